This design comes from an exercise in tuning for small area, a short achievable clock period and few clock cycles per item on the open sky130 flow, not from production work.
Function was checked by simulation only, so behaviour that the tests miss may differ from the original.
Order is by start time. A run may have started before the one above it ended, and the first run may already hold edits.
The series may have gaps, and a smaller design here may also do less where the tests do not look.
Power and IR drop assume default switching activity.

==> flow/config.mk <==
export PLATFORM = sky130hd
export DESIGN_NAME = int8_zero_point_matvec_core
export DESIGN_NICKNAME = int8_zero_point_matvec_core
export VERILOG_FILES = /design/flow/design.v
export SDC_FILE = /design/flow/constraint.sdc
export NUM_CORES = 4
export LEC_CHECK = 0
export ABC_CLOCK_PERIOD_IN_PS = 3000
export CAP_MARGIN = 20
export CORE_MARGIN = 2
export CORE_UTILIZATION = 40
export SETUP_SLACK_MARGIN = 1.5
export SLEW_MARGIN = 20
==> flow/constraint.sdc <==
create_clock -name core_clock -period 4.6 [get_ports {clk}]
set_input_delay 0.9200 -clock core_clock [delete_from_list [all_inputs] [get_ports {clk}]]
set_output_delay 0.9200 -clock core_clock [all_outputs]
set_load 0.01 [all_outputs]
==> flow/design.v <==
package zpmv_pkg;
  localparam int MAX_COLUMNS_DEF = 256;
  localparam int MAX_ROWS_DEF    = 256;
  localparam int CFG_ADDR_W      = 4;
  localparam int CFG_DATA_W      = 32;
  localparam int COUNT_W         = 9;
  typedef enum logic [1:0] {
    REG_ZERO_POINT = 2'd0,
    REG_ROWS       = 2'd1,
    REG_COLUMNS    = 2'd2
  } reg_idx_t;
  typedef struct packed {
    logic signed [7:0]    zero_point;
    logic [COUNT_W-1:0]   rows_in_use;
    logic [COUNT_W-1:0]   columns_in_use;
  } cfg_t;
  typedef struct packed {
    logic              valid;
    logic signed [7:0] weight;
    logic              end_row;
    logic [7:0]        row_num;
    logic              last;
  } ctl_t;
endpackage
module zpmv_cfg (
  input  logic                            clk,
  input  logic                            rst,
  input  logic                            psel,
  input  logic                            penable,
  input  logic                            pwrite,
  input  logic [zpmv_pkg::CFG_ADDR_W-1:0] paddr,
  input  logic [zpmv_pkg::CFG_DATA_W-1:0] pwdata,
  output logic [zpmv_pkg::CFG_DATA_W-1:0] prdata,
  output logic                            pready,
  output zpmv_pkg::cfg_t                  cfg
);
  logic               wr;
  zpmv_pkg::reg_idx_t idx;
  assign pready = 1'b1;
  assign wr     = psel && penable && pwrite;
  assign idx    = zpmv_pkg::reg_idx_t'(paddr[3:2]);
  always_ff @(posedge clk) begin
    if (rst) begin
      cfg.zero_point     <= 8'sd0;
      cfg.rows_in_use    <= zpmv_pkg::COUNT_W'(1);
      cfg.columns_in_use <= zpmv_pkg::COUNT_W'(1);
    end else if (wr) begin
      unique case (idx)
        zpmv_pkg::REG_ZERO_POINT: cfg.zero_point     <= pwdata[7:0];
        zpmv_pkg::REG_ROWS:       cfg.rows_in_use    <= pwdata[zpmv_pkg::COUNT_W-1:0];
        zpmv_pkg::REG_COLUMNS:    cfg.columns_in_use <= pwdata[zpmv_pkg::COUNT_W-1:0];
        default: ;
      endcase
    end
  end
  always_comb begin
    unique case (idx)
      zpmv_pkg::REG_ZERO_POINT: prdata = zpmv_pkg::CFG_DATA_W'(unsigned'(cfg.zero_point));
      zpmv_pkg::REG_ROWS:       prdata = zpmv_pkg::CFG_DATA_W'(cfg.rows_in_use);
      zpmv_pkg::REG_COLUMNS:    prdata = zpmv_pkg::CFG_DATA_W'(cfg.columns_in_use);
      default:                  prdata = '0;
    endcase
  end
endmodule
module zpmv_seq #(
  parameter int MAX_COLUMNS = zpmv_pkg::MAX_COLUMNS_DEF,
  parameter int MAX_ROWS    = zpmv_pkg::MAX_ROWS_DEF,
  parameter int CPOS_W      = (MAX_COLUMNS > 1) ? $clog2(MAX_COLUMNS) : 1
) (
  input  logic               clk,
  input  logic               rst,
  input  logic               adv,
  input  logic               in_valid,
  input  logic               mode,
  input  logic signed [7:0]  value,
  input  logic [7:0]         vector_index,
  input  zpmv_pkg::cfg_t     cfg,
  output logic               mem_we,
  output logic [CPOS_W-1:0]  mem_waddr,
  output logic [7:0]         mem_wdata,
  output logic               mem_re,
  output logic [CPOS_W-1:0]  mem_raddr,
  output zpmv_pkg::ctl_t     s1
);
  localparam int RPOS_W = (MAX_ROWS > 1) ? $clog2(MAX_ROWS) : 1;
  localparam int CMP_W  = $clog2(MAX_COLUMNS + MAX_ROWS + 1024) + 1;
  logic [CPOS_W-1:0] col_pos;
  logic [RPOS_W-1:0] row_pos;
  logic [CMP_W-1:0]  cols_raw;
  logic [CMP_W-1:0]  rows_raw;
  logic [CMP_W-1:0]  cols_c;
  logic [CMP_W-1:0]  rows_c;
  logic              col_end;
  logic              row_end;
  logic              take_w;
  logic              in_range;
  assign cols_raw = CMP_W'(cfg.columns_in_use);
  assign rows_raw = CMP_W'(cfg.rows_in_use);
  always_comb begin
    if (cols_raw == '0) begin
      cols_c = CMP_W'(1);
    end else if (cols_raw > CMP_W'(MAX_COLUMNS)) begin
      cols_c = CMP_W'(MAX_COLUMNS);
    end else begin
      cols_c = cols_raw;
    end
    if (rows_raw == '0) begin
      rows_c = CMP_W'(1);
    end else if (rows_raw > CMP_W'(MAX_ROWS)) begin
      rows_c = CMP_W'(MAX_ROWS);
    end else begin
      rows_c = rows_raw;
    end
  end
  assign col_end  = (CMP_W'(col_pos) + CMP_W'(1)) >= cols_c;
  assign row_end  = (CMP_W'(row_pos) + CMP_W'(1)) >= rows_c;
  assign take_w   = adv && in_valid && mode;
  assign in_range = 32'(vector_index) < 32'(MAX_COLUMNS);
  assign mem_we    = adv && in_valid && !mode && in_range;
  assign mem_waddr = CPOS_W'(vector_index);
  assign mem_wdata = 8'(value - cfg.zero_point);
  assign mem_re    = adv;
  assign mem_raddr = col_pos;
  always_ff @(posedge clk) begin
    if (rst) begin
      col_pos <= '0;
      row_pos <= '0;
    end else if (take_w) begin
      if (!col_end) begin
        col_pos <= col_pos + CPOS_W'(1);
      end else begin
        col_pos <= '0;
        row_pos <= row_end ? '0 : row_pos + RPOS_W'(1);
      end
    end
  end
  always_ff @(posedge clk) begin
    if (rst) begin
      s1 <= '0;
    end else if (adv) begin
      s1.valid   <= in_valid && mode;
      s1.weight  <= value;
      s1.end_row <= col_end;
      s1.row_num <= 8'(row_pos);
      s1.last    <= row_end;
    end
  end
endmodule
module zpmv_vec_mem #(
  parameter int DEPTH  = zpmv_pkg::MAX_COLUMNS_DEF,
  parameter int ADDR_W = (DEPTH > 1) ? $clog2(DEPTH) : 1
) (
  input  logic              clk,
  input  logic              we,
  input  logic [ADDR_W-1:0] waddr,
  input  logic [7:0]        wdata,
  input  logic              re,
  input  logic [ADDR_W-1:0] raddr,
  output logic signed [7:0] rdata
);
  logic [7:0] mem [DEPTH];
  always_ff @(posedge clk) begin
    if (we) begin
      mem[waddr] <= wdata;
    end
  end
  always_ff @(posedge clk) begin
    if (re) begin
      rdata <= mem[raddr];
    end
  end
endmodule
module zpmv_mac (
  input  logic               clk,
  input  logic               rst,
  input  zpmv_pkg::ctl_t     s1,
  input  logic signed [7:0]  rdata,
  output logic               adv,
  output logic               out_valid,
  input  logic               out_ready,
  output logic signed [15:0] row_sum,
  output logic [7:0]         row_number,
  output logic               last_row
);
  zpmv_pkg::ctl_t     s2;
  logic signed [15:0] prod;
  logic signed [15:0] acc;
  logic signed [15:0] sum;
  logic               emit;
  assign adv  = !(s2.valid && s2.end_row && out_valid && !out_ready);
  assign sum  = acc + prod;
  assign emit = adv && s2.valid && s2.end_row;
  always_ff @(posedge clk) begin
    if (rst) begin
      s2 <= '0;
    end else if (adv) begin
      s2 <= s1;
    end
  end
  always_ff @(posedge clk) begin
    if (adv) begin
      prod <= s1.weight * rdata;
    end
  end
  always_ff @(posedge clk) begin
    if (rst) begin
      acc <= '0;
    end else if (adv && s2.valid) begin
      acc <= s2.end_row ? 16'sd0 : sum;
    end
  end
  always_ff @(posedge clk) begin
    if (rst) begin
      out_valid <= 1'b0;
    end else if (emit) begin
      out_valid <= 1'b1;
    end else if (out_ready) begin
      out_valid <= 1'b0;
    end
  end
  always_ff @(posedge clk) begin
    if (emit) begin
      row_sum    <= sum;
      row_number <= s2.row_num;
      last_row   <= s2.last;
    end
  end
endmodule
module int8_zero_point_matvec_core #(
  parameter int MAX_COLUMNS = zpmv_pkg::MAX_COLUMNS_DEF,
  parameter int MAX_ROWS    = zpmv_pkg::MAX_ROWS_DEF
) (
  input  logic                            clk,
  input  logic                            rst,
  input  logic                            in_valid,
  output logic                            in_ready,
  input  logic                            in_mode,
  input  logic signed [7:0]               in_value,
  input  logic [7:0]                      in_vector_index,
  output logic                            out_valid,
  input  logic                            out_ready,
  output logic signed [15:0]              out_row_sum,
  output logic [7:0]                      out_row_number,
  output logic                            out_last_row,
  input  logic                            psel,
  input  logic                            penable,
  input  logic                            pwrite,
  input  logic [zpmv_pkg::CFG_ADDR_W-1:0] paddr,
  input  logic [zpmv_pkg::CFG_DATA_W-1:0] pwdata,
  output logic [zpmv_pkg::CFG_DATA_W-1:0] prdata,
  output logic                            pready
);
  localparam int CPOS_W = (MAX_COLUMNS > 1) ? $clog2(MAX_COLUMNS) : 1;
  zpmv_pkg::cfg_t     cfg;
  zpmv_pkg::ctl_t     s1;
  logic               adv;
  logic               mem_we;
  logic [CPOS_W-1:0]  mem_waddr;
  logic [7:0]         mem_wdata;
  logic               mem_re;
  logic [CPOS_W-1:0]  mem_raddr;
  logic signed [7:0]  mem_rdata;
  assign in_ready = adv;
  zpmv_cfg u_cfg (
    .clk     (clk),
    .rst     (rst),
    .psel    (psel),
    .penable (penable),
    .pwrite  (pwrite),
    .paddr   (paddr),
    .pwdata  (pwdata),
    .prdata  (prdata),
    .pready  (pready),
    .cfg     (cfg)
  );
  zpmv_seq #(
    .MAX_COLUMNS (MAX_COLUMNS),
    .MAX_ROWS    (MAX_ROWS),
    .CPOS_W      (CPOS_W)
  ) u_seq (
    .clk          (clk),
    .rst          (rst),
    .adv          (adv),
    .in_valid     (in_valid),
    .mode         (in_mode),
    .value        (in_value),
    .vector_index (in_vector_index),
    .cfg          (cfg),
    .mem_we       (mem_we),
    .mem_waddr    (mem_waddr),
    .mem_wdata    (mem_wdata),
    .mem_re       (mem_re),
    .mem_raddr    (mem_raddr),
    .s1           (s1)
  );
  zpmv_vec_mem #(
    .DEPTH  (MAX_COLUMNS),
    .ADDR_W (CPOS_W)
  ) u_mem (
    .clk   (clk),
    .we    (mem_we),
    .waddr (mem_waddr),
    .wdata (mem_wdata),
    .re    (mem_re),
    .raddr (mem_raddr),
    .rdata (mem_rdata)
  );
  zpmv_mac u_mac (
    .clk        (clk),
    .rst        (rst),
    .s1         (s1),
    .rdata      (mem_rdata),
    .adv        (adv),
    .out_valid  (out_valid),
    .out_ready  (out_ready),
    .row_sum    (out_row_sum),
    .row_number (out_row_number),
    .last_row   (out_last_row)
  );
endmodule
==> flow/run.sh <==
#!/bin/bash
# synth_recipe.tcl (not shown) runs the flow's synth.tcl, then flattens the netlist and writes it again
# the make line also repeats each setting of config.mk as NAME=value (left out here)
make -C /OpenROAD-flow-scripts/flow DESIGN_CONFIG=/design/flow/config.mk WORK_HOME=/design/flow/orfs CLKGATE_MAP_FILE= SYNTH_SCRIPT=/design/flow/synth_recipe.tcl finish
==> results of run 1 <==
-- logic make-up after synthesis --
family	share of synthesized area [%]
flip-flops	74.1
AND/OR/NAND/NOR	3.40
multiplexers	13.5
AO/OA/AOI/OAI	4.29
buffers and inverters	1.95
adder cells (fa/ha/maj)	2.32
XOR/XNOR	0.491
other	0.00859
-- per-stage QoR --
stage               util [%]  hold slack [ns]
finish                  48.9            0.430
global route            48.9            0.447
CTS                     48.4            0.430
detailed placement      43.8            0.415
global placement        43.8            0.423
floorplan                  -            0.408
-- area by class of cell --
type,instances,area share [%]
clock buffers,258,5.31
clock inverters,152,1.36
inverters,101,0.383
multi-input cells,1934,21.8
flip-flops and latches,2186,60.9
well taps,2854,3.36
repair buffers,702,6.88
-- what timing repair did --
item / in CTS / in global routing
setup buffers: 68 / 56
pin swaps: 99 / 98
hold endpoints to repair: 0 / 0
resized for setup: 344 / 127
setup endpoints to repair: 294 / 1307
gates cloned: 20 / 3
-- worst reg2reg max path, cell delays in order (launching register included) --
cell and delay, ns:
sky130_fd_sc_hd__edfxtp_1 0.38, sky130_fd_sc_hd__and2_4 0.16, sky130_fd_sc_hd__fa_1 0.52, sky130_fd_sc_hd__inv_2 0.04, sky130_fd_sc_hd__fa_1 0.48, sky130_fd_sc_hd__inv_2 0.04
sky130_fd_sc_hd__fa_1 0.57, sky130_fd_sc_hd__inv_2 0.05, sky130_fd_sc_hd__fa_1 0.51, sky130_fd_sc_hd__inv_2 0.05, sky130_fd_sc_hd__ha_4 0.26, sky130_fd_sc_hd__buf_6 0.09
sky130_fd_sc_hd__inv_2 0.04, sky130_fd_sc_hd__o21a_4 0.21, sky130_fd_sc_hd__o31ai_4 0.30, sky130_fd_sc_hd__nor3_2 0.08, sky130_fd_sc_hd__o21bai_1 0.16, sky130_fd_sc_hd__xnor2_1 0.09
-- synthesized netlist by cell type, drive strengths merged (3+ instances only) --
| cell | count |
|---|---|
| nand2b | 12 |
| o21ai | 25 |
| inv | 99 |
| nor3 | 25 |
| nand3b | 6 |
| a31oi | 4 |
| mux2i | 25 |
| a21oi | 99 |
| nor2 | 310 |
| a22o | 67 |
| or4 | 3 |
| o21bai | 5 |
| buf | 118 |
| edfxtp | 2097 |
| nand3 | 26 |
| nor4 | 3 |
| o221ai | 25 |
| o22ai | 16 |
| a221oi | 66 |
| xor2 | 14 |
| and3 | 11 |
| nand2 | 189 |
| xnor2 | 35 |
| nor2b | 24 |
| mux4 | 512 |
| dfxtp | 89 |
| clkbuf | 153 |
| o21a | 5 |
| o211ai | 6 |
| a22oi | 159 |
| a21o | 18 |
| a211oi | 4 |
| nor3b | 9 |
| a32o | 6 |
| and2 | 50 |
| fa | 57 |
| nand4 | 3 |
| ha | 71 |
-- where the power goes --
part           switching (W)  internal, W
sequential         0.0000532       0.0223
clock                0.00775      0.00978
combinational        0.00171      0.00105
-- worst max-delay path by stage --
stage               slack (ns)      startpoint         endpoint
floorplan                -0.63     in_value[0]  u_mem.mem[0][6]
global placement          0.04  u_mem.rdata[0]   u_mac.prod[14]
detailed placement        0.04  u_mem.rdata[0]   u_mac.prod[14]
CTS                       0.33  u_mem.rdata[4]   u_mac.prod[15]
global route              0.20  u_mem.rdata[4]   u_mac.prod[15]
finish                    0.31  u_mem.rdata[0]   u_mac.prod[15]
-- layer usage --
| metal | up-vias | wire length (um) |
|---|---|---|
| met5 | - | 50 |
| met4 | 8 | 6890 |
| met3 | 369 | 13900 |
| met2 | 1741 | 109000 |
| met1 | 24500 | 93700 |
| li1 | 19500 | - |
-- registers in the layout, indices dropped and copies added, names as in the netlist, 11 cells and up --
register,count
u_mem.mem,2048
u_cfg.cfg,26
u_seq.s1,19
u_mac.acc,16
u_mac.prod,16
u_mac.row_sum,16
u_mac.s2,11
==> notes.md, run 1 <==
# TYPE chip_impl_metric gauge
chip_impl_info{name="run_status",value="finished clean"} 1
chip_impl_metric{name="post-route-drc-count",unit=""} 0
chip_impl_metric{name="floorplan.die_area",unit="um2"} 222000
chip_impl_metric{name="grt.total_usage",unit="%"} 19.8
chip_impl_metric{name="floorplan.core_area",unit="um2"} 217000
chip_impl_info{name="crit_chain",value="and2_4 > fa_1 > inv_2 > fa_1 > inv_2 > fa_1 > inv_2 > fa_1 > inv_2 > ha_4 > buf_6 > inv_2 > o21a_4 > o31ai_4 > nor3_2 > o21bai_1 > xnor2_1"} 1
chip_impl_metric{name="dp_hpwl",unit="mm"} 136
chip_impl_info{name="kind_of_start_point_of_the_critical_path",value="register"} 1
chip_impl_metric{name="std_cell_rows",unit=""} 171
chip_impl_metric{name="grt_overflow",unit=""} 0
chip_impl_info{name="cts_root_buf",value="sky130_fd_sc_hd__clkbuf_16"} 1
chip_impl_info{name="crit-reg2reg-launch",value="u_mem.rdata[0]"} 1
chip_impl_metric{name="tritoncts.num_buffers",unit=""} 218
chip_impl_metric{name="drt-total-wl",unit="mm"} 223
chip_impl_metric{name="cp_data_arrival_time",unit="ns"} 4.88
chip_impl_info{name="final_cell_mix",value="2097 x sky130_fd_sc_hd__edfxtp_1, 512 x sky130_fd_sc_hd__mux4_2, 475 x sky130_fd_sc_hd__buf_4"} 1
chip_impl_info{name="critPathKind",value="reg -> reg"} 1
chip_impl_info{name="min_to",value="u_mac.row_number[1]"} 1
chip_impl_metric{name="syn_inst",unit=""} 4469
chip_impl_metric{name="period_minus_slack",unit="ns"} 4.29
chip_impl_metric{name="die_w",unit="um"} 472
chip_impl_metric{name="setup_violations",unit=""} 0
chip_impl_metric{name="critical_path_buffers_and_inverters",unit=""} 6
chip_impl_metric{name="multiInputGateArea",unit="um2"} 23100
chip_impl_metric{name="gr-usage-met3",unit="%"} 2.98
chip_impl_metric{name="finish.instance_area",unit="um2"} 106000
chip_impl_metric{name="layout.area.seq",unit="um2"} 64800
chip_impl_metric{name="initial_antenna_violation_count",unit=""} 8
chip_impl_metric{name="cts_max_path_buffers",unit=""} 3
chip_impl_metric{name="grt_pass1_vias",unit=""} 46700
chip_impl_metric{name="initial_util",unit="%"} 40.3
chip_impl_metric{name="grt_start_max_net_pins",unit=""} 98
chip_impl_info{name="grt_busiest_layer",value="met2"} 1
chip_impl_metric{name="final_min_period_over_clock_period",unit="%"} 93.2
chip_impl_metric{name="synth-edff-count",unit=""} 2097
chip_impl_metric{name="gp_congestion",unit=""} 0.830
chip_impl_metric{name="cellPowerDensity",unit="nW/um2"} 401
chip_impl_info{name="cp-end-kind",value="register"} 1
chip_impl_metric{name="num-fill-cells",unit=""} 17500
chip_impl_metric{name="synth_cell_types",unit=""} 59
chip_impl_metric{name="placement.setup.worst_slack",unit="ns"} 0.0434
chip_impl_metric{name="wl_per_cell",unit="um"} 27.3
chip_impl_metric{name="detailroute.via_count",unit=""} 46100
chip_impl_metric{name="worst_setup_hold_path_clk_slew",unit="ns"} 0.06
chip_impl_metric{name="max_stage_delay",unit="ns"} 0.57
chip_impl_metric{name="synth_warnings",unit=""} 4
chip_impl_metric{name="firstDrtPassIters",unit=""} 5
chip_impl_metric{name="flip_flop_and_latch_count_after_synthesis",unit=""} 2186
chip_impl_metric{name="antenna_diode_count",unit=""} 0
chip_impl_metric{name="use_met1",unit="%"} 27.6
chip_impl_metric{name="holdBufCountCts",unit=""} 0
chip_impl_metric{name="timing.critical_path.depth",unit=""} 17
chip_impl_metric{name="first_iter_violations",unit=""} 5083
chip_impl_metric{name="drive_gt1_share",unit="%"} 33.8
chip_impl_metric{name="static-leakage-power",unit="nW"} 34.4
chip_impl_metric{name="reg2reg_setup_slack",unit="ns"} 0.31
chip_impl_metric{name="cp.required",unit="ns"} 5.19
chip_impl_metric{name="hold_depth",unit=""} 0
chip_impl_metric{name="dieHeight",unit="um"} 472
chip_impl_metric{name="final_nets",unit=""} 5331
chip_impl_info{name="r2r-end",value="u_mac.prod[15]"} 1
chip_impl_metric{name="design.portCount",unit=""} 120
chip_impl_info{name="ys.flop_type",value="sky130_fd_sc_hd__edfxtp_1"} 1
chip_impl_info{name="grt_setup_unrepaired",value="true"} 1
chip_impl_metric{name="fin_setup_tns",unit="ns"} 0
chip_impl_metric{name="grt_pass1_wl",unit="mm"} 324
chip_impl_metric{name="htree_levels",unit=""} 4
chip_impl_info{name="tritoncts",value="built"} 1
chip_impl_metric{name="asr_flop_ratio_synth",unit="%"} 0
chip_impl_metric{name="maxSlewHeadroom",unit="%"} 32.8
chip_impl_metric{name="max_cap_viols",unit=""} 0
chip_impl_metric{name="placedCellCount",unit=""} 7629
chip_impl_metric{name="synth_seq_area_share",unit="%"} 74.1
chip_impl_metric{name="post_dp_cell_area",unit="um2"} 95100
chip_impl_info{name="synth_top_area_cell",value="sky130_fd_sc_hd__edfxtp_1"} 1
chip_impl_info{name="worst_path_dominant_cell_family",value="adder cells"} 1
chip_impl_metric{name="globalRouteMet2Util",unit="%"} 32.1
chip_impl_metric{name="syn2layout_area_growth",unit="%"} 21.6
chip_impl_metric{name="final-instance-count-excl-fill",unit=""} 8187
chip_impl_metric{name="worstMarginPinSlew",unit="ns"} 1.01
chip_impl_metric{name="netlist.area_leader.share",unit="%"} 72.0
chip_impl_metric{name="clock-sinks",unit=""} 2186
chip_impl_metric{name="place.port_buffers",unit=""} 70
chip_impl_info{name="timing.critical_path.slowest_stage_cell",value="sky130_fd_sc_hd__fa_1"} 1
chip_impl_metric{name="ff2ff_path_depth",unit=""} 17
chip_impl_info{name="hold_wc_path_type",value="reg -> reg"} 1
chip_impl_metric{name="irDropWorstVdd",unit="mV"} 0.410
chip_impl_metric{name="timing.critical_path.fanout_max",unit=""} 2
chip_impl_metric{name="drv_slew",unit=""} 0
chip_impl_metric{name="viasPerCell",unit=""} 5.63
chip_impl_metric{name="final_hold_viol_count",unit=""} 0
chip_impl_metric{name="drtAntennaViolNets",unit=""} 0
chip_impl_info{name="crit_top_cell",value="sky130_fd_sc_hd__inv_2"} 1
chip_impl_info{name="synth_top_cells_by_area",value="sky130_fd_sc_hd__edfxtp_1 72%, sky130_fd_sc_hd__mux4_2 13%, sky130_fd_sc_hd__dfxtp_1 2.0%"} 1
chip_impl_metric{name="synth.cell_area",unit="um2"} 87400
chip_impl_metric{name="clock_insertion_delay_worst_skew",unit="ns"} 0.88
chip_impl_metric{name="achievable-frequency",unit="GHz"} 0.233
chip_impl_metric{name="fin_total_pwr",unit="W"} 0.0426
chip_impl_metric{name="finClkSkew",unit="ns"} 0.0625
chip_impl_metric{name="worst_slack",unit="ns"} 0.313
chip_impl_metric{name="avg_cell_area_syn",unit="um2"} 19.6
chip_impl_info{name="mostFrequentLayoutCell",value="sky130_fd_sc_hd__edfxtp_1"} 1
chip_impl_info{name="hold_path.startpoint",value="u_mac.s2[2]"} 1
Testbench counts, summed over its fixed seeds: cycles 126,967, items 126,647.
==> inputs of run 2 (changes only) <==
==> flow/design.v (replaced) <==
package zpmv_pkg;
  localparam int MAX_COLUMNS_DEF = 256;
  localparam int MAX_ROWS_DEF    = 256;
  localparam int CFG_ADDR_W      = 4;
  localparam int CFG_DATA_W      = 32;
  localparam int COUNT_W         = 9;
  localparam int RES_SLOTS       = 3;
endpackage
module zpmv_cfg (
  input  logic                            clk,
  input  logic                            rst,
  input  logic                            psel,
  input  logic                            penable,
  input  logic                            pwrite,
  input  logic [zpmv_pkg::CFG_ADDR_W-1:0] paddr,
  input  logic [zpmv_pkg::CFG_DATA_W-1:0] pwdata,
  output logic [zpmv_pkg::CFG_DATA_W-1:0] prdata,
  output logic                            pready,
  output logic [7:0]                      zp_d,      
  output logic [7:0]                      cm1_d,     
  output logic [7:0]                      rm1_d      
);
  logic       wr;
  logic [7:0] zero_point;
  logic [8:0] rows_in_use;
  logic [8:0] columns_in_use;
  assign pready = 1'b1;
  assign wr     = psel && penable && pwrite;
  always_ff @(posedge clk) begin
    if (rst) begin
      zero_point     <= 8'd0;
      rows_in_use    <= 9'd1;
      columns_in_use <= 9'd1;
    end else if (wr) begin
      case (paddr[3:2])
        2'd0: zero_point     <= pwdata[7:0];
        2'd1: rows_in_use    <= pwdata[8:0];
        2'd2: columns_in_use <= pwdata[8:0];
        default: ;
      endcase
    end
  end
  always_comb begin
    case (paddr[3:2])
      2'd0:    prdata = {24'd0, zero_point};
      2'd1:    prdata = {23'd0, rows_in_use};
      2'd2:    prdata = {23'd0, columns_in_use};
      default: prdata = '0;
    endcase
  end
  logic [8:0] cols_m1;
  logic [8:0] rows_m1;
  assign cols_m1 = columns_in_use - 9'd1;
  assign rows_m1 = rows_in_use - 9'd1;
  always_ff @(posedge clk) begin
    zp_d  <= zero_point;
    cm1_d <= (columns_in_use == 9'd0) ? 8'd0 : columns_in_use[8] ? 8'd255 : cols_m1[7:0];
    rm1_d <= (rows_in_use == 9'd0) ? 8'd0 : rows_in_use[8] ? 8'd255 : rows_m1[7:0];
  end
endmodule
module zpmv_seq (
  input  logic        clk,
  input  logic        rst,
  input  logic        in_valid,
  output logic        in_ready,
  input  logic        in_mode,
  input  logic [7:0]  in_value,
  input  logic [7:0]  in_vector_index,
  input  logic        res_taken,           
  input  logic [7:0]  zp_d,
  input  logic [7:0]  cm1_d,
  input  logic [7:0]  rm1_d,
  output logic        mem_we,
  output logic [7:0]  mem_waddr,
  output logic [7:0]  mem_wdata,
  output logic [7:0]  mem_raddr,
  output logic        s1_valid,
  output logic [7:0]  s1_weight,
  output logic        s1_end,
  output logic [7:0]  s1_row,
  output logic        s1_last
);
  localparam int CR_W = $clog2(zpmv_pkg::RES_SLOTS + 1);
  logic            s0_valid;
  logic            s0_mode;
  logic [7:0]      s0_value;
  logic [7:0]      s0_index;
  logic [7:0]      col_pos;
  logic [7:0]      row_pos;
  logic            col_end;
  logic            row_end;
  logic            s0_weight;
  logic            take_w;
  logic            refund;
  logic [CR_W-1:0] credits;
  logic [CR_W-1:0] credits_nx;
  always_ff @(posedge clk) begin
    s0_mode  <= in_mode;
    s0_value <= in_value;
    s0_index <= in_vector_index;
  end
  always_ff @(posedge clk) begin
    if (rst) begin
      s0_valid <= 1'b0;
    end else begin
      s0_valid <= in_valid && in_ready;
    end
  end
  assign take_w    = in_valid && in_ready && in_mode;
  assign s0_weight = s0_valid && s0_mode;
  assign refund    = s0_weight && !col_end;
  always_comb begin
    credits_nx = credits;
    if (take_w)    credits_nx = credits_nx - CR_W'(1);
    if (refund)    credits_nx = credits_nx + CR_W'(1);
    if (res_taken) credits_nx = credits_nx + CR_W'(1);
  end
  always_ff @(posedge clk) begin
    if (rst) begin
      credits  <= CR_W'(zpmv_pkg::RES_SLOTS);
      in_ready <= 1'b0;
    end else begin
      credits  <= credits_nx;
      in_ready <= credits_nx != '0;
    end
  end
  assign col_end = col_pos >= cm1_d;
  assign row_end = row_pos >= rm1_d;
  always_ff @(posedge clk) begin
    if (rst) begin
      col_pos <= '0;
      row_pos <= '0;
    end else if (s0_weight) begin
      if (!col_end) begin
        col_pos <= col_pos + 8'd1;
      end else begin
        col_pos <= '0;
        row_pos <= row_end ? 8'd0 : row_pos + 8'd1;
      end
    end
  end
  assign mem_we    = s0_valid && !s0_mode;
  assign mem_waddr = s0_index;
  assign mem_wdata = s0_value - zp_d;
  assign mem_raddr = col_pos;
  always_ff @(posedge clk) begin
    if (rst) begin
      s1_valid <= 1'b0;
    end else begin
      s1_valid <= s0_weight;
    end
  end
  always_ff @(posedge clk) begin
    s1_weight <= s0_value;
    s1_end    <= col_end;
    s1_row    <= row_pos;
    s1_last   <= row_end;
  end
endmodule
module zpmv_vec_mem #(
  parameter int DEPTH  = zpmv_pkg::MAX_COLUMNS_DEF,
  parameter int ADDR_W = (DEPTH > 1) ? $clog2(DEPTH) : 1
) (
  input  logic              clk,
  input  logic              we,
  input  logic [ADDR_W-1:0] waddr,
  input  logic [7:0]        wdata,
  input  logic [ADDR_W-1:0] raddr,
  output logic [7:0]        rdata
);
  logic [7:0] mem [DEPTH];
  always_ff @(posedge clk) begin
    if (we) begin
      mem[waddr] <= wdata;
    end
  end
  assign rdata = mem[raddr];
endmodule
module zpmv_mac (
  input  logic        clk,
  input  logic        rst,
  input  logic        s1_valid,
  input  logic signed [7:0] s1_weight,
  input  logic signed [7:0] s1_rdata,
  input  logic        s1_end,
  input  logic [7:0]  s1_row,
  input  logic        s1_last,
  output logic        res_taken,
  output logic        out_valid,
  input  logic        out_ready,
  output logic [15:0] row_sum,
  output logic [7:0]  row_number,
  output logic        last_row
);
  localparam int EW = 16 + 8 + 1;
  logic        s2_valid;
  logic        s2_end;
  logic [7:0]  s2_row;
  logic        s2_last;
  logic signed [15:0] prod;
  logic [15:0] acc;
  logic [15:0] sum;
  logic        push;
  logic [EW-1:0] pdata;
  always_ff @(posedge clk) begin
    if (rst) begin
      s2_valid <= 1'b0;
    end else begin
      s2_valid <= s1_valid;
    end
  end
  always_ff @(posedge clk) begin
    prod    <= s1_weight * s1_rdata;
    s2_end  <= s1_end;
    s2_row  <= s1_row;
    s2_last <= s1_last;
  end
  assign sum   = acc + prod;
  assign push  = s2_valid && s2_end;
  assign pdata = {sum, s2_row, s2_last};
  always_ff @(posedge clk) begin
    if (rst) begin
      acc <= '0;
    end else if (s2_valid) begin
      acc <= s2_end ? 16'd0 : sum;
    end
  end
  logic [EW-1:0] q0, q1, q2;
  logic [2:0]    qv;
  logic          deq;
  assign deq       = qv[0] && out_ready;
  assign res_taken = deq;
  always_ff @(posedge clk) begin
    if (rst) begin
      qv <= '0;
    end else begin
      if (deq) begin
        qv[0] <= qv[1] || push;
        qv[1] <= qv[2] || (qv[1] && push);
        qv[2] <= qv[2] && push;
      end else begin
        qv[0] <= qv[0] || push;
        qv[1] <= qv[1] || (qv[0] && push);
        qv[2] <= qv[2] || (qv[1] && push);
      end
    end
  end
  always_ff @(posedge clk) begin
    if (deq) begin
      q0 <= qv[1] ? q1 : pdata;
      q1 <= qv[2] ? q2 : pdata;
      q2 <= pdata;
    end else begin
      if (!qv[0])          q0 <= pdata;
      if (qv[0] && !qv[1]) q1 <= pdata;
      if (qv[1] && !qv[2]) q2 <= pdata;
    end
  end
  assign out_valid  = qv[0];
  assign row_sum    = q0[EW-1:9];
  assign row_number = q0[8:1];
  assign last_row   = q0[0];
endmodule
module int8_zero_point_matvec_core #(
  parameter int MAX_COLUMNS = zpmv_pkg::MAX_COLUMNS_DEF,
  parameter int MAX_ROWS    = zpmv_pkg::MAX_ROWS_DEF
) (
  input  logic                            clk,
  input  logic                            rst,
  input  logic                            in_valid,
  output logic                            in_ready,
  input  logic                            in_mode,
  input  logic signed [7:0]               in_value,
  input  logic [7:0]                      in_vector_index,
  output logic                            out_valid,
  input  logic                            out_ready,
  output logic signed [15:0]              out_row_sum,
  output logic [7:0]                      out_row_number,
  output logic                            out_last_row,
  input  logic                            psel,
  input  logic                            penable,
  input  logic                            pwrite,
  input  logic [zpmv_pkg::CFG_ADDR_W-1:0] paddr,
  input  logic [zpmv_pkg::CFG_DATA_W-1:0] pwdata,
  output logic [zpmv_pkg::CFG_DATA_W-1:0] prdata,
  output logic                            pready
);
  logic [7:0]  zp_d;
  logic [7:0]  cm1_d;
  logic [7:0]  rm1_d;
  logic        res_taken;
  logic        mem_we;
  logic [7:0]  mem_waddr;
  logic [7:0]  mem_wdata;
  logic [7:0]  mem_raddr;
  logic [7:0]  mem_rdata;
  logic        s1_valid;
  logic [7:0]  s1_weight;
  logic        s1_end;
  logic [7:0]  s1_row;
  logic        s1_last;
  logic [7:0]  s1_rdata;
  zpmv_cfg u_cfg (
    .clk     (clk),
    .rst     (rst),
    .psel    (psel),
    .penable (penable),
    .pwrite  (pwrite),
    .paddr   (paddr),
    .pwdata  (pwdata),
    .prdata  (prdata),
    .pready  (pready),
    .zp_d    (zp_d),
    .cm1_d   (cm1_d),
    .rm1_d   (rm1_d)
  );
  zpmv_seq u_seq (
    .clk             (clk),
    .rst             (rst),
    .in_valid        (in_valid),
    .in_ready        (in_ready),
    .in_mode         (in_mode),
    .in_value        (in_value),
    .in_vector_index (in_vector_index),
    .res_taken       (res_taken),
    .zp_d            (zp_d),
    .cm1_d           (cm1_d),
    .rm1_d           (rm1_d),
    .mem_we          (mem_we),
    .mem_waddr       (mem_waddr),
    .mem_wdata       (mem_wdata),
    .mem_raddr       (mem_raddr),
    .s1_valid        (s1_valid),
    .s1_weight       (s1_weight),
    .s1_end          (s1_end),
    .s1_row          (s1_row),
    .s1_last         (s1_last)
  );
  zpmv_vec_mem u_mem (
    .clk   (clk),
    .we    (mem_we),
    .waddr (mem_waddr),
    .wdata (mem_wdata),
    .raddr (mem_raddr),
    .rdata (mem_rdata)
  );
  always_ff @(posedge clk) begin
    s1_rdata <= mem_rdata;
  end
  zpmv_mac u_mac (
    .clk        (clk),
    .rst        (rst),
    .s1_valid   (s1_valid),
    .s1_weight  (s1_weight),
    .s1_rdata   (s1_rdata),
    .s1_end     (s1_end),
    .s1_row     (s1_row),
    .s1_last    (s1_last),
    .res_taken  (res_taken),
    .out_valid  (out_valid),
    .out_ready  (out_ready),
    .row_sum    (out_row_sum),
    .row_number (out_row_number),
    .last_row   (out_last_row)
  );
endmodule
==> notes.md, run 2 <==
# TYPE chip_impl_metric gauge
chip_impl_info{name="run_status",value="finished clean"} 1
chip_impl_info{name="registers.top_by_ff_count",value="u_mem.mem"} 1
chip_impl_metric{name="final_nets",unit=""} 5229
chip_impl_metric{name="first_iter_violations",unit=""} 4762
chip_impl_metric{name="netSwitchingPower",unit="W"} 0.00986
chip_impl_metric{name="avg_cell_area_syn",unit="um2"} 19.0
chip_impl_metric{name="std_cell_rows",unit=""} 175
chip_impl_metric{name="number_of_flip_flops_in_the_largest_register",unit=""} 2048
chip_impl_info{name="synth_top_area_cell",value="sky130_fd_sc_hd__edfxtp_1"} 1
chip_impl_metric{name="cp.required",unit="ns"} 5.34
chip_impl_metric{name="synth_warnings",unit=""} 5
chip_impl_info{name="ys.flop_type",value="sky130_fd_sc_hd__edfxtp_1"} 1
chip_impl_metric{name="irDropWorstVdd",unit="mV"} 0.337
chip_impl_metric{name="netlist.area_leader.share",unit="%"} 69.8
chip_impl_metric{name="grt.total_usage",unit="%"} 18.9
chip_impl_metric{name="die_w",unit="um"} 482
chip_impl_metric{name="num-fill-cells",unit=""} 18800
chip_impl_info{name="grt_setup_unrepaired",value="true"} 1
chip_impl_info{name="crit-reg2reg-launch",value="u_seq.s1_weight[6]"} 1
chip_impl_metric{name="worstMarginPinSlew",unit="ns"} 1.16
chip_impl_metric{name="syn2layout_area_growth",unit="%"} 15.1
chip_impl_metric{name="tritoncts.num_buffers",unit=""} 227
chip_impl_metric{name="drive_gt1_share",unit="%"} 24.6
chip_impl_info{name="r2r-end",value="u_mac.prod[12]"} 1
chip_impl_metric{name="clock_insertion_delay_worst_skew",unit="ns"} 0.90
chip_impl_metric{name="maxSlewHeadroom",unit="%"} 22.8
chip_impl_metric{name="max_cap_viols",unit=""} 0
chip_impl_metric{name="dp_hpwl",unit="mm"} 133
chip_impl_metric{name="place.port_buffers",unit=""} 70
chip_impl_metric{name="viasPerCell",unit=""} 5.56
chip_impl_metric{name="final_min_period_over_clock_period",unit="%"} 85.5
chip_impl_metric{name="design.portCount",unit=""} 120
chip_impl_metric{name="post-route-drc-count",unit=""} 0
chip_impl_metric{name="cp_data_arrival_time",unit="ns"} 4.68
chip_impl_metric{name="grt_pass1_vias",unit=""} 46100
chip_impl_metric{name="syn_inst",unit=""} 4798
chip_impl_metric{name="internal-power",unit="W"} 0.0346
chip_impl_metric{name="grt_overflow",unit=""} 0
chip_impl_info{name="critPathKind",value="reg -> reg"} 1
chip_impl_metric{name="holdBufCountCts",unit=""} 0
chip_impl_metric{name="clockPowerShare",unit="%"} 41.2
chip_impl_metric{name="hold_depth",unit=""} 0
chip_impl_metric{name="cts_max_path_buffers",unit=""} 3
chip_impl_metric{name="synth_seq_area_share",unit="%"} 73.3
chip_impl_metric{name="timing.critical_path.fanout_max",unit=""} 6
chip_impl_metric{name="initial_util",unit="%"} 40.2
chip_impl_metric{name="finClkSkew",unit="ns"} 0.0711
chip_impl_metric{name="htree_levels",unit=""} 4
chip_impl_metric{name="floorplan.core_area",unit="um2"} 227000
chip_impl_metric{name="gp_congestion",unit=""} 0.803
chip_impl_metric{name="post_dp_cell_area",unit="um2"} 96200
chip_impl_metric{name="final_hold_viol_count",unit=""} 0
chip_impl_metric{name="firstDrtPassIters",unit=""} 6
chip_impl_info{name="synth_top_cells_by_area",value="sky130_fd_sc_hd__edfxtp_1 70%, sky130_fd_sc_hd__mux4_2 13%, sky130_fd_sc_hd__dfxtp_1 3.5%"} 1
chip_impl_info{name="final_cell_mix",value="2123 x sky130_fd_sc_hd__edfxtp_1, 536 x sky130_fd_sc_hd__mux4_2, 348 x sky130_fd_sc_hd__nor2_1"} 1
chip_impl_metric{name="placement.setup.worst_slack",unit="ns"} 0.254
chip_impl_metric{name="reg2reg_setup_slack",unit="ns"} 0.67
chip_impl_metric{name="cellPowerDensity",unit="nW/um2"} 423
chip_impl_metric{name="drv_slew",unit=""} 0
chip_impl_metric{name="initial_antenna_violation_count",unit=""} 3
chip_impl_info{name="kind_of_start_point_of_the_critical_path",value="register"} 1
chip_impl_metric{name="floorplan.die_area",unit="um2"} 232000
chip_impl_metric{name="drtAntennaViolNets",unit=""} 0
chip_impl_metric{name="sw_frac_of_total",unit="%"} 22.2
chip_impl_metric{name="asr_flop_ratio_synth",unit="%"} 0
chip_impl_metric{name="fin_total_pwr",unit="W"} 0.0445
chip_impl_metric{name="grt_start_max_net_pins",unit=""} 185
chip_impl_metric{name="achievable-frequency",unit="GHz"} 0.254
chip_impl_info{name="hold_path.startpoint",value="u_seq.s1_row[0]"} 1
chip_impl_metric{name="clock-sinks",unit=""} 2283
chip_impl_metric{name="worst_hold_slack",unit="ns"} 0.322
chip_impl_metric{name="seqPwrFrac",unit="%"} 52.5
chip_impl_metric{name="power.combinational.fraction",unit="%"} 6.4
chip_impl_metric{name="dieHeight",unit="um"} 482
chip_impl_info{name="cts_root_buf",value="sky130_fd_sc_hd__clkbuf_16"} 1
chip_impl_metric{name="grt_pass1_wl",unit="mm"} 320
chip_impl_metric{name="static-leakage-power",unit="nW"} 32.7
chip_impl_info{name="cp-end-kind",value="register"} 1
chip_impl_info{name="hold_wc_path_type",value="reg -> reg"} 1
chip_impl_metric{name="ff2ff_path_depth",unit=""} 18
chip_impl_metric{name="detailroute.via_count",unit=""} 45900
chip_impl_metric{name="synth_cell_types",unit=""} 65
chip_impl_metric{name="placedCellCount",unit=""} 7778
chip_impl_info{name="min_to",value="u_mac.s2_row[0]"} 1
chip_impl_metric{name="synth.cell_area",unit="um2"} 91300
chip_impl_metric{name="wl_per_cell",unit="um"} 26.7
chip_impl_metric{name="period_minus_slack",unit="ns"} 3.93
chip_impl_metric{name="worst_slack",unit="ns"} 0.666
chip_impl_metric{name="final-instance-count-excl-fill",unit=""} 8248
chip_impl_metric{name="worst_setup_hold_path_clk_slew",unit="ns"} 0.06
chip_impl_metric{name="flip_flop_and_latch_count_after_synthesis",unit=""} 2283
chip_impl_metric{name="finish.instance_area",unit="um2"} 105000
chip_impl_info{name="tritoncts",value="built"} 1
chip_impl_info{name="synth_top_cells_by_count",value="2123 x sky130_fd_sc_hd__edfxtp_1, 536 x sky130_fd_sc_hd__mux4_2, 360 x sky130_fd_sc_hd__nor2_1, 252 x sky130_fd_sc_hd__nand2_1, 160 x sky130_fd_sc_hd__dfxtp_1"} 1
chip_impl_info{name="mostFrequentLayoutCell",value="sky130_fd_sc_hd__edfxtp_1"} 1
chip_impl_metric{name="setup_violations",unit=""} 0
chip_impl_metric{name="drt-total-wl",unit="mm"} 220
chip_impl_info{name="yosysMostFrequentCell",value="sky130_fd_sc_hd__edfxtp_1"} 1
chip_impl_metric{name="synth-edff-count",unit=""} 2123
-- run 2: changes by cell type after synthesis, sizes merged, moves of 26 or more --
cell / previous run / this run
mux2i: 25 / 124
o21ai: 25 / 65
clkbuf: 153 / 124
dfxtp: 89 / 160
a22o: 67 / 13
buf: 118 / 147
a22oi: 159 / 45
edfxtp: 2097 / 2123
nand2: 189 / 252
inv: 99 / 141
nor2: 310 / 360
a221oi: 66 / 10
-- run 2: power groups by stage --
stage	logic (W)	clock network, W	registers [W]
6_report	0.00283	0.0183	0.0233
5_1_grt	0.00314	0.0194	0.0233
4_1_cts	0.00275	0.0186	0.0233
3_5_place_dp	0.00258	0	0.0238
3_3_place_gp	0.00250	0	0.0238
2_1_floorplan	0.00160	0	0.0239
-- run 2: cell families (layout without fill, tap and decap cells) --
kind of cell / after synthesis / after routing / share of synthesized area (%)
AOI/OAI and AO/OA: 393 / 393 / 2.82
xor gates and xnor gates: 57 / 57 / 0.547
adders and majority gates: 128 / 128 / 2.22
buffers and inverters: 412 / 828 / 2.16
DFF: 2283 / 2283 / 73.3
muxes: 685 / 685 / 14.9
other: 2 / 26 / 0.00823
and+or+nand+nor: 838 / 839 / 4.02
-- run 2: area by class of cell --
class                           instances  area, um2  share of cell area, %
Antenna cell                            2       5.00                0.00476
Clock buffer                          276       5960                   5.67
Clock inverter                        149       1460                   1.39
Inverter                              141        549                  0.523
Multi-Input combinational cell       2126      23300                   22.2
Sequential cell                      2283      67000                   63.8
Tap cell                             3009       3760                   3.58
Timing Repair Buffer                  262       2990                   2.85
-- run 2: worst max-delay path, stage by stage, from the launching register on --
cell and delay (ns):
sky130_fd_sc_hd__dfxtp_4 0.37, sky130_fd_sc_hd__and2_4 0.16, sky130_fd_sc_hd__fa_1 0.48, sky130_fd_sc_hd__inv_1 0.05, sky130_fd_sc_hd__fa_1 0.51, sky130_fd_sc_hd__inv_2 0.05, sky130_fd_sc_hd__fa_1 0.52, sky130_fd_sc_hd__inv_1 0.05
sky130_fd_sc_hd__fa_2 0.52, sky130_fd_sc_hd__inv_2 0.04, sky130_fd_sc_hd__ha_4 0.15, sky130_fd_sc_hd__buf_4 0.12, sky130_fd_sc_hd__buf_6 0.11, sky130_fd_sc_hd__inv_4 0.04, sky130_fd_sc_hd__a21boi_2 0.06, sky130_fd_sc_hd__o21ai_2 0.16
sky130_fd_sc_hd__a21oi_2 0.08, sky130_fd_sc_hd__or2_4 0.23, sky130_fd_sc_hd__xnor2_1 0.12
-- run 2: worst max-delay path by stage --
stage	start	to	slack (ns)	depth (start not counted)
final	u_seq.s1_weight[6]	u_mac.prod[12]	0.67	18
after global routing	u_seq.s1_weight[6]	u_mac.prod[13]	0.53	15
after CTS	u_seq.s1_weight[3]	u_mac.prod[13]	0.69	15
after detailed placement	s1_rdata[0]	u_mac.prod[14]	0.25	16
after global placement	u_seq.s1_weight[6]	u_mac.prod[14]	0.27	16
after floorplan	u_cfg.zp_d[1]	u_mem.mem[0][7]	-0.001	8
-- run 2: metal layers --
layer / track usage [%] / share of wire (%)
met5: 0 / 0
met1: 27.8 / 44
met3: 3.31 / 7.1
met4: 4.95 / 2.1
met2: 29.0 / 47
-- run 2: stage by stage --
| stage | TNS [ns] | utilization [%] |
|---|---|---|
| after global routing | 0 | 46.3 |
| after floorplan | -0.251 | - |
| after detailed placement | 0 | 42.4 |
| after global placement | 0 | 42.4 |
| final | 0 | 46.3 |
| after CTS | 0 | 46.0 |
-- run 2: repair_timing --
item                                    CTS  global route
setup buffers                            22            15
endpoints found under the setup margin   34            67
gates resized for setup                 155           100
pin swaps                                36            46
cloned                                    4             2
Testbench counts for the RTL of run 2, summed over its fixed seeds: cycles 126,975, items 126,647.
==> inputs of run 3 (changes only) <==
--- a/flow/design.v
+++ b/flow/design.v
@@ -180,8 +180,8 @@
   input  logic        clk,
   input  logic        rst,
   input  logic        s1_valid,
-  input  logic signed [7:0] s1_weight,
-  input  logic signed [7:0] s1_rdata,
+  input  logic [7:0]  s1_weight,
+  input  logic [7:0]  s1_rdata,
   input  logic        s1_end,
   input  logic [7:0]  s1_row,
   input  logic        s1_last,
@@ -193,15 +193,446 @@
   output logic        last_row
 );
   localparam int EW = 16 + 8 + 1;
+  logic [7:0]  w;
+  logic [7:0]  x;
   logic        s2_valid;
   logic        s2_end;
   logic [7:0]  s2_row;
   logic        s2_last;
-  logic signed [15:0] prod;
-  logic [15:0] acc;
+  logic        s3_end;
+  logic [7:0]  s3_row;
+  logic        s3_last;
+  logic        acc_clear;
+  logic [15:0] acc_s;
+  logic [15:0] acc_c;
+  logic [15:0] acc_s_g;
+  logic [15:0] acc_c_g;
+  logic [15:0] acc_s_nx;
+  logic [15:0] acc_c_nx;
   logic [15:0] sum;
   logic        push;
   logic [EW-1:0] pdata;
+  assign w = s1_weight;
+  assign x = s1_rdata;
+  logic ta_1;
+  logic ta_2;
+  logic ta_3;
+  logic ta_4;
+  logic ta_5;
+  logic ta_6;
+  logic ta_7;
+  logic ta_8;
+  logic ta_9;
+  logic ta_10;
+  logic ta_11;
+  logic ta_12;
+  logic ta_13;
+  logic ta_14;
+  logic ta_15;
+  logic ta_16;
+  logic ta_17;
+  logic ta_18;
+  logic ta_19;
+  logic ta_20;
+  logic ta_21;
+  logic ta_22;
+  logic ta_23;
+  logic ta_24;
+  logic ta_25;
+  logic ta_26;
+  logic ta_27;
+  logic ta_28;
+  logic ta_29;
+  logic ta_30;
+  logic ta_31;
+  logic ta_32;
+  logic ta_33;
+  logic ta_34;
+  logic ta_35;
+  logic ta_36;
+  logic ta_37;
+  logic ta_38;
+  logic ta_39;
+  logic ta_40;
+  logic ta_41;
+  logic ta_42;
+  logic ta_43;
+  logic ta_44;
+  logic ta_45;
+  logic ta_46;
+  logic ta_47;
+  logic ta_48;
+  logic ta_49;
+  logic ta_50;
+  logic ta_51;
+  logic ta_52;
+  logic ta_53;
+  logic ta_54;
+  logic ta_55;
+  logic ta_56;
+  logic ta_57;
+  logic ta_58;
+  logic ta_59;
+  logic ta_60;
+  logic ta_61;
+  logic ta_62;
+  logic ta_63;
+  logic ta_64;
+  logic ta_65;
+  logic ta_66;
+  logic ta_67;
+  logic ta_68;
+  logic ta_69;
+  logic ta_70;
+  logic ta_71;
+  logic ta_72;
+  logic ta_73;
+  logic ta_74;
+  logic ta_75;
+  logic ta_76;
+  logic ta_77;
+  logic ta_78;
+  logic ta_79;
+  logic ta_80;
+  logic ta_81;
+  logic ta_82;
+  logic ta_83;
+  logic ta_84;
+  logic ta_85;
+  logic ta_86;
+  logic ta_87;
+  logic ta_88;
+  logic ta_89;
+  logic ta_90;
+  logic ta_91;
+  logic ta_92;
+  logic ta_93;
+  logic ta_94;
+  logic ta_95;
+  logic ta_96;
+  logic ta_97;
+  logic ta_98;
+  logic ta_99;
+  logic ta_100;
+  logic ta_101;
+  logic ta_102;
+  logic ta_103;
+  logic ta_104;
+  logic ta_105;
+  logic ta_106;
+  logic ta_107;
+  logic ta_108;
+  logic ta_109;
+  logic ta_110;
+  logic ta_111;
+  logic ta_112;
+  logic ta_113;
+  logic ta_114;
+  logic ta_115;
+  logic ta_116;
+  logic ta_117;
+  logic ta_118;
+  logic ta_119;
+  logic ta_120;
+  logic ta_121;
+  logic ta_122;
+  logic ta_123;
+  logic ta_124;
+  logic tb_1;
+  logic tb_2;
+  logic tb_3;
+  logic tb_4;
+  logic tb_5;
+  logic tb_6;
+  logic tb_7;
+  logic tb_8;
+  logic tb_9;
+  logic tb_10;
+  logic tb_11;
+  logic tb_12;
+  logic tb_13;
+  logic tb_14;
+  logic tb_15;
+  logic tb_16;
+  logic tb_17;
+  logic tb_18;
+  logic tb_19;
+  logic tb_20;
+  logic tb_21;
+  logic tb_22;
+  logic tb_23;
+  logic tb_24;
+  logic tb_25;
+  logic tb_26;
+  logic tb_27;
+  logic tb_28;
+  logic tb_29;
+  logic tb_30;
+  logic tb_31;
+  logic tb_32;
+  logic tb_33;
+  logic tb_34;
+  logic tb_35;
+  logic tb_36;
+  logic tb_37;
+  logic tb_38;
+  logic tb_39;
+  logic tb_40;
+  logic tb_41;
+  logic tb_42;
+  logic tb_43;
+  logic tb_44;
+  logic tb_45;
+  logic tb_46;
+  logic tb_47;
+  logic tb_48;
+  logic tb_49;
+  logic tb_50;
+  logic tb_51;
+  logic tb_52;
+  logic tb_53;
+  logic tb_54;
+  logic tb_55;
+  logic tb_56;
+  logic tb_57;
+  logic tb_58;
+  logic tb_59;
+  logic tb_60;
+  logic tb_61;
+  logic tb_62;
+  logic tb_63;
+  logic tb_64;
+  logic tb_65;
+  logic tb_66;
+  logic tb_67;
+  logic tb_68;
+  logic tb_69;
+  logic tb_70;
+  logic tb_71;
+  logic tb_72;
+  logic tb_73;
+  logic tb_74;
+  logic tb_75;
+  logic tb_76;
+  logic tb_77;
+  logic tb_78;
+  logic tb_79;
+  logic tb_80;
+  logic tb_81;
+  logic tb_82;
+  logic tb_83;
+  logic tb_84;
+  logic tb_85;
+  logic tb_86;
+  logic a_q_0_0;
+  logic a_q_1_0;
+  logic a_q_1_1;
+  logic a_q_2_0;
+  logic a_q_2_1;
+  logic a_q_2_2;
+  logic a_q_3_0;
+  logic a_q_3_1;
+  logic a_q_3_2;
+  logic a_q_4_0;
+  logic a_q_4_1;
+  logic a_q_4_2;
+  logic a_q_5_0;
+  logic a_q_5_1;
+  logic a_q_5_2;
+  logic a_q_6_0;
+  logic a_q_6_1;
+  logic a_q_6_2;
+  logic a_q_7_0;
+  logic a_q_7_1;
+  logic a_q_7_2;
+  logic a_q_8_0;
+  logic a_q_8_1;
+  logic a_q_8_2;
+  logic a_q_9_0;
+  logic a_q_9_1;
+  logic a_q_9_2;
+  logic a_q_10_0;
+  logic a_q_10_1;
+  logic a_q_10_2;
+  logic a_q_11_0;
+  logic a_q_11_1;
+  logic a_q_11_2;
+  logic a_q_12_0;
+  logic a_q_12_1;
+  logic a_q_12_2;
+  logic a_q_13_0;
+  logic a_q_13_1;
+  logic a_q_13_2;
+  logic a_q_14_0;
+  assign ta_1 = (w[0] & x[0]);
+  assign ta_2 = (w[0] & x[1]);
+  assign ta_3 = (w[1] & x[0]);
+  assign ta_4 = (w[0] & x[2]);
+  assign ta_5 = (w[1] & x[1]);
+  assign ta_6 = (w[2] & x[0]);
+  assign ta_7 = (w[0] & x[3]);
+  assign ta_8 = (w[1] & x[2]);
+  assign ta_9 = (w[2] & x[1]);
+  assign ta_10 = (w[3] & x[0]);
+  assign ta_11 = (w[0] & x[4]);
+  assign ta_12 = (w[1] & x[3]);
+  assign ta_13 = (w[2] & x[2]);
+  assign ta_14 = (w[3] & x[1]);
+  assign ta_15 = (w[4] & x[0]);
+  assign ta_16 = (w[0] & x[5]);
+  assign ta_17 = (w[1] & x[4]);
+  assign ta_18 = (w[2] & x[3]);
+  assign ta_19 = (w[3] & x[2]);
+  assign ta_20 = (w[4] & x[1]);
+  assign ta_21 = (w[5] & x[0]);
+  assign ta_22 = (w[0] & x[6]);
+  assign ta_23 = (w[1] & x[5]);
+  assign ta_24 = (w[2] & x[4]);
+  assign ta_25 = (w[3] & x[3]);
+  assign ta_26 = (w[4] & x[2]);
+  assign ta_27 = (w[5] & x[1]);
+  assign ta_28 = (w[6] & x[0]);
+  assign ta_29 = ~(w[0] & x[7]);
+  assign ta_30 = (w[1] & x[6]);
+  assign ta_31 = (w[2] & x[5]);
+  assign ta_32 = (w[3] & x[4]);
+  assign ta_33 = (w[4] & x[3]);
+  assign ta_34 = (w[5] & x[2]);
+  assign ta_35 = (w[6] & x[1]);
+  assign ta_36 = ~(w[7] & x[0]);
+  assign ta_37 = ~(w[1] & x[7]);
+  assign ta_38 = (w[2] & x[6]);
+  assign ta_39 = (w[3] & x[5]);
+  assign ta_40 = (w[4] & x[4]);
+  assign ta_41 = (w[5] & x[3]);
+  assign ta_42 = (w[6] & x[2]);
+  assign ta_43 = ~(w[7] & x[1]);
+  assign ta_44 = ~(w[2] & x[7]);
+  assign ta_45 = (w[3] & x[6]);
+  assign ta_46 = (w[4] & x[5]);
+  assign ta_47 = (w[5] & x[4]);
+  assign ta_48 = (w[6] & x[3]);
+  assign ta_49 = ~(w[7] & x[2]);
+  assign ta_50 = ~(w[3] & x[7]);
+  assign ta_51 = (w[4] & x[6]);
+  assign ta_52 = (w[5] & x[5]);
+  assign ta_53 = (w[6] & x[4]);
+  assign ta_54 = ~(w[7] & x[3]);
+  assign ta_55 = ~(w[4] & x[7]);
+  assign ta_56 = (w[5] & x[6]);
+  assign ta_57 = (w[6] & x[5]);
+  assign ta_58 = ~(w[7] & x[4]);
+  assign ta_59 = ~(w[5] & x[7]);
+  assign ta_60 = (w[6] & x[6]);
+  assign ta_61 = ~(w[7] & x[5]);
+  assign ta_62 = ~(w[6] & x[7]);
+  assign ta_63 = ~(w[7] & x[6]);
+  assign ta_64 = (w[7] & x[7]);
+  assign ta_65 = ta_22 ^ ta_23;
+  assign ta_66 = ta_22 & ta_23;
+  assign ta_67 = ta_29 ^ ta_30 ^ ta_31;
+  assign ta_68 = (ta_29 & ta_30) | (ta_29 & ta_31) | (ta_30 & ta_31);
+  assign ta_69 = ta_32 ^ ta_33;
+  assign ta_70 = ta_32 & ta_33;
+  assign ta_71 = ta_37 ^ ta_38 ^ ta_39;
+  assign ta_72 = (ta_37 & ta_38) | (ta_37 & ta_39) | (ta_38 & ta_39);
+  assign ta_73 = ta_40 ^ ta_41 ^ ta_42;
+  assign ta_74 = (ta_40 & ta_41) | (ta_40 & ta_42) | (ta_41 & ta_42);
+  assign ta_75 = ta_44 ^ ta_45 ^ ta_46;
+  assign ta_76 = (ta_44 & ta_45) | (ta_44 & ta_46) | (ta_45 & ta_46);
+  assign ta_77 = ta_11 ^ ta_12;
+  assign ta_78 = ta_11 & ta_12;
+  assign ta_79 = ta_16 ^ ta_17 ^ ta_18;
+  assign ta_80 = (ta_16 & ta_17) | (ta_16 & ta_18) | (ta_17 & ta_18);
+  assign ta_81 = ta_19 ^ ta_20;
+  assign ta_82 = ta_19 & ta_20;
+  assign ta_83 = ta_65 ^ ta_24 ^ ta_25;
+  assign ta_84 = (ta_65 & ta_24) | (ta_65 & ta_25) | (ta_24 & ta_25);
+  assign ta_85 = ta_26 ^ ta_27 ^ ta_28;
+  assign ta_86 = (ta_26 & ta_27) | (ta_26 & ta_28) | (ta_27 & ta_28);
+  assign ta_87 = ta_66 ^ ta_67 ^ ta_69;
+  assign ta_88 = (ta_66 & ta_67) | (ta_66 & ta_69) | (ta_67 & ta_69);
+  assign ta_89 = ta_34 ^ ta_35 ^ ta_36;
+  assign ta_90 = (ta_34 & ta_35) | (ta_34 & ta_36) | (ta_35 & ta_36);
+  assign ta_91 = ta_68 ^ ta_70 ^ ta_71;
+  assign ta_92 = (ta_68 & ta_70) | (ta_68 & ta_71) | (ta_70 & ta_71);
+  assign ta_93 = ta_73 ^ ta_43 ^ 1'b1;
+  assign ta_94 = (ta_73 & ta_43) | (ta_73 & 1'b1) | (ta_43 & 1'b1);
+  assign ta_95 = ta_72 ^ ta_74 ^ ta_75;
+  assign ta_96 = (ta_72 & ta_74) | (ta_72 & ta_75) | (ta_74 & ta_75);
+  assign ta_97 = ta_47 ^ ta_48 ^ ta_49;
+  assign ta_98 = (ta_47 & ta_48) | (ta_47 & ta_49) | (ta_48 & ta_49);
+  assign ta_99 = ta_76 ^ ta_50 ^ ta_51;
+  assign ta_100 = (ta_76 & ta_50) | (ta_76 & ta_51) | (ta_50 & ta_51);
+  assign ta_101 = ta_52 ^ ta_53 ^ ta_54;
+  assign ta_102 = (ta_52 & ta_53) | (ta_52 & ta_54) | (ta_53 & ta_54);
+  assign ta_103 = ta_55 ^ ta_56 ^ ta_57;
+  assign ta_104 = (ta_55 & ta_56) | (ta_55 & ta_57) | (ta_56 & ta_57);
+  assign ta_105 = ta_7 ^ ta_8;
+  assign ta_106 = ta_7 & ta_8;
+  assign ta_107 = ta_77 ^ ta_13 ^ ta_14;
+  assign ta_108 = (ta_77 & ta_13) | (ta_77 & ta_14) | (ta_13 & ta_14);
+  assign ta_109 = ta_78 ^ ta_79 ^ ta_81;
+  assign ta_110 = (ta_78 & ta_79) | (ta_78 & ta_81) | (ta_79 & ta_81);
+  assign ta_111 = ta_80 ^ ta_82 ^ ta_83;
+  assign ta_112 = (ta_80 & ta_82) | (ta_80 & ta_83) | (ta_82 & ta_83);
+  assign ta_113 = ta_84 ^ ta_86 ^ ta_87;
+  assign ta_114 = (ta_84 & ta_86) | (ta_84 & ta_87) | (ta_86 & ta_87);
+  assign ta_115 = ta_88 ^ ta_90 ^ ta_91;
+  assign ta_116 = (ta_88 & ta_90) | (ta_88 & ta_91) | (ta_90 & ta_91);
+  assign ta_117 = ta_92 ^ ta_94 ^ ta_95;
+  assign ta_118 = (ta_92 & ta_94) | (ta_92 & ta_95) | (ta_94 & ta_95);
+  assign ta_119 = ta_96 ^ ta_98 ^ ta_99;
+  assign ta_120 = (ta_96 & ta_98) | (ta_96 & ta_99) | (ta_98 & ta_99);
+  assign ta_121 = ta_100 ^ ta_102 ^ ta_103;
+  assign ta_122 = (ta_100 & ta_102) | (ta_100 & ta_103) | (ta_102 & ta_103);
+  assign ta_123 = ta_104 ^ ta_59 ^ ta_60;
+  assign ta_124 = (ta_104 & ta_59) | (ta_104 & ta_60) | (ta_59 & ta_60);
+  always_ff @(posedge clk) begin
+    a_q_0_0 <= ta_1;
+    a_q_1_0 <= ta_2;
+    a_q_1_1 <= ta_3;
+    a_q_2_0 <= ta_4;
+    a_q_2_1 <= ta_5;
+    a_q_2_2 <= ta_6;
+    a_q_3_0 <= ta_105;
+    a_q_3_1 <= ta_9;
+    a_q_3_2 <= ta_10;
+    a_q_4_0 <= ta_106;
+    a_q_4_1 <= ta_107;
+    a_q_4_2 <= ta_15;
+    a_q_5_0 <= ta_108;
+    a_q_5_1 <= ta_109;
+    a_q_5_2 <= ta_21;
+    a_q_6_0 <= ta_110;
+    a_q_6_1 <= ta_111;
+    a_q_6_2 <= ta_85;
+    a_q_7_0 <= ta_112;
+    a_q_7_1 <= ta_113;
+    a_q_7_2 <= ta_89;
+    a_q_8_0 <= ta_114;
+    a_q_8_1 <= ta_115;
+    a_q_8_2 <= ta_93;
+    a_q_9_0 <= ta_116;
+    a_q_9_1 <= ta_117;
+    a_q_9_2 <= ta_97;
+    a_q_10_0 <= ta_118;
+    a_q_10_1 <= ta_119;
+    a_q_10_2 <= ta_101;
+    a_q_11_0 <= ta_120;
+    a_q_11_1 <= ta_121;
+    a_q_11_2 <= ta_58;
+    a_q_12_0 <= ta_122;
+    a_q_12_1 <= ta_123;
+    a_q_12_2 <= ta_61;
+    a_q_13_0 <= ta_124;
+    a_q_13_1 <= ta_62;
+    a_q_13_2 <= ta_63;
+    a_q_14_0 <= ta_64;
+    s2_end  <= s1_end;
+    s2_row  <= s1_row;
+    s2_last <= s1_last;
+  end
   always_ff @(posedge clk) begin
     if (rst) begin
       s2_valid <= 1'b0;
@@ -209,22 +640,147 @@
       s2_valid <= s1_valid;
     end
   end
+  assign acc_s_g = acc_clear ? 16'd0 : acc_s;
+  assign acc_c_g = acc_clear ? 16'd0 : acc_c;
+  assign tb_1 = acc_s_g[2] ^ acc_c_g[2];
+  assign tb_2 = acc_s_g[2] & acc_c_g[2];
+  assign tb_3 = acc_s_g[3] ^ acc_c_g[3] ^ a_q_3_0;
+  assign tb_4 = (acc_s_g[3] & acc_c_g[3]) | (acc_s_g[3] & a_q_3_0) | (acc_c_g[3] & a_q_3_0);
+  assign tb_5 = acc_s_g[4] ^ acc_c_g[4] ^ a_q_4_0;
+  assign tb_6 = (acc_s_g[4] & acc_c_g[4]) | (acc_s_g[4] & a_q_4_0) | (acc_c_g[4] & a_q_4_0);
+  assign tb_7 = acc_s_g[5] ^ acc_c_g[5] ^ a_q_5_0;
+  assign tb_8 = (acc_s_g[5] & acc_c_g[5]) | (acc_s_g[5] & a_q_5_0) | (acc_c_g[5] & a_q_5_0);
+  assign tb_9 = acc_s_g[6] ^ acc_c_g[6] ^ a_q_6_0;
+  assign tb_10 = (acc_s_g[6] & acc_c_g[6]) | (acc_s_g[6] & a_q_6_0) | (acc_c_g[6] & a_q_6_0);
+  assign tb_11 = acc_s_g[7] ^ acc_c_g[7] ^ a_q_7_0;
+  assign tb_12 = (acc_s_g[7] & acc_c_g[7]) | (acc_s_g[7] & a_q_7_0) | (acc_c_g[7] & a_q_7_0);
+  assign tb_13 = acc_s_g[8] ^ acc_c_g[8] ^ a_q_8_0;
+  assign tb_14 = (acc_s_g[8] & acc_c_g[8]) | (acc_s_g[8] & a_q_8_0) | (acc_c_g[8] & a_q_8_0);
+  assign tb_15 = acc_s_g[9] ^ acc_c_g[9] ^ a_q_9_0;
+  assign tb_16 = (acc_s_g[9] & acc_c_g[9]) | (acc_s_g[9] & a_q_9_0) | (acc_c_g[9] & a_q_9_0);
+  assign tb_17 = acc_s_g[10] ^ acc_c_g[10] ^ a_q_10_0;
+  assign tb_18 = (acc_s_g[10] & acc_c_g[10]) | (acc_s_g[10] & a_q_10_0) | (acc_c_g[10] & a_q_10_0);
+  assign tb_19 = acc_s_g[11] ^ acc_c_g[11] ^ a_q_11_0;
+  assign tb_20 = (acc_s_g[11] & acc_c_g[11]) | (acc_s_g[11] & a_q_11_0) | (acc_c_g[11] & a_q_11_0);
+  assign tb_21 = acc_s_g[12] ^ acc_c_g[12] ^ a_q_12_0;
+  assign tb_22 = (acc_s_g[12] & acc_c_g[12]) | (acc_s_g[12] & a_q_12_0) | (acc_c_g[12] & a_q_12_0);
+  assign tb_23 = acc_s_g[13] ^ acc_c_g[13] ^ a_q_13_0;
+  assign tb_24 = (acc_s_g[13] & acc_c_g[13]) | (acc_s_g[13] & a_q_13_0) | (acc_c_g[13] & a_q_13_0);
+  assign tb_25 = acc_s_g[1] ^ acc_c_g[1];
+  assign tb_26 = acc_s_g[1] & acc_c_g[1];
+  assign tb_27 = tb_1 ^ a_q_2_0 ^ a_q_2_1;
+  assign tb_28 = (tb_1 & a_q_2_0) | (tb_1 & a_q_2_1) | (a_q_2_0 & a_q_2_1);
+  assign tb_29 = tb_2 ^ tb_3 ^ a_q_3_1;
+  assign tb_30 = (tb_2 & tb_3) | (tb_2 & a_q_3_1) | (tb_3 & a_q_3_1);
+  assign tb_31 = tb_4 ^ tb_5 ^ a_q_4_1;
+  assign tb_32 = (tb_4 & tb_5) | (tb_4 & a_q_4_1) | (tb_5 & a_q_4_1);
+  assign tb_33 = tb_6 ^ tb_7 ^ a_q_5_1;
+  assign tb_34 = (tb_6 & tb_7) | (tb_6 & a_q_5_1) | (tb_7 & a_q_5_1);
+  assign tb_35 = tb_8 ^ tb_9 ^ a_q_6_1;
+  assign tb_36 = (tb_8 & tb_9) | (tb_8 & a_q_6_1) | (tb_9 & a_q_6_1);
+  assign tb_37 = tb_10 ^ tb_11 ^ a_q_7_1;
+  assign tb_38 = (tb_10 & tb_11) | (tb_10 & a_q_7_1) | (tb_11 & a_q_7_1);
+  assign tb_39 = tb_12 ^ tb_13 ^ a_q_8_1;
+  assign tb_40 = (tb_12 & tb_13) | (tb_12 & a_q_8_1) | (tb_13 & a_q_8_1);
+  assign tb_41 = tb_14 ^ tb_15 ^ a_q_9_1;
+  assign tb_42 = (tb_14 & tb_15) | (tb_14 & a_q_9_1) | (tb_15 & a_q_9_1);
+  assign tb_43 = tb_16 ^ tb_17 ^ a_q_10_1;
+  assign tb_44 = (tb_16 & tb_17) | (tb_16 & a_q_10_1) | (tb_17 & a_q_10_1);
+  assign tb_45 = tb_18 ^ tb_19 ^ a_q_11_1;
+  assign tb_46 = (tb_18 & tb_19) | (tb_18 & a_q_11_1) | (tb_19 & a_q_11_1);
+  assign tb_47 = tb_20 ^ tb_21 ^ a_q_12_1;
+  assign tb_48 = (tb_20 & tb_21) | (tb_20 & a_q_12_1) | (tb_21 & a_q_12_1);
+  assign tb_49 = tb_22 ^ tb_23 ^ a_q_13_1;
+  assign tb_50 = (tb_22 & tb_23) | (tb_22 & a_q_13_1) | (tb_23 & a_q_13_1);
+  assign tb_51 = tb_24 ^ acc_s_g[14] ^ acc_c_g[14];
+  assign tb_52 = (tb_24 & acc_s_g[14]) | (tb_24 & acc_c_g[14]) | (acc_s_g[14] & acc_c_g[14]);
+  assign tb_53 = acc_s_g[15] ^ acc_c_g[15];
+  assign tb_54 = acc_s_g[15] & acc_c_g[15];
+  assign tb_55 = acc_s_g[0] ^ acc_c_g[0];
+  assign tb_56 = acc_s_g[0] & acc_c_g[0];
+  assign tb_57 = tb_25 ^ a_q_1_0 ^ a_q_1_1;
+  assign tb_58 = (tb_25 & a_q_1_0) | (tb_25 & a_q_1_1) | (a_q_1_0 & a_q_1_1);
+  assign tb_59 = tb_26 ^ tb_27 ^ a_q_2_2;
+  assign tb_60 = (tb_26 & tb_27) | (tb_26 & a_q_2_2) | (tb_27 & a_q_2_2);
+  assign tb_61 = tb_28 ^ tb_29 ^ a_q_3_2;
+  assign tb_62 = (tb_28 & tb_29) | (tb_28 & a_q_3_2) | (tb_29 & a_q_3_2);
+  assign tb_63 = tb_30 ^ tb_31 ^ a_q_4_2;
+  assign tb_64 = (tb_30 & tb_31) | (tb_30 & a_q_4_2) | (tb_31 & a_q_4_2);
+  assign tb_65 = tb_32 ^ tb_33 ^ a_q_5_2;
+  assign tb_66 = (tb_32 & tb_33) | (tb_32 & a_q_5_2) | (tb_33 & a_q_5_2);
+  assign tb_67 = tb_34 ^ tb_35 ^ a_q_6_2;
+  assign tb_68 = (tb_34 & tb_35) | (tb_34 & a_q_6_2) | (tb_35 & a_q_6_2);
+  assign tb_69 = tb_36 ^ tb_37 ^ a_q_7_2;
+  assign tb_70 = (tb_36 & tb_37) | (tb_36 & a_q_7_2) | (tb_37 & a_q_7_2);
+  assign tb_71 = tb_38 ^ tb_39 ^ a_q_8_2;
+  assign tb_72 = (tb_38 & tb_39) | (tb_38 & a_q_8_2) | (tb_39 & a_q_8_2);
+  assign tb_73 = tb_40 ^ tb_41 ^ a_q_9_2;
+  assign tb_74 = (tb_40 & tb_41) | (tb_40 & a_q_9_2) | (tb_41 & a_q_9_2);
+  assign tb_75 = tb_42 ^ tb_43 ^ a_q_10_2;
+  assign tb_76 = (tb_42 & tb_43) | (tb_42 & a_q_10_2) | (tb_43 & a_q_10_2);
+  assign tb_77 = tb_44 ^ tb_45 ^ a_q_11_2;
+  assign tb_78 = (tb_44 & tb_45) | (tb_44 & a_q_11_2) | (tb_45 & a_q_11_2);
+  assign tb_79 = tb_46 ^ tb_47 ^ a_q_12_2;
+  assign tb_80 = (tb_46 & tb_47) | (tb_46 & a_q_12_2) | (tb_47 & a_q_12_2);
+  assign tb_81 = tb_48 ^ tb_49 ^ a_q_13_2;
+  assign tb_82 = (tb_48 & tb_49) | (tb_48 & a_q_13_2) | (tb_49 & a_q_13_2);
+  assign tb_83 = tb_50 ^ tb_51 ^ a_q_14_0;
+  assign tb_84 = (tb_50 & tb_51) | (tb_50 & a_q_14_0) | (tb_51 & a_q_14_0);
+  assign tb_85 = tb_52 ^ tb_53 ^ 1'b1;
+  assign tb_86 = (tb_52 & tb_53) | (tb_52 & 1'b1) | (tb_53 & 1'b1);
+  assign acc_s_nx[0] = tb_55;
+  assign acc_c_nx[0] = a_q_0_0;
+  assign acc_s_nx[1] = tb_56;
+  assign acc_c_nx[1] = tb_57;
+  assign acc_s_nx[2] = tb_58;
+  assign acc_c_nx[2] = tb_59;
+  assign acc_s_nx[3] = tb_60;
+  assign acc_c_nx[3] = tb_61;
+  assign acc_s_nx[4] = tb_62;
+  assign acc_c_nx[4] = tb_63;
+  assign acc_s_nx[5] = tb_64;
+  assign acc_c_nx[5] = tb_65;
+  assign acc_s_nx[6] = tb_66;
+  assign acc_c_nx[6] = tb_67;
+  assign acc_s_nx[7] = tb_68;
+  assign acc_c_nx[7] = tb_69;
+  assign acc_s_nx[8] = tb_70;
+  assign acc_c_nx[8] = tb_71;
+  assign acc_s_nx[9] = tb_72;
+  assign acc_c_nx[9] = tb_73;
+  assign acc_s_nx[10] = tb_74;
+  assign acc_c_nx[10] = tb_75;
+  assign acc_s_nx[11] = tb_76;
+  assign acc_c_nx[11] = tb_77;
+  assign acc_s_nx[12] = tb_78;
+  assign acc_c_nx[12] = tb_79;
+  assign acc_s_nx[13] = tb_80;
+  assign acc_c_nx[13] = tb_81;
+  assign acc_s_nx[14] = tb_82;
+  assign acc_c_nx[14] = tb_83;
+  assign acc_s_nx[15] = tb_84;
+  assign acc_c_nx[15] = tb_85;
   always_ff @(posedge clk) begin
-    prod    <= s1_weight * s1_rdata;
-    s2_end  <= s1_end;
-    s2_row  <= s1_row;
-    s2_last <= s1_last;
+    if (s2_valid) begin
+      acc_s <= acc_s_nx;
+      acc_c <= acc_c_nx;
+    end
   end
-  assign sum   = acc + prod;
-  assign push  = s2_valid && s2_end;
-  assign pdata = {sum, s2_row, s2_last};
   always_ff @(posedge clk) begin
     if (rst) begin
-      acc <= '0;
-    end else if (s2_valid) begin
-      acc <= s2_end ? 16'd0 : sum;
+      acc_clear <= 1'b1;
+      push      <= 1'b0;
+    end else begin
+      if (s2_valid) acc_clear <= s2_end;
+      push <= s2_valid && s2_end;
     end
   end
+  always_ff @(posedge clk) begin
+    s3_row  <= s2_row;
+    s3_last <= s2_last;
+  end
+  assign sum   = acc_s + acc_c;
+  assign pdata = {sum, s3_row, s3_last};
   logic [EW-1:0] q0, q1, q2;
   logic [2:0]    qv;
   logic          deq;
==> notes.md, run 3 <==
# TYPE chip_impl_metric gauge
chip_impl_metric{name="flip_flop_and_latch_count_after_synthesis",unit=""} 2334
chip_impl_metric{name="holdBufCountCts",unit=""} 0
chip_impl_metric{name="clock-sinks",unit=""} 2334
chip_impl_metric{name="finClkSkew",unit="ns"} 0.0765
chip_impl_info{name="final_cell_mix",value="2155 x sky130_fd_sc_hd__edfxtp_1, 542 x sky130_fd_sc_hd__mux4_2, 242 x sky130_fd_sc_hd__clkbuf_16"} 1
chip_impl_metric{name="maxSlewHeadroom",unit="%"} 23.9
chip_impl_metric{name="cp_data_arrival_time",unit="ns"} 3.65
chip_impl_metric{name="drv_slew",unit=""} 0
chip_impl_metric{name="grt_pass1_vias",unit=""} 45100
chip_impl_metric{name="layout.area.seq",unit="um2"} 68300
chip_impl_metric{name="worst_slack",unit="ns"} 1.48
chip_impl_metric{name="synth_compound_area_share",unit="%"} 2.16
chip_impl_metric{name="drive_gt1_share",unit="%"} 27.0
chip_impl_info{name="synth_comb_area_leader",value="multiplexers"} 1
chip_impl_metric{name="floorplan.core_area",unit="um2"} 228000
chip_impl_metric{name="period_minus_slack",unit="ns"} 3.12
chip_impl_metric{name="final_nets",unit=""} 5037
chip_impl_metric{name="finish.instance_area",unit="um2"} 106000
chip_impl_metric{name="timing.critical_path.fanout_max",unit=""} 8
chip_impl_metric{name="synth_adder_area_share",unit="%"} 2.10
chip_impl_info{name="synth_top_cells_by_area",value="sky130_fd_sc_hd__edfxtp_1 70%, sky130_fd_sc_hd__mux4_2 13%, sky130_fd_sc_hd__dfxtp_1 3.9%"} 1
chip_impl_info{name="hold_wc_path_type",value="reg -> reg"} 1
chip_impl_metric{name="grt_start_max_net_pins",unit=""} 173
chip_impl_metric{name="cp.required",unit="ns"} 5.13
chip_impl_metric{name="floorplan.die_area",unit="um2"} 234000
chip_impl_metric{name="syn_inst",unit=""} 4592
chip_impl_metric{name="setup_violations",unit=""} 0
chip_impl_metric{name="final_hold_viol_count",unit=""} 0
chip_impl_metric{name="met2_wirelength",unit="mm"} 102
chip_impl_info{name="synth_top_cells_by_count",value="2155 x sky130_fd_sc_hd__edfxtp_1, 542 x sky130_fd_sc_hd__mux4_2, 315 x sky130_fd_sc_hd__nor2_1, 179 x sky130_fd_sc_hd__dfxtp_1, 147 x sky130_fd_sc_hd__mux2i_1"} 1
chip_impl_info{name="yosysMostFrequentCell",value="sky130_fd_sc_hd__edfxtp_1"} 1
chip_impl_info{name="top_signal_layer_used",value="met5"} 1
chip_impl_metric{name="max_stage_delay",unit="ns"} 0.62
chip_impl_info{name="registers.top_by_ff_count",value="u_mem.mem"} 1
chip_impl_metric{name="drt-total-wl",unit="mm"} 213
chip_impl_metric{name="dieHeight",unit="um"} 483
chip_impl_info{name="kind_of_start_point_of_the_critical_path",value="register"} 1
chip_impl_metric{name="synth_seq_area_share",unit="%"} 74.3
chip_impl_metric{name="detailroute.via_count",unit=""} 44400
chip_impl_metric{name="std_cell_rows",unit=""} 175
chip_impl_info{name="cts_root_buf",value="sky130_fd_sc_hd__clkbuf_16"} 1
chip_impl_info{name="run_status",value="finished clean"} 1
chip_impl_metric{name="htree_levels",unit=""} 4
chip_impl_metric{name="wl_met1",unit="mm"} 92.3
chip_impl_metric{name="worstMarginPinSlew",unit="ns"} 1.14
chip_impl_metric{name="clock_insertion_delay_worst_skew",unit="ns"} 0.90
chip_impl_metric{name="final_min_period_over_clock_period",unit="%"} 67.8
chip_impl_metric{name="cellPowerDensity",unit="nW/um2"} 417
chip_impl_metric{name="static-leakage-power",unit="nW"} 32.4
chip_impl_metric{name="post_dp_cell_area",unit="um2"} 96800
chip_impl_metric{name="drtAntennaViolNets",unit=""} 0
chip_impl_info{name="grt_setup_unrepaired",value="true"} 1
chip_impl_info{name="critPathKind",value="reg -> reg"} 1
chip_impl_metric{name="fin_setup_tns",unit="ns"} 0
chip_impl_info{name="ys.flop_type",value="sky130_fd_sc_hd__edfxtp_1"} 1
chip_impl_info{name="timing.critical_path.slowest_stage_cell",value="sky130_fd_sc_hd__nor2_1"} 1
chip_impl_metric{name="die_w",unit="um"} 483
chip_impl_metric{name="grt.total_usage",unit="%"} 17.8
chip_impl_metric{name="grt_pass1_wl",unit="mm"} 309
chip_impl_metric{name="number_of_flip_flops_in_the_largest_register",unit=""} 2048
chip_impl_metric{name="design.portCount",unit=""} 120
chip_impl_metric{name="worst_setup_hold_path_clk_slew",unit="ns"} 0.06
chip_impl_metric{name="synth_warnings",unit=""} 5
chip_impl_metric{name="netlist.area_leader.share",unit="%"} 70.4
chip_impl_metric{name="synth-edff-count",unit=""} 2155
chip_impl_metric{name="max_cap_viols",unit=""} 0
chip_impl_metric{name="asr_flop_ratio_synth",unit="%"} 0
chip_impl_info{name="cp-end-kind",value="register"} 1
chip_impl_metric{name="gp_congestion",unit=""} 0.800
chip_impl_info{name="crit_chain",value="nand2b_1 > nor3b_2 > nand2_2 > buf_4 > nor2_1"} 1
chip_impl_info{name="mostFrequentLayoutCell",value="sky130_fd_sc_hd__edfxtp_1"} 1
chip_impl_metric{name="met3_length",unit="mm"} 13.8
chip_impl_metric{name="initial_util",unit="%"} 40.3
chip_impl_metric{name="cts_max_path_buffers",unit=""} 3
chip_impl_metric{name="place.port_buffers",unit=""} 70
chip_impl_info{name="tritoncts",value="built"} 1
chip_impl_metric{name="synth_cell_types",unit=""} 59
chip_impl_info{name="synth_top_area_cell",value="sky130_fd_sc_hd__edfxtp_1"} 1
chip_impl_metric{name="irDropWorstVdd",unit="mV"} 0.426
chip_impl_metric{name="wl_per_cell",unit="um"} 26.4
chip_impl_metric{name="dp_hpwl",unit="mm"} 126
chip_impl_metric{name="achievable-frequency",unit="GHz"} 0.320
chip_impl_metric{name="multiInputGateArea",unit="um2"} 22600
chip_impl_metric{name="syn2layout_area_growth",unit="%"} 15.3
chip_impl_metric{name="firstDrtPassIters",unit=""} 5
chip_impl_metric{name="post-route-drc-count",unit=""} 0
chip_impl_metric{name="synth.cell_area",unit="um2"} 91900
chip_impl_metric{name="num-fill-cells",unit=""} 18800
chip_impl_metric{name="first_iter_violations",unit=""} 4223
chip_impl_metric{name="worst_hold_slack",unit="ns"} 0.325
chip_impl_metric{name="synth_xor_xnor_area_share",unit="%"} 0.429
chip_impl_metric{name="grt_overflow",unit=""} 0
chip_impl_metric{name="synth_simple_gate_area_share",unit="%"} 3.25
chip_impl_metric{name="avg_cell_area_syn",unit="um2"} 20.0
chip_impl_metric{name="placement.setup.worst_slack",unit="ns"} 0.730
chip_impl_metric{name="initial_antenna_violation_count",unit=""} 4
chip_impl_metric{name="viasPerCell",unit=""} 5.49
chip_impl_metric{name="tritoncts.num_buffers",unit=""} 234
chip_impl_metric{name="synth.mux.area_fraction",unit="%"} 15.7
==> run 3: changes by cell type after synthesis, moves of 23 or more <==
cell / change
sky130_fd_sc_hd__edfxtp_1: +32
sky130_fd_sc_hd__nor3_1: +28
sky130_fd_sc_hd__o21ai_0: -23
sky130_fd_sc_hd__a211oi_1: +23
sky130_fd_sc_hd__mux2i_1: +23
sky130_fd_sc_hd__mux2_2: +41
sky130_fd_sc_hd__a21oi_1: -50
sky130_fd_sc_hd__nor2_1: -45
sky130_fd_sc_hd__o22ai_1: +37
sky130_fd_sc_hd__nand2_1: -142
sky130_fd_sc_hd__a22oi_1: -45
sky130_fd_sc_hd__nand2b_1: +25
==> run 3: worst max-delay path, delay by kind of cell, from the launching register on <==
kind	cells	cell delay, ns
buffers and inverters	1	0.37
flip-flops	1	0.32
AND/OR/NAND/NOR	4	2.06
==> run 3: cell families after synthesis <==
| group | count (synthesis) |
|---|---|
| flops | 2334 |
| mux | 755 |
| simple gates | 660 |
| buf+inv | 381 |
| compound gates | 299 |
| fa+ha+maj | 116 |
| xor+xnor | 45 |
| other cells | 2 |
==> run 3: stage by stage <==
stage	power, W	util (%)	std cells
floorplan	0.0250	-	4614
global placement	0.0255	42.5	7584
global route	0.0455	46.5	8077
CTS	0.0445	46.2	8049
finish	0.0441	46.5	8077
detailed placement	0.0256	42.5	7584
==> run 3: path summary, 6_finish.rpt <==
check / from / endpoint / slack (ns) / cells after the start
max reg2reg: u_seq.s0_mode / u_mem.mem[213][7] / 1.48 / 5
min: u_mac.s2_row[1] / u_mac.s3_row[1] / 0.32 / 0
max: u_seq.s0_mode / u_mem.mem[213][7] / 1.48 / 5
min reg2reg: u_mac.s2_row[1] / u_mac.s3_row[1] / 0.32 / 0
==> run 3: area by class of cell <==
cell class | instances | area share (%)
repair buffers | 263 | 2.85
diodes | 1 | 0.00236
clock inverters | 143 | 1.45
inverters | 129 | 0.475
clock buffers | 298 | 5.83
well taps | 3009 | 3.55
flip-flops and latches | 2334 | 64.5
multi-input cells | 1900 | 21.4
==> run 3: repair_timing <==
action / in CTS / in global routing
setup buffers: 20 / 17
endpoints found under the setup margin: 1104 / 1541
resized for setup: 160 / 105
cloned: 4 / 8
pin swaps: 1 / 11
==> run 3: layer usage <==
metal | up-vias | global-route usage [%]
met5 | - | 0
met4 | 2 | 4.93
met3 | 304 | 3.26
met2 | 1390 | 28.4
met1 | 23700 | 25.3
li1 | 19000 | -
==> run 3: power breakdown <==
group	internal [W]	switching (W)
Sequential	0.0236	0.0000595
Combinational	0.000465	0.00109
Clock	0.0107	0.00819
Total	0.0348	0.00934
Testbench counts for the RTL of run 3, summed over its fixed seeds: cycles 126,983, items 126,647.
==> inputs of run 4 (changes only) <==
--- a/flow/config.mk
+++ b/flow/config.mk
@@ -5,9 +5,9 @@
 export SDC_FILE = /design/flow/constraint.sdc
 export NUM_CORES = 4
 export LEC_CHECK = 0
-export ABC_CLOCK_PERIOD_IN_PS = 3000
+export ABC_CLOCK_PERIOD_IN_PS = 2200
 export CAP_MARGIN = 20
 export CORE_MARGIN = 2
 export CORE_UTILIZATION = 40
-export SETUP_SLACK_MARGIN = 1.5
+export SETUP_SLACK_MARGIN = 2.2
 export SLEW_MARGIN = 20
==> notes.md, run 4 <==
# TYPE chip_impl_metric gauge
chip_impl_info{name="run_status",value="finished clean"} 1
chip_impl_metric{name="floorplan.die_area",unit="um2"} 234000
chip_impl_metric{name="die_w",unit="um"} 483
chip_impl_metric{name="gp_congestion",unit=""} 0.800
chip_impl_metric{name="synth_warnings",unit=""} 5
chip_impl_metric{name="irDropWorstVdd",unit="mV"} 0.428
chip_impl_info{name="grt_setup_unrepaired",value="true"} 1
chip_impl_metric{name="final_util",unit="%"} 50.1
chip_impl_metric{name="static-leakage-power",unit="nW"} 35.7
chip_impl_metric{name="fin_total_pwr",unit="W"} 0.0458
chip_impl_metric{name="avg_cell_area_syn",unit="um2"} 20.0
chip_impl_info{name="timing.critical_path.slowest_stage_cell",value="sky130_fd_sc_hd__mux4_2"} 1
chip_impl_metric{name="worst_slack",unit="ns"} 1.55
chip_impl_metric{name="clock_insertion_delay_worst_skew",unit="ns"} 0.90
chip_impl_metric{name="grt_overflow",unit=""} 0
chip_impl_metric{name="grt_pass1_wl",unit="mm"} 336
chip_impl_info{name="hold_wc_path_type",value="reg -> reg"} 1
chip_impl_metric{name="syn2layout_area_growth",unit="%"} 24.1
chip_impl_metric{name="synth_seq_area_share",unit="%"} 74.3
chip_impl_info{name="critPathKind",value="reg -> reg"} 1
chip_impl_info{name="synth_top_cells_by_count",value="2155 x sky130_fd_sc_hd__edfxtp_1, 542 x sky130_fd_sc_hd__mux4_2, 315 x sky130_fd_sc_hd__nor2_1, 179 x sky130_fd_sc_hd__dfxtp_1, 147 x sky130_fd_sc_hd__mux2i_1"} 1
chip_impl_metric{name="cp_data_arrival_time",unit="ns"} 3.80
chip_impl_metric{name="initial_antenna_violation_count",unit=""} 7
chip_impl_metric{name="achievable-frequency",unit="GHz"} 0.328
chip_impl_metric{name="grt_pass1_vias",unit=""} 47000
chip_impl_metric{name="maxSlewHeadroom",unit="%"} 34.2
chip_impl_metric{name="setup_violations",unit=""} 0
chip_impl_metric{name="drv_slew",unit=""} 0
chip_impl_metric{name="cellPowerDensity",unit="nW/um2"} 401
chip_impl_metric{name="cts_max_path_buffers",unit=""} 3
chip_impl_metric{name="number_of_flip_flops_in_the_largest_register",unit=""} 2048
chip_impl_metric{name="netlist.area_leader.share",unit="%"} 70.4
chip_impl_metric{name="viasPerCell",unit=""} 5.62
chip_impl_metric{name="worstMarginPinSlew",unit="ns"} 0.986
chip_impl_metric{name="first_iter_violations",unit=""} 5033
chip_impl_info{name="cts_root_buf",value="sky130_fd_sc_hd__clkbuf_16"} 1
chip_impl_metric{name="std_cell_rows",unit=""} 175
chip_impl_metric{name="tritoncts.num_buffers",unit=""} 234
chip_impl_info{name="kind_of_start_point_of_the_critical_path",value="register"} 1
chip_impl_metric{name="firstDrtPassIters",unit=""} 6
chip_impl_metric{name="place.port_buffers",unit=""} 70
chip_impl_metric{name="syn_inst",unit=""} 4592
chip_impl_info{name="ys.flop_type",value="sky130_fd_sc_hd__edfxtp_1"} 1
chip_impl_metric{name="drive_gt1_share",unit="%"} 37.4
chip_impl_metric{name="fin_setup_tns",unit="ns"} 0
chip_impl_metric{name="flip_flop_and_latch_count_after_synthesis",unit=""} 2334
chip_impl_metric{name="synth.cell_area",unit="um2"} 91900
chip_impl_metric{name="floorplan.core_area",unit="um2"} 228000
chip_impl_metric{name="finClkSkew",unit="ns"} 0.0737
chip_impl_metric{name="htree_levels",unit=""} 4
chip_impl_metric{name="worst_setup_hold_path_clk_slew",unit="ns"} 0.06
chip_impl_metric{name="final_hold_viol_count",unit=""} 0
chip_impl_info{name="crit_chain",value="buf_16 > buf_12 > buf_16 > mux4_2 > mux4_2 > mux2i_1 > a21oi_2 > nor3_2 > a211oi_1"} 1
chip_impl_metric{name="timing.critical_path.fanout_max",unit=""} 8
chip_impl_metric{name="max_cap_viols",unit=""} 0
chip_impl_metric{name="grt.total_usage",unit="%"} 19.7
chip_impl_info{name="synth_top_cells_by_area",value="sky130_fd_sc_hd__edfxtp_1 70%, sky130_fd_sc_hd__mux4_2 13%, sky130_fd_sc_hd__dfxtp_1 3.9%"} 1
chip_impl_metric{name="drtAntennaViolNets",unit=""} 0
chip_impl_metric{name="initial_util",unit="%"} 40.3
chip_impl_metric{name="max_stage_delay",unit="ns"} 0.56
chip_impl_info{name="cp-end-kind",value="register"} 1
chip_impl_metric{name="final_min_period_over_clock_period",unit="%"} 66.3
chip_impl_metric{name="wl_per_cell",unit="um"} 28.6
chip_impl_metric{name="cp.required",unit="ns"} 5.35
chip_impl_metric{name="dieHeight",unit="um"} 483
chip_impl_metric{name="clock-sinks",unit=""} 2334
chip_impl_info{name="yosysMostFrequentCell",value="sky130_fd_sc_hd__edfxtp_1"} 1
chip_impl_metric{name="detailroute.via_count",unit=""} 47000
chip_impl_metric{name="asr_flop_ratio_synth",unit="%"} 0
chip_impl_metric{name="design.portCount",unit=""} 120
chip_impl_info{name="registers.top_by_ff_count",value="u_mem.mem"} 1
chip_impl_metric{name="drt-total-wl",unit="mm"} 239
chip_impl_info{name="final_cell_mix",value="2155 x sky130_fd_sc_hd__edfxtp_1, 542 x sky130_fd_sc_hd__mux4_2, 259 x sky130_fd_sc_hd__clkbuf_16"} 1
chip_impl_metric{name="worst_hold_slack",unit="ns"} 0.325
chip_impl_metric{name="synth_cell_types",unit=""} 59
chip_impl_metric{name="holdBufCountCts",unit=""} 0
chip_impl_metric{name="post-route-drc-count",unit=""} 0
chip_impl_metric{name="synth-edff-count",unit=""} 2155
chip_impl_metric{name="placement.setup.worst_slack",unit="ns"} 0.730
chip_impl_metric{name="final_nets",unit=""} 5322
chip_impl_metric{name="grt_start_max_net_pins",unit=""} 173
chip_impl_info{name="synth_top_area_cell",value="sky130_fd_sc_hd__edfxtp_1"} 1
chip_impl_metric{name="dp_hpwl",unit="mm"} 126
chip_impl_info{name="tritoncts",value="built"} 1
chip_impl_metric{name="period_minus_slack",unit="ns"} 3.05
chip_impl_info{name="mostFrequentLayoutCell",value="sky130_fd_sc_hd__edfxtp_1"} 1
==> run 4: cell counts after synthesis <==
Identical to the previous run, type by type.
==> run 4: cell families (layout without fill, tap and decap cells) <==
family	count (synthesis)	after routing	share of synthesized area (%)
DFF	2334	2334	74.3
AOI/OAI and AO/OA	299	299	2.16
muxes	755	755	15.7
adders and majority gates	116	116	2.10
buffers and inverters	381	1118	2.05
other	2	26	0.00817
xor gates and xnor gates	45	45	0.429
and+or+nand+nor	660	661	3.25
==> run 4: report_power, final <==
group          switching, W  leakage, nW  internal (W)
sequential        0.0000660         20.9        0.0236
clock               0.00828         3.72        0.0107
combinational       0.00167         11.1       0.00143
total                0.0100         35.7        0.0357
==> run 4: stage by stage <==
stage                     std cells  instance area [um2]
after detailed placement       7584                96800
after floorplan                4614                92100
after global placement         7584                96800
after global routing           8362               114000
after CTS                      8263               112000
final                          8363               114000
==> run 4: path summary, 6_finish.rpt <==
path | start | endpoint | slack, ns | cells after the start
min | u_mac.s2_row[1] | u_mac.s3_row[1] | 0.33 | 0
max reg2reg | u_seq.col_pos[0] | s1_rdata[2] | 1.55 | 9
max | u_seq.col_pos[0] | s1_rdata[2] | 1.55 | 9
min reg2reg | u_mac.s2_row[1] | u_mac.s3_row[1] | 0.33 | 0
==> run 4: worst max-delay path: cells and delay by family, from the launching register on <==
kind	cells	cell delay, ns
AND/OR/NAND/NOR	1	0.34
AO/OA/AOI/OAI	2	0.26
flip-flops	1	0.48
multiplexers	3	1.33
buffers and inverters	3	0.49
==> run 4: layer usage <==
layer  wire length [um]  vias to the layer above  track usage [%]
met4               6270                        0             5.21
met3              18900                      322             3.69
li1                   -                    19700                -
met1              99700                    25100             28.0
met2             114000                     1821             31.2
met5                  0                        -                0
==> run 4: cell type report <==
class,count,area [um2]
well taps,3009,3760
multi-input cells,1900,25300
diodes,2,5.00
flip-flops and latches,2334,68400
clock inverters,143,1540
fillers,17900,114000
inverters,129,518
repair buffers,548,8450
clock buffers,298,6180
==> run 4: repair_timing <==
item                       in CTS  in global routing
cloned                         94                 34
resized for setup            1020                239
setup endpoints to repair    3549               2850
pin swaps                     100                 97
setup buffers                 144                 63
==> inputs of run 5 (changes only) <==
--- a/flow/design.v
+++ b/flow/design.v
@@ -16,12 +16,11 @@
   input  logic [zpmv_pkg::CFG_DATA_W-1:0] pwdata,
   output logic [zpmv_pkg::CFG_DATA_W-1:0] prdata,
   output logic                            pready,
-  output logic [7:0]                      zp_d,      
+  output logic [7:0]                      zero_point,
   output logic [7:0]                      cm1_d,     
   output logic [7:0]                      rm1_d      
 );
   logic       wr;
-  logic [7:0] zero_point;
   logic [8:0] rows_in_use;
   logic [8:0] columns_in_use;
   assign pready = 1'b1;
@@ -53,7 +52,6 @@
   assign cols_m1 = columns_in_use - 9'd1;
   assign rows_m1 = rows_in_use - 9'd1;
   always_ff @(posedge clk) begin
-    zp_d  <= zero_point;
     cm1_d <= (columns_in_use == 9'd0) ? 8'd0 : columns_in_use[8] ? 8'd255 : cols_m1[7:0];
     rm1_d <= (rows_in_use == 9'd0) ? 8'd0 : rows_in_use[8] ? 8'd255 : rows_m1[7:0];
   end
@@ -67,13 +65,14 @@
   input  logic [7:0]  in_value,
   input  logic [7:0]  in_vector_index,
   input  logic        res_taken,           
-  input  logic [7:0]  zp_d,
+  input  logic [7:0]  zero_point,          
   input  logic [7:0]  cm1_d,
   input  logic [7:0]  rm1_d,
-  output logic        mem_we,
-  output logic [7:0]  mem_waddr,
+  output logic [15:0] mem_we_hi,
+  output logic [15:0] mem_we_lo,
   output logic [7:0]  mem_wdata,
-  output logic [7:0]  mem_raddr,
+  output logic [15:0] mem_rd_hi,
+  output logic [15:0] mem_rd_lo,
   output logic        s1_valid,
   output logic [7:0]  s1_weight,
   output logic        s1_end,
@@ -81,34 +80,40 @@
   output logic        s1_last
 );
   localparam int CR_W = $clog2(zpmv_pkg::RES_SLOTS + 1);
-  logic            s0_valid;
-  logic            s0_mode;
+  logic            take;
+  logic            s0_weight;
   logic [7:0]      s0_value;
-  logic [7:0]      s0_index;
   logic [7:0]      col_pos;
   logic [7:0]      row_pos;
+  logic [15:0]     col_hi;
+  logic [15:0]     col_lo;
   logic            col_end;
   logic            row_end;
-  logic            s0_weight;
   logic            take_w;
   logic            refund;
   logic [CR_W-1:0] credits;
   logic [CR_W-1:0] credits_nx;
+  assign take   = in_valid && in_ready;
+  assign take_w = take && in_mode;
   always_ff @(posedge clk) begin
-    s0_mode  <= in_mode;
-    s0_value <= in_value;
-    s0_index <= in_vector_index;
+    s0_value  <= in_value;
+    mem_wdata <= in_value - zero_point;
+    for (int i = 0; i < 16; i++) begin
+      mem_we_lo[i] <= in_vector_index[3:0] == 4'(i);
+    end
   end
   always_ff @(posedge clk) begin
     if (rst) begin
-      s0_valid <= 1'b0;
+      s0_weight <= 1'b0;
+      mem_we_hi <= '0;
     end else begin
-      s0_valid <= in_valid && in_ready;
+      s0_weight <= take_w;
+      for (int i = 0; i < 16; i++) begin
+        mem_we_hi[i] <= take && !in_mode && in_vector_index[7:4] == 4'(i);
+      end
     end
   end
-  assign take_w    = in_valid && in_ready && in_mode;
-  assign s0_weight = s0_valid && s0_mode;
-  assign refund    = s0_weight && !col_end;
+  assign refund = s0_weight && !col_end;
   always_comb begin
     credits_nx = credits;
     if (take_w)    credits_nx = credits_nx - CR_W'(1);
@@ -129,20 +134,26 @@
   always_ff @(posedge clk) begin
     if (rst) begin
       col_pos <= '0;
+      col_hi  <= 16'd1;
+      col_lo  <= 16'd1;
       row_pos <= '0;
     end else if (s0_weight) begin
       if (!col_end) begin
         col_pos <= col_pos + 8'd1;
+        col_lo  <= {col_lo[14:0], col_lo[15]};
+        if (col_lo[15]) begin
+          col_hi <= {col_hi[14:0], col_hi[15]};
+        end
       end else begin
         col_pos <= '0;
+        col_hi  <= 16'd1;
+        col_lo  <= 16'd1;
         row_pos <= row_end ? 8'd0 : row_pos + 8'd1;
       end
     end
   end
-  assign mem_we    = s0_valid && !s0_mode;
-  assign mem_waddr = s0_index;
-  assign mem_wdata = s0_value - zp_d;
-  assign mem_raddr = col_pos;
+  assign mem_rd_hi = col_hi;
+  assign mem_rd_lo = col_lo;
   always_ff @(posedge clk) begin
     if (rst) begin
       s1_valid <= 1'b0;
@@ -157,24 +168,38 @@
     s1_last   <= row_end;
   end
 endmodule
-module zpmv_vec_mem #(
-  parameter int DEPTH  = zpmv_pkg::MAX_COLUMNS_DEF,
-  parameter int ADDR_W = (DEPTH > 1) ? $clog2(DEPTH) : 1
-) (
-  input  logic              clk,
-  input  logic              we,
-  input  logic [ADDR_W-1:0] waddr,
-  input  logic [7:0]        wdata,
-  input  logic [ADDR_W-1:0] raddr,
-  output logic [7:0]        rdata
+module zpmv_vec_mem (
+  input  logic        clk,
+  input  logic [15:0] we_hi,      
+  input  logic [15:0] we_lo,      
+  input  logic [7:0]  wdata,
+  input  logic [15:0] rd_hi,      
+  input  logic [15:0] rd_lo,      
+  output logic [7:0]  rdata
 );
-  logic [7:0] mem [DEPTH];
+  logic [255:0][7:0] mem;
+  logic [15:0][7:0]  grp;
   always_ff @(posedge clk) begin
-    if (we) begin
-      mem[waddr] <= wdata;
+    for (int h = 0; h < 16; h++) begin
+      for (int l = 0; l < 16; l++) begin
+        if (we_hi[h] && we_lo[l]) begin
+          mem[h*16+l] <= wdata;
+        end
+      end
+    end
+  end
+  always_comb begin
+    for (int h = 0; h < 16; h++) begin
+      grp[h] = '0;
+      for (int l = 0; l < 16; l++) begin
+        grp[h] = grp[h] | ({8{rd_lo[l]}} & mem[h*16+l]);
+      end
+    end
+    rdata = '0;
+    for (int h = 0; h < 16; h++) begin
+      rdata = rdata | ({8{rd_hi[h]}} & grp[h]);
     end
   end
-  assign rdata = mem[raddr];
 endmodule
 module zpmv_mac (
   input  logic        clk,
@@ -841,14 +866,15 @@
   output logic [zpmv_pkg::CFG_DATA_W-1:0] prdata,
   output logic                            pready
 );
-  logic [7:0]  zp_d;
+  logic [7:0]  zero_point;
   logic [7:0]  cm1_d;
   logic [7:0]  rm1_d;
   logic        res_taken;
-  logic        mem_we;
-  logic [7:0]  mem_waddr;
+  logic [15:0] mem_we_hi;
+  logic [15:0] mem_we_lo;
   logic [7:0]  mem_wdata;
-  logic [7:0]  mem_raddr;
+  logic [15:0] mem_rd_hi;
+  logic [15:0] mem_rd_lo;
   logic [7:0]  mem_rdata;
   logic        s1_valid;
   logic [7:0]  s1_weight;
@@ -866,7 +892,7 @@
     .pwdata  (pwdata),
     .prdata  (prdata),
     .pready  (pready),
-    .zp_d    (zp_d),
+    .zero_point (zero_point),
     .cm1_d   (cm1_d),
     .rm1_d   (rm1_d)
   );
@@ -879,13 +905,14 @@
     .in_value        (in_value),
     .in_vector_index (in_vector_index),
     .res_taken       (res_taken),
-    .zp_d            (zp_d),
+    .zero_point      (zero_point),
     .cm1_d           (cm1_d),
     .rm1_d           (rm1_d),
-    .mem_we          (mem_we),
-    .mem_waddr       (mem_waddr),
+    .mem_we_hi       (mem_we_hi),
+    .mem_we_lo       (mem_we_lo),
     .mem_wdata       (mem_wdata),
-    .mem_raddr       (mem_raddr),
+    .mem_rd_hi       (mem_rd_hi),
+    .mem_rd_lo       (mem_rd_lo),
     .s1_valid        (s1_valid),
     .s1_weight       (s1_weight),
     .s1_end          (s1_end),
@@ -894,10 +921,11 @@
   );
   zpmv_vec_mem u_mem (
     .clk   (clk),
-    .we    (mem_we),
-    .waddr (mem_waddr),
+    .we_hi (mem_we_hi),
+    .we_lo (mem_we_lo),
     .wdata (mem_wdata),
-    .raddr (mem_raddr),
+    .rd_hi (mem_rd_hi),
+    .rd_lo (mem_rd_lo),
     .rdata (mem_rdata)
   );
   always_ff @(posedge clk) begin
--- a/flow/config.mk
+++ b/flow/config.mk
@@ -5,9 +5,9 @@
 export SDC_FILE = /design/flow/constraint.sdc
 export NUM_CORES = 4
 export LEC_CHECK = 0
-export ABC_CLOCK_PERIOD_IN_PS = 2200
+export ABC_CLOCK_PERIOD_IN_PS = 3000
 export CAP_MARGIN = 20
 export CORE_MARGIN = 2
 export CORE_UTILIZATION = 40
-export SETUP_SLACK_MARGIN = 2.2
+export SETUP_SLACK_MARGIN = 1.5
 export SLEW_MARGIN = 20
==> notes.md, run 5 <==
# TYPE chip_impl_metric gauge
chip_impl_info{name="run_status",value="finished clean"} 1
chip_impl_info{name="synth_top_cells_by_count",value="2155 x sky130_fd_sc_hd__edfxtp_1, 418 x sky130_fd_sc_hd__a22oi_1, 331 x sky130_fd_sc_hd__a221oi_1, 322 x sky130_fd_sc_hd__a22o_1, 311 x sky130_fd_sc_hd__and2_1"} 1
chip_impl_metric{name="asr_flop_ratio_synth",unit="%"} 0
chip_impl_metric{name="finish.instance_area",unit="um2"} 101000
chip_impl_metric{name="critical_path_buffers_and_inverters",unit=""} 1
chip_impl_metric{name="cellPowerDensity",unit="nW/um2"} 439
chip_impl_metric{name="timing.critical_path.fanout_max",unit=""} 40
chip_impl_metric{name="design.portCount",unit=""} 120
chip_impl_metric{name="place.port_buffers",unit=""} 70
chip_impl_metric{name="dieHeight",unit="um"} 476
chip_impl_metric{name="wl_per_cell",unit="um"} 30.3
chip_impl_metric{name="worst_setup_hold_path_clk_slew",unit="ns"} 0.06
chip_impl_metric{name="post_dp_cell_area",unit="um2"} 93600
chip_impl_metric{name="initial_antenna_violation_count",unit=""} 21
chip_impl_metric{name="drive_gt1_share",unit="%"} 9.96
chip_impl_metric{name="ff2ff_path_depth",unit=""} 6
chip_impl_info{name="mostFrequentLayoutCell",value="sky130_fd_sc_hd__edfxtp_1"} 1
chip_impl_info{name="crit_top_cell",value="sky130_fd_sc_hd__nand4_1"} 1
chip_impl_metric{name="clock-sinks",unit=""} 2389
chip_impl_info{name="yosysMostFrequentCell",value="sky130_fd_sc_hd__edfxtp_1"} 1
chip_impl_metric{name="cts_max_path_buffers",unit=""} 3
chip_impl_info{name="registers.top_by_ff_count",value="u_mem.mem"} 1
chip_impl_metric{name="irDropWorstVdd",unit="mV"} 0.380
chip_impl_metric{name="grt.total_usage",unit="%"} 22.5
chip_impl_metric{name="max_cap_viols",unit=""} 0
chip_impl_info{name="grt_setup_unrepaired",value="false"} 1
chip_impl_metric{name="post-route-drc-count",unit=""} 0
chip_impl_metric{name="std_cell_rows",unit=""} 173
chip_impl_metric{name="achievable-frequency",unit="GHz"} 0.314
chip_impl_metric{name="floorplan.die_area",unit="um2"} 226000
chip_impl_metric{name="tritoncts.num_buffers",unit=""} 229
chip_impl_metric{name="timing.critical_path.depth",unit=""} 6
chip_impl_metric{name="syn2layout_area_growth",unit="%"} 13.8
chip_impl_metric{name="hold_depth",unit=""} 0
chip_impl_metric{name="num-fill-cells",unit=""} 18800
chip_impl_metric{name="setup_violations",unit=""} 0
chip_impl_metric{name="first_iter_violations",unit=""} 6871
chip_impl_info{name="cts_root_buf",value="sky130_fd_sc_hd__clkbuf_16"} 1
chip_impl_info{name="critPathKind",value="reg -> reg"} 1
chip_impl_metric{name="grt_start_max_net_pins",unit=""} 189
chip_impl_metric{name="viasPerCell",unit=""} 5.98
chip_impl_metric{name="synth_seq_area_share",unit="%"} 77.9
chip_impl_metric{name="detailroute.via_count",unit=""} 51300
chip_impl_info{name="hold_wc_path_type",value="reg -> reg"} 1
chip_impl_info{name="tritoncts",value="built"} 1
chip_impl_metric{name="initial_util",unit="%"} 40.1
chip_impl_info{name="worst_path_dominant_cell_family",value="compound AO/OA/AOI/OAI gates"} 1
chip_impl_metric{name="maxSlewHeadroom",unit="%"} 18.5
chip_impl_metric{name="htree_levels",unit=""} 4
chip_impl_metric{name="synth.cell_area",unit="um2"} 89000
chip_impl_metric{name="syn_inst",unit=""} 5240
chip_impl_metric{name="firstDrtPassIters",unit=""} 5
chip_impl_metric{name="worstMarginPinSlew",unit="ns"} 1.22
chip_impl_metric{name="floorplan.core_area",unit="um2"} 222000
chip_impl_metric{name="static-leakage-power",unit="nW"} 32.4
chip_impl_info{name="kind_of_start_point_of_the_critical_path",value="register"} 1
chip_impl_metric{name="holdBufCountCts",unit=""} 0
chip_impl_metric{name="synth_warnings",unit=""} 5
chip_impl_metric{name="worst_hold_slack",unit="ns"} 0.322
chip_impl_metric{name="drv_slew",unit=""} 0
chip_impl_metric{name="flip_flop_and_latch_count_after_synthesis",unit=""} 2389
chip_impl_info{name="final_cell_mix",value="2155 x sky130_fd_sc_hd__edfxtp_1, 418 x sky130_fd_sc_hd__a22oi_1, 327 x sky130_fd_sc_hd__a221oi_1"} 1
chip_impl_metric{name="die_w",unit="um"} 476
chip_impl_metric{name="netlist.area_leader.share",unit="%"} 72.7
chip_impl_metric{name="final_nets",unit=""} 5549
chip_impl_info{name="timing.critical_path.slowest_stage_cell",value="sky130_fd_sc_hd__dfxtp_4"} 1
chip_impl_metric{name="grt_pass1_wl",unit="mm"} 366
chip_impl_metric{name="grt_overflow",unit=""} 0
chip_impl_metric{name="fin_setup_tns",unit="ns"} 0
chip_impl_info{name="cp-end-kind",value="register"} 1
chip_impl_metric{name="gp_congestion",unit=""} 0.840
chip_impl_info{name="synth_top_area_cell",value="sky130_fd_sc_hd__edfxtp_1"} 1
chip_impl_metric{name="cp_data_arrival_time",unit="ns"} 3.89
chip_impl_info{name="crit_chain",value="buf_4 > a22o_1 > a221oi_1 > nand4_1 > a221oi_2 > nand4_1"} 1
chip_impl_metric{name="synth_cell_types",unit=""} 67
chip_impl_metric{name="dp_hpwl",unit="mm"} 151
chip_impl_metric{name="clock_insertion_delay_worst_skew",unit="ns"} 0.87
chip_impl_info{name="synth_top_cells_by_area",value="sky130_fd_sc_hd__edfxtp_1 73%, sky130_fd_sc_hd__dfxtp_1 5.3%, sky130_fd_sc_hd__a22oi_1 3.5%"} 1
chip_impl_metric{name="final_min_period_over_clock_period",unit="%"} 69.2
chip_impl_metric{name="placedCellCount",unit=""} 8107
chip_impl_metric{name="final_hold_viol_count",unit=""} 0
chip_impl_metric{name="drtAntennaViolNets",unit=""} 0
chip_impl_metric{name="max_stage_delay",unit="ns"} 0.58
chip_impl_metric{name="drt-total-wl",unit="mm"} 260
chip_impl_metric{name="period_minus_slack",unit="ns"} 3.19
chip_impl_metric{name="synth-edff-count",unit=""} 2155
chip_impl_metric{name="avg_cell_area_syn",unit="um2"} 17.0
chip_impl_metric{name="final-instance-count-excl-fill",unit=""} 8586
chip_impl_info{name="ys.flop_type",value="sky130_fd_sc_hd__edfxtp_1"} 1
chip_impl_metric{name="number_of_flip_flops_in_the_largest_register",unit=""} 2048
chip_impl_metric{name="finClkSkew",unit="ns"} 0.0680
chip_impl_metric{name="grt_pass1_vias",unit=""} 49100
chip_impl_metric{name="cp.required",unit="ns"} 5.31
## run 5: power breakdown
| part | internal, W | switching (W) |
|---|---|---|
| Combinational | 0.000288 | 0.000914 |
| Sequential | 0.0241 | 0.000235 |
| Clock | 0.0107 | 0.00830 |
## run 5: through the flow
step / total power (W) / worst slack (ns) / util, %
floorplan: 0.0254 / 1.92 / -
CTS: 0.0447 / 1.52 / 45.6
finish: 0.0445 / 1.41 / 45.7
detailed placement: 0.0260 / 0.778 / 42.2
global placement: 0.0259 / 0.776 / 42.2
global route: 0.0456 / 1.50 / 45.7
## run 5: logic make-up after synthesis
family,Yosys count,share of synthesized area [%]
buffers and inverters,413,1.89
muxes,39,0.457
other,2,0.00843
xor gates and xnor gates,38,0.382
adders and majority gates,115,2.16
and+or+nand+nor,966,5.83
DFF,2389,77.9
AOI/OAI and AO/OA,1278,11.3
## run 5: final timing paths
kind                                 startpoint              end  slack (ns)
worst min-delay path            u_seq.s1_row[5]  u_mac.s2_row[5]        0.32
worst max-delay path            u_seq.col_lo[7]      s1_rdata[4]        1.41
worst min register to register  u_seq.s1_row[5]  u_mac.s2_row[5]        0.32
worst max register to register  u_seq.col_lo[7]      s1_rdata[4]        1.41
## run 5: metal layers
metal	global-route usage, %	vias up	share of wire, %
met5	0	-	0.018
met4	7.22	8	3.2
met3	4.75	443	10
met2	35.1	3010	46
met1	31.4	26500	40
li1	-	21400	-
## run 5: what timing repair did
action,CTS,global route
gates resized for setup,36,9
endpoints found under the setup margin,16,15
hold endpoints to repair,0,0
pin swaps,2,2
setup buffers,9,1
cloned,1,0
## run 5: cell type report
type / count / area [um2] / share of cell area [%]
diodes: 31 / 77.6 / 0.0765
clock buffers: 307 / 6200 / 6.12
clock inverters: 130 / 1380 / 1.36
inverters: 79 / 297 / 0.293
multi-input cells: 2460 / 18100 / 17.9
flip-flops and latches: 2389 / 69500 / 68.6
well taps: 2975 / 3720 / 3.67
repair buffers: 215 / 2090 / 2.06
Testbench counts for the RTL of run 5, summed over its fixed seeds: cycles 126,983, items 126,647.
==> inputs of run 6 (changes only) <==
--- a/flow/config.mk
+++ b/flow/config.mk
@@ -9,5 +9,7 @@
 export CAP_MARGIN = 20
 export CORE_MARGIN = 2
 export CORE_UTILIZATION = 40
+export CTS_CLUSTER_DIAMETER = 100
+export CTS_CLUSTER_SIZE = 30
 export SETUP_SLACK_MARGIN = 1.5
 export SLEW_MARGIN = 20
==> notes.md, run 6 <==
# TYPE chip_impl_metric gauge
chip_impl_info{name="run_status",value="finished clean"} 1
chip_impl_metric{name="wl_per_cell",unit="um"} 30.8
chip_impl_info{name="synth_top_cells_by_area",value="sky130_fd_sc_hd__edfxtp_1 73%, sky130_fd_sc_hd__dfxtp_1 5.3%, sky130_fd_sc_hd__a22oi_1 3.5%"} 1
chip_impl_metric{name="synth_warnings",unit=""} 5
chip_impl_info{name="synth_comb_area_leader",value="compound AO/OA/AOI/OAI gates"} 1
chip_impl_metric{name="grt_pass1_wl",unit="mm"} 359
chip_impl_metric{name="finClkSkew",unit="ns"} 0.0450
chip_impl_metric{name="max_stage_delay",unit="ns"} 0.60
chip_impl_metric{name="irDropWorstVdd",unit="mV"} 0.331
chip_impl_metric{name="final-instance-count-excl-fill",unit=""} 8301
chip_impl_metric{name="hold_depth",unit=""} 0
chip_impl_metric{name="gp_congestion",unit=""} 0.840
chip_impl_metric{name="avg_cell_area_syn",unit="um2"} 17.0
chip_impl_metric{name="post_dp_cell_area",unit="um2"} 93600
chip_impl_metric{name="cp_data_arrival_time",unit="ns"} 3.81
chip_impl_metric{name="cp.required",unit="ns"} 5.23
chip_impl_info{name="tritoncts",value="built"} 1
chip_impl_metric{name="num-fill-cells",unit=""} 19300
chip_impl_info{name="mostFrequentLayoutCell",value="sky130_fd_sc_hd__edfxtp_1"} 1
chip_impl_metric{name="timing.critical_path.fanout_max",unit=""} 40
chip_impl_metric{name="design.portCount",unit=""} 120
chip_impl_metric{name="synth.cell_area",unit="um2"} 89000
chip_impl_info{name="timing.critical_path.slowest_stage_cell",value="sky130_fd_sc_hd__dfxtp_4"} 1
chip_impl_metric{name="clock_insertion_delay_worst_skew",unit="ns"} 0.79
chip_impl_metric{name="final_min_period_over_clock_period",unit="%"} 69.0
chip_impl_metric{name="worst_setup_hold_path_clk_slew",unit="ns"} 0.12
chip_impl_info{name="yosysMostFrequentCell",value="sky130_fd_sc_hd__edfxtp_1"} 1
chip_impl_info{name="hold_path.startpoint",value="u_seq.s0_value[6]"} 1
chip_impl_info{name="worst_path_dominant_cell_family",value="compound AO/OA/AOI/OAI gates"} 1
chip_impl_metric{name="syn2layout_area_growth",unit="%"} 8.28
chip_impl_metric{name="clock-sinks",unit=""} 2389
chip_impl_metric{name="synth-edff-count",unit=""} 2155
chip_impl_metric{name="ff2ff_path_depth",unit=""} 6
chip_impl_info{name="cts_root_buf",value="sky130_fd_sc_hd__clkbuf_16"} 1
chip_impl_metric{name="max_cap_viols",unit=""} 0
chip_impl_metric{name="holdBufCountCts",unit=""} 0
chip_impl_metric{name="layout.area.seq",unit="um2"} 69500
chip_impl_metric{name="synth_seq_area_share",unit="%"} 77.9
chip_impl_info{name="crit-reg2reg-launch",value="u_seq.col_lo[7]"} 1
chip_impl_metric{name="dp_hpwl",unit="mm"} 151
chip_impl_metric{name="firstDrtPassIters",unit=""} 6
chip_impl_metric{name="drive_gt1_share",unit="%"} 6.03
chip_impl_metric{name="placedCellCount",unit=""} 8107
chip_impl_metric{name="number_of_flip_flops_in_the_largest_register",unit=""} 2048
chip_impl_metric{name="viasPerCell",unit=""} 6.06
chip_impl_info{name="r2r-end",value="s1_rdata[4]"} 1
chip_impl_metric{name="critical_path_buffers_and_inverters",unit=""} 1
chip_impl_info{name="crit_top_cell",value="sky130_fd_sc_hd__nand4_1"} 1
chip_impl_metric{name="dieHeight",unit="um"} 476
chip_impl_info{name="synth_top_cells_by_count",value="2155 x sky130_fd_sc_hd__edfxtp_1, 418 x sky130_fd_sc_hd__a22oi_1, 331 x sky130_fd_sc_hd__a221oi_1, 322 x sky130_fd_sc_hd__a22o_1, 311 x sky130_fd_sc_hd__and2_1"} 1
chip_impl_metric{name="floorplan.core_area",unit="um2"} 222000
chip_impl_metric{name="drv_slew",unit=""} 0
chip_impl_metric{name="syn_inst",unit=""} 5240
chip_impl_metric{name="worstMarginPinSlew",unit="ns"} 1.20
chip_impl_metric{name="setup_violations",unit=""} 0
chip_impl_info{name="synth_top_area_cell",value="sky130_fd_sc_hd__edfxtp_1"} 1
chip_impl_metric{name="achievable-frequency",unit="GHz"} 0.315
chip_impl_info{name="cp-end-kind",value="register"} 1
chip_impl_metric{name="reg2reg_setup_slack",unit="ns"} 1.43
chip_impl_info{name="critPathKind",value="reg -> reg"} 1
chip_impl_metric{name="cts_max_path_buffers",unit=""} 3
chip_impl_metric{name="synth_xor_xnor_area_share",unit="%"} 0.382
chip_impl_metric{name="grt_overflow",unit=""} 0
chip_impl_metric{name="die_w",unit="um"} 476
chip_impl_metric{name="multiInputGateArea",unit="um2"} 18100
chip_impl_info{name="final_cell_mix",value="2155 x sky130_fd_sc_hd__edfxtp_1, 418 x sky130_fd_sc_hd__a22oi_1, 328 x sky130_fd_sc_hd__a221oi_1"} 1
chip_impl_metric{name="netlist.area_leader.share",unit="%"} 72.7
chip_impl_metric{name="asr_flop_ratio_synth",unit="%"} 0
chip_impl_metric{name="grt.total_usage",unit="%"} 22.1
chip_impl_metric{name="tritoncts.num_buffers",unit=""} 91
chip_impl_metric{name="drtAntennaViolNets",unit=""} 0
chip_impl_metric{name="grt_pass1_vias",unit=""} 47500
chip_impl_metric{name="finish.instance_area",unit="um2"} 96400
chip_impl_metric{name="maxSlewHeadroom",unit="%"} 20.3
chip_impl_metric{name="htree_levels",unit=""} 3
chip_impl_metric{name="flip_flop_and_latch_count_after_synthesis",unit=""} 2389
chip_impl_metric{name="drt-total-wl",unit="mm"} 256
chip_impl_metric{name="cellPowerDensity",unit="nW/um2"} 372
chip_impl_metric{name="initial_antenna_violation_count",unit=""} 18
chip_impl_metric{name="period_minus_slack",unit="ns"} 3.17
chip_impl_metric{name="place.port_buffers",unit=""} 70
chip_impl_info{name="kind_of_start_point_of_the_critical_path",value="register"} 1
chip_impl_metric{name="synth.mux.area_fraction",unit="%"} 0.457
chip_impl_metric{name="static-leakage-power",unit="nW"} 30.0
chip_impl_metric{name="detailroute.via_count",unit=""} 50300
chip_impl_metric{name="final_nets",unit=""} 5411
chip_impl_metric{name="first_iter_violations",unit=""} 7071
chip_impl_metric{name="std_cell_rows",unit=""} 173
chip_impl_metric{name="post-route-drc-count",unit=""} 0
chip_impl_info{name="crit_chain",value="buf_4 > a22o_1 > a221oi_1 > nand4_1 > a221oi_2 > nand4_1"} 1
chip_impl_metric{name="synth_simple_gate_area_share",unit="%"} 5.83
chip_impl_metric{name="grt_start_max_net_pins",unit=""} 189
chip_impl_metric{name="synth_adder_area_share",unit="%"} 2.16
chip_impl_info{name="min_to",value="u_seq.s1_weight[6]"} 1
chip_impl_metric{name="synth_cell_types",unit=""} 67
chip_impl_info{name="registers.top_by_ff_count",value="u_mem.mem"} 1
chip_impl_metric{name="fin_setup_tns",unit="ns"} 0
chip_impl_metric{name="initial_util",unit="%"} 40.1
chip_impl_info{name="grt_setup_unrepaired",value="true"} 1
chip_impl_metric{name="floorplan.die_area",unit="um2"} 226000
chip_impl_metric{name="final_hold_viol_count",unit=""} 0
chip_impl_info{name="ys.flop_type",value="sky130_fd_sc_hd__edfxtp_1"} 1
chip_impl_info{name="hold_wc_path_type",value="reg -> reg"} 1
chip_impl_metric{name="synth_compound_area_share",unit="%"} 11.3
chip_impl_metric{name="fin_total_pwr",unit="W"} 0.0359
run 6: cell counts after synthesis:
No cell type changed its count.
run 6: worst max-delay path by stage:
| stage | from | end | slack [ns] | cells past startpoint |
|---|---|---|---|---|
| 2_1_floorplan | u_mac.qv[1] | u_mac.q2[0] | 1.92 | 2 |
| 3_3_place_gp | paddr[3] | prdata[1] | 0.78 | 5 |
| 3_5_place_dp | paddr[3] | prdata[1] | 0.78 | 5 |
| 4_1_cts | u_seq.col_lo[2] | s1_rdata[5] | 1.51 | 6 |
| 5_1_grt | u_seq.col_lo[10] | s1_rdata[4] | 1.47 | 6 |
| 6_report | u_seq.col_lo[7] | s1_rdata[4] | 1.43 | 6 |
run 6: power by group:
group	leakage (nW)	switching [W]	internal, W	total (W)
Clock	1.27	0.00648	0.00390	0.0104
Sequential	21.4	0.000233	0.0241	0.0243
Combinational	7.38	0.000909	0.000288	0.00120
Total	30.0	0.00762	0.0283	0.0359
run 6: metal layers:
layer	up-vias	track usage, %	wire (um)	share of wire, %
met2	2774	35.3	119000	47
met3	314	3.91	25400	9.9
met1	26200	31.4	104000	41
li1	21000	-	-	-
met4	6	5.44	6530	2.6
met5	-	0	41	0.016
run 6: kinds of logic (layout without fill, tap and decap cells):
kind of cell,after synthesis,in the layout
DFF,2389,2389
AOI/OAI and AO/OA,1278,1278
and+or+nand+nor,966,966
buffers and inverters,413,455
adders and majority gates,115,115
muxes,39,39
xor gates and xnor gates,38,38
other,2,46
run 6: what timing repair did:
action | CTS | global route
gates cloned | 1 | 0
resized for setup | 35 | 8
pin swaps | 2 | 1
setup endpoints to repair | 15 | 17
setup buffers | 9 | 1
run 6: per-stage QoR:
step	utilization [%]	setup slack, ns	hold slack (ns)
floorplan	-	1.92	0.310
global placement	42.2	0.776	0.314
detailed placement	42.2	0.778	0.312
CTS	43.4	1.51	0.337
global route	43.4	1.47	0.343
finish	43.5	1.43	0.334
run 6: area by class of cell:
cell class | instances | area share (%)
timing repair buffer | 215 | 2.17
sequential | 2389 | 72.1
clock buffer | 153 | 2.65
antenna | 22 | 0.0571
multi-input combinational | 2460 | 18.8
tap | 2975 | 3.86
inverter | 79 | 0.308
clock inverter | 8 | 0.109
==> inputs of run 7 (changes only) <==
==> flow/config.mk (replaced) <==
export PLATFORM = sky130hd
export DESIGN_NAME = int8_zero_point_matvec_core
export DESIGN_NICKNAME = int8_zero_point_matvec_core
export VERILOG_FILES = /design/flow/design.v
export SDC_FILE = /design/flow/constraint.sdc
export NUM_CORES = 4
export LEC_CHECK = 0
export ABC_CLOCK_PERIOD_IN_PS = 2500
export CAP_MARGIN = 20
export CORE_MARGIN = 2
export CORE_UTILIZATION = 40
export SETUP_SLACK_MARGIN = 2.2
export SLEW_MARGIN = 20
==> notes.md, run 7 <==
# TYPE chip_impl_metric gauge
chip_impl_info{name="worst_path_dominant_cell_family",value="compound AO/OA/AOI/OAI gates"} 1
chip_impl_metric{name="avg_cell_area_syn",unit="um2"} 17.0
chip_impl_metric{name="synth.cell_area",unit="um2"} 89000
chip_impl_metric{name="critical_path_buffers_and_inverters",unit=""} 1
chip_impl_metric{name="asr_flop_ratio_synth",unit="%"} 0
chip_impl_metric{name="detailroute.via_count",unit=""} 52900
chip_impl_metric{name="synth_warnings",unit=""} 5
chip_impl_info{name="timing.critical_path.slowest_stage_cell",value="sky130_fd_sc_hd__a221oi_4"} 1
chip_impl_metric{name="htree_levels",unit=""} 4
chip_impl_info{name="kind_of_start_point_of_the_critical_path",value="register"} 1
chip_impl_metric{name="viasPerCell",unit=""} 6.06
chip_impl_info{name="grt_setup_unrepaired",value="true"} 1
chip_impl_metric{name="design.portCount",unit=""} 120
chip_impl_info{name="final_cell_mix",value="2155 x sky130_fd_sc_hd__edfxtp_1, 409 x sky130_fd_sc_hd__a22oi_1, 321 x sky130_fd_sc_hd__a22o_1"} 1
chip_impl_metric{name="final_hold_viol_count",unit=""} 0
chip_impl_metric{name="max_cap_viols",unit=""} 0
chip_impl_metric{name="first_iter_violations",unit=""} 7337
chip_impl_metric{name="flip_flop_and_latch_count_after_synthesis",unit=""} 2389
chip_impl_metric{name="place.port_buffers",unit=""} 70
chip_impl_metric{name="netlist.area_leader.share",unit="%"} 72.7
chip_impl_metric{name="initial_antenna_violation_count",unit=""} 18
chip_impl_metric{name="die_w",unit="um"} 476
chip_impl_metric{name="sw_frac_of_total",unit="%"} 21.3
chip_impl_metric{name="cellPowerDensity",unit="nW/um2"} 423
chip_impl_metric{name="clockPowerShare",unit="%"} 42.4
chip_impl_metric{name="reg2reg_setup_slack",unit="ns"} 1.94
chip_impl_metric{name="drive_gt1_share",unit="%"} 17.4
chip_impl_info{name="r2r-end",value="s1_rdata[1]"} 1
chip_impl_metric{name="cts_max_path_buffers",unit=""} 3
chip_impl_metric{name="seqPwrFrac",unit="%"} 54.5
chip_impl_info{name="hold_path.startpoint",value="u_seq.s0_value[0]"} 1
chip_impl_metric{name="synth-edff-count",unit=""} 2155
chip_impl_metric{name="dieHeight",unit="um"} 476
chip_impl_metric{name="final_nets",unit=""} 5731
chip_impl_info{name="critPathKind",value="reg -> reg"} 1
chip_impl_metric{name="drtAntennaViolNets",unit=""} 0
chip_impl_metric{name="synth_seq_area_share",unit="%"} 77.9
chip_impl_metric{name="cp_data_arrival_time",unit="ns"} 3.31
chip_impl_info{name="crit-reg2reg-launch",value="u_seq.col_lo[3]"} 1
chip_impl_metric{name="floorplan.core_area",unit="um2"} 222000
chip_impl_info{name="yosysMostFrequentCell",value="sky130_fd_sc_hd__edfxtp_1"} 1
chip_impl_info{name="min_to",value="u_seq.s1_weight[0]"} 1
chip_impl_metric{name="fin_total_pwr",unit="W"} 0.0446
chip_impl_metric{name="std_cell_rows",unit=""} 173
chip_impl_info{name="mostFrequentLayoutCell",value="sky130_fd_sc_hd__edfxtp_1"} 1
chip_impl_metric{name="wl_per_cell",unit="um"} 32.0
chip_impl_metric{name="post-route-drc-count",unit=""} 0
chip_impl_metric{name="grt_pass1_vias",unit=""} 50700
chip_impl_info{name="synth_top_area_cell",value="sky130_fd_sc_hd__edfxtp_1"} 1
chip_impl_metric{name="grt_start_max_net_pins",unit=""} 174
chip_impl_info{name="synth_top_cells_by_count",value="2155 x sky130_fd_sc_hd__edfxtp_1, 418 x sky130_fd_sc_hd__a22oi_1, 331 x sky130_fd_sc_hd__a221oi_1, 322 x sky130_fd_sc_hd__a22o_1, 311 x sky130_fd_sc_hd__and2_1"} 1
chip_impl_metric{name="floorplan.die_area",unit="um2"} 226000
chip_impl_metric{name="achievable-frequency",unit="GHz"} 0.375
chip_impl_metric{name="firstDrtPassIters",unit=""} 6
chip_impl_metric{name="grt_overflow",unit=""} 0
chip_impl_metric{name="tritoncts.num_buffers",unit=""} 228
chip_impl_info{name="ys.flop_type",value="sky130_fd_sc_hd__edfxtp_1"} 1
chip_impl_metric{name="cp.required",unit="ns"} 5.25
chip_impl_metric{name="number_of_flip_flops_in_the_largest_register",unit=""} 2048
chip_impl_metric{name="drt-total-wl",unit="mm"} 280
chip_impl_metric{name="irDropWorstVdd",unit="mV"} 0.338
chip_impl_metric{name="setup_violations",unit=""} 0
chip_impl_metric{name="synth_cell_types",unit=""} 67
chip_impl_info{name="crit_chain",value="buf_12 > a22o_1 > a221oi_2 > nand4_1 > a221oi_4 > nand4_1"} 1
chip_impl_metric{name="netSwitchingPower",unit="W"} 0.00952
chip_impl_metric{name="ff2ff_path_depth",unit=""} 6
chip_impl_metric{name="worstMarginPinSlew",unit="ns"} 1.21
chip_impl_info{name="run_status",value="finished clean"} 1
chip_impl_metric{name="power.combinational.fraction",unit="%"} 3.0
chip_impl_metric{name="syn_inst",unit=""} 5240
chip_impl_info{name="registers.top_by_ff_count",value="u_mem.mem"} 1
chip_impl_metric{name="internal-power",unit="W"} 0.0351
chip_impl_metric{name="finClkSkew",unit="ns"} 0.121
chip_impl_metric{name="hold_depth",unit=""} 0
chip_impl_metric{name="worst_setup_hold_path_clk_slew",unit="ns"} 0.07
chip_impl_metric{name="dp_hpwl",unit="mm"} 152
chip_impl_metric{name="period_minus_slack",unit="ns"} 2.66
chip_impl_metric{name="syn2layout_area_growth",unit="%"} 18.5
chip_impl_metric{name="max_stage_delay",unit="ns"} 0.47
chip_impl_metric{name="grt.total_usage",unit="%"} 24.2
chip_impl_info{name="cts_root_buf",value="sky130_fd_sc_hd__clkbuf_16"} 1
chip_impl_metric{name="drv_slew",unit=""} 0
chip_impl_metric{name="clock_insertion_delay_worst_skew",unit="ns"} 0.90
chip_impl_metric{name="static-leakage-power",unit="nW"} 34.3
chip_impl_metric{name="clock-sinks",unit=""} 2389
chip_impl_metric{name="gp_congestion",unit=""} 0.860
chip_impl_info{name="synth_top_cells_by_area",value="sky130_fd_sc_hd__edfxtp_1 73%, sky130_fd_sc_hd__dfxtp_1 5.3%, sky130_fd_sc_hd__a22oi_1 3.5%"} 1
chip_impl_metric{name="fin_setup_tns",unit="ns"} 0
chip_impl_metric{name="timing.critical_path.fanout_max",unit=""} 13
chip_impl_info{name="hold_wc_path_type",value="reg -> reg"} 1
chip_impl_metric{name="final_min_period_over_clock_period",unit="%"} 57.9
chip_impl_metric{name="maxSlewHeadroom",unit="%"} 19.1
chip_impl_metric{name="initial_util",unit="%"} 40.1
chip_impl_info{name="crit_top_cell",value="sky130_fd_sc_hd__nand4_1"} 1
chip_impl_info{name="tritoncts",value="built"} 1
chip_impl_metric{name="grt_pass1_wl",unit="mm"} 389
chip_impl_info{name="cp-end-kind",value="register"} 1
## run 7: cell counts after synthesis
Identical to the previous run, type by type.
## run 7: timing repair
item,in CTS,in global routing
gates cloned,22,7
setup buffers,136,26
resized for setup,505,122
hold buffers,0,0
pin swaps,102,67
setup endpoints to repair,119,87
## run 7: cell families (layout without fill, tap and decap cells)
logic type	after synthesis	after routing	share of synthesized area, %
flops	2389	2389	77.9
other cells	2	33	0.00843
xor+xnor	38	38	0.382
mux	39	39	0.457
simple gates	966	967	5.83
fa+ha+maj	115	115	2.16
buf+inv	413	907	1.89
compound gates	1278	1278	11.3
## run 7: final cells by class
cell class / count / area [um2]
Tap cell: 2975 / 3720
Antenna cell: 9 / 22.5
Multi-Input combinational cell: 2461 / 19400
Fill cell: 18400 / 116000
Inverter: 79 / 305
Clock buffer: 289 / 6070
Sequential cell: 2389 / 69600
Clock inverter: 142 / 1490
Timing Repair inverter: 2 / 10.0
Timing Repair Buffer: 395 / 4870
## run 7: metrics by stage
step	instance area, um2	instances	util [%]	setup slack [ns]	hold WS (ns)
floorplan	89200	5262	-	2.18	0.310
global placement	93600	8110	42.2	0.733	0.314
detailed placement	93600	8110	42.2	0.771	0.312
CTS	105000	8699	47.2	2.02	0.272
global route	105000	8735	47.5	1.96	0.279
finish	105000	8741	47.5	1.94	0.267
## run 7: power groups by stage
| stage | combinational [W] | clock (W) | sequential, W |
|---|---|---|---|
| 2_1_floorplan | 0.000380 | 0 | 0.0250 |
| 3_3_place_gp | 0.00116 | 0 | 0.0248 |
| 3_5_place_dp | 0.00121 | 0 | 0.0248 |
| 4_1_cts | 0.00129 | 0.0191 | 0.0243 |
| 5_1_grt | 0.00146 | 0.0199 | 0.0243 |
| 6_report | 0.00136 | 0.0189 | 0.0243 |
## run 7: worst max-delay path by stage
stage / start / to / cells past startpoint / slack, ns
final: u_seq.col_lo[3] / s1_rdata[1] / 6 / 1.94
after global routing: u_seq.col_lo[0] / s1_rdata[1] / 6 / 1.96
after CTS: u_cfg.rows_in_use[7] / prdata[7] / 3 / 2.02
after detailed placement: paddr[3] / prdata[7] / 5 / 0.77
after global placement: paddr[3] / prdata[4] / 5 / 0.73
after floorplan: u_mac.acc_clear / u_mac.acc_c[10] / 5 / 2.18
## run 7: layer usage
metal | global-route usage [%] | part of all wire (%)
met5 | 0 | 0.055
met4 | 9.67 | 4.3
met3 | 6.61 | 12
met2 | 36.5 | 45
met1 | 33.3 | 39
## run 7: worst reg2reg max path: stages (launching register included)
cell	delay, ns
sky130_fd_sc_hd__dfxtp_4	0.43
sky130_fd_sc_hd__buf_12	0.20
sky130_fd_sc_hd__a22o_1	0.25
sky130_fd_sc_hd__a221oi_2	0.30
sky130_fd_sc_hd__nand4_1	0.45
sky130_fd_sc_hd__a221oi_4	0.47
sky130_fd_sc_hd__nand4_1	0.34
==> inputs of run 8 (changes only) <==
--- a/flow/design.v
+++ b/flow/design.v
@@ -162,7 +162,7 @@
     end
   end
   always_ff @(posedge clk) begin
-    s1_weight <= s0_value;
+    s1_weight <= s0_weight ? s0_value : 8'd0;
     s1_end    <= col_end;
     s1_row    <= row_pos;
     s1_last   <= row_end;
@@ -786,10 +786,8 @@
   assign acc_s_nx[15] = tb_84;
   assign acc_c_nx[15] = tb_85;
   always_ff @(posedge clk) begin
-    if (s2_valid) begin
-      acc_s <= acc_s_nx;
-      acc_c <= acc_c_nx;
-    end
+    acc_s <= acc_s_nx;
+    acc_c <= acc_c_nx;
   end
   always_ff @(posedge clk) begin
     if (rst) begin
--- a/flow/config.mk
+++ b/flow/config.mk
@@ -9,5 +9,7 @@
 export CAP_MARGIN = 20
 export CORE_MARGIN = 2
 export CORE_UTILIZATION = 40
+export CTS_CLUSTER_DIAMETER = 80
+export CTS_CLUSTER_SIZE = 24
 export SETUP_SLACK_MARGIN = 2.2
 export SLEW_MARGIN = 20
==> notes.md, run 8 <==
# TYPE chip_impl_metric gauge
chip_impl_info{name="run_status",value="finished clean"} 1
chip_impl_metric{name="flip_flop_and_latch_count_after_synthesis",unit=""} 2389
chip_impl_metric{name="seqPwrFrac",unit="%"} 64.5
chip_impl_metric{name="final_hold_viol_count",unit=""} 0
chip_impl_metric{name="initial_util",unit="%"} 40.3
chip_impl_metric{name="netlist.area_leader.share",unit="%"} 71.8
chip_impl_info{name="crit-reg2reg-launch",value="u_seq.col_lo[2]"} 1
chip_impl_metric{name="initial_antenna_violation_count",unit=""} 21
chip_impl_metric{name="post-route-drc-count",unit=""} 0
chip_impl_metric{name="worst_slack",unit="ns"} 1.77
chip_impl_metric{name="floorplan.core_area",unit="um2"} 220000
chip_impl_metric{name="design.portCount",unit=""} 120
chip_impl_metric{name="htree_levels",unit=""} 3
chip_impl_info{name="crit_chain",value="buf_12 > buf_16 > a22o_1 > a221oi_2 > nand4_1 > a22o_4 > a221oi_2 > nand4_1 > nand4b_1"} 1
chip_impl_metric{name="floorplan.die_area",unit="um2"} 226000
chip_impl_metric{name="irDropWorstVdd",unit="mV"} 0.358
chip_impl_info{name="hold_path.startpoint",value="u_mac.a_q_0_0"} 1
chip_impl_metric{name="achievable-frequency",unit="GHz"} 0.353
chip_impl_metric{name="setup_violations",unit=""} 0
chip_impl_metric{name="final_nets",unit=""} 5466
chip_impl_metric{name="final_util",unit="%"} 45.3
chip_impl_info{name="timing.critical_path.slowest_stage_cell",value="sky130_fd_sc_hd__dfxtp_4"} 1
chip_impl_metric{name="cp_data_arrival_time",unit="ns"} 3.53
chip_impl_info{name="grt_setup_unrepaired",value="true"} 1
chip_impl_metric{name="grt.total_usage",unit="%"} 23.2
chip_impl_metric{name="std_cell_rows",unit=""} 172
chip_impl_metric{name="cellPowerDensity",unit="nW/um2"} 378
chip_impl_metric{name="final_min_period_over_clock_period",unit="%"} 61.6
chip_impl_info{name="registers.top_by_ff_count",value="u_mem.mem"} 1
chip_impl_metric{name="drt-total-wl",unit="mm"} 269
chip_impl_metric{name="holdBufCountCts",unit=""} 0
chip_impl_info{name="worst_path_dominant_cell_family",value="compound AO/OA/AOI/OAI gates"} 1
chip_impl_info{name="critPathKind",value="reg -> reg"} 1
chip_impl_metric{name="place.port_buffers",unit=""} 70
chip_impl_metric{name="cts_max_path_buffers",unit=""} 3
chip_impl_metric{name="number_of_flip_flops_in_the_largest_register",unit=""} 2048
chip_impl_metric{name="power.combinational.fraction",unit="%"} 4.0
chip_impl_metric{name="synth_warnings",unit=""} 5
chip_impl_metric{name="synth_seq_area_share",unit="%"} 77.8
chip_impl_metric{name="tritoncts.num_buffers",unit=""} 114
chip_impl_info{name="hold_wc_path_type",value="reg -> reg"} 1
chip_impl_metric{name="static-leakage-power",unit="nW"} 31.7
chip_impl_metric{name="detailroute.via_count",unit=""} 51200
chip_impl_metric{name="clock_insertion_delay_worst_skew",unit="ns"} 0.83
chip_impl_metric{name="timing.critical_path.fanout_max",unit=""} 7
chip_impl_metric{name="finClkSkew",unit="ns"} 0.0872
chip_impl_metric{name="synth-edff-count",unit=""} 2123
chip_impl_metric{name="worstMarginPinSlew",unit="ns"} 1.24
chip_impl_metric{name="grt_pass1_wl",unit="mm"} 374
chip_impl_metric{name="avg_cell_area_syn",unit="um2"} 17.2
chip_impl_metric{name="hold_depth",unit=""} 0
chip_impl_metric{name="first_iter_violations",unit=""} 7095
chip_impl_info{name="kind_of_start_point_of_the_critical_path",value="register"} 1
chip_impl_metric{name="drive_gt1_share",unit="%"} 12.5
chip_impl_metric{name="ff2ff_path_depth",unit=""} 9
chip_impl_info{name="r2r-end",value="s1_rdata[0]"} 1
chip_impl_info{name="tritoncts",value="built"} 1
chip_impl_metric{name="dp_hpwl",unit="mm"} 149
chip_impl_info{name="min_to",value="u_mac.acc_c[0]"} 1
chip_impl_info{name="yosysMostFrequentCell",value="sky130_fd_sc_hd__edfxtp_1"} 1
chip_impl_metric{name="synth.cell_area",unit="um2"} 88800
chip_impl_metric{name="wl_per_cell",unit="um"} 32.1
chip_impl_metric{name="dieHeight",unit="um"} 475
chip_impl_metric{name="grt_pass1_vias",unit=""} 48200
chip_impl_metric{name="placement.setup.worst_slack",unit="ns"} 0.930
chip_impl_metric{name="maxSlewHeadroom",unit="%"} 17.4
chip_impl_metric{name="max_stage_delay",unit="ns"} 0.43
chip_impl_metric{name="sw_frac_of_total",unit="%"} 21.7
chip_impl_info{name="cts_root_buf",value="sky130_fd_sc_hd__clkbuf_16"} 1
chip_impl_metric{name="clock-sinks",unit=""} 2389
chip_impl_info{name="synth_top_cells_by_count",value="2123 x sky130_fd_sc_hd__edfxtp_1, 454 x sky130_fd_sc_hd__a22o_1, 449 x sky130_fd_sc_hd__a221oi_1, 318 x sky130_fd_sc_hd__and2_1, 266 x sky130_fd_sc_hd__dfxtp_1"} 1
chip_impl_metric{name="firstDrtPassIters",unit=""} 8
chip_impl_metric{name="die_w",unit="um"} 475
chip_impl_info{name="mostFrequentLayoutCell",value="sky130_fd_sc_hd__edfxtp_1"} 1
chip_impl_metric{name="reg2reg_setup_slack",unit="ns"} 1.77
chip_impl_metric{name="drv_slew",unit=""} 0
chip_impl_metric{name="gp_congestion",unit=""} 0.846
chip_impl_metric{name="fin_setup_tns",unit="ns"} 0
chip_impl_metric{name="asr_flop_ratio_synth",unit="%"} 0
chip_impl_metric{name="critical_path_buffers_and_inverters",unit=""} 2
chip_impl_metric{name="cp.required",unit="ns"} 5.30
chip_impl_metric{name="worst_setup_hold_path_clk_slew",unit="ns"} 0.10
chip_impl_metric{name="syn_inst",unit=""} 5169
chip_impl_metric{name="viasPerCell",unit=""} 6.11
chip_impl_metric{name="drtAntennaViolNets",unit=""} 0
chip_impl_info{name="synth_top_cells_by_area",value="sky130_fd_sc_hd__edfxtp_1 72%, sky130_fd_sc_hd__dfxtp_1 6.0%, sky130_fd_sc_hd__a22o_1 4.5%"} 1
chip_impl_info{name="ys.flop_type",value="sky130_fd_sc_hd__edfxtp_1"} 1
chip_impl_metric{name="clockPowerShare",unit="%"} 31.5
chip_impl_metric{name="grt_overflow",unit=""} 0
chip_impl_metric{name="netSwitchingPower",unit="W"} 0.00820
chip_impl_metric{name="synth_cell_types",unit=""} 66
chip_impl_info{name="synth_top_area_cell",value="sky130_fd_sc_hd__edfxtp_1"} 1
chip_impl_metric{name="max_cap_viols",unit=""} 0
chip_impl_metric{name="grt_start_max_net_pins",unit=""} 219
chip_impl_metric{name="internal-power",unit="W"} 0.0295
chip_impl_info{name="final_cell_mix",value="2123 x sky130_fd_sc_hd__edfxtp_1, 453 x sky130_fd_sc_hd__a22o_1, 343 x sky130_fd_sc_hd__a221oi_1"} 1
chip_impl_metric{name="period_minus_slack",unit="ns"} 2.83
chip_impl_info{name="cp-end-kind",value="register"} 1
chip_impl_metric{name="syn2layout_area_growth",unit="%"} 12.3
chip_impl_metric{name="fin_total_pwr",unit="W"} 0.0377
-- run 8: cell types whose count changed after synthesis, moves of 32 or more --
| cell | before | now |
|---|---|---|
| sky130_fd_sc_hd__a221oi_1 | 331 | 449 |
| sky130_fd_sc_hd__a22o_1 | 322 | 454 |
| sky130_fd_sc_hd__a22oi_1 | 418 | 187 |
| sky130_fd_sc_hd__buf_2 | 31 | 70 |
| sky130_fd_sc_hd__clkbuf_1 | 195 | 162 |
| sky130_fd_sc_hd__dfxtp_1 | 234 | 266 |
| sky130_fd_sc_hd__edfxtp_1 | 2155 | 2123 |
| sky130_fd_sc_hd__nand3_1 | 107 | 61 |
| sky130_fd_sc_hd__o21ai_0 | 101 | 51 |
-- run 8: repair_timing --
action / 4_1_cts / 5_1_grt
gates cloned: 5 / 3
setup endpoints to repair: 113 / 79
setup buffers: 96 / 21
gates resized for setup: 286 / 117
pin swaps: 66 / 67
-- run 8: metal layers --
metal	global-route usage, %	share of wire, %
met5	0	0.016
met2	36.4	46
met1	32.9	40
met3	4.34	11
met4	7.19	3.4
-- run 8: area by class of cell --
class	instances	area, um2
inverter	79	303
multi-input combinational	2390	19200
sequential	2389	69200
tap	2958	3700
clock buffer	193	3170
timing repair buffer	316	3700
timing repair inverter	1	5.00
fill	18900	120000
clock inverter	24	345
antenna	27	67.6
-- run 8: worst max path at each step --
stage,from,endpoint,depth (start not counted)
2_1_floorplan,paddr[2],prdata[0],3
3_3_place_gp,paddr[3],prdata[7],6
3_5_place_dp,paddr[3],prdata[6],6
4_1_cts,u_seq.col_lo[7],s1_rdata[1],7
5_1_grt,u_seq.col_lo[2],s1_rdata[0],9
6_report,u_seq.col_lo[2],s1_rdata[0],9
-- run 8: cells by family after synthesis --
logic type / Yosys count / share of synthesized area [%]
flip-flops: 2389 / 77.8
AO/OA/AOI/OAI: 1272 / 11.7
AND/OR/NAND/NOR: 915 / 5.60
buffers and inverters: 412 / 1.98
adder cells (fa/ha/maj): 115 / 2.16
XOR/XNOR: 35 / 0.361
multiplexers: 29 / 0.333
other: 2 / 0.00846
-- run 8: power by group through the flow --
stage                     clock network (W)  registers, W  logic [W]
final                                0.0119        0.0243    0.00151
after global routing                 0.0127        0.0243    0.00163
after CTS                            0.0120        0.0243    0.00145
after detailed placement                  0        0.0248    0.00139
after global placement                    0        0.0248    0.00134
after floorplan                           0        0.0250   0.000502
-- run 8: metrics by stage --
stage | std cells | cell area (um2) | hold WS, ns
after global placement | 8006 | 93200 | 0.313
after global routing | 8356 | 99600 | 0.340
after CTS | 8325 | 98900 | 0.334
after detailed placement | 8007 | 93200 | 0.312
final | 8377 | 99700 | 0.332
after floorplan | 5191 | 88900 | 0.310
-- run 8: worst reg2reg max path, delay by kind of cell, from the launching register on --
family	cells	cell delay [ns]
AOI/OAI and AO/OA	4	1.01
buffers and inverters	2	0.33
DFF	1	0.43
and+or+nand+nor	3	0.93
Testbench counts for the RTL of run 8, summed over its fixed seeds: cycles 126,983, items 126,647.
==> inputs of run 9 (changes only) <==
--- a/flow/design.v
+++ b/flow/design.v
@@ -68,8 +68,8 @@
   input  logic [7:0]  zero_point,          
   input  logic [7:0]  cm1_d,
   input  logic [7:0]  rm1_d,
-  output logic [15:0] mem_we_hi,
-  output logic [15:0] mem_we_lo,
+  output logic [15:0] mem_we_hi_n,
+  output logic [15:0] mem_we_lo_n,
   output logic [7:0]  mem_wdata,
   output logic [15:0] mem_rd_hi,
   output logic [15:0] mem_rd_lo,
@@ -99,17 +99,17 @@
     s0_value  <= in_value;
     mem_wdata <= in_value - zero_point;
     for (int i = 0; i < 16; i++) begin
-      mem_we_lo[i] <= in_vector_index[3:0] == 4'(i);
+      mem_we_lo_n[i] <= in_vector_index[3:0] != 4'(i);
     end
   end
   always_ff @(posedge clk) begin
     if (rst) begin
       s0_weight <= 1'b0;
-      mem_we_hi <= '0;
+      mem_we_hi_n <= '1;
     end else begin
       s0_weight <= take_w;
       for (int i = 0; i < 16; i++) begin
-        mem_we_hi[i] <= take && !in_mode && in_vector_index[7:4] == 4'(i);
+        mem_we_hi_n[i] <= !(take && !in_mode && in_vector_index[7:4] == 4'(i));
       end
     end
   end
@@ -170,8 +170,8 @@
 endmodule
 module zpmv_vec_mem (
   input  logic        clk,
-  input  logic [15:0] we_hi,      
-  input  logic [15:0] we_lo,      
+  input  logic [15:0] we_hi_n,    
+  input  logic [15:0] we_lo_n,    
   input  logic [7:0]  wdata,
   input  logic [15:0] rd_hi,      
   input  logic [15:0] rd_lo,      
@@ -182,7 +182,7 @@
   always_ff @(posedge clk) begin
     for (int h = 0; h < 16; h++) begin
       for (int l = 0; l < 16; l++) begin
-        if (we_hi[h] && we_lo[l]) begin
+        if (!(we_hi_n[h] || we_lo_n[l])) begin
           mem[h*16+l] <= wdata;
         end
       end
@@ -868,8 +868,8 @@
   logic [7:0]  cm1_d;
   logic [7:0]  rm1_d;
   logic        res_taken;
-  logic [15:0] mem_we_hi;
-  logic [15:0] mem_we_lo;
+  logic [15:0] mem_we_hi_n;
+  logic [15:0] mem_we_lo_n;
   logic [7:0]  mem_wdata;
   logic [15:0] mem_rd_hi;
   logic [15:0] mem_rd_lo;
@@ -906,8 +906,8 @@
     .zero_point      (zero_point),
     .cm1_d           (cm1_d),
     .rm1_d           (rm1_d),
-    .mem_we_hi       (mem_we_hi),
-    .mem_we_lo       (mem_we_lo),
+    .mem_we_hi_n     (mem_we_hi_n),
+    .mem_we_lo_n     (mem_we_lo_n),
     .mem_wdata       (mem_wdata),
     .mem_rd_hi       (mem_rd_hi),
     .mem_rd_lo       (mem_rd_lo),
@@ -919,8 +919,8 @@
   );
   zpmv_vec_mem u_mem (
     .clk   (clk),
-    .we_hi (mem_we_hi),
-    .we_lo (mem_we_lo),
+    .we_hi_n (mem_we_hi_n),
+    .we_lo_n (mem_we_lo_n),
     .wdata (mem_wdata),
     .rd_hi (mem_rd_hi),
     .rd_lo (mem_rd_lo),
--- a/flow/config.mk
+++ b/flow/config.mk
@@ -8,7 +8,7 @@
 export ABC_CLOCK_PERIOD_IN_PS = 2500
 export CAP_MARGIN = 20
 export CORE_MARGIN = 2
-export CORE_UTILIZATION = 40
+export CORE_UTILIZATION = 55
 export CTS_CLUSTER_DIAMETER = 80
 export CTS_CLUSTER_SIZE = 24
 export SETUP_SLACK_MARGIN = 2.2
==> notes.md, run 9 <==
# TYPE chip_impl_metric gauge
chip_impl_metric{name="synth_warnings",unit=""} 5
chip_impl_metric{name="final_min_period_over_clock_period",unit="%"} 57.0
chip_impl_metric{name="cts_max_path_buffers",unit=""} 3
chip_impl_metric{name="drt-total-wl",unit="mm"} 279
chip_impl_metric{name="viasPerCell",unit=""} 6.87
chip_impl_info{name="hold_wc_path_type",value="reg -> reg"} 1
chip_impl_metric{name="grt.total_usage",unit="%"} 33.5
chip_impl_info{name="run_status",value="finished clean"} 1
chip_impl_metric{name="synth.cell_area",unit="um2"} 88300
chip_impl_metric{name="final-instance-count-excl-fill",unit=""} 7636
chip_impl_metric{name="grt_start_max_net_pins",unit=""} 161
chip_impl_info{name="worst_path_dominant_cell_family",value="compound AO/OA/AOI/OAI gates"} 1
chip_impl_metric{name="post-route-drc-count",unit=""} 0
chip_impl_metric{name="tritoncts.num_buffers",unit=""} 117
chip_impl_info{name="r2r-end",value="s1_rdata[6]"} 1
chip_impl_metric{name="synth-edff-count",unit=""} 2123
chip_impl_metric{name="std_cell_rows",unit=""} 147
chip_impl_metric{name="grt_pass1_vias",unit=""} 49300
chip_impl_metric{name="num-fill-cells",unit=""} 11600
chip_impl_metric{name="max_cap_viols",unit=""} 0
chip_impl_info{name="grt_setup_unrepaired",value="true"} 1
chip_impl_metric{name="achievable-frequency",unit="GHz"} 0.381
chip_impl_metric{name="placedCellCount",unit=""} 7240
chip_impl_metric{name="worst_hold_slack",unit="ns"} 0.323
chip_impl_metric{name="post_dp_cell_area",unit="um2"} 91500
chip_impl_metric{name="critical_path_buffers_and_inverters",unit=""} 1
chip_impl_metric{name="timing.critical_path.fanout_max",unit=""} 20
chip_impl_metric{name="floorplan.core_area",unit="um2"} 160000
chip_impl_metric{name="gp_congestion",unit=""} 0.863
chip_impl_metric{name="ff2ff_path_depth",unit=""} 7
chip_impl_metric{name="irDropWorstVdd",unit="mV"} 0.342
chip_impl_metric{name="detailroute.via_count",unit=""} 52500
chip_impl_metric{name="htree_levels",unit=""} 3
chip_impl_metric{name="firstDrtPassIters",unit=""} 6
chip_impl_metric{name="wl_per_cell",unit="um"} 36.5
chip_impl_metric{name="cp.required",unit="ns"} 5.26
chip_impl_metric{name="final_hold_viol_count",unit=""} 0
chip_impl_info{name="registers.top_by_ff_count",value="u_mem.mem"} 1
chip_impl_metric{name="finClkSkew",unit="ns"} 0.0558
chip_impl_info{name="mostFrequentLayoutCell",value="sky130_fd_sc_hd__edfxtp_1"} 1
chip_impl_info{name="crit_chain",value="buf_16 > a22o_1 > a221oi_2 > nand4_1 > a22o_1 > a221oi_2 > nand4_1"} 1
chip_impl_metric{name="dp_hpwl",unit="mm"} 152
chip_impl_metric{name="max_stage_delay",unit="ns"} 0.47
chip_impl_metric{name="synth_cell_types",unit=""} 59
chip_impl_info{name="synth_top_cells_by_count",value="2123 x sky130_fd_sc_hd__edfxtp_1, 381 x sky130_fd_sc_hd__a221oi_1, 367 x sky130_fd_sc_hd__a22o_1, 336 x sky130_fd_sc_hd__nor2_1, 329 x sky130_fd_sc_hd__a22oi_1"} 1
chip_impl_metric{name="synth_seq_area_share",unit="%"} 78.3
chip_impl_metric{name="worstMarginPinSlew",unit="ns"} 1.25
chip_impl_info{name="ys.flop_type",value="sky130_fd_sc_hd__edfxtp_1"} 1
chip_impl_metric{name="static-leakage-power",unit="nW"} 31.6
chip_impl_info{name="timing.critical_path.slowest_stage_cell",value="sky130_fd_sc_hd__nand4_1"} 1
chip_impl_metric{name="drive_gt1_share",unit="%"} 13.6
chip_impl_metric{name="maxSlewHeadroom",unit="%"} 16.4
chip_impl_metric{name="number_of_flip_flops_in_the_largest_register",unit=""} 2048
chip_impl_metric{name="drtAntennaViolNets",unit=""} 0
chip_impl_metric{name="drv_slew",unit=""} 0
chip_impl_info{name="critical_path.startpoint",value="u_seq.col_lo[1]"} 1
chip_impl_info{name="cts_root_buf",value="sky130_fd_sc_hd__clkbuf_16"} 1
chip_impl_info{name="worst_setup_path_endpoint",value="s1_rdata[6]"} 1
chip_impl_metric{name="timing.critical_path.depth",unit=""} 7
chip_impl_info{name="synth_top_cells_by_area",value="sky130_fd_sc_hd__edfxtp_1 72%, sky130_fd_sc_hd__dfxtp_1 6.0%, sky130_fd_sc_hd__a221oi_1 3.8%"} 1
chip_impl_metric{name="cp_data_arrival_time",unit="ns"} 3.28
chip_impl_info{name="critPathKind",value="reg -> reg"} 1
chip_impl_metric{name="clock_insertion_delay_worst_skew",unit="ns"} 0.80
chip_impl_metric{name="grt_pass1_wl",unit="mm"} 383
chip_impl_info{name="tritoncts",value="built"} 1
chip_impl_metric{name="grt_overflow",unit=""} 0
chip_impl_metric{name="avg_cell_area_syn",unit="um2"} 16.7
chip_impl_info{name="crit-reg2reg-launch",value="u_seq.col_lo[1]"} 1
chip_impl_info{name="cp-end-kind",value="register"} 1
chip_impl_metric{name="die_w",unit="um"} 405
chip_impl_metric{name="asr_flop_ratio_synth",unit="%"} 0
chip_impl_metric{name="netlist.area_leader.share",unit="%"} 72.2
chip_impl_metric{name="flip_flop_and_latch_count_after_synthesis",unit=""} 2389
chip_impl_metric{name="reg2reg_setup_slack",unit="ns"} 1.98
chip_impl_metric{name="holdBufCountCts",unit=""} 0
chip_impl_metric{name="clock-sinks",unit=""} 2389
chip_impl_metric{name="dieHeight",unit="um"} 405
chip_impl_metric{name="cellPowerDensity",unit="nW/um2"} 383
chip_impl_metric{name="floorplan.die_area",unit="um2"} 164000
chip_impl_metric{name="final_util",unit="%"} 62.1
chip_impl_info{name="synth_top_area_cell",value="sky130_fd_sc_hd__edfxtp_1"} 1
chip_impl_info{name="final_cell_mix",value="2123 x sky130_fd_sc_hd__edfxtp_1, 366 x sky130_fd_sc_hd__a22o_1, 322 x sky130_fd_sc_hd__nor2_1"} 1
chip_impl_metric{name="worst_setup_hold_path_clk_slew",unit="ns"} 0.10
chip_impl_metric{name="fin_setup_tns",unit="ns"} 0
chip_impl_metric{name="initial_antenna_violation_count",unit=""} 16
chip_impl_metric{name="final_nets",unit=""} 5626
chip_impl_metric{name="first_iter_violations",unit=""} 8437
chip_impl_info{name="kind_of_start_point_of_the_critical_path",value="register"} 1
chip_impl_metric{name="design.portCount",unit=""} 120
chip_impl_metric{name="finish.instance_area",unit="um2"} 99400
chip_impl_metric{name="syn2layout_area_growth",unit="%"} 12.6
chip_impl_metric{name="syn_inst",unit=""} 5299
chip_impl_metric{name="period_minus_slack",unit="ns"} 2.62
chip_impl_info{name="yosysMostFrequentCell",value="sky130_fd_sc_hd__edfxtp_1"} 1
chip_impl_metric{name="place.port_buffers",unit=""} 70
chip_impl_metric{name="setup_violations",unit=""} 0
chip_impl_metric{name="initial_util",unit="%"} 55.2
[run 9: stage by stage]
stage / worst slack (ns) / power [W]
finish: 1.98 / 0.0381
global route: 2.00 / 0.0389
CTS: 1.99 / 0.0380
detailed placement: 0.813 / 0.0262
global placement: 0.812 / 0.0262
floorplan: 2.22 / 0.0255
[run 9: layout make-up]
cell class                      count  area [um2]  area share [%]
Clock inverter                     30         354           0.356
Sequential cell                  2389       69200            69.7
Multi-Input combinational cell   2485       18800            18.9
Timing Repair Buffer              377        4800            4.83
Antenna cell                        2        5.00         0.00503
Clock buffer                      186        3330            3.35
Tap cell                         2086        2610            2.63
Inverter                           81         304           0.306
[run 9: routing by layer]
layer / share of wire (%) / global-route usage, % / wire length [um]
met2: 45 / 51.0 / 126000
met5: 0.013 / 0 / 36
met1: 39 / 47.8 / 107000
met3: 12 / 7.04 / 32300
met4: 4.7 / 13.3 / 13200
[run 9: logic make-up (layout without fill, tap and decap cells)]
group           after synthesis  after routing  synth area share (%)
compound gates             1279           1279                  11.5
xor+xnor                     41             41                 0.422
fa+ha+maj                   115            115                  2.17
buf+inv                     449            674                  2.06
flops                      2389           2389                  78.3
mux                          19             19                 0.218
other cells                   2             26               0.00851
simple gates               1005           1007                  5.34
[run 9: power by group]
part | switching (W) | total, W | internal [W]
Sequential | 0.000255 | 0.0243 | 0.0241
Combinational | 0.00109 | 0.00157 | 0.000486
Clock | 0.00693 | 0.0122 | 0.00523
Total | 0.00827 | 0.0381 | 0.0298
[run 9: what timing repair did]
item / CTS / global route
endpoints found under the hold margin: 0 / 0
setup buffers: 131 / 19
cloned: 19 / 4
pin swaps: 96 / 67
gates resized for setup: 405 / 91
endpoints found under the setup margin: 120 / 82
[run 9: how the worst min path moves through the flow]
| stage | start | to | slack (ns) | cells after the start |
|---|---|---|---|---|
| after floorplan | u_mac.a_q_0_0 | u_mac.acc_c[0] | 0.31 | 0 |
| after global placement | u_mac.s2_row[7] | u_mac.s3_row[7] | 0.31 | 0 |
| after detailed placement | u_seq.s1_row[3] | u_mac.s2_row[3] | 0.31 | 0 |
| after CTS | u_seq.s1_last | u_mac.s2_last | 0.33 | 0 |
| after global routing | u_seq.s1_row[3] | u_mac.s2_row[3] | 0.34 | 0 |
| final | u_seq.s1_last | u_mac.s2_last | 0.32 | 0 |
Testbench counts for the RTL of run 9, summed over its fixed seeds: cycles 126,983, items 126,647.
==> inputs of run 10 (changes only) <==
--- a/flow/design.v
+++ b/flow/design.v
@@ -175,7 +175,8 @@
   input  logic [7:0]  wdata,
   input  logic [15:0] rd_hi,      
   input  logic [15:0] rd_lo,      
-  output logic [7:0]  rdata
+  output logic [7:0]  rdata_lo,   
+  output logic [7:0]  rdata_hi    
 );
   logic [255:0][7:0] mem;
   logic [15:0][7:0]  grp;
@@ -195,9 +196,11 @@
         grp[h] = grp[h] | ({8{rd_lo[l]}} & mem[h*16+l]);
       end
     end
-    rdata = '0;
-    for (int h = 0; h < 16; h++) begin
-      rdata = rdata | ({8{rd_hi[h]}} & grp[h]);
+    rdata_lo = '0;
+    rdata_hi = '0;
+    for (int h = 0; h < 8; h++) begin
+      rdata_lo = rdata_lo | ({8{rd_hi[h]}} & grp[h]);
+      rdata_hi = rdata_hi | ({8{rd_hi[h+8]}} & grp[h+8]);
     end
   end
 endmodule
@@ -206,7 +209,9 @@
   input  logic        rst,
   input  logic        s1_valid,
   input  logic [7:0]  s1_weight,
-  input  logic [7:0]  s1_rdata,
+  input  logic [7:0]  s1_rdata_lo,
+  input  logic [7:0]  s1_rdata_hi,
+  input  logic        s1_rsel,
   input  logic        s1_end,
   input  logic [7:0]  s1_row,
   input  logic        s1_last,
@@ -238,7 +243,7 @@
   logic        push;
   logic [EW-1:0] pdata;
   assign w = s1_weight;
-  assign x = s1_rdata;
+  assign x = s1_rsel ? s1_rdata_hi : s1_rdata_lo;
   logic ta_1;
   logic ta_2;
   logic ta_3;
@@ -343,26 +348,6 @@
   logic ta_102;
   logic ta_103;
   logic ta_104;
-  logic ta_105;
-  logic ta_106;
-  logic ta_107;
-  logic ta_108;
-  logic ta_109;
-  logic ta_110;
-  logic ta_111;
-  logic ta_112;
-  logic ta_113;
-  logic ta_114;
-  logic ta_115;
-  logic ta_116;
-  logic ta_117;
-  logic ta_118;
-  logic ta_119;
-  logic ta_120;
-  logic ta_121;
-  logic ta_122;
-  logic ta_123;
-  logic ta_124;
   logic tb_1;
   logic tb_2;
   logic tb_3;
@@ -449,6 +434,26 @@
   logic tb_84;
   logic tb_85;
   logic tb_86;
+  logic tb_87;
+  logic tb_88;
+  logic tb_89;
+  logic tb_90;
+  logic tb_91;
+  logic tb_92;
+  logic tb_93;
+  logic tb_94;
+  logic tb_95;
+  logic tb_96;
+  logic tb_97;
+  logic tb_98;
+  logic tb_99;
+  logic tb_100;
+  logic tb_101;
+  logic tb_102;
+  logic tb_103;
+  logic tb_104;
+  logic tb_105;
+  logic tb_106;
   logic a_q_0_0;
   logic a_q_1_0;
   logic a_q_1_1;
@@ -458,36 +463,45 @@
   logic a_q_3_0;
   logic a_q_3_1;
   logic a_q_3_2;
+  logic a_q_3_3;
   logic a_q_4_0;
   logic a_q_4_1;
   logic a_q_4_2;
+  logic a_q_4_3;
   logic a_q_5_0;
   logic a_q_5_1;
   logic a_q_5_2;
+  logic a_q_5_3;
   logic a_q_6_0;
   logic a_q_6_1;
   logic a_q_6_2;
+  logic a_q_6_3;
   logic a_q_7_0;
   logic a_q_7_1;
   logic a_q_7_2;
+  logic a_q_7_3;
   logic a_q_8_0;
   logic a_q_8_1;
   logic a_q_8_2;
+  logic a_q_8_3;
   logic a_q_9_0;
   logic a_q_9_1;
   logic a_q_9_2;
+  logic a_q_9_3;
   logic a_q_10_0;
   logic a_q_10_1;
   logic a_q_10_2;
+  logic a_q_10_3;
   logic a_q_11_0;
   logic a_q_11_1;
   logic a_q_11_2;
+  logic a_q_11_3;
   logic a_q_12_0;
   logic a_q_12_1;
   logic a_q_12_2;
+  logic a_q_12_3;
   logic a_q_13_0;
   logic a_q_13_1;
-  logic a_q_13_2;
   logic a_q_14_0;
   assign ta_1 = (w[0] & x[0]);
   assign ta_2 = (w[0] & x[1]);
@@ -593,26 +607,6 @@
   assign ta_102 = (ta_52 & ta_53) | (ta_52 & ta_54) | (ta_53 & ta_54);
   assign ta_103 = ta_55 ^ ta_56 ^ ta_57;
   assign ta_104 = (ta_55 & ta_56) | (ta_55 & ta_57) | (ta_56 & ta_57);
-  assign ta_105 = ta_7 ^ ta_8;
-  assign ta_106 = ta_7 & ta_8;
-  assign ta_107 = ta_77 ^ ta_13 ^ ta_14;
-  assign ta_108 = (ta_77 & ta_13) | (ta_77 & ta_14) | (ta_13 & ta_14);
-  assign ta_109 = ta_78 ^ ta_79 ^ ta_81;
-  assign ta_110 = (ta_78 & ta_79) | (ta_78 & ta_81) | (ta_79 & ta_81);
-  assign ta_111 = ta_80 ^ ta_82 ^ ta_83;
-  assign ta_112 = (ta_80 & ta_82) | (ta_80 & ta_83) | (ta_82 & ta_83);
-  assign ta_113 = ta_84 ^ ta_86 ^ ta_87;
-  assign ta_114 = (ta_84 & ta_86) | (ta_84 & ta_87) | (ta_86 & ta_87);
-  assign ta_115 = ta_88 ^ ta_90 ^ ta_91;
-  assign ta_116 = (ta_88 & ta_90) | (ta_88 & ta_91) | (ta_90 & ta_91);
-  assign ta_117 = ta_92 ^ ta_94 ^ ta_95;
-  assign ta_118 = (ta_92 & ta_94) | (ta_92 & ta_95) | (ta_94 & ta_95);
-  assign ta_119 = ta_96 ^ ta_98 ^ ta_99;
-  assign ta_120 = (ta_96 & ta_98) | (ta_96 & ta_99) | (ta_98 & ta_99);
-  assign ta_121 = ta_100 ^ ta_102 ^ ta_103;
-  assign ta_122 = (ta_100 & ta_102) | (ta_100 & ta_103) | (ta_102 & ta_103);
-  assign ta_123 = ta_104 ^ ta_59 ^ ta_60;
-  assign ta_124 = (ta_104 & ta_59) | (ta_104 & ta_60) | (ta_59 & ta_60);
   always_ff @(posedge clk) begin
     a_q_0_0 <= ta_1;
     a_q_1_0 <= ta_2;
@@ -620,39 +614,48 @@
     a_q_2_0 <= ta_4;
     a_q_2_1 <= ta_5;
     a_q_2_2 <= ta_6;
-    a_q_3_0 <= ta_105;
-    a_q_3_1 <= ta_9;
-    a_q_3_2 <= ta_10;
-    a_q_4_0 <= ta_106;
-    a_q_4_1 <= ta_107;
-    a_q_4_2 <= ta_15;
-    a_q_5_0 <= ta_108;
-    a_q_5_1 <= ta_109;
-    a_q_5_2 <= ta_21;
-    a_q_6_0 <= ta_110;
-    a_q_6_1 <= ta_111;
-    a_q_6_2 <= ta_85;
-    a_q_7_0 <= ta_112;
-    a_q_7_1 <= ta_113;
-    a_q_7_2 <= ta_89;
-    a_q_8_0 <= ta_114;
-    a_q_8_1 <= ta_115;
-    a_q_8_2 <= ta_93;
-    a_q_9_0 <= ta_116;
-    a_q_9_1 <= ta_117;
-    a_q_9_2 <= ta_97;
-    a_q_10_0 <= ta_118;
-    a_q_10_1 <= ta_119;
-    a_q_10_2 <= ta_101;
-    a_q_11_0 <= ta_120;
-    a_q_11_1 <= ta_121;
-    a_q_11_2 <= ta_58;
-    a_q_12_0 <= ta_122;
-    a_q_12_1 <= ta_123;
-    a_q_12_2 <= ta_61;
-    a_q_13_0 <= ta_124;
-    a_q_13_1 <= ta_62;
-    a_q_13_2 <= ta_63;
+    a_q_3_0 <= ta_7;
+    a_q_3_1 <= ta_8;
+    a_q_3_2 <= ta_9;
+    a_q_3_3 <= ta_10;
+    a_q_4_0 <= ta_77;
+    a_q_4_1 <= ta_13;
+    a_q_4_2 <= ta_14;
+    a_q_4_3 <= ta_15;
+    a_q_5_0 <= ta_78;
+    a_q_5_1 <= ta_79;
+    a_q_5_2 <= ta_81;
+    a_q_5_3 <= ta_21;
+    a_q_6_0 <= ta_80;
+    a_q_6_1 <= ta_82;
+    a_q_6_2 <= ta_83;
+    a_q_6_3 <= ta_85;
+    a_q_7_0 <= ta_84;
+    a_q_7_1 <= ta_86;
+    a_q_7_2 <= ta_87;
+    a_q_7_3 <= ta_89;
+    a_q_8_0 <= ta_88;
+    a_q_8_1 <= ta_90;
+    a_q_8_2 <= ta_91;
+    a_q_8_3 <= ta_93;
+    a_q_9_0 <= ta_92;
+    a_q_9_1 <= ta_94;
+    a_q_9_2 <= ta_95;
+    a_q_9_3 <= ta_97;
+    a_q_10_0 <= ta_96;
+    a_q_10_1 <= ta_98;
+    a_q_10_2 <= ta_99;
+    a_q_10_3 <= ta_101;
+    a_q_11_0 <= ta_100;
+    a_q_11_1 <= ta_102;
+    a_q_11_2 <= ta_103;
+    a_q_11_3 <= ta_58;
+    a_q_12_0 <= ta_104;
+    a_q_12_1 <= ta_59;
+    a_q_12_2 <= ta_60;
+    a_q_12_3 <= ta_61;
+    a_q_13_0 <= ta_62;
+    a_q_13_1 <= ta_63;
     a_q_14_0 <= ta_64;
     s2_end  <= s1_end;
     s2_row  <= s1_row;
@@ -671,120 +674,140 @@
   assign tb_2 = acc_s_g[2] & acc_c_g[2];
   assign tb_3 = acc_s_g[3] ^ acc_c_g[3] ^ a_q_3_0;
   assign tb_4 = (acc_s_g[3] & acc_c_g[3]) | (acc_s_g[3] & a_q_3_0) | (acc_c_g[3] & a_q_3_0);
-  assign tb_5 = acc_s_g[4] ^ acc_c_g[4] ^ a_q_4_0;
-  assign tb_6 = (acc_s_g[4] & acc_c_g[4]) | (acc_s_g[4] & a_q_4_0) | (acc_c_g[4] & a_q_4_0);
-  assign tb_7 = acc_s_g[5] ^ acc_c_g[5] ^ a_q_5_0;
-  assign tb_8 = (acc_s_g[5] & acc_c_g[5]) | (acc_s_g[5] & a_q_5_0) | (acc_c_g[5] & a_q_5_0);
-  assign tb_9 = acc_s_g[6] ^ acc_c_g[6] ^ a_q_6_0;
-  assign tb_10 = (acc_s_g[6] & acc_c_g[6]) | (acc_s_g[6] & a_q_6_0) | (acc_c_g[6] & a_q_6_0);
-  assign tb_11 = acc_s_g[7] ^ acc_c_g[7] ^ a_q_7_0;
-  assign tb_12 = (acc_s_g[7] & acc_c_g[7]) | (acc_s_g[7] & a_q_7_0) | (acc_c_g[7] & a_q_7_0);
-  assign tb_13 = acc_s_g[8] ^ acc_c_g[8] ^ a_q_8_0;
-  assign tb_14 = (acc_s_g[8] & acc_c_g[8]) | (acc_s_g[8] & a_q_8_0) | (acc_c_g[8] & a_q_8_0);
-  assign tb_15 = acc_s_g[9] ^ acc_c_g[9] ^ a_q_9_0;
-  assign tb_16 = (acc_s_g[9] & acc_c_g[9]) | (acc_s_g[9] & a_q_9_0) | (acc_c_g[9] & a_q_9_0);
-  assign tb_17 = acc_s_g[10] ^ acc_c_g[10] ^ a_q_10_0;
-  assign tb_18 = (acc_s_g[10] & acc_c_g[10]) | (acc_s_g[10] & a_q_10_0) | (acc_c_g[10] & a_q_10_0);
-  assign tb_19 = acc_s_g[11] ^ acc_c_g[11] ^ a_q_11_0;
-  assign tb_20 = (acc_s_g[11] & acc_c_g[11]) | (acc_s_g[11] & a_q_11_0) | (acc_c_g[11] & a_q_11_0);
-  assign tb_21 = acc_s_g[12] ^ acc_c_g[12] ^ a_q_12_0;
-  assign tb_22 = (acc_s_g[12] & acc_c_g[12]) | (acc_s_g[12] & a_q_12_0) | (acc_c_g[12] & a_q_12_0);
-  assign tb_23 = acc_s_g[13] ^ acc_c_g[13] ^ a_q_13_0;
-  assign tb_24 = (acc_s_g[13] & acc_c_g[13]) | (acc_s_g[13] & a_q_13_0) | (acc_c_g[13] & a_q_13_0);
-  assign tb_25 = acc_s_g[1] ^ acc_c_g[1];
-  assign tb_26 = acc_s_g[1] & acc_c_g[1];
-  assign tb_27 = tb_1 ^ a_q_2_0 ^ a_q_2_1;
-  assign tb_28 = (tb_1 & a_q_2_0) | (tb_1 & a_q_2_1) | (a_q_2_0 & a_q_2_1);
-  assign tb_29 = tb_2 ^ tb_3 ^ a_q_3_1;
-  assign tb_30 = (tb_2 & tb_3) | (tb_2 & a_q_3_1) | (tb_3 & a_q_3_1);
-  assign tb_31 = tb_4 ^ tb_5 ^ a_q_4_1;
-  assign tb_32 = (tb_4 & tb_5) | (tb_4 & a_q_4_1) | (tb_5 & a_q_4_1);
-  assign tb_33 = tb_6 ^ tb_7 ^ a_q_5_1;
-  assign tb_34 = (tb_6 & tb_7) | (tb_6 & a_q_5_1) | (tb_7 & a_q_5_1);
-  assign tb_35 = tb_8 ^ tb_9 ^ a_q_6_1;
-  assign tb_36 = (tb_8 & tb_9) | (tb_8 & a_q_6_1) | (tb_9 & a_q_6_1);
-  assign tb_37 = tb_10 ^ tb_11 ^ a_q_7_1;
-  assign tb_38 = (tb_10 & tb_11) | (tb_10 & a_q_7_1) | (tb_11 & a_q_7_1);
-  assign tb_39 = tb_12 ^ tb_13 ^ a_q_8_1;
-  assign tb_40 = (tb_12 & tb_13) | (tb_12 & a_q_8_1) | (tb_13 & a_q_8_1);
-  assign tb_41 = tb_14 ^ tb_15 ^ a_q_9_1;
-  assign tb_42 = (tb_14 & tb_15) | (tb_14 & a_q_9_1) | (tb_15 & a_q_9_1);
-  assign tb_43 = tb_16 ^ tb_17 ^ a_q_10_1;
-  assign tb_44 = (tb_16 & tb_17) | (tb_16 & a_q_10_1) | (tb_17 & a_q_10_1);
-  assign tb_45 = tb_18 ^ tb_19 ^ a_q_11_1;
-  assign tb_46 = (tb_18 & tb_19) | (tb_18 & a_q_11_1) | (tb_19 & a_q_11_1);
-  assign tb_47 = tb_20 ^ tb_21 ^ a_q_12_1;
-  assign tb_48 = (tb_20 & tb_21) | (tb_20 & a_q_12_1) | (tb_21 & a_q_12_1);
-  assign tb_49 = tb_22 ^ tb_23 ^ a_q_13_1;
-  assign tb_50 = (tb_22 & tb_23) | (tb_22 & a_q_13_1) | (tb_23 & a_q_13_1);
-  assign tb_51 = tb_24 ^ acc_s_g[14] ^ acc_c_g[14];
-  assign tb_52 = (tb_24 & acc_s_g[14]) | (tb_24 & acc_c_g[14]) | (acc_s_g[14] & acc_c_g[14]);
-  assign tb_53 = acc_s_g[15] ^ acc_c_g[15];
-  assign tb_54 = acc_s_g[15] & acc_c_g[15];
-  assign tb_55 = acc_s_g[0] ^ acc_c_g[0];
-  assign tb_56 = acc_s_g[0] & acc_c_g[0];
-  assign tb_57 = tb_25 ^ a_q_1_0 ^ a_q_1_1;
-  assign tb_58 = (tb_25 & a_q_1_0) | (tb_25 & a_q_1_1) | (a_q_1_0 & a_q_1_1);
-  assign tb_59 = tb_26 ^ tb_27 ^ a_q_2_2;
-  assign tb_60 = (tb_26 & tb_27) | (tb_26 & a_q_2_2) | (tb_27 & a_q_2_2);
-  assign tb_61 = tb_28 ^ tb_29 ^ a_q_3_2;
-  assign tb_62 = (tb_28 & tb_29) | (tb_28 & a_q_3_2) | (tb_29 & a_q_3_2);
-  assign tb_63 = tb_30 ^ tb_31 ^ a_q_4_2;
-  assign tb_64 = (tb_30 & tb_31) | (tb_30 & a_q_4_2) | (tb_31 & a_q_4_2);
-  assign tb_65 = tb_32 ^ tb_33 ^ a_q_5_2;
-  assign tb_66 = (tb_32 & tb_33) | (tb_32 & a_q_5_2) | (tb_33 & a_q_5_2);
-  assign tb_67 = tb_34 ^ tb_35 ^ a_q_6_2;
-  assign tb_68 = (tb_34 & tb_35) | (tb_34 & a_q_6_2) | (tb_35 & a_q_6_2);
-  assign tb_69 = tb_36 ^ tb_37 ^ a_q_7_2;
-  assign tb_70 = (tb_36 & tb_37) | (tb_36 & a_q_7_2) | (tb_37 & a_q_7_2);
-  assign tb_71 = tb_38 ^ tb_39 ^ a_q_8_2;
-  assign tb_72 = (tb_38 & tb_39) | (tb_38 & a_q_8_2) | (tb_39 & a_q_8_2);
-  assign tb_73 = tb_40 ^ tb_41 ^ a_q_9_2;
-  assign tb_74 = (tb_40 & tb_41) | (tb_40 & a_q_9_2) | (tb_41 & a_q_9_2);
-  assign tb_75 = tb_42 ^ tb_43 ^ a_q_10_2;
-  assign tb_76 = (tb_42 & tb_43) | (tb_42 & a_q_10_2) | (tb_43 & a_q_10_2);
-  assign tb_77 = tb_44 ^ tb_45 ^ a_q_11_2;
-  assign tb_78 = (tb_44 & tb_45) | (tb_44 & a_q_11_2) | (tb_45 & a_q_11_2);
-  assign tb_79 = tb_46 ^ tb_47 ^ a_q_12_2;
-  assign tb_80 = (tb_46 & tb_47) | (tb_46 & a_q_12_2) | (tb_47 & a_q_12_2);
-  assign tb_81 = tb_48 ^ tb_49 ^ a_q_13_2;
-  assign tb_82 = (tb_48 & tb_49) | (tb_48 & a_q_13_2) | (tb_49 & a_q_13_2);
-  assign tb_83 = tb_50 ^ tb_51 ^ a_q_14_0;
-  assign tb_84 = (tb_50 & tb_51) | (tb_50 & a_q_14_0) | (tb_51 & a_q_14_0);
-  assign tb_85 = tb_52 ^ tb_53 ^ 1'b1;
-  assign tb_86 = (tb_52 & tb_53) | (tb_52 & 1'b1) | (tb_53 & 1'b1);
-  assign acc_s_nx[0] = tb_55;
+  assign tb_5 = a_q_3_1 ^ a_q_3_2;
+  assign tb_6 = a_q_3_1 & a_q_3_2;
+  assign tb_7 = acc_s_g[4] ^ acc_c_g[4] ^ a_q_4_0;
+  assign tb_8 = (acc_s_g[4] & acc_c_g[4]) | (acc_s_g[4] & a_q_4_0) | (acc_c_g[4] & a_q_4_0);
+  assign tb_9 = a_q_4_1 ^ a_q_4_2 ^ a_q_4_3;
+  assign tb_10 = (a_q_4_1 & a_q_4_2) | (a_q_4_1 & a_q_4_3) | (a_q_4_2 & a_q_4_3);
+  assign tb_11 = acc_s_g[5] ^ acc_c_g[5] ^ a_q_5_0;
+  assign tb_12 = (acc_s_g[5] & acc_c_g[5]) | (acc_s_g[5] & a_q_5_0) | (acc_c_g[5] & a_q_5_0);
+  assign tb_13 = a_q_5_1 ^ a_q_5_2 ^ a_q_5_3;
+  assign tb_14 = (a_q_5_1 & a_q_5_2) | (a_q_5_1 & a_q_5_3) | (a_q_5_2 & a_q_5_3);
+  assign tb_15 = acc_s_g[6] ^ acc_c_g[6] ^ a_q_6_0;
+  assign tb_16 = (acc_s_g[6] & acc_c_g[6]) | (acc_s_g[6] & a_q_6_0) | (acc_c_g[6] & a_q_6_0);
+  assign tb_17 = a_q_6_1 ^ a_q_6_2 ^ a_q_6_3;
+  assign tb_18 = (a_q_6_1 & a_q_6_2) | (a_q_6_1 & a_q_6_3) | (a_q_6_2 & a_q_6_3);
+  assign tb_19 = acc_s_g[7] ^ acc_c_g[7] ^ a_q_7_0;
+  assign tb_20 = (acc_s_g[7] & acc_c_g[7]) | (acc_s_g[7] & a_q_7_0) | (acc_c_g[7] & a_q_7_0);
+  assign tb_21 = a_q_7_1 ^ a_q_7_2 ^ a_q_7_3;
+  assign tb_22 = (a_q_7_1 & a_q_7_2) | (a_q_7_1 & a_q_7_3) | (a_q_7_2 & a_q_7_3);
+  assign tb_23 = acc_s_g[8] ^ acc_c_g[8] ^ a_q_8_0;
+  assign tb_24 = (acc_s_g[8] & acc_c_g[8]) | (acc_s_g[8] & a_q_8_0) | (acc_c_g[8] & a_q_8_0);
+  assign tb_25 = a_q_8_1 ^ a_q_8_2 ^ a_q_8_3;
+  assign tb_26 = (a_q_8_1 & a_q_8_2) | (a_q_8_1 & a_q_8_3) | (a_q_8_2 & a_q_8_3);
+  assign tb_27 = acc_s_g[9] ^ acc_c_g[9] ^ a_q_9_0;
+  assign tb_28 = (acc_s_g[9] & acc_c_g[9]) | (acc_s_g[9] & a_q_9_0) | (acc_c_g[9] & a_q_9_0);
+  assign tb_29 = a_q_9_1 ^ a_q_9_2 ^ a_q_9_3;
+  assign tb_30 = (a_q_9_1 & a_q_9_2) | (a_q_9_1 & a_q_9_3) | (a_q_9_2 & a_q_9_3);
+  assign tb_31 = acc_s_g[10] ^ acc_c_g[10] ^ a_q_10_0;
+  assign tb_32 = (acc_s_g[10] & acc_c_g[10]) | (acc_s_g[10] & a_q_10_0) | (acc_c_g[10] & a_q_10_0);
+  assign tb_33 = a_q_10_1 ^ a_q_10_2 ^ a_q_10_3;
+  assign tb_34 = (a_q_10_1 & a_q_10_2) | (a_q_10_1 & a_q_10_3) | (a_q_10_2 & a_q_10_3);
+  assign tb_35 = acc_s_g[11] ^ acc_c_g[11] ^ a_q_11_0;
+  assign tb_36 = (acc_s_g[11] & acc_c_g[11]) | (acc_s_g[11] & a_q_11_0) | (acc_c_g[11] & a_q_11_0);
+  assign tb_37 = a_q_11_1 ^ a_q_11_2 ^ a_q_11_3;
+  assign tb_38 = (a_q_11_1 & a_q_11_2) | (a_q_11_1 & a_q_11_3) | (a_q_11_2 & a_q_11_3);
+  assign tb_39 = acc_s_g[12] ^ acc_c_g[12] ^ a_q_12_0;
+  assign tb_40 = (acc_s_g[12] & acc_c_g[12]) | (acc_s_g[12] & a_q_12_0) | (acc_c_g[12] & a_q_12_0);
+  assign tb_41 = a_q_12_1 ^ a_q_12_2 ^ a_q_12_3;
+  assign tb_42 = (a_q_12_1 & a_q_12_2) | (a_q_12_1 & a_q_12_3) | (a_q_12_2 & a_q_12_3);
+  assign tb_43 = acc_s_g[13] ^ acc_c_g[13] ^ a_q_13_0;
+  assign tb_44 = (acc_s_g[13] & acc_c_g[13]) | (acc_s_g[13] & a_q_13_0) | (acc_c_g[13] & a_q_13_0);
+  assign tb_45 = acc_s_g[1] ^ acc_c_g[1];
+  assign tb_46 = acc_s_g[1] & acc_c_g[1];
+  assign tb_47 = tb_1 ^ a_q_2_0 ^ a_q_2_1;
+  assign tb_48 = (tb_1 & a_q_2_0) | (tb_1 & a_q_2_1) | (a_q_2_0 & a_q_2_1);
+  assign tb_49 = tb_2 ^ tb_3 ^ tb_5;
+  assign tb_50 = (tb_2 & tb_3) | (tb_2 & tb_5) | (tb_3 & tb_5);
+  assign tb_51 = tb_4 ^ tb_6 ^ tb_7;
+  assign tb_52 = (tb_4 & tb_6) | (tb_4 & tb_7) | (tb_6 & tb_7);
+  assign tb_53 = tb_8 ^ tb_10 ^ tb_11;
+  assign tb_54 = (tb_8 & tb_10) | (tb_8 & tb_11) | (tb_10 & tb_11);
+  assign tb_55 = tb_12 ^ tb_14 ^ tb_15;
+  assign tb_56 = (tb_12 & tb_14) | (tb_12 & tb_15) | (tb_14 & tb_15);
+  assign tb_57 = tb_16 ^ tb_18 ^ tb_19;
+  assign tb_58 = (tb_16 & tb_18) | (tb_16 & tb_19) | (tb_18 & tb_19);
+  assign tb_59 = tb_20 ^ tb_22 ^ tb_23;
+  assign tb_60 = (tb_20 & tb_22) | (tb_20 & tb_23) | (tb_22 & tb_23);
+  assign tb_61 = tb_24 ^ tb_26 ^ tb_27;
+  assign tb_62 = (tb_24 & tb_26) | (tb_24 & tb_27) | (tb_26 & tb_27);
+  assign tb_63 = tb_28 ^ tb_30 ^ tb_31;
+  assign tb_64 = (tb_28 & tb_30) | (tb_28 & tb_31) | (tb_30 & tb_31);
+  assign tb_65 = tb_32 ^ tb_34 ^ tb_35;
+  assign tb_66 = (tb_32 & tb_34) | (tb_32 & tb_35) | (tb_34 & tb_35);
+  assign tb_67 = tb_36 ^ tb_38 ^ tb_39;
+  assign tb_68 = (tb_36 & tb_38) | (tb_36 & tb_39) | (tb_38 & tb_39);
+  assign tb_69 = tb_40 ^ tb_42 ^ tb_43;
+  assign tb_70 = (tb_40 & tb_42) | (tb_40 & tb_43) | (tb_42 & tb_43);
+  assign tb_71 = tb_44 ^ acc_s_g[14] ^ acc_c_g[14];
+  assign tb_72 = (tb_44 & acc_s_g[14]) | (tb_44 & acc_c_g[14]) | (acc_s_g[14] & acc_c_g[14]);
+  assign tb_73 = acc_s_g[15] ^ acc_c_g[15];
+  assign tb_74 = acc_s_g[15] & acc_c_g[15];
+  assign tb_75 = acc_s_g[0] ^ acc_c_g[0];
+  assign tb_76 = acc_s_g[0] & acc_c_g[0];
+  assign tb_77 = tb_45 ^ a_q_1_0 ^ a_q_1_1;
+  assign tb_78 = (tb_45 & a_q_1_0) | (tb_45 & a_q_1_1) | (a_q_1_0 & a_q_1_1);
+  assign tb_79 = tb_46 ^ tb_47 ^ a_q_2_2;
+  assign tb_80 = (tb_46 & tb_47) | (tb_46 & a_q_2_2) | (tb_47 & a_q_2_2);
+  assign tb_81 = tb_48 ^ tb_49 ^ a_q_3_3;
+  assign tb_82 = (tb_48 & tb_49) | (tb_48 & a_q_3_3) | (tb_49 & a_q_3_3);
+  assign tb_83 = tb_50 ^ tb_51 ^ tb_9;
+  assign tb_84 = (tb_50 & tb_51) | (tb_50 & tb_9) | (tb_51 & tb_9);
+  assign tb_85 = tb_52 ^ tb_53 ^ tb_13;
+  assign tb_86 = (tb_52 & tb_53) | (tb_52 & tb_13) | (tb_53 & tb_13);
+  assign tb_87 = tb_54 ^ tb_55 ^ tb_17;
+  assign tb_88 = (tb_54 & tb_55) | (tb_54 & tb_17) | (tb_55 & tb_17);
+  assign tb_89 = tb_56 ^ tb_57 ^ tb_21;
+  assign tb_90 = (tb_56 & tb_57) | (tb_56 & tb_21) | (tb_57 & tb_21);
+  assign tb_91 = tb_58 ^ tb_59 ^ tb_25;
+  assign tb_92 = (tb_58 & tb_59) | (tb_58 & tb_25) | (tb_59 & tb_25);
+  assign tb_93 = tb_60 ^ tb_61 ^ tb_29;
+  assign tb_94 = (tb_60 & tb_61) | (tb_60 & tb_29) | (tb_61 & tb_29);
+  assign tb_95 = tb_62 ^ tb_63 ^ tb_33;
+  assign tb_96 = (tb_62 & tb_63) | (tb_62 & tb_33) | (tb_63 & tb_33);
+  assign tb_97 = tb_64 ^ tb_65 ^ tb_37;
+  assign tb_98 = (tb_64 & tb_65) | (tb_64 & tb_37) | (tb_65 & tb_37);
+  assign tb_99 = tb_66 ^ tb_67 ^ tb_41;
+  assign tb_100 = (tb_66 & tb_67) | (tb_66 & tb_41) | (tb_67 & tb_41);
+  assign tb_101 = tb_68 ^ tb_69 ^ a_q_13_1;
+  assign tb_102 = (tb_68 & tb_69) | (tb_68 & a_q_13_1) | (tb_69 & a_q_13_1);
+  assign tb_103 = tb_70 ^ tb_71 ^ a_q_14_0;
+  assign tb_104 = (tb_70 & tb_71) | (tb_70 & a_q_14_0) | (tb_71 & a_q_14_0);
+  assign tb_105 = tb_72 ^ tb_73 ^ 1'b1;
+  assign tb_106 = (tb_72 & tb_73) | (tb_72 & 1'b1) | (tb_73 & 1'b1);
+  assign acc_s_nx[0] = tb_75;
   assign acc_c_nx[0] = a_q_0_0;
-  assign acc_s_nx[1] = tb_56;
-  assign acc_c_nx[1] = tb_57;
-  assign acc_s_nx[2] = tb_58;
-  assign acc_c_nx[2] = tb_59;
-  assign acc_s_nx[3] = tb_60;
-  assign acc_c_nx[3] = tb_61;
-  assign acc_s_nx[4] = tb_62;
-  assign acc_c_nx[4] = tb_63;
-  assign acc_s_nx[5] = tb_64;
-  assign acc_c_nx[5] = tb_65;
-  assign acc_s_nx[6] = tb_66;
-  assign acc_c_nx[6] = tb_67;
-  assign acc_s_nx[7] = tb_68;
-  assign acc_c_nx[7] = tb_69;
-  assign acc_s_nx[8] = tb_70;
-  assign acc_c_nx[8] = tb_71;
-  assign acc_s_nx[9] = tb_72;
-  assign acc_c_nx[9] = tb_73;
-  assign acc_s_nx[10] = tb_74;
-  assign acc_c_nx[10] = tb_75;
-  assign acc_s_nx[11] = tb_76;
-  assign acc_c_nx[11] = tb_77;
-  assign acc_s_nx[12] = tb_78;
-  assign acc_c_nx[12] = tb_79;
-  assign acc_s_nx[13] = tb_80;
-  assign acc_c_nx[13] = tb_81;
-  assign acc_s_nx[14] = tb_82;
-  assign acc_c_nx[14] = tb_83;
-  assign acc_s_nx[15] = tb_84;
-  assign acc_c_nx[15] = tb_85;
+  assign acc_s_nx[1] = tb_76;
+  assign acc_c_nx[1] = tb_77;
+  assign acc_s_nx[2] = tb_78;
+  assign acc_c_nx[2] = tb_79;
+  assign acc_s_nx[3] = tb_80;
+  assign acc_c_nx[3] = tb_81;
+  assign acc_s_nx[4] = tb_82;
+  assign acc_c_nx[4] = tb_83;
+  assign acc_s_nx[5] = tb_84;
+  assign acc_c_nx[5] = tb_85;
+  assign acc_s_nx[6] = tb_86;
+  assign acc_c_nx[6] = tb_87;
+  assign acc_s_nx[7] = tb_88;
+  assign acc_c_nx[7] = tb_89;
+  assign acc_s_nx[8] = tb_90;
+  assign acc_c_nx[8] = tb_91;
+  assign acc_s_nx[9] = tb_92;
+  assign acc_c_nx[9] = tb_93;
+  assign acc_s_nx[10] = tb_94;
+  assign acc_c_nx[10] = tb_95;
+  assign acc_s_nx[11] = tb_96;
+  assign acc_c_nx[11] = tb_97;
+  assign acc_s_nx[12] = tb_98;
+  assign acc_c_nx[12] = tb_99;
+  assign acc_s_nx[13] = tb_100;
+  assign acc_c_nx[13] = tb_101;
+  assign acc_s_nx[14] = tb_102;
+  assign acc_c_nx[14] = tb_103;
+  assign acc_s_nx[15] = tb_104;
+  assign acc_c_nx[15] = tb_105;
   always_ff @(posedge clk) begin
     acc_s <= acc_s_nx;
     acc_c <= acc_c_nx;
@@ -873,13 +896,16 @@
   logic [7:0]  mem_wdata;
   logic [15:0] mem_rd_hi;
   logic [15:0] mem_rd_lo;
-  logic [7:0]  mem_rdata;
+  logic [7:0]  mem_rdata_lo;
+  logic [7:0]  mem_rdata_hi;
   logic        s1_valid;
   logic [7:0]  s1_weight;
   logic        s1_end;
   logic [7:0]  s1_row;
   logic        s1_last;
-  logic [7:0]  s1_rdata;
+  logic [7:0]  s1_rdata_lo;
+  logic [7:0]  s1_rdata_hi;
+  logic        s1_rsel;
   zpmv_cfg u_cfg (
     .clk     (clk),
     .rst     (rst),
@@ -924,17 +950,22 @@
     .wdata (mem_wdata),
     .rd_hi (mem_rd_hi),
     .rd_lo (mem_rd_lo),
-    .rdata (mem_rdata)
+    .rdata_lo (mem_rdata_lo),
+    .rdata_hi (mem_rdata_hi)
   );
   always_ff @(posedge clk) begin
-    s1_rdata <= mem_rdata;
+    s1_rdata_lo <= mem_rdata_lo;
+    s1_rdata_hi <= mem_rdata_hi;
+    s1_rsel     <= |mem_rd_hi[15:8];
   end
   zpmv_mac u_mac (
     .clk        (clk),
     .rst        (rst),
     .s1_valid   (s1_valid),
     .s1_weight  (s1_weight),
-    .s1_rdata   (s1_rdata),
+    .s1_rdata_lo(s1_rdata_lo),
+    .s1_rdata_hi(s1_rdata_hi),
+    .s1_rsel    (s1_rsel),
     .s1_end     (s1_end),
     .s1_row     (s1_row),
     .s1_last    (s1_last),
--- a/flow/config.mk
+++ b/flow/config.mk
@@ -11,5 +11,6 @@
 export CORE_UTILIZATION = 55
 export CTS_CLUSTER_DIAMETER = 80
 export CTS_CLUSTER_SIZE = 24
+export PLACE_DENSITY = 0.75
 export SETUP_SLACK_MARGIN = 2.2
 export SLEW_MARGIN = 20
==> notes.md, run 10 <==
# TYPE chip_impl_metric gauge
chip_impl_metric{name="synth_warnings",unit=""} 5
chip_impl_metric{name="antenna_diode_count",unit=""} 0
chip_impl_metric{name="placement.setup.worst_slack",unit="ns"} 0.748
chip_impl_info{name="synth_top_cells_by_area",value="sky130_fd_sc_hd__edfxtp_1 72%, sky130_fd_sc_hd__dfxtp_1 6.4%, sky130_fd_sc_hd__a221oi_1 5.1%"} 1
chip_impl_metric{name="viasPerCell",unit=""} 6.85
chip_impl_info{name="ys.flop_type",value="sky130_fd_sc_hd__edfxtp_1"} 1
chip_impl_metric{name="final_nets",unit=""} 5383
chip_impl_metric{name="drt-total-wl",unit="mm"} 242
chip_impl_metric{name="netSwitchingPower",unit="W"} 0.00779
chip_impl_info{name="crit_chain",value="buf_8 > buf_16 > nor2b_4 > nand2_1 > o21ai_1 > buf_2"} 1
chip_impl_metric{name="tritoncts.num_buffers",unit=""} 113
chip_impl_metric{name="grt.total_usage",unit="%"} 29.0
chip_impl_metric{name="max_stage_delay",unit="ns"} 0.18
chip_impl_metric{name="syn2layout_area_growth",unit="%"} 9.05
chip_impl_metric{name="drv_slew",unit=""} 0
chip_impl_metric{name="drtAntennaViolNets",unit=""} 0
chip_impl_metric{name="initial_antenna_violation_count",unit=""} 5
chip_impl_metric{name="flip_flop_and_latch_count_after_synthesis",unit=""} 2407
chip_impl_info{name="grt_setup_unrepaired",value="true"} 1
chip_impl_metric{name="internal-power",unit="W"} 0.0295
chip_impl_metric{name="cellPowerDensity",unit="nW/um2"} 385
chip_impl_metric{name="number_of_flip_flops_in_the_largest_register",unit=""} 2048
chip_impl_metric{name="std_cell_rows",unit=""} 147
chip_impl_metric{name="final_min_period_over_clock_period",unit="%"} 55.6
chip_impl_metric{name="period_minus_slack",unit="ns"} 2.56
chip_impl_metric{name="power.combinational.fraction",unit="%"} 3.5
chip_impl_info{name="tritoncts",value="built"} 1
chip_impl_metric{name="finish.instance_area",unit="um2"} 96700
chip_impl_metric{name="clock-sinks",unit=""} 2407
chip_impl_metric{name="post-route-drc-count",unit=""} 0
chip_impl_metric{name="final_util",unit="%"} 60.3
chip_impl_metric{name="detailroute.via_count",unit=""} 51000
chip_impl_metric{name="num-fill-cells",unit=""} 11300
chip_impl_metric{name="fin_setup_tns",unit="ns"} 0
chip_impl_info{name="mostFrequentLayoutCell",value="sky130_fd_sc_hd__edfxtp_1"} 1
chip_impl_metric{name="worst_slack",unit="ns"} 2.04
chip_impl_metric{name="seqPwrFrac",unit="%"} 65.7
chip_impl_info{name="final_cell_mix",value="2123 x sky130_fd_sc_hd__edfxtp_1, 512 x sky130_fd_sc_hd__a22o_1, 483 x sky130_fd_sc_hd__a221oi_1"} 1
chip_impl_metric{name="worstMarginPinSlew",unit="ns"} 1.27
chip_impl_metric{name="dieHeight",unit="um"} 406
chip_impl_info{name="timing.critical_path.slowest_stage_cell",value="sky130_fd_sc_hd__nor2b_4"} 1
chip_impl_metric{name="htree_levels",unit=""} 3
chip_impl_metric{name="design.portCount",unit=""} 120
chip_impl_metric{name="cts_max_path_buffers",unit=""} 3
chip_impl_metric{name="grt_pass1_vias",unit=""} 48700
chip_impl_info{name="synth_top_area_cell",value="sky130_fd_sc_hd__edfxtp_1"} 1
chip_impl_metric{name="worst_setup_hold_path_clk_slew",unit="ns"} 0.08
chip_impl_metric{name="synth-edff-count",unit=""} 2123
chip_impl_metric{name="syn_inst",unit=""} 5217
chip_impl_metric{name="first_iter_violations",unit=""} 8433
chip_impl_metric{name="drive_gt1_share",unit="%"} 8.95
chip_impl_info{name="cp-end-kind",value="primary output"} 1
chip_impl_metric{name="holdBufCountCts",unit=""} 0
chip_impl_info{name="critPathKind",value="in -> out"} 1
chip_impl_metric{name="avg_cell_area_syn",unit="um2"} 17.0
chip_impl_metric{name="gp_congestion",unit=""} 0.882
chip_impl_metric{name="floorplan.core_area",unit="um2"} 160000
chip_impl_info{name="hold_wc_path_type",value="reg -> reg"} 1
chip_impl_metric{name="achievable-frequency",unit="GHz"} 0.391
chip_impl_metric{name="grt_overflow",unit=""} 0
chip_impl_metric{name="static-leakage-power",unit="nW"} 30.4
chip_impl_metric{name="critical_path_buffers_and_inverters",unit=""} 3
chip_impl_info{name="kind_of_start_point_of_the_critical_path",value="input pin"} 1
chip_impl_metric{name="netlist.area_leader.share",unit="%"} 71.9
chip_impl_info{name="cts_root_buf",value="sky130_fd_sc_hd__clkbuf_16"} 1
chip_impl_metric{name="maxSlewHeadroom",unit="%"} 15.2
chip_impl_metric{name="wl_per_cell",unit="um"} 32.6
chip_impl_info{name="synth_top_cells_by_count",value="2123 x sky130_fd_sc_hd__edfxtp_1, 513 x sky130_fd_sc_hd__a221oi_1, 512 x sky130_fd_sc_hd__a22o_1, 343 x sky130_fd_sc_hd__nor2_1, 284 x sky130_fd_sc_hd__dfxtp_1"} 1
chip_impl_metric{name="timing.critical_path.fanout_max",unit=""} 5
chip_impl_metric{name="cp_data_arrival_time",unit="ns"} 1.64
chip_impl_metric{name="synth_seq_area_share",unit="%"} 78.3
chip_impl_metric{name="die_w",unit="um"} 406
chip_impl_metric{name="clock_insertion_delay_worst_skew",unit="ns"} 0.80
chip_impl_metric{name="max_cap_viols",unit=""} 0
chip_impl_metric{name="synth_cell_types",unit=""} 64
chip_impl_metric{name="irDropWorstVdd",unit="mV"} 0.430
chip_impl_metric{name="asr_flop_ratio_synth",unit="%"} 0
chip_impl_metric{name="synth.cell_area",unit="um2"} 88700
chip_impl_info{name="run_status",value="finished clean"} 1
chip_impl_info{name="worst_path_dominant_cell_family",value="buffers and inverters"} 1
chip_impl_metric{name="cp.required",unit="ns"} 3.68
chip_impl_metric{name="firstDrtPassIters",unit=""} 6
chip_impl_metric{name="floorplan.die_area",unit="um2"} 164000
chip_impl_metric{name="place.port_buffers",unit=""} 70
chip_impl_metric{name="grt_start_max_net_pins",unit=""} 145
chip_impl_metric{name="initial_util",unit="%"} 55.3
chip_impl_metric{name="setup_violations",unit=""} 0
chip_impl_metric{name="final_hold_viol_count",unit=""} 0
chip_impl_metric{name="grt_pass1_wl",unit="mm"} 343
chip_impl_metric{name="post_dp_cell_area",unit="um2"} 91800
chip_impl_metric{name="sw_frac_of_total",unit="%"} 20.9
chip_impl_metric{name="clockPowerShare",unit="%"} 30.8
chip_impl_info{name="yosysMostFrequentCell",value="sky130_fd_sc_hd__edfxtp_1"} 1
chip_impl_metric{name="finClkSkew",unit="ns"} 0.0520
chip_impl_info{name="registers.top_by_ff_count",value="u_mem.mem"} 1
chip_impl_metric{name="dp_hpwl",unit="mm"} 132
[run 10: cell types whose count changed in the layout (fill, tap and decap cells not counted), moves of 45 or more]
cell                       before  now
sky130_fd_sc_hd__a22o_1       366  512
sky130_fd_sc_hd__inv_1         79  124
sky130_fd_sc_hd__a22oi_1      319   46
sky130_fd_sc_hd__a221oi_1     273  483
sky130_fd_sc_hd__nand3_1      112   40
sky130_fd_sc_hd__nand2_1      239  193
sky130_fd_sc_hd__buf_4        161   77
sky130_fd_sc_hd__a221oi_2      99   28
[run 10: what timing repair did]
action,CTS,global route
gates cloned,4,1
setup buffers,44,12
setup endpoints to repair,119,93
gates resized for setup,175,72
pin swaps,22,24
[run 10: path summary, 6_finish.rpt]
| check | cells past startpoint | slack (ns) | endpoint | startpoint |
|---|---|---|---|---|
| max | 6 | 2.04 | prdata[3] | paddr[2] |
| min | 0 | 0.33 | u_mac.s3_last | u_mac.s2_last |
| max reg2reg | 6 | 2.11 | s1_rdata_lo[5] | u_seq.col_lo[0] |
| min reg2reg | 0 | 0.33 | u_mac.s3_last | u_mac.s2_last |
[run 10: stage by stage]
stage	power, W	hold WS [ns]	instances
finish	0.0373	0.332	7446
global route	0.0381	0.337	7446
CTS	0.0372	0.333	7432
detailed placement	0.0262	0.312	7191
global placement	0.0262	0.311	7191
floorplan	0.0256	0.310	5239
[run 10: area by class of cell]
type | count | area (um2) | share of cell area, %
Inverter | 126 | 473 | 0.489
Clock buffer | 178 | 3140 | 3.25
Clock inverter | 15 | 218 | 0.225
Sequential cell | 2407 | 69600 | 71.9
Timing Repair Buffer | 218 | 2660 | 2.75
Tap cell | 2160 | 2700 | 2.79
Multi-Input combinational cell | 2342 | 17900 | 18.5
[run 10: cell families after synthesis]
kind of cell | Yosys count | share of synthesized area, %
AND/OR/NAND/NOR | 870 | 4.59
other | 2 | 0.00847
AO/OA/AOI/OAI | 1240 | 11.7
buffers and inverters | 491 | 2.20
flip-flops | 2407 | 78.3
adder cells (fa/ha/maj) | 116 | 2.18
XOR/XNOR | 42 | 0.415
multiplexers | 49 | 0.578
[run 10: metal layers]
| metal | global-route usage (%) | part of all wire [%] | up-vias |
|---|---|---|---|
| li1 | - | - | 20800 |
| met1 | 39.2 | 35 | 25800 |
| met2 | 44.8 | 46 | 3761 |
| met3 | 6.55 | 13 | 648 |
| met4 | 14.1 | 5.9 | 4 |
| met5 | 0 | 0.011 | - |
[run 10: power by group through the flow]
stage                     Combinational [W]  Sequential [W]  Clock (W)
after global placement              0.00121          0.0250          0
after global routing                0.00142          0.0245     0.0122
final                               0.00132          0.0245     0.0115
after CTS                           0.00128          0.0245     0.0115
after floorplan                    0.000457          0.0251          0
after detailed placement            0.00126          0.0250          0
[run 10: worst reg2reg max path, delay by kind of cell, from the launching register on]
family | cells | cell delay [ns]
compound gates | 3 | 1.03
simple gates | 2 | 0.49
flops | 1 | 0.49
buf+inv | 1 | 0.29
Testbench counts for the RTL of run 10, summed over its fixed seeds: cycles 126,983, items 126,647.
==> inputs of run 11 (changes only) <==
--- a/flow/design.v
+++ b/flow/design.v
@@ -72,7 +72,7 @@
   output logic [15:0] mem_we_lo_n,
   output logic [7:0]  mem_wdata,
   output logic [15:0] mem_rd_hi,
-  output logic [15:0] mem_rd_lo,
+  output logic [15:0] mem_rd_lo_n,
   output logic        s1_valid,
   output logic [7:0]  s1_weight,
   output logic        s1_end,
@@ -86,7 +86,7 @@
   logic [7:0]      col_pos;
   logic [7:0]      row_pos;
   logic [15:0]     col_hi;
-  logic [15:0]     col_lo;
+  logic [15:0]     col_lo_n;
   logic            col_end;
   logic            row_end;
   logic            take_w;
@@ -134,26 +134,26 @@
   always_ff @(posedge clk) begin
     if (rst) begin
       col_pos <= '0;
-      col_hi  <= 16'd1;
-      col_lo  <= 16'd1;
+      col_hi   <= 16'd1;
+      col_lo_n <= ~16'd1;
       row_pos <= '0;
     end else if (s0_weight) begin
       if (!col_end) begin
         col_pos <= col_pos + 8'd1;
-        col_lo  <= {col_lo[14:0], col_lo[15]};
-        if (col_lo[15]) begin
+        col_lo_n <= {col_lo_n[14:0], col_lo_n[15]};
+        if (!col_lo_n[15]) begin
           col_hi <= {col_hi[14:0], col_hi[15]};
         end
       end else begin
         col_pos <= '0;
-        col_hi  <= 16'd1;
-        col_lo  <= 16'd1;
+        col_hi   <= 16'd1;
+        col_lo_n <= ~16'd1;
         row_pos <= row_end ? 8'd0 : row_pos + 8'd1;
       end
     end
   end
   assign mem_rd_hi = col_hi;
-  assign mem_rd_lo = col_lo;
+  assign mem_rd_lo_n = col_lo_n;
   always_ff @(posedge clk) begin
     if (rst) begin
       s1_valid <= 1'b0;
@@ -174,7 +174,7 @@
   input  logic [15:0] we_lo_n,    
   input  logic [7:0]  wdata,
   input  logic [15:0] rd_hi,      
-  input  logic [15:0] rd_lo,      
+  input  logic [15:0] rd_lo_n,    
   output logic [7:0]  rdata_lo,   
   output logic [7:0]  rdata_hi    
 );
@@ -191,9 +191,9 @@
   end
   always_comb begin
     for (int h = 0; h < 16; h++) begin
-      grp[h] = '0;
+      grp[h] = '1;
       for (int l = 0; l < 16; l++) begin
-        grp[h] = grp[h] | ({8{rd_lo[l]}} & mem[h*16+l]);
+        grp[h] = grp[h] & ({8{rd_lo_n[l]}} | mem[h*16+l]);
       end
     end
     rdata_lo = '0;
@@ -895,7 +895,7 @@
   logic [15:0] mem_we_lo_n;
   logic [7:0]  mem_wdata;
   logic [15:0] mem_rd_hi;
-  logic [15:0] mem_rd_lo;
+  logic [15:0] mem_rd_lo_n;
   logic [7:0]  mem_rdata_lo;
   logic [7:0]  mem_rdata_hi;
   logic        s1_valid;
@@ -936,7 +936,7 @@
     .mem_we_lo_n     (mem_we_lo_n),
     .mem_wdata       (mem_wdata),
     .mem_rd_hi       (mem_rd_hi),
-    .mem_rd_lo       (mem_rd_lo),
+    .mem_rd_lo_n     (mem_rd_lo_n),
     .s1_valid        (s1_valid),
     .s1_weight       (s1_weight),
     .s1_end          (s1_end),
@@ -949,7 +949,7 @@
     .we_lo_n (mem_we_lo_n),
     .wdata (mem_wdata),
     .rd_hi (mem_rd_hi),
-    .rd_lo (mem_rd_lo),
+    .rd_lo_n (mem_rd_lo_n),
     .rdata_lo (mem_rdata_lo),
     .rdata_hi (mem_rdata_hi)
   );
==> notes.md, run 11 <==
# TYPE chip_impl_metric gauge
chip_impl_metric{name="place.port_buffers",unit=""} 70
chip_impl_metric{name="flip_flop_and_latch_count_after_synthesis",unit=""} 2407
chip_impl_metric{name="gp_congestion",unit=""} 0.900
chip_impl_info{name="tritoncts",value="built"} 1
chip_impl_metric{name="avg_cell_area_syn",unit="um2"} 16.0
chip_impl_info{name="grt_busiest_layer",value="met2"} 1
chip_impl_metric{name="firstDrtPassIters",unit=""} 7
chip_impl_metric{name="post-route-drc-count",unit=""} 0
chip_impl_metric{name="synth_cell_types",unit=""} 67
chip_impl_metric{name="floorplan.die_area",unit="um2"} 163000
chip_impl_metric{name="synth_warnings",unit=""} 5
chip_impl_metric{name="viasPerCell",unit=""} 6.81
chip_impl_metric{name="worst_hold_slack",unit="ns"} 0.330
chip_impl_metric{name="final_nets",unit=""} 5717
chip_impl_info{name="synth_top_cells_by_area",value="sky130_fd_sc_hd__edfxtp_1 73%, sky130_fd_sc_hd__dfxtp_1 6.5%, sky130_fd_sc_hd__o22ai_1 6.4%"} 1
chip_impl_metric{name="dp_hpwl",unit="mm"} 134
chip_impl_metric{name="netlist.area_leader.share",unit="%"} 72.7
chip_impl_metric{name="gr-usage-met3",unit="%"} 8.22
chip_impl_metric{name="floorplan.core_area",unit="um2"} 158000
chip_impl_metric{name="synth_seq_area_share",unit="%"} 79.2
chip_impl_info{name="synth_top_cells_by_count",value="2123 x sky130_fd_sc_hd__edfxtp_1, 896 x sky130_fd_sc_hd__o22ai_1, 475 x sky130_fd_sc_hd__nor2_1, 284 x sky130_fd_sc_hd__dfxtp_1, 262 x sky130_fd_sc_hd__nor4_1"} 1
chip_impl_info{name="synth_top_area_cell",value="sky130_fd_sc_hd__edfxtp_1"} 1
chip_impl_metric{name="holdBufCountCts",unit=""} 0
chip_impl_metric{name="syn2layout_area_growth",unit="%"} 9.67
chip_impl_metric{name="grt_pass1_wl",unit="mm"} 345
chip_impl_metric{name="cellPowerDensity",unit="nW/um2"} 387
chip_impl_metric{name="finClkSkew",unit="ns"} 0.0479
chip_impl_metric{name="setup_violations",unit=""} 0
chip_impl_metric{name="drive_gt1_share",unit="%"} 9.38
chip_impl_info{name="final_cell_mix",value="2123 x sky130_fd_sc_hd__edfxtp_1, 896 x sky130_fd_sc_hd__o22ai_1, 473 x sky130_fd_sc_hd__nor2_1"} 1
chip_impl_metric{name="grt_start_max_net_pins",unit=""} 194
chip_impl_metric{name="syn_inst",unit=""} 5499
chip_impl_metric{name="worstMarginPinSlew",unit="ns"} 1.22
chip_impl_metric{name="detailroute.via_count",unit=""} 52600
chip_impl_metric{name="final_min_period_over_clock_period",unit="%"} 57.6
chip_impl_metric{name="initial_util",unit="%"} 55.4
chip_impl_metric{name="synth-edff-count",unit=""} 2123
chip_impl_metric{name="max_cap_viols",unit=""} 0
chip_impl_info{name="hold_path.startpoint",value="u_mac.s2_last"} 1
chip_impl_metric{name="initial_antenna_violation_count",unit=""} 9
chip_impl_metric{name="final_util",unit="%"} 60.7
chip_impl_metric{name="grt_overflow",unit=""} 0
chip_impl_info{name="hold_wc_path_type",value="reg -> reg"} 1
chip_impl_metric{name="fin_setup_tns",unit="ns"} 0
chip_impl_metric{name="cp.required",unit="ns"} 3.68
chip_impl_metric{name="synth.cell_area",unit="um2"} 87700
chip_impl_metric{name="static-leakage-power",unit="nW"} 30.3
chip_impl_info{name="yosysMostFrequentCell",value="sky130_fd_sc_hd__edfxtp_1"} 1
chip_impl_metric{name="cts_max_path_buffers",unit=""} 3
chip_impl_metric{name="achievable-frequency",unit="GHz"} 0.377
chip_impl_metric{name="design.portCount",unit=""} 120
chip_impl_metric{name="drv_slew",unit=""} 0
chip_impl_info{name="critPathKind",value="in -> out"} 1
chip_impl_metric{name="irDropWorstVdd",unit="mV"} 0.362
chip_impl_metric{name="std_cell_rows",unit=""} 146
chip_impl_info{name="cts_root_buf",value="sky130_fd_sc_hd__clkbuf_16"} 1
chip_impl_metric{name="globalRouteMet2Util",unit="%"} 44.3
chip_impl_metric{name="cp_data_arrival_time",unit="ns"} 1.73
chip_impl_metric{name="clock_insertion_delay_worst_skew",unit="ns"} 0.80
chip_impl_metric{name="dieHeight",unit="um"} 403
chip_impl_metric{name="drt-total-wl",unit="mm"} 243
chip_impl_info{name="registers.top_by_ff_count",value="u_mem.mem"} 1
chip_impl_info{name="grt_setup_unrepaired",value="true"} 1
chip_impl_metric{name="clock-sinks",unit=""} 2407
chip_impl_info{name="ys.flop_type",value="sky130_fd_sc_hd__edfxtp_1"} 1
chip_impl_info{name="crit-reg2reg-launch",value="u_seq.col_lo_n[12]"} 1
chip_impl_info{name="critical_path.startpoint",value="paddr[2]"} 1
chip_impl_info{name="kind_of_start_point_of_the_critical_path",value="input pin"} 1
chip_impl_metric{name="final_hold_viol_count",unit=""} 0
chip_impl_metric{name="use_met1",unit="%"} 39.8
chip_impl_metric{name="period_minus_slack",unit="ns"} 2.65
chip_impl_metric{name="htree_levels",unit=""} 3
chip_impl_info{name="mostFrequentLayoutCell",value="sky130_fd_sc_hd__edfxtp_1"} 1
chip_impl_metric{name="grt.total_usage",unit="%"} 29.2
chip_impl_metric{name="wl_per_cell",unit="um"} 31.5
chip_impl_metric{name="asr_flop_ratio_synth",unit="%"} 0
chip_impl_info{name="run_status",value="finished clean"} 1
chip_impl_metric{name="number_of_flip_flops_in_the_largest_register",unit=""} 2048
chip_impl_metric{name="grt_pass1_vias",unit=""} 49800
chip_impl_metric{name="die_w",unit="um"} 403
chip_impl_metric{name="timing.critical_path.fanout_max",unit=""} 6
chip_impl_info{name="cp-end-kind",value="primary output"} 1
chip_impl_metric{name="first_iter_violations",unit=""} 9784
chip_impl_metric{name="drtAntennaViolNets",unit=""} 0
chip_impl_metric{name="fin_total_pwr",unit="W"} 0.0372
chip_impl_metric{name="maxSlewHeadroom",unit="%"} 18.4
chip_impl_metric{name="tritoncts.num_buffers",unit=""} 112
chip_impl_metric{name="worst_setup_hold_path_clk_slew",unit="ns"} 0.09
run 11: cell count changes after synthesis, moves of 128 or more:
cell,previous run,this run
sky130_fd_sc_hd__nor2_1,343,475
sky130_fd_sc_hd__o2111ai_1,0,128
sky130_fd_sc_hd__a22o_1,512,0
sky130_fd_sc_hd__nor4_1,3,262
sky130_fd_sc_hd__o22ai_1,1,896
sky130_fd_sc_hd__a221oi_1,513,1
run 11: repair_timing:
item                                    in CTS  in global routing
endpoints found under the setup margin     118                 69
pin swaps                                    4                 25
resized for setup                          194                 69
setup buffers                               78                 12
endpoints found under the hold margin        0                  0
gates cloned                                 4                  0
run 11: routing by layer:
metal,wire (um),up-vias
met4,11800,8
met3,37700,650
met1,83900,25800
li1,-,21600
met2,109000,4457
met5,58,-
run 11: kinds of logic after synthesis:
group,after synthesis,synth area share (%)
DFF,2407,79.2
and+or+nand+nor,1211,6.60
AOI/OAI and AO/OA,1202,8.98
buffers and inverters,491,2.30
adders and majority gates,116,2.20
xor gates and xnor gates,39,0.389
muxes,31,0.369
other,2,0.00856
run 11: layout make-up:
class	count	area (um2)
clock buffer	202	3200
clock inverter	11	188
fill	11000	62200
tap	2072	2590
timing repair buffer	275	3200
antenna	6	15.0
inverter	122	463
multi-input combinational	2624	17000
sequential	2407	69600
run 11: worst paths after layout:
check / endpoint / slack (ns) / cells after the start
max: prdata[2] / 1.95 / 5
min: u_mac.s3_last / 0.33 / 0
max reg2reg: s1_rdata_hi[3] / 2.12 / 6
min reg2reg: u_mac.s3_last / 0.33 / 0
run 11: stage by stage:
step                setup WS [ns]  area (um2)  cells
floorplan                    2.20       87900   5521
global placement            0.715       90900   7405
detailed placement          0.692       90900   7405
CTS                          1.97       95700   7700
global route                 1.95       96200   7713
finish                       1.95       96200   7719
run 11: critical path, stage by stage:
cell                      delay [ns]
sky130_fd_sc_hd__buf_12         0.12
sky130_fd_sc_hd__buf_12         0.14
sky130_fd_sc_hd__mux2i_1        0.13
sky130_fd_sc_hd__o21ai_1        0.23
sky130_fd_sc_hd__buf_2          0.19
run 11: power by group:
group / total (W) / switching (W) / internal (W)
combinational: 0.00136 / 0.000959 / 0.000402
sequential: 0.0244 / 0.000246 / 0.0242
clock: 0.0114 / 0.00657 / 0.00486
Testbench counts for the RTL of run 11, summed over its fixed seeds: cycles 126,983, items 126,647.
==> inputs of run 12 (changes only) <==
--- a/flow/config.mk
+++ b/flow/config.mk
@@ -12,5 +12,5 @@
 export CTS_CLUSTER_DIAMETER = 80
 export CTS_CLUSTER_SIZE = 24
 export PLACE_DENSITY = 0.75
-export SETUP_SLACK_MARGIN = 2.2
+export SETUP_SLACK_MARGIN = 2.05
 export SLEW_MARGIN = 20
==> notes.md, run 12 <==
# TYPE chip_impl_metric gauge
chip_impl_metric{name="cts_max_path_buffers",unit=""} 3
chip_impl_metric{name="fin_setup_tns",unit="ns"} 0
chip_impl_metric{name="synth_seq_area_share",unit="%"} 79.2
chip_impl_info{name="critPathKind",value="reg -> reg"} 1
chip_impl_info{name="synth_top_cells_by_area",value="sky130_fd_sc_hd__edfxtp_1 73%, sky130_fd_sc_hd__dfxtp_1 6.5%, sky130_fd_sc_hd__o22ai_1 6.4%"} 1
chip_impl_metric{name="number_of_flip_flops_in_the_largest_register",unit=""} 2048
chip_impl_info{name="r2r-end",value="s1_rdata_lo[3]"} 1
chip_impl_info{name="crit_chain",value="buf_4 > o22ai_1 > nor4_1 > o2111ai_1 > nand4_1 > or2_2"} 1
chip_impl_metric{name="clock_insertion_delay_worst_skew",unit="ns"} 0.81
chip_impl_metric{name="firstDrtPassIters",unit=""} 8
chip_impl_metric{name="max_stage_delay",unit="ns"} 0.71
chip_impl_metric{name="tritoncts.num_buffers",unit=""} 112
chip_impl_metric{name="final_nets",unit=""} 5690
chip_impl_metric{name="grt_overflow",unit=""} 0
chip_impl_metric{name="synth-edff-count",unit=""} 2123
chip_impl_metric{name="post_dp_cell_area",unit="um2"} 90900
chip_impl_metric{name="synth_cell_types",unit=""} 67
chip_impl_metric{name="worst_setup_hold_path_clk_slew",unit="ns"} 0.10
chip_impl_metric{name="grt_start_max_net_pins",unit=""} 199
chip_impl_metric{name="setup_violations",unit=""} 0
chip_impl_metric{name="asr_flop_ratio_synth",unit="%"} 0
chip_impl_metric{name="cp_data_arrival_time",unit="ns"} 3.45
chip_impl_metric{name="maxSlewHeadroom",unit="%"} 18.3
chip_impl_metric{name="achievable-frequency",unit="GHz"} 0.369
chip_impl_metric{name="drt-total-wl",unit="mm"} 240
chip_impl_metric{name="synth_warnings",unit=""} 5
chip_impl_info{name="cp-end-kind",value="register"} 1
chip_impl_metric{name="initial_util",unit="%"} 55.4
chip_impl_metric{name="syn_inst",unit=""} 5499
chip_impl_metric{name="drv_slew",unit=""} 0
chip_impl_metric{name="worstMarginPinSlew",unit="ns"} 1.23
chip_impl_info{name="worst_setup_path_endpoint",value="s1_rdata_lo[3]"} 1
chip_impl_metric{name="clock-sinks",unit=""} 2407
chip_impl_info{name="hold_wc_path_type",value="reg -> reg"} 1
chip_impl_info{name="critical_path.startpoint",value="u_seq.col_lo_n[4]"} 1
chip_impl_metric{name="design.portCount",unit=""} 120
chip_impl_info{name="cts_root_buf",value="sky130_fd_sc_hd__clkbuf_16"} 1
chip_impl_metric{name="ff2ff_path_depth",unit=""} 6
chip_impl_metric{name="synth_simple_gate_area_share",unit="%"} 6.60
chip_impl_metric{name="initial_antenna_violation_count",unit=""} 15
chip_impl_metric{name="viasPerCell",unit=""} 6.82
chip_impl_metric{name="drive_gt1_share",unit="%"} 8.34
chip_impl_metric{name="std_cell_rows",unit=""} 146
chip_impl_metric{name="grt.total_usage",unit="%"} 28.8
chip_impl_metric{name="syn2layout_area_growth",unit="%"} 8.92
chip_impl_metric{name="netlist.area_leader.share",unit="%"} 72.7
chip_impl_metric{name="synth_compound_area_share",unit="%"} 8.98
chip_impl_metric{name="final_min_period_over_clock_period",unit="%"} 58.9
chip_impl_metric{name="drtAntennaViolNets",unit=""} 0
chip_impl_info{name="timing.critical_path.slowest_stage_cell",value="sky130_fd_sc_hd__nor4_1"} 1
chip_impl_metric{name="synth.cell_area",unit="um2"} 87700
chip_impl_info{name="kind_of_start_point_of_the_critical_path",value="register"} 1
chip_impl_info{name="yosysMostFrequentCell",value="sky130_fd_sc_hd__edfxtp_1"} 1
chip_impl_metric{name="floorplan.core_area",unit="um2"} 158000
chip_impl_info{name="tritoncts",value="built"} 1
chip_impl_metric{name="htree_levels",unit=""} 3
chip_impl_info{name="registers.top_by_ff_count",value="u_mem.mem"} 1
chip_impl_metric{name="grt_pass1_vias",unit=""} 49100
chip_impl_metric{name="avg_cell_area_syn",unit="um2"} 16.0
chip_impl_metric{name="reg2reg_setup_slack",unit="ns"} 1.89
chip_impl_metric{name="final_hold_viol_count",unit=""} 0
chip_impl_metric{name="floorplan.die_area",unit="um2"} 163000
chip_impl_info{name="synth_top_area_cell",value="sky130_fd_sc_hd__edfxtp_1"} 1
chip_impl_info{name="ys.flop_type",value="sky130_fd_sc_hd__edfxtp_1"} 1
chip_impl_metric{name="flip_flop_and_latch_count_after_synthesis",unit=""} 2407
chip_impl_metric{name="dieHeight",unit="um"} 403
chip_impl_metric{name="static-leakage-power",unit="nW"} 30.1
chip_impl_metric{name="finClkSkew",unit="ns"} 0.0634
chip_impl_metric{name="dp_hpwl",unit="mm"} 135
chip_impl_info{name="synth_top_cells_by_count",value="2123 x sky130_fd_sc_hd__edfxtp_1, 896 x sky130_fd_sc_hd__o22ai_1, 475 x sky130_fd_sc_hd__nor2_1, 284 x sky130_fd_sc_hd__dfxtp_1, 262 x sky130_fd_sc_hd__nor4_1"} 1
chip_impl_metric{name="post-route-drc-count",unit=""} 0
chip_impl_metric{name="critical_path_buffers_and_inverters",unit=""} 1
chip_impl_info{name="synth_comb_area_leader",value="compound AO/OA/AOI/OAI gates"} 1
chip_impl_metric{name="irDropWorstVdd",unit="mV"} 0.325
chip_impl_metric{name="synth.mux.area_fraction",unit="%"} 0.369
chip_impl_metric{name="wl_per_cell",unit="um"} 31.2
chip_impl_metric{name="period_minus_slack",unit="ns"} 2.71
chip_impl_info{name="worst_path_dominant_cell_family",value="simple AND/OR/NAND/NOR gates"} 1
chip_impl_metric{name="place.port_buffers",unit=""} 70
chip_impl_metric{name="finish.instance_area",unit="um2"} 95500
chip_impl_metric{name="die_w",unit="um"} 403
chip_impl_info{name="run_status",value="finished clean"} 1
chip_impl_metric{name="detailroute.via_count",unit=""} 52500
chip_impl_metric{name="grt_pass1_wl",unit="mm"} 340
chip_impl_metric{name="timing.critical_path.fanout_max",unit=""} 26
chip_impl_metric{name="timing.critical_path.depth",unit=""} 6
chip_impl_metric{name="cp.required",unit="ns"} 5.34
chip_impl_info{name="crit-reg2reg-launch",value="u_seq.col_lo_n[4]"} 1
chip_impl_info{name="mostFrequentLayoutCell",value="sky130_fd_sc_hd__edfxtp_1"} 1
chip_impl_metric{name="synth_xor_xnor_area_share",unit="%"} 0.389
chip_impl_info{name="grt_setup_unrepaired",value="true"} 1
chip_impl_metric{name="gp_congestion",unit=""} 0.891
chip_impl_info{name="final_cell_mix",value="2123 x sky130_fd_sc_hd__edfxtp_1, 896 x sky130_fd_sc_hd__o22ai_1, 474 x sky130_fd_sc_hd__nor2_1"} 1
chip_impl_metric{name="synth_adder_area_share",unit="%"} 2.20
chip_impl_metric{name="max_cap_viols",unit=""} 0
chip_impl_metric{name="first_iter_violations",unit=""} 9066
chip_impl_metric{name="cellPowerDensity",unit="nW/um2"} 389
run 12: routing by layer:
metal	share of wire (%)	vias up	GRT usage, %
li1	-	21600	-
met1	35	25900	39.4
met2	46	4306	44.2
met3	15	643	7.52
met4	4.6	16	11.7
met5	0.047	-	0
run 12: worst min-delay path by stage:
stage                    startpoint              end  slack [ns]  cells past startpoint
floorplan             u_mac.a_q_0_0   u_mac.acc_c[0]        0.31                      0
global placement       u_seq.s1_end     u_mac.s2_end        0.31                      0
detailed placement  u_seq.s1_row[5]  u_mac.s2_row[5]        0.31                      0
CTS                 u_seq.s1_row[2]  u_mac.s2_row[2]        0.33                      0
global route        u_seq.s1_row[4]  u_mac.s2_row[4]        0.34                      0
finish              u_mac.s2_row[3]  u_mac.s3_row[3]        0.33                      0
run 12: metrics by stage:
stage / setup slack, ns / total power, W / hold slack (ns) / instances / util [%]
finish: 1.89 / 0.0371 / 0.330 / 7689 / 60.3
global route: 1.90 / 0.0379 / 0.337 / 7685 / 60.3
CTS: 1.89 / 0.0371 / 0.334 / 7674 / 60.1
detailed placement: 0.691 / 0.0262 / 0.312 / 7406 / 57.4
global placement: 0.766 / 0.0262 / 0.314 / 7406 / 57.4
floorplan: 2.06 / 0.0256 / 0.310 / 5521 / -
run 12: repair_timing:
action                     4_1_cts  5_1_grt
hold endpoints to repair         0        0
setup endpoints to repair       97       59
pin swaps                        3        1
setup buffers                   56       10
hold buffers                     0        0
gates resized for setup        153       47
gates cloned                     0        1
run 12: worst reg2reg max path, cell delays in order (launching register included):
cell	delay, ns
sky130_fd_sc_hd__dfxtp_4	0.65
sky130_fd_sc_hd__buf_4	0.39
sky130_fd_sc_hd__o22ai_1	0.14
sky130_fd_sc_hd__nor4_1	0.71
sky130_fd_sc_hd__o2111ai_1	0.31
sky130_fd_sc_hd__nand4_1	0.25
sky130_fd_sc_hd__or2_2	0.19
run 12: final cells by class:
cell class                 count  area, um2
clock inverter                14        189
timing repair buffer         248       2820
clock buffer                 198       3170
tap                         2072       2590
fill                       11000      62800
timing repair inverter         1       5.00
inverter                     122        467
sequential                  2407      69600
antenna                        4       10.0
multi-input combinational   2623      16700
run 12: cells by family (layout without fill, tap and decap cells):
logic type | count (synthesis) | in the layout
other cells | 2 | 28
simple gates | 1211 | 1211
buf+inv | 491 | 583
flops | 2407 | 2407
compound gates | 1202 | 1202
fa+ha+maj | 116 | 116
mux | 31 | 31
xor+xnor | 39 | 39
run 12: where the power goes:
part           internal (W)  switching (W)
Sequential           0.0242       0.000290
Clock               0.00481        0.00656
Combinational      0.000379       0.000906
==> inputs of run 13 (changes only) <==
==> flow/design.v: back to that of run 10 <==
--- a/flow/config.mk
+++ b/flow/config.mk
@@ -12,5 +12,5 @@
 export CTS_CLUSTER_DIAMETER = 80
 export CTS_CLUSTER_SIZE = 24
 export PLACE_DENSITY = 0.75
-export SETUP_SLACK_MARGIN = 2.05
+export SETUP_SLACK_MARGIN = 2.3
 export SLEW_MARGIN = 20
==> notes.md, run 13 <==
# TYPE chip_impl_metric gauge
chip_impl_metric{name="worst_setup_hold_path_clk_slew",unit="ns"} 0.09
chip_impl_metric{name="synth_cell_types",unit=""} 64
chip_impl_metric{name="grt_pass1_wl",unit="mm"} 348
chip_impl_metric{name="finClkSkew",unit="ns"} 0.0515
chip_impl_metric{name="final_util",unit="%"} 61.0
chip_impl_info{name="tritoncts",value="built"} 1
chip_impl_metric{name="worstMarginPinSlew",unit="ns"} 1.21
chip_impl_metric{name="dieHeight",unit="um"} 406
chip_impl_metric{name="std_cell_rows",unit=""} 147
chip_impl_metric{name="drv_slew",unit=""} 0
chip_impl_info{name="final_cell_mix",value="2123 x sky130_fd_sc_hd__edfxtp_1, 512 x sky130_fd_sc_hd__a22o_1, 448 x sky130_fd_sc_hd__a221oi_1"} 1
chip_impl_metric{name="tritoncts.num_buffers",unit=""} 114
chip_impl_metric{name="synth-edff-count",unit=""} 2123
chip_impl_metric{name="achievable-frequency",unit="GHz"} 0.392
chip_impl_metric{name="grt_start_max_net_pins",unit=""} 183
chip_impl_metric{name="final_min_period_over_clock_period",unit="%"} 55.4
chip_impl_metric{name="clock_insertion_delay_worst_skew",unit="ns"} 0.79
chip_impl_metric{name="number_of_flip_flops_in_the_largest_register",unit=""} 2048
chip_impl_metric{name="final_hold_viol_count",unit=""} 0
chip_impl_metric{name="post-route-drc-count",unit=""} 0
chip_impl_metric{name="power.combinational.fraction",unit="%"} 3.6
chip_impl_metric{name="firstDrtPassIters",unit=""} 8
chip_impl_info{name="synth_top_cells_by_area",value="sky130_fd_sc_hd__edfxtp_1 72%, sky130_fd_sc_hd__dfxtp_1 6.4%, sky130_fd_sc_hd__a221oi_1 5.1%"} 1
chip_impl_metric{name="ff2ff_path_depth",unit=""} 6
chip_impl_info{name="kind_of_start_point_of_the_critical_path",value="input pin"} 1
chip_impl_metric{name="viasPerCell",unit=""} 6.93
chip_impl_metric{name="post_dp_cell_area",unit="um2"} 91800
chip_impl_metric{name="wl_per_cell",unit="um"} 33.4
chip_impl_info{name="registers.top_by_ff_count",value="u_mem.mem"} 1
chip_impl_metric{name="asr_flop_ratio_synth",unit="%"} 0
chip_impl_metric{name="syn_inst",unit=""} 5217
chip_impl_metric{name="die_w",unit="um"} 406
chip_impl_info{name="hold_wc_path_type",value="reg -> reg"} 1
chip_impl_info{name="mostFrequentLayoutCell",value="sky130_fd_sc_hd__edfxtp_1"} 1
chip_impl_metric{name="first_iter_violations",unit=""} 9087
chip_impl_metric{name="cp.required",unit="ns"} 3.68
chip_impl_metric{name="static-leakage-power",unit="nW"} 31.0
chip_impl_info{name="timing.critical_path.slowest_stage_cell",value="sky130_fd_sc_hd__nor2b_4"} 1
chip_impl_info{name="synth_top_area_cell",value="sky130_fd_sc_hd__edfxtp_1"} 1
chip_impl_metric{name="internal-power",unit="W"} 0.0296
chip_impl_metric{name="cellPowerDensity",unit="nW/um2"} 384
chip_impl_metric{name="sw_frac_of_total",unit="%"} 21.1
chip_impl_metric{name="max_cap_viols",unit=""} 0
chip_impl_metric{name="drtAntennaViolNets",unit=""} 0
chip_impl_metric{name="final_nets",unit=""} 5449
chip_impl_metric{name="netSwitchingPower",unit="W"} 0.00793
chip_impl_metric{name="worst_hold_slack",unit="ns"} 0.330
chip_impl_metric{name="grt.total_usage",unit="%"} 29.5
chip_impl_metric{name="dp_hpwl",unit="mm"} 135
chip_impl_metric{name="design.portCount",unit=""} 120
chip_impl_metric{name="num-fill-cells",unit=""} 11100
chip_impl_metric{name="synth_warnings",unit=""} 5
chip_impl_info{name="cp-end-kind",value="primary output"} 1
chip_impl_metric{name="hold_depth",unit=""} 0
chip_impl_metric{name="worst_slack",unit="ns"} 2.05
chip_impl_info{name="run_status",value="finished clean"} 1
chip_impl_info{name="grt_setup_unrepaired",value="true"} 1
chip_impl_metric{name="seqPwrFrac",unit="%"} 65.3
chip_impl_metric{name="initial_antenna_violation_count",unit=""} 9
chip_impl_metric{name="gp_congestion",unit=""} 0.889
chip_impl_metric{name="flip_flop_and_latch_count_after_synthesis",unit=""} 2407
chip_impl_metric{name="cts_max_path_buffers",unit=""} 3
chip_impl_metric{name="initial_util",unit="%"} 55.3
chip_impl_metric{name="timing.critical_path.fanout_max",unit=""} 5
chip_impl_metric{name="period_minus_slack",unit="ns"} 2.55
chip_impl_info{name="synth_top_cells_by_count",value="2123 x sky130_fd_sc_hd__edfxtp_1, 513 x sky130_fd_sc_hd__a221oi_1, 512 x sky130_fd_sc_hd__a22o_1, 343 x sky130_fd_sc_hd__nor2_1, 284 x sky130_fd_sc_hd__dfxtp_1"} 1
chip_impl_info{name="cts_root_buf",value="sky130_fd_sc_hd__clkbuf_16"} 1
chip_impl_metric{name="synth_seq_area_share",unit="%"} 78.3
chip_impl_metric{name="floorplan.die_area",unit="um2"} 164000
chip_impl_info{name="ys.flop_type",value="sky130_fd_sc_hd__edfxtp_1"} 1
chip_impl_metric{name="netlist.area_leader.share",unit="%"} 71.9
chip_impl_metric{name="avg_cell_area_syn",unit="um2"} 17.0
chip_impl_metric{name="clockPowerShare",unit="%"} 31.0
chip_impl_metric{name="finish.instance_area",unit="um2"} 97800
chip_impl_metric{name="drive_gt1_share",unit="%"} 12.5
chip_impl_metric{name="setup_violations",unit=""} 0
chip_impl_metric{name="htree_levels",unit=""} 3
chip_impl_metric{name="max_stage_delay",unit="ns"} 0.17
chip_impl_metric{name="grt_pass1_vias",unit=""} 49300
chip_impl_metric{name="syn2layout_area_growth",unit="%"} 10.3
chip_impl_metric{name="irDropWorstVdd",unit="mV"} 0.333
chip_impl_metric{name="placement.setup.worst_slack",unit="ns"} 0.737
chip_impl_metric{name="drt-total-wl",unit="mm"} 251
chip_impl_metric{name="synth.cell_area",unit="um2"} 88700
chip_impl_metric{name="floorplan.core_area",unit="um2"} 160000
chip_impl_info{name="critPathKind",value="in -> out"} 1
chip_impl_info{name="crit_top_cell",value="sky130_fd_sc_hd__buf_8"} 1
chip_impl_metric{name="detailroute.via_count",unit=""} 52100
chip_impl_metric{name="fin_setup_tns",unit="ns"} 0
chip_impl_info{name="crit_chain",value="buf_8 > buf_8 > nor2b_4 > nand2_1 > o21ai_1 > buf_2"} 1
chip_impl_metric{name="holdBufCountCts",unit=""} 0
chip_impl_metric{name="maxSlewHeadroom",unit="%"} 19.5
chip_impl_metric{name="place.port_buffers",unit=""} 70
chip_impl_metric{name="grt_overflow",unit=""} 0
chip_impl_metric{name="clock-sinks",unit=""} 2407
chip_impl_metric{name="cp_data_arrival_time",unit="ns"} 1.63
chip_impl_info{name="yosysMostFrequentCell",value="sky130_fd_sc_hd__edfxtp_1"} 1
## run 13: power by group through the flow
stage | Clock [W] | Sequential (W) | Combinational (W)
6_report | 0.0117 | 0.0245 | 0.00137
4_1_cts | 0.0116 | 0.0245 | 0.00127
2_1_floorplan | 0 | 0.0251 | 0.000457
5_1_grt | 0.0123 | 0.0245 | 0.00146
3_5_place_dp | 0 | 0.0250 | 0.00125
3_3_place_gp | 0 | 0.0250 | 0.00119
## run 13: per-stage QoR
stage / total power, W / std cells
6_report: 0.0375 / 7523
3_5_place_dp: 0.0263 / 7207
2_1_floorplan: 0.0256 / 5239
5_1_grt: 0.0383 / 7519
3_3_place_gp: 0.0262 / 7207
4_1_cts: 0.0374 / 7471
## run 13: final timing paths
path	startpoint	end	slack, ns
hold / removal	u_mac.s2_row[7]	u_mac.s3_row[7]	0.33
setup reg to reg	u_seq.col_lo[1]	s1_rdata_hi[0]	2.15
hold reg to reg	u_mac.s2_row[7]	u_mac.s3_row[7]	0.33
setup / recovery	paddr[2]	prdata[5]	2.05
## run 13: cells by family after synthesis
family / share of synthesized area, %
XOR/XNOR: 0.415
other: 0.00847
flip-flops: 78.3
adder cells (fa/ha/maj): 2.18
AO/OA/AOI/OAI: 11.7
multiplexers: 0.578
buffers and inverters: 2.20
AND/OR/NAND/NOR: 4.59
## run 13: layout make-up
cell class                      instances  area [um2]  share of cell area (%)
Sequential cell                      2407       69600                    71.2
Multi-Input combinational cell       2342       18500                    18.9
Clock buffer                          183        3210                    3.28
Timing Repair Buffer                  282        3110                    3.18
Tap cell                             2160        2700                    2.76
Inverter                              126         477                   0.487
Clock inverter                         18         243                   0.248
Antenna cell                            4        10.0                  0.0102
Timing Repair inverter                  1        5.00                 0.00512
## run 13: critical path, delay by kind of cell
family	cells	cell delay, ns
AO/OA/AOI/OAI	1	0.09
buffers and inverters	3	0.37
AND/OR/NAND/NOR	2	0.24
## run 13: per-layer routing
layer / global-route usage (%) / vias to the layer above / wire length [um]
met4: 14.3 / 6 / 14800
met5: 0 / - / 37
met1: 39.5 / 26300 / 86400
li1: - / 21000 / -
met3: 6.76 / 726 / 34500
met2: 45.9 / 4169 / 115000
## run 13: timing repair
item / in CTS / in global routing
setup buffers: 60 / 45
cloned: 3 / 3
gates resized for setup: 305 / 151
pin swaps: 57 / 86
setup endpoints to repair: 153 / 107
Testbench counts for the RTL of run 13, summed over its fixed seeds: cycles 126,983, items 126,647.
==> inputs of run 14 (changes only) <==
==> flow/design.v: back to that of run 11 <==
--- a/flow/config.mk
+++ b/flow/config.mk
@@ -12,5 +12,5 @@
 export CTS_CLUSTER_DIAMETER = 80
 export CTS_CLUSTER_SIZE = 24
 export PLACE_DENSITY = 0.75
-export SETUP_SLACK_MARGIN = 2.3
+export SETUP_SLACK_MARGIN = 2.25
 export SLEW_MARGIN = 20
==> notes.md, run 14 <==
# TYPE chip_impl_metric gauge
chip_impl_info{name="run_status",value="finished clean"} 1
chip_impl_metric{name="worst_slack",unit="ns"} 2.03
chip_impl_metric{name="power.combinational.fraction",unit="%"} 3.9
chip_impl_info{name="synth_top_cells_by_area",value="sky130_fd_sc_hd__edfxtp_1 73%, sky130_fd_sc_hd__dfxtp_1 6.5%, sky130_fd_sc_hd__o22ai_1 6.4%"} 1
chip_impl_metric{name="avg_cell_area_syn",unit="um2"} 16.0
chip_impl_metric{name="design.portCount",unit=""} 120
chip_impl_metric{name="layout.area.seq",unit="um2"} 69600
chip_impl_metric{name="grt_pass1_wl",unit="mm"} 349
chip_impl_metric{name="num-fill-cells",unit=""} 10800
chip_impl_info{name="yosysMostFrequentCell",value="sky130_fd_sc_hd__edfxtp_1"} 1
chip_impl_metric{name="drv_slew",unit=""} 0
chip_impl_info{name="cts_root_buf",value="sky130_fd_sc_hd__clkbuf_16"} 1
chip_impl_info{name="hold_wc_path_type",value="reg -> reg"} 1
chip_impl_metric{name="grt_start_max_net_pins",unit=""} 257
chip_impl_metric{name="wl_per_cell",unit="um"} 32.0
chip_impl_metric{name="post-route-drc-count",unit=""} 0
chip_impl_metric{name="initial_util",unit="%"} 55.4
chip_impl_metric{name="final_nets",unit=""} 5746
chip_impl_metric{name="synth_warnings",unit=""} 5
chip_impl_metric{name="gp_congestion",unit=""} 0.891
chip_impl_metric{name="place.port_buffers",unit=""} 70
chip_impl_metric{name="viasPerCell",unit=""} 6.91
chip_impl_metric{name="drive_gt1_share",unit="%"} 11.2
chip_impl_metric{name="cp_data_arrival_time",unit="ns"} 1.65
chip_impl_metric{name="grt_overflow",unit=""} 0
chip_impl_metric{name="final_hold_viol_count",unit=""} 0
chip_impl_info{name="grt_setup_unrepaired",value="true"} 1
chip_impl_metric{name="floorplan.core_area",unit="um2"} 158000
chip_impl_metric{name="placement.setup.worst_slack",unit="ns"} 0.832
chip_impl_metric{name="grt.total_usage",unit="%"} 29.7
chip_impl_metric{name="clockPowerShare",unit="%"} 30.6
chip_impl_metric{name="synth_cell_types",unit=""} 67
chip_impl_metric{name="syn_inst",unit=""} 5499
chip_impl_metric{name="worst_hold_slack",unit="ns"} 0.333
chip_impl_metric{name="firstDrtPassIters",unit=""} 6
chip_impl_metric{name="detailroute.via_count",unit=""} 53500
chip_impl_metric{name="dieHeight",unit="um"} 403
chip_impl_metric{name="asr_flop_ratio_synth",unit="%"} 0
chip_impl_metric{name="grt_pass1_vias",unit=""} 49600
chip_impl_metric{name="setup_violations",unit=""} 0
chip_impl_metric{name="final_min_period_over_clock_period",unit="%"} 55.8
chip_impl_metric{name="period_minus_slack",unit="ns"} 2.57
chip_impl_metric{name="synth_seq_area_share",unit="%"} 79.2
chip_impl_info{name="mostFrequentLayoutCell",value="sky130_fd_sc_hd__edfxtp_1"} 1
chip_impl_metric{name="netSwitchingPower",unit="W"} 0.00785
chip_impl_metric{name="die_w",unit="um"} 403
chip_impl_metric{name="internal-power",unit="W"} 0.0294
chip_impl_metric{name="cts_max_path_buffers",unit=""} 3
chip_impl_metric{name="number_of_flip_flops_in_the_largest_register",unit=""} 2048
chip_impl_metric{name="first_iter_violations",unit=""} 9288
chip_impl_metric{name="syn2layout_area_growth",unit="%"} 10.3
chip_impl_metric{name="clock_insertion_delay_worst_skew",unit="ns"} 0.81
chip_impl_info{name="synth_top_area_cell",value="sky130_fd_sc_hd__edfxtp_1"} 1
chip_impl_metric{name="synth.cell_area",unit="um2"} 87700
chip_impl_metric{name="initial_antenna_violation_count",unit=""} 18
chip_impl_metric{name="timing.critical_path.fanout_max",unit=""} 6
chip_impl_info{name="tritoncts",value="built"} 1
chip_impl_info{name="synth_top_cells_by_count",value="2123 x sky130_fd_sc_hd__edfxtp_1, 896 x sky130_fd_sc_hd__o22ai_1, 475 x sky130_fd_sc_hd__nor2_1, 284 x sky130_fd_sc_hd__dfxtp_1, 262 x sky130_fd_sc_hd__nor4_1"} 1
chip_impl_metric{name="max_cap_viols",unit=""} 0
chip_impl_info{name="kind_of_start_point_of_the_critical_path",value="input pin"} 1
chip_impl_metric{name="worst_setup_hold_path_clk_slew",unit="ns"} 0.09
chip_impl_metric{name="achievable-frequency",unit="GHz"} 0.389
chip_impl_metric{name="worstMarginPinSlew",unit="ns"} 1.34
chip_impl_metric{name="drtAntennaViolNets",unit=""} 0
chip_impl_metric{name="holdBufCountCts",unit=""} 0
chip_impl_metric{name="maxSlewHeadroom",unit="%"} 10.8
chip_impl_metric{name="finClkSkew",unit="ns"} 0.0388
chip_impl_info{name="registers.top_by_ff_count",value="u_mem.mem"} 1
chip_impl_metric{name="dp_hpwl",unit="mm"} 133
chip_impl_metric{name="irDropWorstVdd",unit="mV"} 0.382
chip_impl_metric{name="cellPowerDensity",unit="nW/um2"} 385
chip_impl_metric{name="fin_setup_tns",unit="ns"} 0
chip_impl_metric{name="clock-sinks",unit=""} 2407
chip_impl_metric{name="static-leakage-power",unit="nW"} 30.6
chip_impl_info{name="critPathKind",value="in -> out"} 1
chip_impl_metric{name="floorplan.die_area",unit="um2"} 163000
chip_impl_info{name="final_cell_mix",value="2123 x sky130_fd_sc_hd__edfxtp_1, 896 x sky130_fd_sc_hd__o22ai_1, 473 x sky130_fd_sc_hd__nor2_1"} 1
chip_impl_info{name="ys.flop_type",value="sky130_fd_sc_hd__edfxtp_1"} 1
chip_impl_metric{name="multiInputGateArea",unit="um2"} 17200
chip_impl_metric{name="sw_frac_of_total",unit="%"} 21.1
chip_impl_metric{name="flip_flop_and_latch_count_after_synthesis",unit=""} 2407
chip_impl_metric{name="std_cell_rows",unit=""} 146
chip_impl_metric{name="seqPwrFrac",unit="%"} 65.5
chip_impl_metric{name="netlist.area_leader.share",unit="%"} 72.7
chip_impl_info{name="cp-end-kind",value="primary output"} 1
chip_impl_metric{name="tritoncts.num_buffers",unit=""} 111
chip_impl_metric{name="synth-edff-count",unit=""} 2123
chip_impl_metric{name="htree_levels",unit=""} 3
chip_impl_metric{name="drt-total-wl",unit="mm"} 248
chip_impl_metric{name="cp.required",unit="ns"} 3.68
-- run 14: routing by layer --
layer	vias to the layer above	track usage [%]	share of wire, %
li1	21700	-	-
met1	26400	40.2	34
met2	4672	44.2	45
met3	748	9.59	16
met4	26	13.4	5.0
met5	-	0	0.069
-- run 14: stage by stage --
stage,instance area [um2],util (%),total power (W),std cells
global route,96700,61.1,0.0381,7740
global placement,90900,57.4,0.0262,7409
CTS,96000,60.6,0.0371,7711
floorplan,87900,-,0.0256,5521
finish,96800,61.1,0.0373,7751
detailed placement,90900,57.4,0.0262,7409
-- run 14: worst paths after layout --
path	start	end	slack [ns]	cells after the start
hold / removal	u_seq.s1_row[4]	u_mac.s2_row[4]	0.33	0
setup / recovery	paddr[2]	prdata[0]	2.03	5
hold reg to reg	u_seq.s1_row[4]	u_mac.s2_row[4]	0.33	0
setup reg to reg	u_seq.col_lo_n[14]	s1_rdata_lo[0]	2.11	8
-- run 14: repair_timing --
| item | in CTS | in global routing |
|---|---|---|
| pin swaps | 14 | 39 |
| gates resized for setup | 281 | 87 |
| setup endpoints to repair | 123 | 85 |
| cloned | 4 | 3 |
| setup buffers | 88 | 25 |
-- run 14: cell families (layout without fill, tap and decap cells) --
| group | after synthesis | after routing | synth area share, % |
|---|---|---|---|
| muxes | 31 | 31 | 0.369 |
| adders and majority gates | 116 | 116 | 2.20 |
| buffers and inverters | 491 | 637 | 2.30 |
| and+or+nand+nor | 1211 | 1212 | 6.60 |
| other | 2 | 35 | 0.00856 |
| AOI/OAI and AO/OA | 1202 | 1202 | 8.98 |
| xor gates and xnor gates | 39 | 39 | 0.389 |
| DFF | 2407 | 2407 | 79.2 |
-- run 14: worst max-delay path, cell delays in order --
cell	delay [ns]
sky130_fd_sc_hd__buf_12	0.10
sky130_fd_sc_hd__buf_12	0.13
sky130_fd_sc_hd__mux2i_2	0.27
sky130_fd_sc_hd__o21ai_2	0.08
sky130_fd_sc_hd__buf_2	0.14
-- run 14: final cells by class --
type / instances / share of cell area [%]
antenna: 11 / 0.0284
clock buffer: 199 / 3.29
clock inverter: 11 / 0.160
inverter: 122 / 0.486
multi-input combinational: 2624 / 17.8
sequential: 2407 / 71.9
tap: 2072 / 2.68
timing repair buffer: 304 / 3.62
timing repair inverter: 1 / 0.00905
-- run 14: power groups by stage --
stage          clock network (W)  registers (W)  logic, W
3_3_place_gp                   0         0.0249   0.00124
3_5_place_dp                   0         0.0249   0.00129
4_1_cts                   0.0114         0.0244   0.00134
6_report                  0.0114         0.0244   0.00147
5_1_grt                   0.0121         0.0244   0.00156
2_1_floorplan                  0         0.0251  0.000499
Testbench counts for the RTL of run 14, summed over its fixed seeds: cycles 126,983, items 126,647.

-- static timing again, ports no longer ideal --
The flow's constraints put no driver on any port. The routed layouts listed below were extracted and timed again, unchanged, in two steps.
Step 1, drivers: a clkbuf_16 drives clk and a buf_2 each remaining input, both assumed.
Step 2, shift: input delay + t, output delay - t, t = (earliest + latest rising clock arrival at the registers) / 2. This alone moves slack from input paths to output paths.
Three values: ideal ports, drivers, drivers and shift; two values: the first two.
run	shift t [ns]	setup slack, ns	worst setup path at the end
run 1	0.935	0.313 / 0.313 / 0.313	register to register
run 2	0.954	0.666 / 0.666 / 0.666	register to register
run 3	0.958	1.479 / 1.479 / 1.242	input to register
run 4	0.961	1.550 / 1.550 / 1.440	input to register
run 5	0.934	1.415 / 1.415 / 1.276	input to register
run 6	0.859	1.427 / 1.427 / 1.218	input to register
run 7	0.932	1.936 / 1.936 / 1.371	input to register
run 8	0.873	1.767 / 1.767 / 1.504	input to register
run 9	0.869	1.978 / 1.978 / 1.525	input to register
run 10	0.855	2.042 / 2.003 / 1.704	input to register
run 11	0.868	1.949 / 1.896 / 1.555	input to register
run 12	0.877	1.890 / 1.864 / 1.471	input to register
run 13	0.840	2.051 / 2.012 / 1.663	input to register
run 14	0.879	2.032 / 1.960 / 1.596	input to register
After both steps every run listed still meets setup and hold. For run 7, which loses most, drivers alone change the setup slack by 0.000 ns; drivers and shift together by -0.565 ns.
